What follows belongs to an exercise in optimizing a design on an open flow for small area, a short achievable clock period and few clock cycles per item; a production flow would make more cautious choices.
RTL that was checked went through simulation tests only; none was proved equivalent to the original.
The runs stand in the order in which they began. Some may have run side by side, so a run need not build on the results above it, and the first need not be the original design.
Not every run is shown, and edits may drop behaviour that the tests do not exercise.
Function not checked in runs 3, 5 to 8, 12, 14 and 15: the RTL went through the layout flow alone.

==> design.v <==
`timescale 1ns / 1ps
package mcd_pkg;
    localparam int PT_W       = 11;
    localparam int CHAR_W     = 8;
    localparam int DIST_W     = 14;
    localparam int SQ_W       = 22;
    localparam int N_W        = 30;
    localparam int ROOT_STEPS = 15;
    localparam logic [CHAR_W-1:0] CHAR_NEWLINE = 8'd10;
    localparam logic [CHAR_W-1:0] CHAR_MARK    = 8'd42;
    localparam logic [DIST_W-1:0] DIST_MAX     = 14'h3FFF;
    localparam logic REG_POINT_COL = 1'b0;
    localparam logic REG_POINT_ROW = 1'b1;
    typedef struct packed {
        logic valid;
        logic row_end;
        logic sat;
    } mcd_tag_t;
endpackage
`timescale 1ns / 1ps
module mcd_front #(
    parameter int MAX_COLS = 1024,
    parameter int MAX_ROWS = 1024
) (
    input  logic                         aclk,
    input  logic                         aresetn,
    input  logic                         adv,
    input  logic                         s_tvalid,
    input  logic [mcd_pkg::CHAR_W-1:0]   s_tdata,
    input  logic                         cfg_wen,
    input  logic                         cfg_index,
    input  logic [mcd_pkg::PT_W-1:0]     cfg_data,
    output mcd_pkg::mcd_tag_t            tag_o,
    output logic [mcd_pkg::N_W-1:0]      n_o
);
    localparam int CW  = $clog2(MAX_COLS);
    localparam int RW  = $clog2(MAX_ROWS);
    localparam int CRW = (CW > RW) ? CW : RW;
    localparam int XW  = ((CRW > mcd_pkg::PT_W) ? CRW : mcd_pkg::PT_W) + 1;
    localparam logic [CW-1:0] COL_LAST = CW'(MAX_COLS - 1);
    localparam logic [RW-1:0] ROW_LAST = RW'(MAX_ROWS - 1);
    logic [mcd_pkg::PT_W-1:0] pcol_reg, prow_reg;
    logic [CW-1:0]            col_reg, col_next;
    logic [RW-1:0]            row_reg, row_next;
    mcd_pkg::mcd_tag_t        t1_reg, t1_next, t2_reg, t3_reg;
    logic [mcd_pkg::PT_W-1:0] dx_reg, dy_reg;
    logic [mcd_pkg::SQ_W-1:0] sqx_reg, sqy_reg;
    logic [mcd_pkg::N_W-1:0]  n_reg;
    logic                     accept, is_nl, is_mark;
    logic [XW-1:0]            ax, bx, ay, by, ddx, ddy;
    logic [mcd_pkg::SQ_W:0]   sum;
    assign accept  = s_tvalid && adv;
    assign is_nl   = (s_tdata == mcd_pkg::CHAR_NEWLINE);
    assign is_mark = (s_tdata == mcd_pkg::CHAR_MARK);
    always_comb begin
        col_next = col_reg;
        row_next = row_reg;
        if (accept) begin
            if (is_nl) begin
                col_next = '0;
                if (row_reg < ROW_LAST) begin
                    row_next = row_reg + RW'(1);
                end
            end else if (col_reg < COL_LAST) begin
                col_next = col_reg + CW'(1);
            end
        end
        ax  = XW'(pcol_reg);
        bx  = XW'(col_reg) + XW'(1);
        ay  = XW'(prow_reg);
        by  = XW'(row_reg) + XW'(1);
        ddx = (ax >= bx) ? (ax - bx) : (bx - ax);
        ddy = (ay >= by) ? (ay - by) : (by - ay);
        t1_next.valid   = accept && (is_nl || is_mark);
        t1_next.row_end = is_nl;
        t1_next.sat     = (|ddx[XW-1:mcd_pkg::PT_W]) || (|ddy[XW-1:mcd_pkg::PT_W]);
        sum = {1'b0, sqx_reg} + {1'b0, sqy_reg};
    end
    always_ff @(posedge aclk) begin
        if (!aresetn) begin
            pcol_reg <= '0;
            prow_reg <= '0;
            col_reg  <= '0;
            row_reg  <= '0;
            t1_reg   <= '0;
            t2_reg   <= '0;
            t3_reg   <= '0;
        end else begin
            if (cfg_wen) begin
                if (cfg_index == mcd_pkg::REG_POINT_COL) begin
                    pcol_reg <= cfg_data;
                end else if (cfg_index == mcd_pkg::REG_POINT_ROW) begin
                    prow_reg <= cfg_data;
                end
            end
            col_reg <= col_next;
            row_reg <= row_next;
            if (adv) begin
                t1_reg <= t1_next;
                t2_reg <= t1_reg;
                t3_reg <= t2_reg;
            end
        end
    end
    always_ff @(posedge aclk) begin
        if (adv) begin
            dx_reg  <= ddx[mcd_pkg::PT_W-1:0];
            dy_reg  <= ddy[mcd_pkg::PT_W-1:0];
            sqx_reg <= dx_reg * dx_reg;
            sqy_reg <= dy_reg * dy_reg;
            n_reg   <= (mcd_pkg::N_W'(sum) << 6) + (mcd_pkg::N_W'(sum) << 5)
                     + (mcd_pkg::N_W'(sum) << 2);
        end
    end
    assign tag_o = t3_reg;
    assign n_o   = n_reg;
endmodule
`timescale 1ns / 1ps
module mcd_sqrt_cell #(
    parameter int BIT_POS = 28
) (
    input  logic                        aclk,
    input  logic                        aresetn,
    input  logic                        adv,
    input  mcd_pkg::mcd_tag_t           tag_i,
    input  logic [mcd_pkg::N_W-1:0]     rem_i,
    input  logic [mcd_pkg::N_W-1:0]     root_i,
    output mcd_pkg::mcd_tag_t           tag_o,
    output logic [mcd_pkg::N_W-1:0]     rem_o,
    output logic [mcd_pkg::N_W-1:0]     root_o
);
    localparam logic [mcd_pkg::N_W-1:0] BIT_VAL = mcd_pkg::N_W'(1) << BIT_POS;
    mcd_pkg::mcd_tag_t          tag_reg;
    logic [mcd_pkg::N_W-1:0]    rem_reg, rem_next, root_reg, root_next, trial;
    always_comb begin
        trial = root_i + BIT_VAL;
        if (rem_i >= trial) begin
            rem_next  = rem_i - trial;
            root_next = (root_i >> 1) + BIT_VAL;
        end else begin
            rem_next  = rem_i;
            root_next = root_i >> 1;
        end
    end
    always_ff @(posedge aclk) begin
        if (!aresetn) begin
            tag_reg <= '0;
        end else if (adv) begin
            tag_reg <= tag_i;
        end
    end
    always_ff @(posedge aclk) begin
        if (adv) begin
            rem_reg  <= rem_next;
            root_reg <= root_next;
        end
    end
    assign tag_o  = tag_reg;
    assign rem_o  = rem_reg;
    assign root_o = root_reg;
endmodule
`timescale 1ns / 1ps
module mcd_out (
    input  logic                        aclk,
    input  logic                        aresetn,
    input  mcd_pkg::mcd_tag_t           tag_i,
    input  logic [mcd_pkg::N_W-1:0]     rem_i,
    input  logic [mcd_pkg::N_W-1:0]     root_i,
    input  logic                        m_tready,
    output logic                        adv,
    output logic                        m_tvalid,
    output logic [15:0]                 m_tdata,
    output logic [0:0]                  m_tuser
);
    localparam int RT_W = mcd_pkg::ROOT_STEPS;
    logic                       valid_reg;
    logic [mcd_pkg::DIST_W-1:0] dist_reg, dist_next;
    logic                       row_end_reg;
    logic [RT_W:0]              rounded;
    assign adv = !valid_reg || m_tready;
    always_comb begin
        rounded = {1'b0, root_i[RT_W-1:0]} + (RT_W+1)'(rem_i > root_i);
        if (tag_i.row_end) begin
            dist_next = '0;
        end else if (tag_i.sat || (|rounded[RT_W:mcd_pkg::DIST_W])) begin
            dist_next = mcd_pkg::DIST_MAX;
        end else begin
            dist_next = rounded[mcd_pkg::DIST_W-1:0];
        end
    end
    always_ff @(posedge aclk) begin
        if (!aresetn) begin
            valid_reg <= 1'b0;
        end else if (adv) begin
            valid_reg <= tag_i.valid;
        end
    end
    always_ff @(posedge aclk) begin
        if (adv && tag_i.valid) begin
            dist_reg    <= dist_next;
            row_end_reg <= tag_i.row_end;
        end
    end
    assign m_tvalid = valid_reg;
    assign m_tdata  = {2'b00, dist_reg};
    assign m_tuser  = row_end_reg;
endmodule
`timescale 1ns / 1ps
module marked_cell_distance #(
    parameter int MAX_COLS = 1024,
    parameter int MAX_ROWS = 1024
) (
    input  logic                        aclk,
    input  logic                        aresetn,
    input  logic                        s_tvalid,
    output logic                        s_tready,
    input  logic [7:0]                  s_tdata,    
    output logic                        m_tvalid,
    input  logic                        m_tready,
    output logic [15:0]                 m_tdata,    
    output logic [0:0]                  m_tuser,    
    input  logic                        cfg_wen,
    input  logic                        cfg_index,
    input  logic [mcd_pkg::PT_W-1:0]    cfg_data
);
    localparam int STEPS = mcd_pkg::ROOT_STEPS;
    logic                       adv;
    logic [STEPS:0][2:0]                  tag_c;   
    logic [STEPS:0][mcd_pkg::N_W-1:0]     rem_c;
    logic [STEPS:0][mcd_pkg::N_W-1:0]     root_c;
    assign s_tready  = adv;
    assign root_c[0] = '0;
    mcd_front #(
        .MAX_COLS (MAX_COLS),
        .MAX_ROWS (MAX_ROWS)
    ) u_front (
        .aclk      (aclk),
        .aresetn   (aresetn),
        .adv       (adv),
        .s_tvalid  (s_tvalid),
        .s_tdata   (s_tdata),
        .cfg_wen   (cfg_wen),
        .cfg_index (cfg_index),
        .cfg_data  (cfg_data),
        .tag_o     (tag_c[0]),
        .n_o       (rem_c[0])
    );
    for (genvar i = 0; i < STEPS; i++) begin : g_cell
        mcd_sqrt_cell #(
            .BIT_POS (2 * (STEPS - 1 - i))
        ) u_cell (
            .aclk    (aclk),
            .aresetn (aresetn),
            .adv     (adv),
            .tag_i   (tag_c[i]),
            .rem_i   (rem_c[i]),
            .root_i  (root_c[i]),
            .tag_o   (tag_c[i+1]),
            .rem_o   (rem_c[i+1]),
            .root_o  (root_c[i+1])
        );
    end
    mcd_out u_out (
        .aclk     (aclk),
        .aresetn  (aresetn),
        .tag_i    (tag_c[STEPS]),
        .rem_i    (rem_c[STEPS]),
        .root_i   (root_c[STEPS]),
        .m_tready (m_tready),
        .adv      (adv),
        .m_tvalid (m_tvalid),
        .m_tdata  (m_tdata),
        .m_tuser  (m_tuser)
    );
endmodule
==> run.sh <==
#!/bin/bash
# synth_recipe.tcl (not shown) runs the flow's synth.tcl, then flattens the netlist and writes it again
# the make line also repeats each setting of config.mk as NAME=value (left out here)
make -C /OpenROAD-flow-scripts/flow DESIGN_CONFIG=/design/flow/config.mk WORK_HOME=/design/flow/orfs CLKGATE_MAP_FILE= SYNTH_SCRIPT=/design/flow/synth_recipe.tcl finish
==> config.mk <==
export PLATFORM = sky130hd
export DESIGN_NAME = marked_cell_distance
export DESIGN_NICKNAME = marked_cell_distance
export VERILOG_FILES = /design/flow/design.v
export SDC_FILE = /design/flow/constraint.sdc
export NUM_CORES = 4
export LEC_CHECK = 0
export CAP_MARGIN = 20
export CORE_MARGIN = 2
export CORE_UTILIZATION = 40
export SLEW_MARGIN = 20
==> constraint.sdc <==
create_clock -name core_clock -period 6.5 [get_ports {aclk}]
set_input_delay 1.3000 -clock core_clock [delete_from_list [all_inputs] [get_ports {aclk}]]
set_output_delay 1.3000 -clock core_clock [all_outputs]
set_load 0.01 [all_outputs]
==> results of run 1 <==
-- cell usage after synthesis (all sizes together), types with 79 or more instances --
master	count	area share [%]
edfxtp	647	43
nor3	84	0.95
a21o	86	1.4
xnor2	198	3.8
a21oi	208	2.3
a21boi	90	1.5
xor2	132	2.6
nand2	363	3.0
clkbuf	79	0.66
nor2	195	1.7
fa	151	6.7
inv	504	4.2
ha	348	9.6
o21ai	154	1.7
dfxtp	97	4.3
-- cells by family (layout without fill, tap and decap cells) --
family | count (synthesis) | count (layout)
other cells | 1 | 4
fa+ha+maj | 499 | 499
mux | 48 | 48
buf+inv | 611 | 711
compound gates | 800 | 800
xor+xnor | 330 | 330
simple gates | 1103 | 1103
flops | 744 | 744
-- cell type report --
cell class,count,area (um2)
clock buffer,106,2270
clock inverter,47,551
fill,10600,62300
inverter,504,1900
multi-input combinational,2784,21600
sequential,744,21400
tap,1500,1880
timing repair buffer,54,526
-- stage by stage --
step	setup WS, ns	utilization, %	instance area, um2	cells
after floorplan	0.518	-	45300	4139
after global placement	0.686	42.0	47200	5585
after detailed placement	0.567	42.0	47200	5585
after CTS	0.556	44.5	50000	5738
after global routing	0.163	44.5	50000	5739
final	0.577	44.5	50000	5739
-- worst paths after layout --
check | startpoint | to | slack, ns
min | u_front.n_reg[8]$_DFFE_PN_ | g_cell[0].u_cell.rem_reg[8]$_DFFE_PN_ | 0.42
min reg2reg | u_front.n_reg[8]$_DFFE_PN_ | g_cell[0].u_cell.rem_reg[8]$_DFFE_PN_ | 0.42
max | u_front.dy_reg[7]$_DFFE_PN_ | u_front.sqy_reg[20]$_DFFE_PN_ | 0.58
max reg2reg | u_front.dy_reg[7]$_DFFE_PN_ | u_front.sqy_reg[20]$_DFFE_PN_ | 0.58
-- routing by layer --
layer | vias to the layer above | global-route usage (%) | share of wire [%]
met5 | - | 0 | 0
met4 | 0 | 4.33 | 2.2
met3 | 123 | 2.17 | 3.2
met2 | 400 | 27.0 | 50
met1 | 14000 | 19.7 | 44
li1 | 14600 | - | -
==> run notes, run 1 <==
Final Hold Violating Endpoints=0; Max Buffers Root-to-Sink=3; post-synthesis adder-cell area fraction=16.3%; max-slew violations=0; area share of xor/xnor cells in the synthesized design=6.39%; initial core utilization=40.3%; CP max-delay cell=or4b_2; crit end category=flop; commonest non-fill, non-tap cell in the layout=edfxtp_1; final setup fails=0; WP buf/inv=5; Slew headroom=26.5%; Die Ht=340 um; Worst Skew=0.0306 ns; via count=29200; startpoint types=flop; CP required=6.95 ns; share of layout cells above drive strength 1=5.24%; initial antenna violation count=0; reg2reg path depth=19; Worst-path clk slew=0.06 ns; CTS Sinks=744; Final GP Congestion=0.828; most frequent cells in the layout=edfxtp_1 (647), inv_1 (502), nand2_1 (363); Boundary Pins=44; Core Rows=123; # hold bufs at CTS=0; Worst path depth=19; DPL Wire Length=66300 um; P&R area growth vs syn=10.6%; CP Data Arrival Time=6.37 ns; synth unique cells=90; max reg flops=421; # DRC=0; DRT Wirelength=88800 um; mux share of post-synthesis cell area=1.18%; compound-cell area share of the yosys netlist=11.5%; vias in the first global route=28700; FF+latch count, synth=744; largest family of logic cells by synthesized area=adder cells; Root Buffer=clkbuf_16; largest net degree at the start of global routing=201; Worst-Skew Late Latency=0.64 ns; Post-Route Setup TNS=0 ns; critical path class=reg -> reg; H-tree depth=3; Antenna Nets Post-Route=0; Slew @ Worst Pin=1.10 ns; via/cell ratio=5.09; CTS Buf Count=84; worst-path cell chain=nand2_1, fa_1, inv_1, fa_1, inv_1, fa_1, inv_1, fa_1, inv_1, fa_1, inv_1, ha_1, nor4_1, o21ai_0, a21oi_1, a21oi_1, o31ai_1, or4b_2, o311ai_0; Final Cycle Share=91.1%; WL/cell=15.5 um; critical-path maximum fanout=11; IO Port Bufs=41; first-pass GRT wire length=147000 um; die area=0.116 mm2; Max Fclk=169 MHz; Top delay family on crit path=adder cells; Mapped Area=0.0453 mm2; # diodes=0; Worst Hold Path Cells=0; Iteration-0 DRC Markers=1755; TritonCTS clock tree=done; minimum clock period=5.92 ns; run status=no timing/DRC/antenna violations; TritonRoute pass-1 iters=5; cell count after synthesis=4136; GRT overflow=0; worst hold slack=0.419 ns; GRT Util Overall=15.4%; Core Region=0.112 mm2; Layout Nets=4696; Most used DFF post-synth=edfxtp_1; yosys synthesis warning count=17; post_cts resized=0; CP max stage delay=0.61 ns; chip width=340 um; total of max-cap violations=0; Simple-Gate Fraction of Synth Area=12.2%; RSZ-0062 raised after global routing=no; type of the most critical hold path=reg -> reg; EDFF count, synth=647; syn_area_per_cell=10.9 um2; register area share after synthesis=47.2%; Async S/R FF share, synth=0%; setup repair bufs after CTS=0
Testbench counts, summed over its fixed seeds: cycles 32,160, items 32,000.
Power of run 1 is left out: the tool's default activity adds up to more than one toggle a clock period on the data nets, which glitch-free logic cannot reach.
==> inputs of run 2 (changes only) <==
==> design.v (replaced) <==
`timescale 1ns / 1ps
package mcd_pkg;
    localparam int PT_W   = 11;
    localparam int CHAR_W = 8;
    localparam int DIST_W = 14;
    localparam int N_W    = 28;               
    localparam int X_W    = 29;               
    localparam logic [CHAR_W-1:0] CHAR_NEWLINE = 8'd10;
    localparam logic [CHAR_W-1:0] CHAR_MARK    = 8'd42;
    localparam logic REG_POINT_COL = 1'b0;
    localparam logic REG_POINT_ROW = 1'b1;
endpackage
`timescale 1ns / 1ps
module mcd_front (
    input  logic                         aclk,
    input  logic                         aresetn,
    input  logic                         adv,
    input  logic                         s_tvalid,
    input  logic [mcd_pkg::CHAR_W-1:0]   s_tdata,
    input  logic                         cfg_wen,
    input  logic                         cfg_index,
    input  logic [mcd_pkg::PT_W-1:0]     cfg_data,
    output logic                         v_o,
    output logic                         nl_o,
    output logic [mcd_pkg::X_W-1:0]      x_o
);
    logic [mcd_pkg::PT_W-1:0] pcol_reg, prow_reg;
    logic [mcd_pkg::PT_W-1:0] col_reg, row_reg;     
    logic                     accept, is_nl, is_mark;
    logic [mcd_pkg::PT_W:0]   ex, ey, fx, fy;
    logic [mcd_pkg::PT_W-1:0] dx, dy;
    logic                     va_reg, vb_reg, vc_reg, vd_reg;
    logic                     nla_reg, nlb_reg, nlc_reg, nld_reg;
    logic [mcd_pkg::PT_W-1:0] dxa_reg, dya_reg;
    logic [23:0]              sb_reg, cb_reg;
    logic [22:0]              mc_reg;
    logic [mcd_pkg::N_W-1:0]  nd_reg;
    logic [23:0]              pp_s, pp_c;
    logic [29:0]              n_full;
    assign accept  = s_tvalid && adv;
    assign is_nl   = (s_tdata == mcd_pkg::CHAR_NEWLINE);
    assign is_mark = (s_tdata == mcd_pkg::CHAR_MARK);
    assign ex = {1'b0, pcol_reg} - {1'b0, col_reg};
    assign fx = {1'b0, col_reg} - {1'b0, pcol_reg};
    assign ey = {1'b0, prow_reg} - {1'b0, row_reg};
    assign fy = {1'b0, row_reg} - {1'b0, prow_reg};
    assign dx = ex[mcd_pkg::PT_W] ? fx[mcd_pkg::PT_W-1:0] : ex[mcd_pkg::PT_W-1:0];
    assign dy = ey[mcd_pkg::PT_W] ? fy[mcd_pkg::PT_W-1:0] : ey[mcd_pkg::PT_W-1:0];
    mcd_sqsum u_sqsum (
        .a (dxa_reg),
        .b (dya_reg),
        .s (pp_s),
        .c (pp_c)
    );
    assign n_full = {mc_reg, 6'd0} + {1'b0, mc_reg, 5'd0} + {5'd0, mc_reg, 2'd0};
    always_ff @(posedge aclk) begin
        if (!aresetn) begin
            pcol_reg <= '0;
            prow_reg <= '0;
            col_reg  <= 11'd1;
            row_reg  <= 11'd1;
            va_reg   <= 1'b0;
            vb_reg   <= 1'b0;
            vc_reg   <= 1'b0;
            vd_reg   <= 1'b0;
        end else begin
            if (cfg_wen) begin
                if (cfg_index == mcd_pkg::REG_POINT_COL) pcol_reg <= cfg_data;
                else                                     prow_reg <= cfg_data;
            end
            if (accept) begin
                if (is_nl) begin
                    col_reg <= 11'd1;
                    if (!row_reg[10]) row_reg <= row_reg + 11'd1;
                end else if (!col_reg[10]) begin
                    col_reg <= col_reg + 11'd1;
                end
            end
            if (adv) begin
                va_reg <= accept && (is_nl || is_mark);
                vb_reg <= va_reg;
                vc_reg <= vb_reg;
                vd_reg <= vc_reg;
            end
        end
    end
    always_ff @(posedge aclk) begin
        if (adv) begin
            nla_reg <= is_nl;
            dxa_reg <= dx;
            dya_reg <= dy;
            nlb_reg <= nla_reg;
            sb_reg  <= pp_s;
            cb_reg  <= pp_c;
            nlc_reg <= nlb_reg;
            mc_reg  <= 23'(sb_reg + cb_reg);
            nld_reg <= nlc_reg;
            nd_reg  <= (|n_full[29:28]) ? {mcd_pkg::N_W{1'b1}} : n_full[27:0];
        end
    end
    assign v_o  = vd_reg;
    assign nl_o = nld_reg;
    assign x_o  = {1'b0, nd_reg};
endmodule
module mcd_sqsum (
    input  logic [10:0] a,
    input  logic [10:0] b,
    output logic [23:0] s,
    output logic [23:0] c
);
    logic w1, w2, w3, w4, w5, w6, w7, w8, w9, w10, w11, w12, w13, w14, w15, w16, w17, w18, w19, w20, w21, w22, w23, w24, w25, w26, w27, w28, w29, w30, w31, w32, w33, w34, w35, w36, w37, w38, w39, w40, w41, w42, w43, w44, w45, w46, w47, w48, w49, w50, w51, w52, w53, w54, w55, w56, w57, w58, w59, w60, w61, w62, w63, w64, w65, w66, w67, w68, w69, w70, w71, w72, w73, w74, w75, w76, w77, w78, w79, w80, w81, w82, w83, w84, w85, w86, w87, w88, w89, w90, w91, w92, w93, w94, w95, w96, w97, w98, w99, w100, w101, w102, w103, w104, w105, w106, w107, w108, w109, w110, w111, w112, w113, w114, w115, w116, w117, w118, w119, w120, w121, w122, w123, w124, w125, w126, w127, w128, w129, w130, w131, w132, w133, w134, w135, w136, w137, w138, w139, w140, w141, w142, w143, w144, w145, w146, w147, w148, w149, w150, w151, w152, w153, w154, w155, w156, w157, w158, w159, w160, w161, w162, w163, w164, w165, w166, w167, w168, w169, w170, w171, w172, w173, w174, w175, w176, w177, w178, w179, w180, w181, w182, w183, w184, w185, w186, w187, w188, w189, w190, w191, w192, w193, w194, w195, w196, w197, w198, w199, w200, w201, w202;
    assign w1 = (a[0] & a[7]) ^ (a[1] & a[6]);
    assign w2 = (a[0] & a[7]) & (a[1] & a[6]);
    assign w3 = (a[0] & a[9]) ^ (a[1] & a[8]) ^ (a[2] & a[7]);
    assign w4 = ((a[0] & a[9]) & (a[1] & a[8])) | ((a[0] & a[9]) & (a[2] & a[7])) | ((a[1] & a[8]) & (a[2] & a[7]));
    assign w5 = (a[3] & a[6]) ^ (a[4] & a[5]);
    assign w6 = (a[3] & a[6]) & (a[4] & a[5]);
    assign w7 = (a[0] & a[10]) ^ (a[1] & a[9]) ^ (a[2] & a[8]);
    assign w8 = ((a[0] & a[10]) & (a[1] & a[9])) | ((a[0] & a[10]) & (a[2] & a[8])) | ((a[1] & a[9]) & (a[2] & a[8]));
    assign w9 = (a[3] & a[7]) ^ (a[4] & a[6]);
    assign w10 = (a[3] & a[7]) & (a[4] & a[6]);
    assign w11 = (a[1] & a[10]) ^ (a[2] & a[9]) ^ (a[3] & a[8]);
    assign w12 = ((a[1] & a[10]) & (a[2] & a[9])) | ((a[1] & a[10]) & (a[3] & a[8])) | ((a[2] & a[9]) & (a[3] & a[8]));
    assign w13 = (a[4] & a[7]) ^ (a[5] & a[6]) ^ a[6];
    assign w14 = ((a[4] & a[7]) & (a[5] & a[6])) | ((a[4] & a[7]) & a[6]) | ((a[5] & a[6]) & a[6]);
    assign w15 = (b[1] & b[10]) ^ (b[2] & b[9]);
    assign w16 = (b[1] & b[10]) & (b[2] & b[9]);
    assign w17 = (a[2] & a[10]) ^ (a[3] & a[9]) ^ (a[4] & a[8]);
    assign w18 = ((a[2] & a[10]) & (a[3] & a[9])) | ((a[2] & a[10]) & (a[4] & a[8])) | ((a[3] & a[9]) & (a[4] & a[8]));
    assign w19 = (a[3] & a[10]) ^ (a[4] & a[9]) ^ (a[5] & a[8]);
    assign w20 = ((a[3] & a[10]) & (a[4] & a[9])) | ((a[3] & a[10]) & (a[5] & a[8])) | ((a[4] & a[9]) & (a[5] & a[8]));
    assign w21 = (a[0] & a[5]) ^ (a[1] & a[4]) ^ (a[2] & a[3]);
    assign w22 = ((a[0] & a[5]) & (a[1] & a[4])) | ((a[0] & a[5]) & (a[2] & a[3])) | ((a[1] & a[4]) & (a[2] & a[3]));
    assign w23 = (a[0] & a[6]) ^ (a[1] & a[5]);
    assign w24 = (a[0] & a[6]) & (a[1] & a[5]);
    assign w25 = w1 ^ (a[2] & a[5]) ^ (a[3] & a[4]);
    assign w26 = (w1 & (a[2] & a[5])) | (w1 & (a[3] & a[4])) | ((a[2] & a[5]) & (a[3] & a[4]));
    assign w27 = a[4] ^ (b[0] & b[7]) ^ (b[1] & b[6]);
    assign w28 = (a[4] & (b[0] & b[7])) | (a[4] & (b[1] & b[6])) | ((b[0] & b[7]) & (b[1] & b[6]));
    assign w29 = w2 ^ (a[0] & a[8]) ^ (a[1] & a[7]);
    assign w30 = (w2 & (a[0] & a[8])) | (w2 & (a[1] & a[7])) | ((a[0] & a[8]) & (a[1] & a[7]));
    assign w31 = (a[2] & a[6]) ^ (a[3] & a[5]) ^ (b[0] & b[8]);
    assign w32 = ((a[2] & a[6]) & (a[3] & a[5])) | ((a[2] & a[6]) & (b[0] & b[8])) | ((a[3] & a[5]) & (b[0] & b[8]));
    assign w33 = (b[1] & b[7]) ^ (b[2] & b[6]);
    assign w34 = (b[1] & b[7]) & (b[2] & b[6]);
    assign w35 = w3 ^ w5 ^ a[5];
    assign w36 = (w3 & w5) | (w3 & a[5]) | (w5 & a[5]);
    assign w37 = (b[0] & b[9]) ^ (b[1] & b[8]) ^ (b[2] & b[7]);
    assign w38 = ((b[0] & b[9]) & (b[1] & b[8])) | ((b[0] & b[9]) & (b[2] & b[7])) | ((b[1] & b[8]) & (b[2] & b[7]));
    assign w39 = (b[3] & b[6]) ^ (b[4] & b[5]) ^ b[5];
    assign w40 = ((b[3] & b[6]) & (b[4] & b[5])) | ((b[3] & b[6]) & b[5]) | ((b[4] & b[5]) & b[5]);
    assign w41 = w4 ^ w6 ^ w7;
    assign w42 = (w4 & w6) | (w4 & w7) | (w6 & w7);
    assign w43 = w9 ^ (b[0] & b[10]) ^ (b[1] & b[9]);
    assign w44 = (w9 & (b[0] & b[10])) | (w9 & (b[1] & b[9])) | ((b[0] & b[10]) & (b[1] & b[9]));
    assign w45 = (b[2] & b[8]) ^ (b[3] & b[7]) ^ (b[4] & b[6]);
    assign w46 = ((b[2] & b[8]) & (b[3] & b[7])) | ((b[2] & b[8]) & (b[4] & b[6])) | ((b[3] & b[7]) & (b[4] & b[6]));
    assign w47 = w8 ^ w10 ^ w11;
    assign w48 = (w8 & w10) | (w8 & w11) | (w10 & w11);
    assign w49 = w13 ^ w15 ^ (b[3] & b[8]);
    assign w50 = (w13 & w15) | (w13 & (b[3] & b[8])) | (w15 & (b[3] & b[8]));
    assign w51 = (b[4] & b[7]) ^ (b[5] & b[6]) ^ b[6];
    assign w52 = ((b[4] & b[7]) & (b[5] & b[6])) | ((b[4] & b[7]) & b[6]) | ((b[5] & b[6]) & b[6]);
    assign w53 = w12 ^ w14 ^ w16;
    assign w54 = (w12 & w14) | (w12 & w16) | (w14 & w16);
    assign w55 = w17 ^ (a[5] & a[7]) ^ (b[2] & b[10]);
    assign w56 = (w17 & (a[5] & a[7])) | (w17 & (b[2] & b[10])) | ((a[5] & a[7]) & (b[2] & b[10]));
    assign w57 = (b[3] & b[9]) ^ (b[4] & b[8]) ^ (b[5] & b[7]);
    assign w58 = ((b[3] & b[9]) & (b[4] & b[8])) | ((b[3] & b[9]) & (b[5] & b[7])) | ((b[4] & b[8]) & (b[5] & b[7]));
    assign w59 = w18 ^ w19 ^ (a[6] & a[7]);
    assign w60 = (w18 & w19) | (w18 & (a[6] & a[7])) | (w19 & (a[6] & a[7]));
    assign w61 = a[7] ^ (b[3] & b[10]) ^ (b[4] & b[9]);
    assign w62 = (a[7] & (b[3] & b[10])) | (a[7] & (b[4] & b[9])) | ((b[3] & b[10]) & (b[4] & b[9]));
    assign w63 = (b[5] & b[8]) ^ (b[6] & b[7]) ^ b[7];
    assign w64 = ((b[5] & b[8]) & (b[6] & b[7])) | ((b[5] & b[8]) & b[7]) | ((b[6] & b[7]) & b[7]);
    assign w65 = w20 ^ (a[4] & a[10]) ^ (a[5] & a[9]);
    assign w66 = (w20 & (a[4] & a[10])) | (w20 & (a[5] & a[9])) | ((a[4] & a[10]) & (a[5] & a[9]));
    assign w67 = (a[6] & a[8]) ^ (b[4] & b[10]) ^ (b[5] & b[9]);
    assign w68 = ((a[6] & a[8]) & (b[4] & b[10])) | ((a[6] & a[8]) & (b[5] & b[9])) | ((b[4] & b[10]) & (b[5] & b[9]));
    assign w69 = (a[5] & a[10]) ^ (a[6] & a[9]) ^ (a[7] & a[8]);
    assign w70 = ((a[5] & a[10]) & (a[6] & a[9])) | ((a[5] & a[10]) & (a[7] & a[8])) | ((a[6] & a[9]) & (a[7] & a[8]));
    assign w71 = a[8] ^ (b[5] & b[10]) ^ (b[6] & b[9]);
    assign w72 = (a[8] & (b[5] & b[10])) | (a[8] & (b[6] & b[9])) | ((b[5] & b[10]) & (b[6] & b[9]));
    assign w73 = (a[0] & a[3]) ^ (a[1] & a[2]) ^ a[2];
    assign w74 = ((a[0] & a[3]) & (a[1] & a[2])) | ((a[0] & a[3]) & a[2]) | ((a[1] & a[2]) & a[2]);
    assign w75 = (a[0] & a[4]) ^ (a[1] & a[3]);
    assign w76 = (a[0] & a[4]) & (a[1] & a[3]);
    assign w77 = w21 ^ a[3] ^ (b[0] & b[5]);
    assign w78 = (w21 & a[3]) | (w21 & (b[0] & b[5])) | (a[3] & (b[0] & b[5]));
    assign w79 = (b[1] & b[4]) ^ (b[2] & b[3]);
    assign w80 = (b[1] & b[4]) & (b[2] & b[3]);
    assign w81 = w22 ^ w23 ^ (a[2] & a[4]);
    assign w82 = (w22 & w23) | (w22 & (a[2] & a[4])) | (w23 & (a[2] & a[4]));
    assign w83 = (b[0] & b[6]) ^ (b[1] & b[5]) ^ (b[2] & b[4]);
    assign w84 = ((b[0] & b[6]) & (b[1] & b[5])) | ((b[0] & b[6]) & (b[2] & b[4])) | ((b[1] & b[5]) & (b[2] & b[4]));
    assign w85 = w24 ^ w25 ^ w27;
    assign w86 = (w24 & w25) | (w24 & w27) | (w25 & w27);
    assign w87 = (b[2] & b[5]) ^ (b[3] & b[4]) ^ b[4];
    assign w88 = ((b[2] & b[5]) & (b[3] & b[4])) | ((b[2] & b[5]) & b[4]) | ((b[3] & b[4]) & b[4]);
    assign w89 = w26 ^ w28 ^ w29;
    assign w90 = (w26 & w28) | (w26 & w29) | (w28 & w29);
    assign w91 = w31 ^ w33 ^ (b[3] & b[5]);
    assign w92 = (w31 & w33) | (w31 & (b[3] & b[5])) | (w33 & (b[3] & b[5]));
    assign w93 = w30 ^ w32 ^ w34;
    assign w94 = (w30 & w32) | (w30 & w34) | (w32 & w34);
    assign w95 = w35 ^ w37 ^ w39;
    assign w96 = (w35 & w37) | (w35 & w39) | (w37 & w39);
    assign w97 = w36 ^ w38 ^ w40;
    assign w98 = (w36 & w38) | (w36 & w40) | (w38 & w40);
    assign w99 = w41 ^ w43 ^ w45;
    assign w100 = (w41 & w43) | (w41 & w45) | (w43 & w45);
    assign w101 = w42 ^ w44 ^ w46;
    assign w102 = (w42 & w44) | (w42 & w46) | (w44 & w46);
    assign w103 = w47 ^ w49 ^ w51;
    assign w104 = (w47 & w49) | (w47 & w51) | (w49 & w51);
    assign w105 = w48 ^ w50 ^ w52;
    assign w106 = (w48 & w50) | (w48 & w52) | (w50 & w52);
    assign w107 = w53 ^ w55 ^ w57;
    assign w108 = (w53 & w55) | (w53 & w57) | (w55 & w57);
    assign w109 = w54 ^ w56 ^ w58;
    assign w110 = (w54 & w56) | (w54 & w58) | (w56 & w58);
    assign w111 = w59 ^ w61 ^ w63;
    assign w112 = (w59 & w61) | (w59 & w63) | (w61 & w63);
    assign w113 = w60 ^ w62 ^ w64;
    assign w114 = (w60 & w62) | (w60 & w64) | (w62 & w64);
    assign w115 = w65 ^ w67 ^ (b[6] & b[8]);
    assign w116 = (w65 & w67) | (w65 & (b[6] & b[8])) | (w67 & (b[6] & b[8]));
    assign w117 = w66 ^ w68 ^ w69;
    assign w118 = (w66 & w68) | (w66 & w69) | (w68 & w69);
    assign w119 = w71 ^ (b[7] & b[8]) ^ b[8];
    assign w120 = (w71 & (b[7] & b[8])) | (w71 & b[8]) | ((b[7] & b[8]) & b[8]);
    assign w121 = w70 ^ w72 ^ (a[6] & a[10]);
    assign w122 = (w70 & w72) | (w70 & (a[6] & a[10])) | (w72 & (a[6] & a[10]));
    assign w123 = (a[7] & a[9]) ^ (b[6] & b[10]) ^ (b[7] & b[9]);
    assign w124 = ((a[7] & a[9]) & (b[6] & b[10])) | ((a[7] & a[9]) & (b[7] & b[9])) | ((b[6] & b[10]) & (b[7] & b[9]));
    assign w125 = (a[7] & a[10]) ^ (a[8] & a[9]) ^ a[9];
    assign w126 = ((a[7] & a[10]) & (a[8] & a[9])) | ((a[7] & a[10]) & a[9]) | ((a[8] & a[9]) & a[9]);
    assign w127 = (b[7] & b[10]) ^ (b[8] & b[9]) ^ b[9];
    assign w128 = ((b[7] & b[10]) & (b[8] & b[9])) | ((b[7] & b[10]) & b[9]) | ((b[8] & b[9]) & b[9]);
    assign w129 = (a[0] & a[1]) ^ a[1];
    assign w130 = (a[0] & a[1]) & a[1];
    assign w131 = w73 ^ (b[0] & b[3]);
    assign w132 = w73 & (b[0] & b[3]);
    assign w133 = w74 ^ w75 ^ (b[0] & b[4]);
    assign w134 = (w74 & w75) | (w74 & (b[0] & b[4])) | (w75 & (b[0] & b[4]));
    assign w135 = w76 ^ w77 ^ w79;
    assign w136 = (w76 & w77) | (w76 & w79) | (w77 & w79);
    assign w137 = w78 ^ w80 ^ w81;
    assign w138 = (w78 & w80) | (w78 & w81) | (w80 & w81);
    assign w139 = w82 ^ w84 ^ w85;
    assign w140 = (w82 & w84) | (w82 & w85) | (w84 & w85);
    assign w141 = w86 ^ w88 ^ w89;
    assign w142 = (w86 & w88) | (w86 & w89) | (w88 & w89);
    assign w143 = w90 ^ w92 ^ w93;
    assign w144 = (w90 & w92) | (w90 & w93) | (w92 & w93);
    assign w145 = w94 ^ w96 ^ w97;
    assign w146 = (w94 & w96) | (w94 & w97) | (w96 & w97);
    assign w147 = w98 ^ w100 ^ w101;
    assign w148 = (w98 & w100) | (w98 & w101) | (w100 & w101);
    assign w149 = w102 ^ w104 ^ w105;
    assign w150 = (w102 & w104) | (w102 & w105) | (w104 & w105);
    assign w151 = w106 ^ w108 ^ w109;
    assign w152 = (w106 & w108) | (w106 & w109) | (w108 & w109);
    assign w153 = w110 ^ w112 ^ w113;
    assign w154 = (w110 & w112) | (w110 & w113) | (w112 & w113);
    assign w155 = w114 ^ w116 ^ w117;
    assign w156 = (w114 & w116) | (w114 & w117) | (w116 & w117);
    assign w157 = w118 ^ w120 ^ w121;
    assign w158 = (w118 & w120) | (w118 & w121) | (w120 & w121);
    assign w159 = w122 ^ w124 ^ w125;
    assign w160 = (w122 & w124) | (w122 & w125) | (w124 & w125);
    assign w161 = w126 ^ w128 ^ (a[8] & a[10]);
    assign w162 = (w126 & w128) | (w126 & (a[8] & a[10])) | (w128 & (a[8] & a[10]));
    assign w163 = (a[9] & a[10]) ^ a[10] ^ (b[9] & b[10]);
    assign w164 = ((a[9] & a[10]) & a[10]) | ((a[9] & a[10]) & (b[9] & b[10])) | (a[10] & (b[9] & b[10]));
    assign w165 = w129 ^ (b[0] & b[1]);
    assign w166 = w129 & (b[0] & b[1]);
    assign w167 = w130 ^ (a[0] & a[2]) ^ (b[0] & b[2]);
    assign w168 = (w130 & (a[0] & a[2])) | (w130 & (b[0] & b[2])) | ((a[0] & a[2]) & (b[0] & b[2]));
    assign w169 = w131 ^ (b[1] & b[2]) ^ b[2];
    assign w170 = (w131 & (b[1] & b[2])) | (w131 & b[2]) | ((b[1] & b[2]) & b[2]);
    assign w171 = w132 ^ w133 ^ (b[1] & b[3]);
    assign w172 = (w132 & w133) | (w132 & (b[1] & b[3])) | (w133 & (b[1] & b[3]));
    assign w173 = w134 ^ w135 ^ b[3];
    assign w174 = (w134 & w135) | (w134 & b[3]) | (w135 & b[3]);
    assign w175 = w136 ^ w137 ^ w83;
    assign w176 = (w136 & w137) | (w136 & w83) | (w137 & w83);
    assign w177 = w138 ^ w139 ^ w87;
    assign w178 = (w138 & w139) | (w138 & w87) | (w139 & w87);
    assign w179 = w140 ^ w141 ^ w91;
    assign w180 = (w140 & w141) | (w140 & w91) | (w141 & w91);
    assign w181 = w142 ^ w143 ^ w95;
    assign w182 = (w142 & w143) | (w142 & w95) | (w143 & w95);
    assign w183 = w144 ^ w145 ^ w99;
    assign w184 = (w144 & w145) | (w144 & w99) | (w145 & w99);
    assign w185 = w146 ^ w147 ^ w103;
    assign w186 = (w146 & w147) | (w146 & w103) | (w147 & w103);
    assign w187 = w148 ^ w149 ^ w107;
    assign w188 = (w148 & w149) | (w148 & w107) | (w149 & w107);
    assign w189 = w150 ^ w151 ^ w111;
    assign w190 = (w150 & w151) | (w150 & w111) | (w151 & w111);
    assign w191 = w152 ^ w153 ^ w115;
    assign w192 = (w152 & w153) | (w152 & w115) | (w153 & w115);
    assign w193 = w154 ^ w155 ^ w119;
    assign w194 = (w154 & w155) | (w154 & w119) | (w155 & w119);
    assign w195 = w156 ^ w157 ^ w123;
    assign w196 = (w156 & w157) | (w156 & w123) | (w157 & w123);
    assign w197 = w158 ^ w159 ^ w127;
    assign w198 = (w158 & w159) | (w158 & w127) | (w159 & w127);
    assign w199 = w160 ^ w161 ^ (b[8] & b[10]);
    assign w200 = (w160 & w161) | (w160 & (b[8] & b[10])) | (w161 & (b[8] & b[10]));
    assign w201 = w162 ^ w163 ^ b[10];
    assign w202 = (w162 & w163) | (w162 & b[10]) | (w163 & b[10]);
    assign s = {1'b0, 1'b0, w202, w200, w198, w196, w194, w192, w190, w188, w186, w184, w182, w180, w178, w176, w174, w172, w170, w168, w166, w165, 1'b0, a[0]};
    assign c = {1'b0, 1'b0, w164, w201, w199, w197, w195, w193, w191, w189, w187, w185, w183, w181, w179, w177, w175, w173, w171, w169, w167, b[1], 1'b0, b[0]};
endmodule
`timescale 1ns / 1ps
module mcd_sqrt_step #(
    parameter int K = 0
) (
    input  logic [mcd_pkg::X_W-1:0] x,
    output logic [mcd_pkg::X_W-1:0] y
);
    localparam int RW = K + 5;      
    localparam int DW = K + 6;      
    logic [13:0]   q;
    logic [RW-1:0] rp;
    logic [DW-1:0] d1, d2, d3;
    logic [1:0]    dig;
    logic [K+2:0]  rn;
    assign q  = 14'(x >> (mcd_pkg::X_W - K));
    assign rp = x[mcd_pkg::X_W-1-K -: RW];
    assign d1 = DW'(rp) - DW'({q, 3'b001});                        
    assign d2 = DW'(rp) - DW'({q, 4'b0100});                       
    assign d3 = DW'(rp) - DW'({q, 4'b0000}) - DW'({q, 3'b000}) - DW'(9);   
    always_comb begin
        if (!d3[DW-1]) begin
            dig = 2'd3;
            rn  = d3[K+2:0];
        end else if (!d2[DW-1]) begin
            dig = 2'd2;
            rn  = d2[K+2:0];
        end else if (!d1[DW-1]) begin
            dig = 2'd1;
            rn  = d1[K+2:0];
        end else begin
            dig = 2'd0;
            rn  = rp[K+2:0];
        end
    end
    assign y = (mcd_pkg::X_W'({q, dig}) << (mcd_pkg::X_W - 2 - K))
             | (mcd_pkg::X_W'(rn) << (24 - 2 * K))
             | (x & ((mcd_pkg::X_W'(1) << (24 - 2 * K)) - mcd_pkg::X_W'(1)));
endmodule
module mcd_sqrt_cell #(
    parameter int K = 0
) (
    input  logic                     aclk,
    input  logic                     aresetn,
    input  logic                     adv,
    input  logic                     v_i,
    input  logic                     nl_i,
    input  logic [mcd_pkg::X_W-1:0]  x_i,
    output logic                     v_o,
    output logic                     nl_o,
    output logic [mcd_pkg::X_W-1:0]  x_o
);
    logic                     v_reg, nl_reg;
    logic [mcd_pkg::X_W-1:0]  x_reg, x_next;
    mcd_sqrt_step #(.K(K)) u_step (.x(x_i), .y(x_next));
    always_ff @(posedge aclk) begin
        if (!aresetn)  v_reg <= 1'b0;
        else if (adv)  v_reg <= v_i;
    end
    always_ff @(posedge aclk) begin
        if (adv) begin
            nl_reg <= nl_i;
            x_reg  <= x_next;
        end
    end
    assign v_o  = v_reg;
    assign nl_o = nl_reg;
    assign x_o  = x_reg;
endmodule
`timescale 1ns / 1ps
module mcd_out (
    input  logic                        aclk,
    input  logic                        aresetn,
    input  logic                        v_i,
    input  logic                        nl_i,
    input  logic [mcd_pkg::X_W-1:0]     x_i,
    input  logic                        m_tready,
    output logic                        adv,
    output logic                        s_tready,
    output logic                        m_tvalid,
    output logic [15:0]                 m_tdata,
    output logic [0:0]                  m_tuser
);
    logic [13:0] q, q1;
    logic [14:0] r;
    logic        up;
    logic [14:0] word;            
    logic        h_valid, b_valid, b_valid_next, rdy_reg;
    logic [14:0] h_word, b_word;
    logic        take;
    assign q  = x_i[28:15];
    assign r  = x_i[14:0];
    assign q1 = q + 14'd1;
    assign up = (r > {1'b0, q});
    always_comb begin
        if (nl_i)                 word = {1'b1, 14'd0};
        else if (up && (&q))      word = {1'b0, 14'h3FFF};
        else if (up)              word = {1'b0, q1};
        else                      word = {1'b0, q};
    end
    assign adv  = !b_valid;
    assign take = h_valid && m_tready;
    always_comb begin
        if (!h_valid || take) b_valid_next = 1'b0;
        else                  b_valid_next = b_valid || (adv && v_i);
    end
    always_ff @(posedge aclk) begin
        if (!aresetn) begin
            h_valid <= 1'b0;
            b_valid <= 1'b0;
            rdy_reg <= 1'b0;
        end else begin
            if (!h_valid || take) h_valid <= b_valid || (adv && v_i);
            b_valid <= b_valid_next;
            rdy_reg <= b_valid_next;
        end
    end
    always_ff @(posedge aclk) begin
        if (!h_valid || take) begin
            h_word <= b_valid ? b_word : word;
        end
        if (!b_valid) begin
            b_word <= word;
        end
    end
    assign s_tready = !rdy_reg;
    assign m_tvalid = h_valid;
    assign m_tdata  = {2'b00, h_word[13:0]};
    assign m_tuser  = h_word[14];
endmodule
`timescale 1ns / 1ps
module marked_cell_distance #(
    parameter int MAX_COLS = 1024,
    parameter int MAX_ROWS = 1024
) (
    input  logic                        aclk,
    input  logic                        aresetn,
    input  logic                        s_tvalid,
    output logic                        s_tready,
    input  logic [7:0]                  s_tdata,    
    output logic                        m_tvalid,
    input  logic                        m_tready,
    output logic [15:0]                 m_tdata,    
    output logic [0:0]                  m_tuser,    
    input  logic                        cfg_wen,
    input  logic                        cfg_index,
    input  logic [mcd_pkg::PT_W-1:0]    cfg_data
);
    localparam int NS = 7;     
    logic                                adv;
    logic [NS:0]                         v_c, nl_c;
    logic [NS:0][mcd_pkg::X_W-1:0]       x_c;
    mcd_front u_front (
        .aclk      (aclk),
        .aresetn   (aresetn),
        .adv       (adv),
        .s_tvalid  (s_tvalid),
        .s_tdata   (s_tdata),
        .cfg_wen   (cfg_wen),
        .cfg_index (cfg_index),
        .cfg_data  (cfg_data),
        .v_o       (v_c[0]),
        .nl_o      (nl_c[0]),
        .x_o       (x_c[0])
    );
    for (genvar i = 0; i < NS; i++) begin : g_cell
        mcd_sqrt_cell #(
            .K (2 * i)
        ) u_cell (
            .aclk    (aclk),
            .aresetn (aresetn),
            .adv     (adv),
            .v_i     (v_c[i]),
            .nl_i    (nl_c[i]),
            .x_i     (x_c[i]),
            .v_o     (v_c[i+1]),
            .nl_o    (nl_c[i+1]),
            .x_o     (x_c[i+1])
        );
    end
    mcd_out u_out (
        .aclk     (aclk),
        .aresetn  (aresetn),
        .v_i      (v_c[NS]),
        .nl_i     (nl_c[NS]),
        .x_i      (x_c[NS]),
        .m_tready (m_tready),
        .adv      (adv),
        .s_tready (s_tready),
        .m_tvalid (m_tvalid),
        .m_tdata  (m_tdata),
        .m_tuser  (m_tuser)
    );
endmodule
--- a/config.mk
+++ b/config.mk
@@ -7,2 +7,3 @@
 export LEC_CHECK = 0
+export ABC_CLOCK_PERIOD_IN_PS = 2500
 export CAP_MARGIN = 20
@@ -10,2 +11,3 @@
 export CORE_UTILIZATION = 40
+export SETUP_SLACK_MARGIN = 3.8
 export SLEW_MARGIN = 20
==> run 2 against run 1 <==
Critical path depth is 7 lower. Sequential share of layout area fell by 12 points. Maximum frequency increased by 70%. Wire length is 21% lower. Cell count fell by 25%. Setup slack gained 2.4 ns. Critical path type unchanged.
==> run notes, run 2 <==
GRT Util Overall=17.5%; RSZ-0062 raised after global routing=yes; CP required=6.84 ns; share of layout cells above drive strength 1=22.0%; IO Port Bufs=41; Post-Route Setup TNS=0 ns; Most used DFF post-synth=edfxtp_1; fill count=6752; # hold bufs at CTS=0; first-pass GRT wire length=114000 um; vias in the first global route=22800; register area share after synthesis=37.6%; TritonCTS clock tree=done; minimum clock period=3.49 ns; CTS Buf Count=47; top cell type's share of synthesized area=32.9%; final core occ=50.0%; CTS Sinks=409; GRT overflow=0; Final Cycle Share=53.7%; Iteration-0 DRC Markers=1152; Core Region=0.0761 mm2; initial core utilization=40.5%; cell count after synthesis=2972; via count=22300; P&R area growth vs syn=23.5%; Synth top cells by count=inv_1 (397), ha_1 (360), edfxtp_1 (337); Synth area leaders=edfxtp_1 (33%), ha_1 (15%), fa_1 (9.5%); initial antenna violation count=0; yosys synthesis warning count=16; type of the most critical hold path=reg -> reg; chip width=281 um; Max Buffers Root-to-Sink=3; syn_area_per_cell=10.4 um2; Final GP Congestion=0.875; DRT Wirelength=70200 um; Antenna Nets Post-Route=0; leading area contributor after synthesis=edfxtp_1; WL/cell=16.3 um; DPL Wire Length=48300 um; Layout Nets=3780; FF+latch count, synth=409; Mapped Area=0.0308 mm2; die area=0.0792 mm2; crit end category=flop; TritonRoute pass-1 iters=5; Max Fclk=287 MHz; # DRC=0; max reg flops=197; critical-path maximum fanout=5; run status=no timing/DRC/antenna violations; Slew @ Worst Pin=0.885 ns; synth unique cells=86; via/cell ratio=5.16; most frequent cells in the layout=inv_1 (337), edfxtp_1 (337), ha_1 (314); most common cell in the netlist=inv_1; Worst-path clk slew=0.06 ns; # diodes=0; CP Data Arrival Time=3.83 ns; total of max-cap violations=0; Final Hold Violating Endpoints=0; startpoint types=flop; Root Buffer=clkbuf_16; largest net degree at the start of global routing=149; critical path class=reg -> reg; Die Ht=281 um; Slew headroom=41.0%; Async S/R FF share, synth=0%; Boundary Pins=44; Core Rows=101; Worst Skew=0.0416 ns; EDFF count, synth=337; Worst-Skew Late Latency=0.59 ns; max-slew violations=0; H-tree depth=2; final setup fails=0
## run 2: path summary, 6_finish.rpt
path / start / slack [ns] / cells past startpoint / end
max: g_cell[4].u_cell.x_reg[20]$_SDFFCE_PN1N_ / 3.01 / 12 / g_cell[5].u_cell.x_reg[14]$_DFFE_PN_
min: u_front.nd_reg[14]$_SDFFCE_PP1N_ / 0.41 / 0 / g_cell[0].u_cell.x_reg[14]$_DFFE_PN_
max reg2reg: g_cell[4].u_cell.x_reg[20]$_SDFFCE_PN1N_ / 3.01 / 12 / g_cell[5].u_cell.x_reg[14]$_DFFE_PN_
min reg2reg: u_front.nd_reg[14]$_SDFFCE_PP1N_ / 0.41 / 0 / g_cell[0].u_cell.x_reg[14]$_DFFE_PN_
## run 2: stage by stage
| step | area, um2 | cells | hold slack (ns) | worst slack [ns] |
|---|---|---|---|---|
| 6_report | 38000 | 4315 | 0.409 | 3.01 |
| 5_1_grt | 38000 | 4315 | 0.420 | 2.89 |
| 4_1_cts | 36900 | 4258 | 0.411 | 3.02 |
| 3_5_place_dp | 32700 | 3988 | 0.405 | 2.51 |
| 3_3_place_gp | 32700 | 3988 | 0.401 | 2.61 |
| 2_1_floorplan | 31400 | 2973 | 0.400 | 0.0452 |
## run 2: logic make-up (layout without fill, tap and decap cells)
| logic type | after synthesis | count (layout) | share of synthesized area, % |
|---|---|---|---|
| AND/OR/NAND/NOR | 726 | 727 | 11.7 |
| XOR/XNOR | 180 | 180 | 5.12 |
| AO/OA/AOI/OAI | 610 | 614 | 13.2 |
| flip-flops | 409 | 409 | 37.6 |
| adder cells (fa/ha/maj) | 506 | 506 | 24.1 |
| buffers and inverters | 464 | 770 | 5.77 |
| multiplexers | 76 | 77 | 2.55 |
| other | 1 | 2 | 0.0122 |
## run 2: cell type report
cell class	instances	area [um2]	area share (%)
multi-input combinational	2106	19400	51.1
clock buffer	64	1400	3.68
inverter	398	1500	3.95
sequential	409	11600	30.4
clock inverter	21	176	0.464
timing repair buffer	287	2680	7.04
tap	1030	1290	3.39
## run 2: repair_timing
action / 4_1_cts / 5_1_grt
pin swaps: 107 / 89
cloned: 10 / 0
setup endpoints to repair: 205 / 181
gates resized for setup: 273 / 163
setup buffers: 175 / 57
## run 2: metal layers
layer | vias up | track usage, % | wire length, um | part of all wire (%)
met5 | - | 0 | 0 | 0
met2 | 346 | 30.6 | 34900 | 50
met1 | 10900 | 22.5 | 31400 | 45
li1 | 10900 | - | - | -
met3 | 94 | 2.83 | 2650 | 3.8
met4 | 0 | 4.24 | 1200 | 1.7
## run 2: worst max-delay path, cell delays in order, from the launching register on
cell	delay (ns)
edfxtp_1	0.44
ha_1	0.31
fa_1	0.51
inv_2	0.05
ha_4	0.26
o21a_1	0.12
o31a_1	0.27
o2111ai_4	0.16
a21boi_2	0.23
o31ai_4	0.08
buf_4	0.15
a21oi_4	0.35
mux2_4	0.33
Testbench counts for the RTL of run 2, summed over its fixed seeds: cycles 32,104, items 32,000.
Power of run 2 is left out for the same reason.
==> inputs of run 3 (changes only) <==
--- a/design.v
+++ b/design.v
@@ -16,3 +16,3 @@
     input  logic                         aresetn,
-    input  logic                         adv,
+    input  logic                         s_tready,
     input  logic                         s_tvalid,
@@ -24,2 +24,3 @@
     output logic                         nl_o,
+    output logic                         w_acc_o,
     output logic [mcd_pkg::X_W-1:0]      x_o
@@ -39,3 +40,3 @@
     logic [29:0]              n_full;
-    assign accept  = s_tvalid && adv;
+    assign accept  = s_tvalid && s_tready;
     assign is_nl   = (s_tdata == mcd_pkg::CHAR_NEWLINE);
@@ -78,8 +79,6 @@
             end
-            if (adv) begin
-                va_reg <= accept && (is_nl || is_mark);
-                vb_reg <= va_reg;
-                vc_reg <= vb_reg;
-                vd_reg <= vc_reg;
-            end
+            va_reg <= accept && (is_nl || is_mark);
+            vb_reg <= va_reg;
+            vc_reg <= vb_reg;
+            vd_reg <= vc_reg;
         end
@@ -87,15 +86,14 @@
     always_ff @(posedge aclk) begin
-        if (adv) begin
-            nla_reg <= is_nl;
-            dxa_reg <= dx;
-            dya_reg <= dy;
-            nlb_reg <= nla_reg;
-            sb_reg  <= pp_s;
-            cb_reg  <= pp_c;
-            nlc_reg <= nlb_reg;
-            mc_reg  <= 23'(sb_reg + cb_reg);
-            nld_reg <= nlc_reg;
-            nd_reg  <= (|n_full[29:28]) ? {mcd_pkg::N_W{1'b1}} : n_full[27:0];
-        end
+        nla_reg <= is_nl;
+        dxa_reg <= dx;
+        dya_reg <= dy;
+        nlb_reg <= nla_reg;
+        sb_reg  <= pp_s;
+        cb_reg  <= pp_c;
+        nlc_reg <= nlb_reg;
+        mc_reg  <= 23'(sb_reg + cb_reg);
+        nld_reg <= nlc_reg;
+        nd_reg  <= (|n_full[29:28]) ? {mcd_pkg::N_W{1'b1}} : n_full[27:0];
     end
+    assign w_acc_o = accept && (is_nl || is_mark);
     assign v_o  = vd_reg;
@@ -321,3 +319,5 @@
     input  logic [mcd_pkg::X_W-1:0] x,
-    output logic [mcd_pkg::X_W-1:0] y
+    input  logic [15:0]             u,
+    output logic [mcd_pkg::X_W-1:0] y,
+    output logic [15:0]             u_o
 );
@@ -330,7 +330,10 @@
     logic [K+2:0]  rn;
+    logic [15:0]   um, up;
     assign q  = 14'(x >> (mcd_pkg::X_W - K));
     assign rp = x[mcd_pkg::X_W-1-K -: RW];
-    assign d1 = DW'(rp) - DW'({q, 3'b001});                        
-    assign d2 = DW'(rp) - DW'({q, 4'b0100});                       
-    assign d3 = DW'(rp) - DW'({q, 4'b0000}) - DW'({q, 3'b000}) - DW'(9);   
+    assign d1 = DW'(rp) - DW'({q, 3'b001});        
+    assign d2 = DW'(rp) - DW'({q, 4'b0100});       
+    assign d3 = DW'(rp) - DW'({u, 3'b001});        
+    assign um = u - 16'd1;
+    assign up = u + 16'd1;
     always_comb begin
@@ -339,2 +342,3 @@
             rn  = d3[K+2:0];
+            u_o = {up[13:0], 2'b10};
         end else if (!d2[DW-1]) begin
@@ -342,2 +346,3 @@
             rn  = d2[K+2:0];
+            u_o = {u[13:0], 2'b11};
         end else if (!d1[DW-1]) begin
@@ -345,2 +350,3 @@
             rn  = d1[K+2:0];
+            u_o = {u[13:0], 2'b00};
         end else begin
@@ -348,2 +354,3 @@
             rn  = rp[K+2:0];
+            u_o = {um[13:0], 2'b01};
         end
@@ -359,3 +366,2 @@
     input  logic                     aresetn,
-    input  logic                     adv,
     input  logic                     v_i,
@@ -363,5 +369,7 @@
     input  logic [mcd_pkg::X_W-1:0]  x_i,
+    input  logic [15:0]              u_i,
     output logic                     v_o,
     output logic                     nl_o,
-    output logic [mcd_pkg::X_W-1:0]  x_o
+    output logic [mcd_pkg::X_W-1:0]  x_o,
+    output logic [15:0]              u_o
 );
@@ -369,12 +377,13 @@
     logic [mcd_pkg::X_W-1:0]  x_reg, x_next;
-    mcd_sqrt_step #(.K(K)) u_step (.x(x_i), .y(x_next));
+    logic [K+3:0]             u_reg;
+    logic [15:0]              u_next;
+    mcd_sqrt_step #(.K(K)) u_step (.x(x_i), .u(u_i), .y(x_next), .u_o(u_next));
     always_ff @(posedge aclk) begin
-        if (!aresetn)  v_reg <= 1'b0;
-        else if (adv)  v_reg <= v_i;
+        if (!aresetn) v_reg <= 1'b0;
+        else          v_reg <= v_i;
     end
     always_ff @(posedge aclk) begin
-        if (adv) begin
-            nl_reg <= nl_i;
-            x_reg  <= x_next;
-        end
+        nl_reg <= nl_i;
+        x_reg  <= x_next;
+        u_reg  <= u_next[K+3:0];
     end
@@ -383,7 +392,12 @@
     assign x_o  = x_reg;
+    assign u_o  = 16'(u_reg);
 endmodule
 `timescale 1ns / 1ps
-module mcd_out (
+module mcd_out #(
+    parameter int QN = 7,                  
+    parameter int QB = (QN > 1) ? $clog2(QN) : 1
+) (
     input  logic                        aclk,
     input  logic                        aresetn,
+    input  logic                        w_acc,       
     input  logic                        v_i,
@@ -392,3 +406,2 @@
     input  logic                        m_tready,
-    output logic                        adv,
     output logic                        s_tready,
@@ -398,9 +411,14 @@
 );
-    logic [13:0] q, q1;
-    logic [14:0] r;
-    logic        up;
-    logic [14:0] word;            
-    logic        h_valid, b_valid, b_valid_next, rdy_reg;
-    logic [14:0] h_word, b_word;
-    logic        take;
+    localparam int CW = $clog2(QN + 2);
+    logic [13:0]   q, q1;
+    logic [14:0]   r;
+    logic          up;
+    logic [14:0]   word;            
+    logic          h_valid, rdy_reg, take, h_free;
+    logic [14:0]   h_word;
+    logic [14:0]   mem [QN];
+    logic [QB-1:0] wp, rp;
+    logic [QB:0]   qcnt;
+    logic [CW-1:0] cnt, cnt_next;
+    logic          q_empty, push, pop;
     assign q  = x_i[28:15];
@@ -415,7 +433,11 @@
     end
-    assign adv  = !b_valid;
-    assign take = h_valid && m_tready;
+    assign take    = h_valid && m_tready;
+    assign h_free  = !h_valid || take;
+    assign q_empty = (qcnt == '0);
+    assign pop     = h_free && !q_empty;
+    assign push    = v_i && !(h_free && q_empty);
     always_comb begin
-        if (!h_valid || take) b_valid_next = 1'b0;
-        else                  b_valid_next = b_valid || (adv && v_i);
+        cnt_next = cnt;
+        if (w_acc && !take)      cnt_next = cnt + CW'(1);
+        else if (!w_acc && take) cnt_next = cnt - CW'(1);
     end
@@ -424,8 +446,15 @@
             h_valid <= 1'b0;
-            b_valid <= 1'b0;
-            rdy_reg <= 1'b0;
+            rdy_reg <= 1'b1;
+            cnt     <= '0;
+            wp      <= '0;
+            rp      <= '0;
+            qcnt    <= '0;
         end else begin
-            if (!h_valid || take) h_valid <= b_valid || (adv && v_i);
-            b_valid <= b_valid_next;
-            rdy_reg <= b_valid_next;
+            if (h_free) h_valid <= v_i || !q_empty;
+            rdy_reg <= (cnt_next <= CW'(QN));
+            cnt     <= cnt_next;
+            if (push) wp <= (wp == QB'(QN - 1)) ? '0 : wp + QB'(1);
+            if (pop)  rp <= (rp == QB'(QN - 1)) ? '0 : rp + QB'(1);
+            if (push && !pop)      qcnt <= qcnt + (QB+1)'(1);
+            else if (pop && !push) qcnt <= qcnt - (QB+1)'(1);
         end
@@ -433,10 +462,6 @@
     always_ff @(posedge aclk) begin
-        if (!h_valid || take) begin
-            h_word <= b_valid ? b_word : word;
-        end
-        if (!b_valid) begin
-            b_word <= word;
-        end
+        if (h_free) h_word <= q_empty ? word : mem[rp];
+        if (push)   mem[wp] <= word;
     end
-    assign s_tready = !rdy_reg;
+    assign s_tready = rdy_reg;
     assign m_tvalid = h_valid;
@@ -464,5 +489,7 @@
     localparam int NS = 7;     
-    logic                                adv;
+    logic                                w_acc;
     logic [NS:0]                         v_c, nl_c;
     logic [NS:0][mcd_pkg::X_W-1:0]       x_c;
+    logic [NS:0][15:0]                   u_c;
+    assign u_c[0] = 16'd1;      
     mcd_front u_front (
@@ -470,3 +497,3 @@
         .aresetn   (aresetn),
-        .adv       (adv),
+        .s_tready  (s_tready),
         .s_tvalid  (s_tvalid),
@@ -478,2 +505,3 @@
         .nl_o      (nl_c[0]),
+        .w_acc_o   (w_acc),
         .x_o       (x_c[0])
@@ -486,3 +514,2 @@
             .aresetn (aresetn),
-            .adv     (adv),
             .v_i     (v_c[i]),
@@ -490,5 +517,7 @@
             .x_i     (x_c[i]),
+            .u_i     (u_c[i]),
             .v_o     (v_c[i+1]),
             .nl_o    (nl_c[i+1]),
-            .x_o     (x_c[i+1])
+            .x_o     (x_c[i+1]),
+            .u_o     (u_c[i+1])
         );
@@ -502,3 +531,3 @@
         .m_tready (m_tready),
-        .adv      (adv),
+        .w_acc    (w_acc),
         .s_tready (s_tready),
==> run 3 against run 2 <==
Non-clock buffer count shrank 107. First-iteration DRC count grew 12%. Maximum frequency grew 2.9%. Flip-flop and latch count grew 161. Clock skew shrank 0.010 ns. Cell area grew 2.0%. Die area grew 5.0%. Utilization shrank 1.7 points. Sequential share of layout area grew 2.5 points. Via count grew 7.6%. Clock-buffer cell count grew 13. Critical path depth grew 1. Critical endpoint is now u_front.nd_reg[6]$_SDFF_PP1_. Highest routed layer unchanged.
==> run notes, run 3 <==
Mapped Area=0.0323 mm2; via count=24000; max reg flops=197; syn_area_per_cell=9.59 um2; Die Ht=288 um; GRT overflow=0; Finished Cell Area=0.0388 mm2; Worst Skew=0.0316 ns; final setup fails=0; placed instance count=4390; Max Fclk=295 MHz; minimum clock period=3.39 ns; GRT Util Overall=17.9%; Core Rows=104; die area=0.0832 mm2; # diodes=0; Layout Nets=3944; H-tree depth=2; run status=no timing/DRC/antenna violations; share of layout cells above drive strength 1=17.8%; fill count=7421; DPL Wire Length=54200 um; first-pass GRT wire length=122000 um; # hold bufs at CTS=0; Final GP Congestion=0.888; Worst Hold Path Cells=0; total of max-cap violations=0; Final Cycle Share=52.2%; Reg2Reg Capture Point=u_front.nd_reg[6]$_SDFF_PP1_; Worst-path clk slew=0.07 ns; most common cell in the netlist=dfxtp_1; EDFF count, synth=120; synth unique cells=85; yosys synthesis warning count=16; Async S/R FF share, synth=0%; Iteration-0 DRC Markers=1294; reg2reg path depth=13; RSZ-0062 raised after global routing=yes; setup slack, reg-to-reg=3.11 ns; hold path startpoint=u_front.nd_reg[7]$_SDFF_PP1_; Synth top cells by count=dfxtp_1 (450), inv_1 (347), ha_1 (294); largest net degree at the start of global routing=65; cell count after synthesis=3372; dpl cell area=0.0341 mm2; WHS Endpoint=g_cell[0].u_cell.x_reg[7]$_DFF_P_; initial core utilization=40.3%; Worst-Skew Late Latency=0.62 ns; critical path class=reg -> reg; Boundary Pins=44; Most used DFF post-synth=dfxtp_1; type of the most critical hold path=reg -> reg; via/cell ratio=5.18; Core Region=0.0803 mm2; Antenna Nets Post-Route=0; P&R area growth vs syn=19.9%; critical-path maximum fanout=13; Final Hold Violating Endpoints=0; CTS Sinks=570; TritonCTS clock tree=done; Slew headroom=36.4%; FF+latch count, synth=570; Root Buffer=clkbuf_16; initial antenna violation count=1; TritonRoute pass-1 iters=5; Synth area leaders=dfxtp_1 (28%), ha_1 (11%), edfxtp_1 (11%); commonest non-fill, non-tap cell in the layout=dfxtp_1; crit end category=flop; worst hold slack=0.292 ns; vias in the first global route=23400; DRT Wirelength=76200 um; CTS Buf Count=59; max-slew violations=0; Slew @ Worst Pin=0.953 ns; register area share after synthesis=39.0%; IO Port Bufs=41; Max Buffers Root-to-Sink=3; top cell type's share of synthesized area=27.8%; startpoint types=flop; final non-filler cell total=4630; WL/cell=16.5 um; Post-Route Setup TNS=0 ns; leading area contributor after synthesis=dfxtp_1; CP Data Arrival Time=3.88 ns; CP required=6.99 ns; chip width=288 um; most frequent cells in the layout=dfxtp_1 (385), inv_1 (315), ha_1 (271); FF-to-FF Start=u_front.mc_reg[0]$_DFF_P_; # DRC=0
==> run 3: changes by cell type in the layout (fill, tap and decap cells not counted), moves of 32 or more <==
cell      change
edfxtp_1    -217
o21ai_0      +62
nand2_1      +65
buf_6        -38
xnor2_1      +33
dfxtp_1     +316
dfxtp_2      +41
nor2_1       +32
buf_4        -69
ha_1         -43
==> run 3: stage by stage <==
stage          setup slack [ns]  util (%)
2_1_floorplan              3.27         -
3_3_place_gp               2.72      42.5
3_5_place_dp               2.63      42.5
4_1_cts                    3.09      46.8
5_1_grt                    2.94      48.3
6_report                   3.11      48.3
==> run 3: layout make-up <==
class                   count  area (um2)  area share [%]
flip-flops and latches    570       12700            32.9
clock inverters            34         454            1.17
inverters                 348        1320            3.40
well taps                1060        1330            3.42
multi-input cells        2361       19600            50.7
clock buffers              77        1650            4.24
repair buffers            180        1640            4.24
==> run 3: worst max-delay path by stage <==
stage,startpoint,end,slack [ns]
final,u_front.mc_reg[0]$_DFF_P_,u_front.nd_reg[6]$_SDFF_PP1_,3.11
after global routing,u_front.mc_reg[0]$_DFF_P_,u_front.nd_reg[20]$_SDFF_PP1_,2.94
after global placement,u_front.mc_reg[7]$_DFF_P_,u_front.nd_reg[27]$_SDFF_PP1_,2.72
after floorplan,u_front.mc_reg[0]$_DFF_P_,u_front.nd_reg[27]$_SDFF_PP1_,3.27
after CTS,u_front.mc_reg[0]$_DFF_P_,u_front.nd_reg[6]$_SDFF_PP1_,3.09
after detailed placement,s_tdata[4],u_front.row_reg[9]$_SDFFE_PN0P_,2.63
==> run 3: cells by family after synthesis <==
logic type | after synthesis | share of synthesized area (%)
DFF | 570 | 39.0
adders and majority gates | 399 | 17.9
muxes | 77 | 2.97
and+or+nand+nor | 922 | 14.1
other | 1 | 0.0116
AOI/OAI and AO/OA | 733 | 14.8
xor gates and xnor gates | 222 | 6.01
buffers and inverters | 448 | 5.31
==> run 3: layer usage <==
| layer | share of wire (%) | up-vias | GRT usage, % | wire length (um) |
|---|---|---|---|---|
| li1 | - | 12000 | - | - |
| met1 | 45 | 11500 | 23.2 | 34500 |
| met2 | 49 | 363 | 31.4 | 37200 |
| met3 | 3.1 | 128 | 1.94 | 2360 |
| met5 | 0 | - | 0 | 0 |
| met4 | 2.8 | 0 | 5.61 | 2120 |
==> run 3: worst max-delay path: stages, from the launching register on <==
cell and delay, ns:
dfxtp_2 0.33, fa_1 0.48, ha_2 0.22, fa_2 0.34, a211o_1 0.31, a2111oi_4 0.35, o21ai_2 0.10, a311oi_2 0.30
o31a_1 0.23, o211ai_1 0.11, buf_4 0.19, o31ai_4 0.08, buf_12 0.18, nand2b_1 0.05
==> run 3: timing repair <==
item,CTS,global route
setup buffers,67,52
endpoints found under the setup margin,379,263
pin swaps,68,70
endpoints found under the hold margin,0,0
gates cloned,6,4
resized for setup,224,189
Power of run 3 is left out for the same reason.
==> inputs of run 4 (changes only) <==
==> design.v: back to that of run 2 <==
--- a/config.mk
+++ b/config.mk
@@ -7,3 +7,3 @@
 export LEC_CHECK = 0
-export ABC_CLOCK_PERIOD_IN_PS = 2500
+export ABC_CLOCK_PERIOD_IN_PS = 2800
 export CAP_MARGIN = 20
@@ -11,3 +11,3 @@
 export CORE_UTILIZATION = 40
-export SETUP_SLACK_MARGIN = 3.8
+export SETUP_SLACK_MARGIN = 3.5
 export SLEW_MARGIN = 20
==> run 4 against run 3 <==
First-iteration DRC count shrank 3.3%. Clock-buffer cell count shrank 16. Wire length shrank 7.7%. Critical path depth shrank 1. Synthesized cell count shrank 12%. Global-route usage shrank 0.29 points. Still clean. Non-clock buffer count grew 72. Clock skew grew 0.0055 ns. Utilization grew 0.94 points. Cell count shrank 7.5%.
==> run notes, run 4 <==
syn_area_per_cell=10.4 um2; synth unique cells=86; Reg2Reg Capture Point=g_cell[5].u_cell.x_reg[14]$_DFFE_PN_; Worst-Skew Late Latency=0.62 ns; Core Rows=101; total of max-cap violations=0; highest routed layer=met5; Worst path depth=12; TritonCTS clock tree=done; H-tree depth=2; metal3 WL=2520 um; Worst-path clk slew=0.07 ns; Root Buffer=clkbuf_16; die area=0.0792 mm2; Setup crit start=g_cell[4].u_cell.x_reg[22]$_DFFE_PN_; CP required=6.87 ns; GRT overflow=0; top cell type's share of synthesized area=32.9%; FF+latch count, synth=409; yosys synthesis warning count=16; TritonRoute pass-1 iters=5; Max Fclk=288 MHz; register area share after synthesis=37.6%; Layout Nets=3745; GRT Util Overall=17.7%; chip width=281 um; via/cell ratio=5.22; leading area contributor after synthesis=edfxtp_1; max reg flops=197; area of the multi-input gates=0.0191 mm2; WP buf/inv=3; Iteration-0 DRC Markers=1251; CP max stage delay=0.53 ns; setup slack, reg-to-reg=3.03 ns; # hold bufs at CTS=0; WL/cell=16.4 um; largest net degree at the start of global routing=173; Die Ht=281 um; cell count after synthesis=2972; initial core utilization=40.5%; Slew headroom=30.7%; met2 WL=34600 um; worst-path cell chain=ha_1, fa_1, inv_2, ha_4, or4_4, o2111ai_4, a21boi_2, o31ai_4, buf_4, a21oi_4, buf_4, mux2_4; Async S/R FF share, synth=0%; via count=22300; DRT Wirelength=70300 um; met1 wire length=30900 um; # diodes=0; fill count=6784; Synth area leaders=edfxtp_1 (33%), ha_1 (15%), fa_1 (9.5%); minimum clock period=3.47 ns; Most used DFF post-synth=edfxtp_1; critical path class=reg -> reg; register area=0.0116 mm2; Post-Route Setup TNS=0 ns; crit end category=flop; type of the most critical hold path=reg -> reg; Critical Path End=g_cell[5].u_cell.x_reg[14]$_DFFE_PN_; final core occ=49.2%; Top delay family on crit path=adder cells; Mapped Area=0.0308 mm2; vias in the first global route=23000; CP max-delay cell=or4_4; Boundary Pins=44; critical-path maximum fanout=4; share of layout cells above drive strength 1=18.8%; P&R area growth vs syn=21.7%; # DRC=0; final setup fails=0; Antenna Nets Post-Route=0; most common cell in the netlist=inv_1; Final Cycle Share=53.3%; CTS Sinks=409; startpoint types=flop; Final Hold Violating Endpoints=0; max-slew violations=0; Core Region=0.0761 mm2; IO Port Bufs=41; Synth top cells by count=inv_1 (397), ha_1 (360), edfxtp_1 (337); FF-to-FF Start=g_cell[4].u_cell.x_reg[22]$_DFFE_PN_; most frequent CP cell=buf_4; Final GP Congestion=0.869; most frequent cells in the layout=inv_1 (356), edfxtp_1 (337), ha_1 (319); Worst Skew=0.0371 ns; DPL Wire Length=49600 um; CTS Buf Count=48; first-pass GRT wire length=115000 um; CP Data Arrival Time=3.84 ns; reg2reg path depth=12; commonest non-fill, non-tap cell in the layout=inv_1; RSZ-0062 raised after global routing=yes; Slew @ Worst Pin=1.04 ns; EDFF count, synth=337; initial antenna violation count=2; Max Buffers Root-to-Sink=3; run status=no timing/DRC/antenna violations
-- run 4: layer usage --
layer	up-vias	GRT usage, %
met2	410	30.8
met1	11000	22.6
met4	2	5.88
met5	-	0
li1	10800	-
met3	153	2.23
-- run 4: per-stage QoR --
step / worst slack [ns] / instances / instance area (um2) / hold slack (ns)
6_report: 3.03 / 4282 / 37500 / 0.406
5_1_grt: 2.91 / 4282 / 37500 / 0.409
3_5_place_dp: 2.58 / 3987 / 32600 / 0.405
4_1_cts: 3.06 / 4216 / 36500 / 0.409
2_1_floorplan: 0.0452 / 2973 / 31200 / 0.400
3_3_place_gp: 2.65 / 3987 / 32600 / 0.404
-- run 4: area by class of cell --
type	count	area share, %
Multi-Input combinational cell	2105	50.9
Sequential cell	409	30.9
Timing Repair Buffer	252	6.23
Inverter	398	4.00
Clock buffer	61	3.50
Tap cell	1030	3.44
Clock inverter	27	1.06
-- run 4: kinds of logic after synthesis --
group,share of synthesized area [%]
flops,37.6
buf+inv,5.77
compound gates,13.2
xor+xnor,5.12
other cells,0.0122
simple gates,11.7
fa+ha+maj,24.1
mux,2.55
-- run 4: worst min path at each step --
| stage | start | to | slack (ns) | depth (start not counted) |
|---|---|---|---|---|
| 6_report | g_cell[0].u_cell.x_reg[17]$_DFFE_PN_ | g_cell[1].u_cell.x_reg[17]$_DFFE_PN_ | 0.41 | 0 |
| 2_1_floorplan | u_front.nld_reg$_DFFE_PN_ | g_cell[0].u_cell.nl_reg$_DFFE_PN_ | 0.40 | 0 |
| 3_5_place_dp | g_cell[0].u_cell.x_reg[13]$_DFFE_PN_ | g_cell[1].u_cell.x_reg[13]$_DFFE_PN_ | 0.40 | 0 |
| 5_1_grt | g_cell[0].u_cell.x_reg[17]$_DFFE_PN_ | g_cell[1].u_cell.x_reg[17]$_DFFE_PN_ | 0.41 | 0 |
| 4_1_cts | g_cell[0].u_cell.x_reg[17]$_DFFE_PN_ | g_cell[1].u_cell.x_reg[17]$_DFFE_PN_ | 0.41 | 0 |
| 3_3_place_gp | g_cell[3].u_cell.x_reg[7]$_DFFE_PN_ | g_cell[4].u_cell.x_reg[7]$_DFFE_PN_ | 0.40 | 0 |
-- run 4: repair_timing --
action | in CTS | in global routing
resized for setup | 230 | 97
gates cloned | 7 | 1
endpoints found under the hold margin | 0 | 0
pin swaps | 86 | 51
endpoints found under the setup margin | 149 | 160
setup buffers | 134 | 65
Testbench counts for the RTL of run 4, summed over its fixed seeds: cycles 32,104, items 32,000.
Power of run 4 is left out for the same reason.
==> inputs of run 5 (changes only) <==
--- a/design.v
+++ b/design.v
@@ -16,3 +16,3 @@
     input  logic                         aresetn,
-    input  logic                         adv,
+    input  logic                         s_tready,
     input  logic                         s_tvalid,
@@ -24,2 +24,4 @@
     output logic                         nl_o,
+    output logic                         sat_o,
+    output logic                         w_acc_o,
     output logic [mcd_pkg::X_W-1:0]      x_o
@@ -34,8 +36,9 @@
     logic [mcd_pkg::PT_W-1:0] dxa_reg, dya_reg;
-    logic [23:0]              sb_reg, cb_reg;
+    logic [23:0]              sb_reg, cb_reg, eb_reg;
+    logic                     satd_reg;
     logic [22:0]              mc_reg;
     logic [mcd_pkg::N_W-1:0]  nd_reg;
-    logic [23:0]              pp_s, pp_c;
+    logic [23:0]              pp_s, pp_c, pp_e;
     logic [29:0]              n_full;
-    assign accept  = s_tvalid && adv;
+    assign accept  = s_tvalid && s_tready;
     assign is_nl   = (s_tdata == mcd_pkg::CHAR_NEWLINE);
@@ -52,3 +55,4 @@
         .s (pp_s),
-        .c (pp_c)
+        .c (pp_c),
+        .e (pp_e)
     );
@@ -78,8 +82,6 @@
             end
-            if (adv) begin
-                va_reg <= accept && (is_nl || is_mark);
-                vb_reg <= va_reg;
-                vc_reg <= vb_reg;
-                vd_reg <= vc_reg;
-            end
+            va_reg <= accept && (is_nl || is_mark);
+            vb_reg <= va_reg;
+            vc_reg <= vb_reg;
+            vd_reg <= vc_reg;
         end
@@ -87,17 +89,19 @@
     always_ff @(posedge aclk) begin
-        if (adv) begin
-            nla_reg <= is_nl;
-            dxa_reg <= dx;
-            dya_reg <= dy;
-            nlb_reg <= nla_reg;
-            sb_reg  <= pp_s;
-            cb_reg  <= pp_c;
-            nlc_reg <= nlb_reg;
-            mc_reg  <= 23'(sb_reg + cb_reg);
-            nld_reg <= nlc_reg;
-            nd_reg  <= (|n_full[29:28]) ? {mcd_pkg::N_W{1'b1}} : n_full[27:0];
-        end
+        nla_reg <= is_nl;
+        dxa_reg <= dx;
+        dya_reg <= dy;
+        nlb_reg <= nla_reg;
+        sb_reg  <= pp_s;
+        cb_reg  <= pp_c;
+        eb_reg  <= pp_e;
+        nlc_reg <= nlb_reg;
+        mc_reg  <= 23'(sb_reg + cb_reg + eb_reg);
+        nld_reg <= nlc_reg;
+        nd_reg  <= n_full[27:0];
+        satd_reg <= |n_full[29:28];
     end
+    assign w_acc_o = accept && (is_nl || is_mark);
     assign v_o  = vd_reg;
     assign nl_o = nld_reg;
+    assign sat_o = satd_reg;
     assign x_o  = {1'b0, nd_reg};
@@ -108,5 +112,6 @@
     output logic [23:0] s,
-    output logic [23:0] c
+    output logic [23:0] c,
+    output logic [23:0] e
 );
-    logic w1, w2, w3, w4, w5, w6, w7, w8, w9, w10, w11, w12, w13, w14, w15, w16, w17, w18, w19, w20, w21, w22, w23, w24, w25, w26, w27, w28, w29, w30, w31, w32, w33, w34, w35, w36, w37, w38, w39, w40, w41, w42, w43, w44, w45, w46, w47, w48, w49, w50, w51, w52, w53, w54, w55, w56, w57, w58, w59, w60, w61, w62, w63, w64, w65, w66, w67, w68, w69, w70, w71, w72, w73, w74, w75, w76, w77, w78, w79, w80, w81, w82, w83, w84, w85, w86, w87, w88, w89, w90, w91, w92, w93, w94, w95, w96, w97, w98, w99, w100, w101, w102, w103, w104, w105, w106, w107, w108, w109, w110, w111, w112, w113, w114, w115, w116, w117, w118, w119, w120, w121, w122, w123, w124, w125, w126, w127, w128, w129, w130, w131, w132, w133, w134, w135, w136, w137, w138, w139, w140, w141, w142, w143, w144, w145, w146, w147, w148, w149, w150, w151, w152, w153, w154, w155, w156, w157, w158, w159, w160, w161, w162, w163, w164, w165, w166, w167, w168, w169, w170, w171, w172, w173, w174, w175, w176, w177, w178, w179, w180, w181, w182, w183, w184, w185, w186, w187, w188, w189, w190, w191, w192, w193, w194, w195, w196, w197, w198, w199, w200, w201, w202;
+    logic w1, w2, w3, w4, w5, w6, w7, w8, w9, w10, w11, w12, w13, w14, w15, w16, w17, w18, w19, w20, w21, w22, w23, w24, w25, w26, w27, w28, w29, w30, w31, w32, w33, w34, w35, w36, w37, w38, w39, w40, w41, w42, w43, w44, w45, w46, w47, w48, w49, w50, w51, w52, w53, w54, w55, w56, w57, w58, w59, w60, w61, w62, w63, w64, w65, w66, w67, w68, w69, w70, w71, w72, w73, w74, w75, w76, w77, w78, w79, w80, w81, w82, w83, w84, w85, w86, w87, w88, w89, w90, w91, w92, w93, w94, w95, w96, w97, w98, w99, w100, w101, w102, w103, w104, w105, w106, w107, w108, w109, w110, w111, w112, w113, w114, w115, w116, w117, w118, w119, w120, w121, w122, w123, w124, w125, w126, w127, w128, w129, w130, w131, w132, w133, w134, w135, w136, w137, w138, w139, w140, w141, w142, w143, w144, w145, w146, w147, w148, w149, w150, w151, w152, w153, w154, w155, w156, w157, w158, w159, w160, w161, w162, w163, w164;
     assign w1 = (a[0] & a[7]) ^ (a[1] & a[6]);
@@ -275,42 +280,5 @@
     assign w164 = ((a[9] & a[10]) & a[10]) | ((a[9] & a[10]) & (b[9] & b[10])) | (a[10] & (b[9] & b[10]));
-    assign w165 = w129 ^ (b[0] & b[1]);
-    assign w166 = w129 & (b[0] & b[1]);
-    assign w167 = w130 ^ (a[0] & a[2]) ^ (b[0] & b[2]);
-    assign w168 = (w130 & (a[0] & a[2])) | (w130 & (b[0] & b[2])) | ((a[0] & a[2]) & (b[0] & b[2]));
-    assign w169 = w131 ^ (b[1] & b[2]) ^ b[2];
-    assign w170 = (w131 & (b[1] & b[2])) | (w131 & b[2]) | ((b[1] & b[2]) & b[2]);
-    assign w171 = w132 ^ w133 ^ (b[1] & b[3]);
-    assign w172 = (w132 & w133) | (w132 & (b[1] & b[3])) | (w133 & (b[1] & b[3]));
-    assign w173 = w134 ^ w135 ^ b[3];
-    assign w174 = (w134 & w135) | (w134 & b[3]) | (w135 & b[3]);
-    assign w175 = w136 ^ w137 ^ w83;
-    assign w176 = (w136 & w137) | (w136 & w83) | (w137 & w83);
-    assign w177 = w138 ^ w139 ^ w87;
-    assign w178 = (w138 & w139) | (w138 & w87) | (w139 & w87);
-    assign w179 = w140 ^ w141 ^ w91;
-    assign w180 = (w140 & w141) | (w140 & w91) | (w141 & w91);
-    assign w181 = w142 ^ w143 ^ w95;
-    assign w182 = (w142 & w143) | (w142 & w95) | (w143 & w95);
-    assign w183 = w144 ^ w145 ^ w99;
-    assign w184 = (w144 & w145) | (w144 & w99) | (w145 & w99);
-    assign w185 = w146 ^ w147 ^ w103;
-    assign w186 = (w146 & w147) | (w146 & w103) | (w147 & w103);
-    assign w187 = w148 ^ w149 ^ w107;
-    assign w188 = (w148 & w149) | (w148 & w107) | (w149 & w107);
-    assign w189 = w150 ^ w151 ^ w111;
-    assign w190 = (w150 & w151) | (w150 & w111) | (w151 & w111);
-    assign w191 = w152 ^ w153 ^ w115;
-    assign w192 = (w152 & w153) | (w152 & w115) | (w153 & w115);
-    assign w193 = w154 ^ w155 ^ w119;
-    assign w194 = (w154 & w155) | (w154 & w119) | (w155 & w119);
-    assign w195 = w156 ^ w157 ^ w123;
-    assign w196 = (w156 & w157) | (w156 & w123) | (w157 & w123);
-    assign w197 = w158 ^ w159 ^ w127;
-    assign w198 = (w158 & w159) | (w158 & w127) | (w159 & w127);
-    assign w199 = w160 ^ w161 ^ (b[8] & b[10]);
-    assign w200 = (w160 & w161) | (w160 & (b[8] & b[10])) | (w161 & (b[8] & b[10]));
-    assign w201 = w162 ^ w163 ^ b[10];
-    assign w202 = (w162 & w163) | (w162 & b[10]) | (w163 & b[10]);
-    assign s = {1'b0, 1'b0, w202, w200, w198, w196, w194, w192, w190, w188, w186, w184, w182, w180, w178, w176, w174, w172, w170, w168, w166, w165, 1'b0, a[0]};
-    assign c = {1'b0, 1'b0, w164, w201, w199, w197, w195, w193, w191, w189, w187, w185, w183, w181, w179, w177, w175, w173, w171, w169, w167, b[1], 1'b0, b[0]};
+    assign s = {1'b0, 1'b0, w164, w162, w160, w158, w156, w154, w152, w150, w148, w146, w144, w142, w140, w138, w136, w134, w132, w131, w130, w129, 1'b0, a[0]};
+    assign c = {1'b0, 1'b0, 1'b0, w163, w161, w159, w157, w155, w153, w151, w149, w147, w145, w143, w141, w139, w137, w135, w133, (b[1] & b[2]), (a[0] & a[2]), (b[0] & b[1]), 1'b0, b[0]};
+    assign e = {1'b0, 1'b0, 1'b0, b[10], (b[8] & b[10]), w127, w123, w119, w115, w111, w107, w103, w99, w95, w91, w87, w83, b[3], (b[1] & b[3]), b[2], (b[0] & b[2]), b[1], 1'b0, 1'b0};
 endmodule
@@ -321,3 +289,5 @@
     input  logic [mcd_pkg::X_W-1:0] x,
-    output logic [mcd_pkg::X_W-1:0] y
+    input  logic [15:0]             u,
+    output logic [mcd_pkg::X_W-1:0] y,
+    output logic [15:0]             u_o
 );
@@ -330,7 +300,10 @@
     logic [K+2:0]  rn;
+    logic [15:0]   um, up;
     assign q  = 14'(x >> (mcd_pkg::X_W - K));
     assign rp = x[mcd_pkg::X_W-1-K -: RW];
-    assign d1 = DW'(rp) - DW'({q, 3'b001});                        
-    assign d2 = DW'(rp) - DW'({q, 4'b0100});                       
-    assign d3 = DW'(rp) - DW'({q, 4'b0000}) - DW'({q, 3'b000}) - DW'(9);   
+    assign d1 = DW'(rp) - DW'({q, 3'b001});        
+    assign d2 = DW'(rp) - DW'({q, 4'b0100});       
+    assign d3 = DW'(rp) - DW'({u, 3'b001});        
+    assign um = u - 16'd1;
+    assign up = u + 16'd1;
     always_comb begin
@@ -339,2 +312,3 @@
             rn  = d3[K+2:0];
+            u_o = {up[13:0], 2'b10};
         end else if (!d2[DW-1]) begin
@@ -342,2 +316,3 @@
             rn  = d2[K+2:0];
+            u_o = {u[13:0], 2'b11};
         end else if (!d1[DW-1]) begin
@@ -345,2 +320,3 @@
             rn  = d1[K+2:0];
+            u_o = {u[13:0], 2'b00};
         end else begin
@@ -348,2 +324,3 @@
             rn  = rp[K+2:0];
+            u_o = {um[13:0], 2'b01};
         end
@@ -359,22 +336,27 @@
     input  logic                     aresetn,
-    input  logic                     adv,
     input  logic                     v_i,
     input  logic                     nl_i,
+    input  logic                     sat_i,
     input  logic [mcd_pkg::X_W-1:0]  x_i,
+    input  logic [15:0]              u_i,
     output logic                     v_o,
     output logic                     nl_o,
-    output logic [mcd_pkg::X_W-1:0]  x_o
+    output logic                     sat_o,
+    output logic [mcd_pkg::X_W-1:0]  x_o,
+    output logic [15:0]              u_o
 );
-    logic                     v_reg, nl_reg;
+    logic                     v_reg, nl_reg, sat_reg;
     logic [mcd_pkg::X_W-1:0]  x_reg, x_next;
-    mcd_sqrt_step #(.K(K)) u_step (.x(x_i), .y(x_next));
+    logic [K+3:0]             u_reg;
+    logic [15:0]              u_next;
+    mcd_sqrt_step #(.K(K)) u_step (.x(x_i), .u(u_i), .y(x_next), .u_o(u_next));
     always_ff @(posedge aclk) begin
-        if (!aresetn)  v_reg <= 1'b0;
-        else if (adv)  v_reg <= v_i;
+        if (!aresetn) v_reg <= 1'b0;
+        else          v_reg <= v_i;
     end
     always_ff @(posedge aclk) begin
-        if (adv) begin
-            nl_reg <= nl_i;
-            x_reg  <= x_next;
-        end
+        nl_reg <= nl_i;
+        sat_reg <= sat_i;
+        x_reg  <= x_next;
+        u_reg  <= u_next[K+3:0];
     end
@@ -382,13 +364,19 @@
     assign nl_o = nl_reg;
+    assign sat_o = sat_reg;
     assign x_o  = x_reg;
+    assign u_o  = 16'(u_reg);
 endmodule
 `timescale 1ns / 1ps
-module mcd_out (
+module mcd_out #(
+    parameter int QN = 7,                  
+    parameter int QB = (QN > 1) ? $clog2(QN) : 1
+) (
     input  logic                        aclk,
     input  logic                        aresetn,
+    input  logic                        w_acc,       
     input  logic                        v_i,
     input  logic                        nl_i,
+    input  logic                        sat_i,       
     input  logic [mcd_pkg::X_W-1:0]     x_i,
     input  logic                        m_tready,
-    output logic                        adv,
     output logic                        s_tready,
@@ -398,9 +386,14 @@
 );
-    logic [13:0] q, q1;
-    logic [14:0] r;
-    logic        up;
-    logic [14:0] word;            
-    logic        h_valid, b_valid, b_valid_next, rdy_reg;
-    logic [14:0] h_word, b_word;
-    logic        take;
+    localparam int CW = $clog2(QN + 2);
+    logic [13:0]   q, q1;
+    logic [14:0]   r;
+    logic          up;
+    logic [14:0]   word;            
+    logic          h_valid, rdy_reg, take, h_free;
+    logic [14:0]   h_word;
+    logic [14:0]   mem [QN];
+    logic [QB-1:0] wp, rp;
+    logic [QB:0]   qcnt;
+    logic [CW-1:0] cnt, cnt_next;
+    logic          q_empty, push, pop;
     assign q  = x_i[28:15];
@@ -411,3 +404,3 @@
         if (nl_i)                 word = {1'b1, 14'd0};
-        else if (up && (&q))      word = {1'b0, 14'h3FFF};
+        else if (sat_i || (up && (&q))) word = {1'b0, 14'h3FFF};
         else if (up)              word = {1'b0, q1};
@@ -415,7 +408,11 @@
     end
-    assign adv  = !b_valid;
-    assign take = h_valid && m_tready;
+    assign take    = h_valid && m_tready;
+    assign h_free  = !h_valid || take;
+    assign q_empty = (qcnt == '0);
+    assign pop     = h_free && !q_empty;
+    assign push    = v_i && !(h_free && q_empty);
     always_comb begin
-        if (!h_valid || take) b_valid_next = 1'b0;
-        else                  b_valid_next = b_valid || (adv && v_i);
+        cnt_next = cnt;
+        if (w_acc && !take)      cnt_next = cnt + CW'(1);
+        else if (!w_acc && take) cnt_next = cnt - CW'(1);
     end
@@ -424,8 +421,15 @@
             h_valid <= 1'b0;
-            b_valid <= 1'b0;
-            rdy_reg <= 1'b0;
+            rdy_reg <= 1'b1;
+            cnt     <= '0;
+            wp      <= '0;
+            rp      <= '0;
+            qcnt    <= '0;
         end else begin
-            if (!h_valid || take) h_valid <= b_valid || (adv && v_i);
-            b_valid <= b_valid_next;
-            rdy_reg <= b_valid_next;
+            if (h_free) h_valid <= v_i || !q_empty;
+            rdy_reg <= (cnt_next <= CW'(QN));
+            cnt     <= cnt_next;
+            if (push) wp <= (wp == QB'(QN - 1)) ? '0 : wp + QB'(1);
+            if (pop)  rp <= (rp == QB'(QN - 1)) ? '0 : rp + QB'(1);
+            if (push && !pop)      qcnt <= qcnt + (QB+1)'(1);
+            else if (pop && !push) qcnt <= qcnt - (QB+1)'(1);
         end
@@ -433,10 +437,6 @@
     always_ff @(posedge aclk) begin
-        if (!h_valid || take) begin
-            h_word <= b_valid ? b_word : word;
-        end
-        if (!b_valid) begin
-            b_word <= word;
-        end
+        if (h_free) h_word <= q_empty ? word : mem[rp];
+        if (push)   mem[wp] <= word;
     end
-    assign s_tready = !rdy_reg;
+    assign s_tready = rdy_reg;
     assign m_tvalid = h_valid;
@@ -464,5 +464,7 @@
     localparam int NS = 7;     
-    logic                                adv;
-    logic [NS:0]                         v_c, nl_c;
+    logic                                w_acc;
+    logic [NS:0]                         v_c, nl_c, sat_c;
     logic [NS:0][mcd_pkg::X_W-1:0]       x_c;
+    logic [NS:0][15:0]                   u_c;
+    assign u_c[0] = 16'd1;      
     mcd_front u_front (
@@ -470,3 +472,3 @@
         .aresetn   (aresetn),
-        .adv       (adv),
+        .s_tready  (s_tready),
         .s_tvalid  (s_tvalid),
@@ -478,2 +480,4 @@
         .nl_o      (nl_c[0]),
+        .sat_o     (sat_c[0]),
+        .w_acc_o   (w_acc),
         .x_o       (x_c[0])
@@ -486,9 +490,12 @@
             .aresetn (aresetn),
-            .adv     (adv),
             .v_i     (v_c[i]),
             .nl_i    (nl_c[i]),
+            .sat_i   (sat_c[i]),
             .x_i     (x_c[i]),
+            .u_i     (u_c[i]),
             .v_o     (v_c[i+1]),
             .nl_o    (nl_c[i+1]),
-            .x_o     (x_c[i+1])
+            .sat_o   (sat_c[i+1]),
+            .x_o     (x_c[i+1]),
+            .u_o     (u_c[i+1])
         );
@@ -500,5 +507,6 @@
         .nl_i     (nl_c[NS]),
+        .sat_i    (sat_c[NS]),
         .x_i      (x_c[NS]),
         .m_tready (m_tready),
-        .adv      (adv),
+        .w_acc    (w_acc),
         .s_tready (s_tready),
--- a/config.mk
+++ b/config.mk
@@ -7,3 +7,3 @@
 export LEC_CHECK = 0
-export ABC_CLOCK_PERIOD_IN_PS = 2800
+export ABC_CLOCK_PERIOD_IN_PS = 2500
 export CAP_MARGIN = 20
@@ -11,3 +11,3 @@
 export CORE_UTILIZATION = 40
-export SETUP_SLACK_MARGIN = 3.5
+export SETUP_SLACK_MARGIN = 3.8
 export SLEW_MARGIN = 20
==> run 5 against run 4 <==
Clock-buffer cell count rose by 12. Still clean on timing, DRC and antenna. Flip-flop and latch count rose by 178. Clock skew rose by 0.013 ns. Synthesized cell count rose by 7.4%. Die area rose by 3.4%. Largest cell class unchanged. Cell area rose by 4.7%. Utilization rose by 0.50 points. Non-clock buffer count fell by 2. Highest routed layer is now met4.
==> run notes, run 5 <==
max reg flops=189; crit end category=flop; Worst-Skew Late Latency=0.64 ns; Worst Skew=0.0505 ns; Root Buffer=clkbuf_16; Final Cycle Share=48.5%; critical-path maximum fanout=3; via/cell ratio=5.10; syn_area_per_cell=9.98 um2; worst hold slack=0.314 ns; Max Buffers Root-to-Sink=3; GRT overflow=0; Finished Cell Area=0.0392 mm2; run status=no timing/DRC/antenna violations; RSZ-0062 raised after global routing=yes; setup slack, reg-to-reg=3.35 ns; Slew @ Worst Pin=0.793 ns; initial core utilization=40.4%; area of the multi-input gates=0.0193 mm2; Final GP Congestion=0.838; Iteration-0 DRC Markers=1250; hold path startpoint=u_front.nd_reg[5]$_DFF_P_; cell count after synthesis=3191; register area=0.0131 mm2; critical path class=reg -> reg; Worst-path clk slew=0.07 ns; Most used DFF post-synth=dfxtp_1; CTS Buf Count=60; H-tree depth=2; Max Fclk=317 MHz; largest net degree at the start of global routing=38; max-slew violations=0; WL/cell=16.6 um; share of layout cells above drive strength 1=22.0%; yosys synthesis warning count=16; die area=0.0819 mm2; Core Region=0.0789 mm2; Antenna Nets Post-Route=0; dpl cell area=0.0336 mm2; TritonCTS clock tree=done; register area share after synthesis=40.7%; Synth area leaders=dfxtp_1 (29%), edfxtp_1 (11%), ha_1 (11%); IO Port Bufs=41; commonest non-fill, non-tap cell in the layout=dfxtp_1; Die Ht=286 um; DPL Wire Length=52400 um; final core occ=49.7%; Layout Nets=3837; total of max-cap violations=0; Boundary Pins=44; CP required=7.02 ns; GRT Util Overall=17.8%; Final Hold Violating Endpoints=0; Core Rows=103; chip width=286 um; most frequent cells in the layout=dfxtp_1 (380), inv_1 (289), ha_1 (244); FF+latch count, synth=587; Reg2Reg Capture Point=u_front.nd_reg[26]$_DFF_P_; most common cell in the netlist=dfxtp_1; type of the most critical hold path=reg -> reg; vias in the first global route=22900; FF-to-FF Start=u_front.mc_reg[1]$_DFF_P_; Worst Hold Path Cells=0; final setup fails=0; Synth top cells by count=dfxtp_1 (467), inv_1 (321), ha_1 (287); startpoint types=flop; TritonRoute pass-1 iters=7; # hold bufs at CTS=0; via count=23000; Mapped Area=0.0319 mm2; initial antenna violation count=0; DRT Wirelength=74800 um; CTS Sinks=587; P&R area growth vs syn=23.2%; CP Data Arrival Time=3.67 ns; EDFF count, synth=120; first-pass GRT wire length=119000 um; synth unique cells=97; # diodes=0; # DRC=0; Async S/R FF share, synth=0%; reg2reg path depth=12; minimum clock period=3.15 ns; WHS Endpoint=g_cell[0].u_cell.x_reg[5]$_DFF_P_; leading area contributor after synthesis=dfxtp_1; Post-Route Setup TNS=0 ns; Slew headroom=46.7%; fill count=7120; top cell type's share of synthesized area=29.4%
[run 5: area by class of cell]
| type | count | share of cell area [%] |
|---|---|---|
| inverters | 321 | 3.09 |
| well taps | 1050 | 3.35 |
| repair buffers | 250 | 5.54 |
| flip-flops and latches | 587 | 33.5 |
| clock buffers | 73 | 4.03 |
| multi-input cells | 2196 | 49.3 |
| clock inverters | 38 | 1.19 |
[run 5: metal layers]
| layer | routed length (um) | up-vias | share of wire (%) | GRT usage [%] |
|---|---|---|---|---|
| met4 | 1920 | 0 | 2.6 | 4.53 |
| li1 | - | 11500 | - | - |
| met1 | 32900 | 11000 | 44 | 22.3 |
| met2 | 37600 | 345 | 50 | 32.1 |
| met3 | 2490 | 132 | 3.3 | 2.33 |
| met5 | 0 | - | 0 | 0 |
[run 5: worst max-delay path by stage]
stage                                    from                          to  slack (ns)  cells after the start
finish              u_front.mc_reg[1]$_DFF_P_  u_front.nd_reg[26]$_DFF_P_        3.35                     12
global route        u_front.mc_reg[1]$_DFF_P_  u_front.nd_reg[26]$_DFF_P_        3.23                     12
CTS                 u_front.mc_reg[1]$_DFF_P_  u_front.nd_reg[26]$_DFF_P_        3.34                     12
detailed placement                   m_tready  u_out.mem[6][13]$_DFFE_PP_        2.84                      6
global placement                     m_tready  u_out.mem[6][12]$_DFFE_PP_        2.88                      6
floorplan           u_front.mc_reg[0]$_DFF_P_  u_front.nd_reg[26]$_DFF_P_        3.52                     12
[run 5: logic make-up after synthesis]
group | Yosys count | synth area share [%]
compound gates | 683 | 14.2
xor+xnor | 234 | 6.43
fa+ha+maj | 396 | 18.1
buf+inv | 412 | 5.02
flops | 587 | 40.7
mux | 84 | 3.26
other cells | 1 | 0.0118
simple gates | 794 | 12.3
[run 5: what timing repair did]
item / 4_1_cts / 5_1_grt
gates cloned: 6 / 6
resized for setup: 253 / 285
pin swaps: 84 / 140
setup endpoints to repair: 334 / 283
setup buffers: 99 / 83
[run 5: worst max-delay path, cell delays in order, from the launching register on]
cell and delay [ns]:
dfxtp_4 0.35, fa_1 0.45, ha_2 0.20, fa_2 0.34, a21o_1 0.19, a311oi_2 0.34, o31ai_2 0.12, o21a_1 0.22
a211o_1 0.30, a21oi_4 0.17, o21bai_1 0.08, a21o_1 0.18, xor2_1 0.13
[run 5: stage by stage]
step	instances	setup WS, ns
3_3_place_gp	4210	2.88
2_1_floorplan	3192	3.52
5_1_grt	4515	3.23
3_5_place_dp	4210	2.84
6_report	4515	3.35
4_1_cts	4426	3.34
Power of run 5 is left out for the same reason.
==> inputs of run 6 (changes only) <==
--- a/design.v
+++ b/design.v
@@ -41,3 +41,3 @@
     logic [23:0]              pp_s, pp_c, pp_e;
-    logic [29:0]              n_full;
+    logic [27:0]              n_full;
     assign accept  = s_tvalid && s_tready;
@@ -58,3 +58,3 @@
     );
-    assign n_full = {mc_reg, 6'd0} + {1'b0, mc_reg, 5'd0} + {5'd0, mc_reg, 2'd0};
+    assign n_full = 28'({mc_reg, 6'd0}) + 28'({mc_reg, 5'd0}) + 28'({mc_reg, 2'd0});
     always_ff @(posedge aclk) begin
@@ -100,3 +100,3 @@
         nd_reg  <= n_full[27:0];
-        satd_reg <= |n_full[29:28];
+        satd_reg <= (mc_reg >= 23'd2684355);
     end
@@ -390,3 +390,4 @@
     logic          up;
-    logic [14:0]   word;            
+    logic [14:0]   word_next, word;    
+    logic          wv_reg;
     logic          h_valid, rdy_reg, take, h_free;
@@ -403,6 +404,13 @@
     always_comb begin
-        if (nl_i)                 word = {1'b1, 14'd0};
-        else if (sat_i || (up && (&q))) word = {1'b0, 14'h3FFF};
-        else if (up)              word = {1'b0, q1};
-        else                      word = {1'b0, q};
+        if (nl_i)                       word_next = {1'b1, 14'd0};
+        else if (sat_i || (up && (&q))) word_next = {1'b0, 14'h3FFF};
+        else if (up)                    word_next = {1'b0, q1};
+        else                            word_next = {1'b0, q};
+    end
+    always_ff @(posedge aclk) begin
+        if (!aresetn) wv_reg <= 1'b0;
+        else          wv_reg <= v_i;
+    end
+    always_ff @(posedge aclk) begin
+        word <= word_next;
     end
@@ -412,3 +420,3 @@
     assign pop     = h_free && !q_empty;
-    assign push    = v_i && !(h_free && q_empty);
+    assign push    = wv_reg && !(h_free && q_empty);
     always_comb begin
@@ -427,3 +435,3 @@
         end else begin
-            if (h_free) h_valid <= v_i || !q_empty;
+            if (h_free) h_valid <= wv_reg || !q_empty;
             rdy_reg <= (cnt_next <= CW'(QN));
--- a/config.mk
+++ b/config.mk
@@ -10,3 +10,3 @@
 export CORE_MARGIN = 2
-export CORE_UTILIZATION = 40
+export CORE_UTILIZATION = 60
 export SETUP_SLACK_MARGIN = 3.8
==> run 6 against run 5 <==
Synthesized area grew 2.3%. Synthesized cell count rose by 3.5%. Global-route usage increased by 7.9 points. Critical path depth shrank 2. Highest routed layer unchanged.
==> run notes, run 6 <==
initial antenna violation count=0; minimum clock period=3.00 ns; Async S/R FF share, synth=0%; Mapped Area=0.0326 mm2; Worst-path clk slew=0.06 ns; CP Data Arrival Time=3.51 ns; P&R area growth vs syn=17.2%; most frequent CP cell=a21oi_2; Post-Route Setup TNS=0 ns; synth unique cells=87; Final Cycle Share=46.1%; CP max-delay cell=fa_1; commonest non-fill, non-tap cell in the layout=dfxtp_1; Boundary Pins=44; cell count after synthesis=3304; TritonRoute pass-1 iters=17; Final GP Congestion=0.877; Finished Cell Area=0.0382 mm2; largest net degree at the start of global routing=46; DRT Wirelength=72500 um; TritonCTS clock tree=done; GRT Util Overall=25.6%; IO Port Bufs=41; max-slew violations=0; DPL Wire Length=52100 um; share of layout cells above drive strength 1=15.0%; CP required=7.01 ns; # DRC=0; vias in the first global route=24000; # hold bufs at CTS=0; max reg flops=189; total of max-cap violations=0; syn_area_per_cell=9.86 um2; FF+latch count, synth=603; Max Fclk=334 MHz; # diodes=0; type of the most critical hold path=reg -> reg; via count=23900; yosys synthesis warning count=16; Root Buffer=clkbuf_16; Core Region=0.0537 mm2; Die Ht=237 um; critical-path maximum fanout=6; worst-path cell chain=fa_1, ha_4, or2_2, a21oi_2, a31oi_4, a2111oi_4, nor3_2, a2111o_1, a21oi_2, xnor2_1; Synth area leaders=dfxtp_1 (30%), ha_1 (12%), edfxtp_1 (11%); startpoint types=flop; EDFF count, synth=120; Worst Skew=0.0354 ns; register area share after synthesis=40.7%; Slew @ Worst Pin=1.03 ns; CTS Buf Count=66; WL/cell=17.3 um; worst hold slack=0.322 ns; GRT overflow=0; Max Buffers Root-to-Sink=3; most common cell in the netlist=dfxtp_1; Top delay family on crit path=compound AO/OA/AOI/OAI gates; first-pass GRT wire length=118000 um; final setup fails=0; final non-filler cell total=4199; initial core utilization=60.7%; setup slack, reg-to-reg=3.50 ns; Layout Nets=3897; critical path class=reg -> reg; Synth top cells by count=dfxtp_1 (483), inv_1 (316), ha_1 (311); leading area contributor after synthesis=dfxtp_1; WP buf/inv=0; Slew headroom=31.6%; H-tree depth=3; placed instance count=3966; register area=0.0134 mm2; CTS Sinks=603; dpl cell area=0.0338 mm2; via/cell ratio=5.69; chip width=237 um; Core Rows=85; Iteration-0 DRC Markers=1550; Worst-Skew Late Latency=0.62 ns; top cell type's share of synthesized area=29.7%; Final Hold Violating Endpoints=0; area of the multi-input gates=0.0191 mm2; fill count=3987; Antenna Nets Post-Route=0; run status=no timing/DRC/antenna violations; die area=0.0562 mm2; RSZ-0062 raised after global routing=yes; Most used DFF post-synth=dfxtp_1; crit end category=flop; most frequent cells in the layout=dfxtp_1 (424), inv_1 (303), ha_1 (285); CP max stage delay=0.59 ns
run 6: cell types whose count changed in the layout (fill, tap and decap cells not counted), moves of 14 or more:
cell,change
o21ai_0,+64
buf_4,-57
dfxtp_1,+44
ha_1,+41
nand2_1,+36
buf_6,-24
dfxtp_2,-24
a21o_1,-21
ha_4,-16
inv_2,-16
inv_1,+14
nor2_1,+14
run 6: layout make-up:
class / count / area share [%]
Tap cell: 696 / 2.28
Multi-Input combinational cell: 2304 / 50.0
Sequential cell: 603 / 35.1
Clock buffer: 89 / 4.84
Clock inverter: 30 / 0.944
Timing Repair Buffer: 161 / 3.67
Inverter: 316 / 3.11
run 6: worst paths after layout:
kind	start	endpoint	cells after the start
worst max-delay path	u_front.mc_reg[6]$_DFF_P_	u_front.nd_reg[24]$_DFF_P_	10
worst min-delay path	g_cell[0].u_cell.x_reg[3]$_DFF_P_	g_cell[1].u_cell.x_reg[3]$_DFF_P_	0
worst max register to register	u_front.mc_reg[6]$_DFF_P_	u_front.nd_reg[24]$_DFF_P_	10
worst min register to register	g_cell[0].u_cell.x_reg[3]$_DFF_P_	g_cell[1].u_cell.x_reg[3]$_DFF_P_	0
run 6: cell families (layout without fill, tap and decap cells):
group / after synthesis / after routing / synth area share, %
xor gates and xnor gates: 233 / 233 / 6.26
and+or+nand+nor: 851 / 851 / 12.7
muxes: 78 / 78 / 2.97
other: 1 / 2 / 0.0115
AOI/OAI and AO/OA: 716 / 720 / 14.0
buffers and inverters: 402 / 596 / 4.68
adders and majority gates: 420 / 420 / 18.6
DFF: 603 / 603 / 40.7
run 6: per-layer routing:
layer	vias to the layer above	wire (um)	track usage [%]
met2	426	35900	44.7
met5	-	0	0
met4	0	1550	7.38
met1	11600	32700	33.5
li1	11800	-	-
met3	125	2310	3.28
run 6: worst reg2reg max path, delay by kind of cell, from the launching register on:
family | cells | cell delay, ns
compound gates | 5 | 1.20
xor+xnor | 1 | 0.13
fa+ha+maj | 2 | 0.83
flops | 1 | 0.38
simple gates | 2 | 0.38
run 6: what timing repair did:
item                                    in CTS  in global routing
endpoints found under the setup margin     288                189
pin swaps                                   52                 67
setup buffers                               59                 51
cloned                                       2                  2
resized for setup                          182                157
run 6: per-stage QoR:
stage          setup slack, ns  utilization (%)
2_1_floorplan             3.56                -
3_3_place_gp              2.49             63.0
3_5_place_dp              2.41             63.0
4_1_cts                   3.52             69.2
5_1_grt                   3.37             71.1
6_report                  3.50             71.1
Power of run 6 is left out for the same reason.
==> inputs of run 7 (changes only) <==
--- a/config.mk
+++ b/config.mk
@@ -10,3 +10,3 @@
 export CORE_MARGIN = 2
-export CORE_UTILIZATION = 60
+export CORE_UTILIZATION = 40
 export SETUP_SLACK_MARGIN = 3.8
==> run 7 against run 6 <==
Wire length up 1.5%. Non-clock buffer count down 9. Via count down 1.9%. Synthesized area unchanged. Clock-buffer cell count up 1. Utilization down 23 points. Critical path type unchanged. Critical endpoint is now u_front.nd_reg[26]$_DFF_P_. Largest cell class unchanged.
==> run notes, run 7 <==
run status=no timing/DRC/antenna violations; Max Fclk=341 MHz; Core Rows=104; leading area contributor after synthesis=dfxtp_1; Most used DFF post-synth=dfxtp_1; via count=23400; CP required=6.99 ns; EDFF count, synth=120; first-pass GRT wire length=119000 um; Post-Route Setup TNS=0 ns; IO Port Bufs=41; CP Data Arrival Time=3.42 ns; Slew headroom=48.3%; CP max stage delay=0.54 ns; P&R area growth vs syn=18.6%; type of the most critical hold path=reg -> reg; share of layout cells above drive strength 1=15.0%; # DRC=0; placed instance count=4331; Die Ht=289 um; CTS Sinks=603; TritonCTS clock tree=done; TritonRoute pass-1 iters=6; CP max-delay cell=fa_1; GRT Util Overall=17.6%; Top delay family on crit path=adder cells; Root Buffer=clkbuf_16; Synth area leaders=dfxtp_1 (30%), ha_1 (12%), edfxtp_1 (11%); crit end category=flop; CTS Buf Count=67; DPL Wire Length=53100 um; Antenna Nets Post-Route=0; initial core utilization=40.4%; minimum clock period=2.93 ns; Finished Cell Area=0.0386 mm2; critical-path maximum fanout=3; WL/cell=16.2 um; Worst Skew=0.0213 ns; # diodes=0; register area share after synthesis=40.7%; final non-filler cell total=4558; commonest non-fill, non-tap cell in the layout=dfxtp_1; WP buf/inv=1; max reg flops=189; largest net degree at the start of global routing=46; Worst-path clk slew=0.06 ns; syn_area_per_cell=9.86 um2; Async S/R FF share, synth=0%; Max Buffers Root-to-Sink=3; vias in the first global route=22900; total of max-cap violations=0; GRT overflow=0; Final Cycle Share=45.1%; Slew @ Worst Pin=0.773 ns; top cell type's share of synthesized area=29.7%; synth unique cells=87; Final Hold Violating Endpoints=0; die area=0.0837 mm2; most common cell in the netlist=dfxtp_1; yosys synthesis warning count=16; final setup fails=0; initial antenna violation count=0; H-tree depth=3; Mapped Area=0.0326 mm2; cell count after synthesis=3304; Worst-Skew Late Latency=0.60 ns; max-slew violations=0; Final GP Congestion=0.862; dpl cell area=0.0343 mm2; startpoint types=flop; Synth top cells by count=dfxtp_1 (483), inv_1 (316), ha_1 (311); via/cell ratio=5.14; Layout Nets=3891; worst-path cell chain=fa_1, ha_2, inv_2, fa_2, nor2b_4, o2111ai_4, a31oi_4, a2111oi_4, o21bai_1, a21oi_2, o31a_1, xnor2_1; Iteration-0 DRC Markers=1227; critical path class=reg -> reg; chip width=289 um; DRT Wirelength=73600 um; RSZ-0062 raised after global routing=yes; Core Region=0.0805 mm2; Boundary Pins=44; most frequent cells in the layout=dfxtp_1 (423), inv_1 (305), ha_1 (284); FF+latch count, synth=603
==> run 7: cell counts after synthesis <==
No cell type changed its count.
==> run 7: path summary, 6_finish.rpt <==
check	end	slack, ns	start	cells past startpoint
setup / recovery	u_front.nd_reg[26]$_DFF_P_	3.57	u_front.mc_reg[0]$_DFF_P_	12
hold / removal	g_cell[0].u_cell.x_reg[19]$_DFF_P_	0.31	u_front.nd_reg[19]$_DFF_P_	0
setup reg to reg	u_front.nd_reg[26]$_DFF_P_	3.57	u_front.mc_reg[0]$_DFF_P_	12
hold reg to reg	g_cell[0].u_cell.x_reg[19]$_DFF_P_	0.31	u_front.nd_reg[19]$_DFF_P_	0
==> run 7: through the flow <==
stage	utilization (%)	hold slack (ns)	worst slack, ns
after floorplan	-	0.310	3.56
after global placement	42.6	0.310	2.48
after detailed placement	42.6	0.312	2.40
after CTS	46.7	0.311	3.51
after global routing	48.0	0.325	3.42
final	48.0	0.314	3.57
==> run 7: layout make-up <==
class	instances	area [um2]
clock buffers	90	1920
fillers	7430	41900
clock inverters	31	328
repair buffers	152	1330
multi-input cells	2306	19200
flip-flops and latches	603	13400
well taps	1060	1330
inverters	316	1190
==> run 7: worst reg2reg max path, stage by stage, from the launching register on <==
cell,delay [ns]
dfxtp_4,0.35
fa_1,0.54
ha_2,0.20
inv_2,0.04
fa_2,0.36
nor2b_4,0.16
o2111ai_4,0.14
a31oi_4,0.24
a2111oi_4,0.13
o21bai_1,0.19
a21oi_2,0.08
o31a_1,0.27
xnor2_1,0.13
==> run 7: metal layers <==
metal	track usage, %	up-vias	share of wire (%)
met4	5.32	0	2.6
li1	-	11700	-
met1	23.8	11200	47
met3	2.55	126	3.7
met2	29.0	378	47
met5	0	-	0
==> run 7: repair_timing <==
| item | 4_1_cts | 5_1_grt |
|---|---|---|
| resized for setup | 179 | 151 |
| endpoints found under the setup margin | 275 | 149 |
| gates cloned | 6 | 1 |
| pin swaps | 61 | 75 |
| setup buffers | 54 | 45 |
| hold buffers | 0 | 0 |
==> run 7: cells by family (layout without fill, tap and decap cells) <==
logic type,after synthesis,in the layout,share of synthesized area (%)
buffers and inverters,402,589,4.68
XOR/XNOR,233,233,6.26
flip-flops,603,603,40.7
adder cells (fa/ha/maj),420,420,18.6
multiplexers,78,78,2.97
other,1,2,0.0115
AND/OR/NAND/NOR,851,851,12.7
AO/OA/AOI/OAI,716,722,14.0
Power of run 7 is left out for the same reason.
==> inputs of run 8 (changes only) <==
--- a/config.mk
+++ b/config.mk
@@ -13 +13,2 @@
 export SLEW_MARGIN = 20
+export TNS_END_PERCENT = 5
==> run 8 against run 7 <==
Still clean. Setup slack lost 0.057 ns. Synthesized cell count is the same. Global-route usage shrank 0.29 points. Wire length shrank 1.0%. Die area is the same. Cell area shrank 2.5%. Cell count shrank 0.97%. Hold slack lost 0.0026 ns. Non-clock buffer count shrank 44. Flip-flop and latch count is the same. Critical endpoint unchanged. Largest cell class unchanged. Highest routed layer unchanged.
==> run notes, run 8 <==
Synth top cells by count=dfxtp_1 (483), inv_1 (316), ha_1 (311); largest net degree at the start of global routing=46; CP required=7.00 ns; most common cell in the netlist=dfxtp_1; GRT Util Overall=17.3%; final setup fails=0; critical path class=reg -> reg; via count=23200; WHS Endpoint=g_cell[0].u_cell.x_reg[22]$_DFF_P_; synth unique cells=87; Worst-path clk slew=0.06 ns; Slew @ Worst Pin=1.04 ns; reg2reg path depth=12; RSZ-0062 raised after global routing=yes; register area share after synthesis=40.7%; Synth area leaders=dfxtp_1 (30%), ha_1 (12%), edfxtp_1 (11%); syn_area_per_cell=9.86 um2; # diodes=0; vias in the first global route=22300; Reg2Reg Capture Point=u_front.nd_reg[26]$_DFF_P_; CP max stage delay=0.54 ns; DRT Wirelength=72900 um; fill count=7503; type of the most critical hold path=reg -> reg; # DRC=0; worst hold slack=0.312 ns; commonest non-fill, non-tap cell in the layout=dfxtp_1; most frequent cells in the layout=dfxtp_1 (452), inv_1 (311), ha_1 (300); critical-path maximum fanout=4; Async S/R FF share, synth=0%; total of max-cap violations=0; Max Buffers Root-to-Sink=3; DPL Wire Length=53500 um; Core Rows=104; TritonRoute pass-1 iters=5; CTS Buf Count=68; Final Hold Violating Endpoints=0; Root Buffer=clkbuf_16; Die Ht=289 um; die area=0.0837 mm2; WL/cell=16.1 um; Antenna Nets Post-Route=0; H-tree depth=3; CTS Sinks=603; share of layout cells above drive strength 1=10.4%; Worst Hold Path Cells=0; Max Fclk=335 MHz; FF-to-FF Start=u_front.mc_reg[0]$_DFF_P_; initial core utilization=40.4%; Iteration-0 DRC Markers=1238; cell count after synthesis=3304; first-pass GRT wire length=116000 um; run status=no timing/DRC/antenna violations; GRT overflow=0; CP Data Arrival Time=3.48 ns; crit end category=flop; Final Cycle Share=46.0%; Worst Skew=0.0260 ns; minimum clock period=2.99 ns; Final GP Congestion=0.867; EDFF count, synth=120; worst-path cell chain=fa_1, ha_2, inv_2, fa_2, nor2b_4, o2111ai_4, a31oi_4, a2111oi_4, o21bai_1, a21oi_2, o31a_1, xnor2_1; max reg flops=189; FF+latch count, synth=603; IO Port Bufs=41; top cell type's share of synthesized area=29.7%; Post-Route Setup TNS=0 ns; setup slack, reg-to-reg=3.51 ns; leading area contributor after synthesis=dfxtp_1; # hold bufs at CTS=0; Boundary Pins=44; Core Region=0.0805 mm2; via/cell ratio=5.14; Most used DFF post-synth=dfxtp_1; TritonCTS clock tree=done; initial antenna violation count=1; max-slew violations=0; Layout Nets=3847; P&R area growth vs syn=15.7%; CP max-delay cell=fa_1; hold path startpoint=u_front.nd_reg[22]$_DFF_P_; Mapped Area=0.0326 mm2; Worst-Skew Late Latency=0.61 ns; chip width=289 um; Slew headroom=30.9%; yosys synthesis warning count=16; startpoint types=flop
==> run 8: critical path: cells and delay by family, from the launching register on <==
| family | cells | cell delay [ns] |
|---|---|---|
| compound gates | 6 | 1.09 |
| xor+xnor | 1 | 0.12 |
| buf+inv | 1 | 0.04 |
| simple gates | 1 | 0.16 |
| fa+ha+maj | 3 | 1.10 |
| flops | 1 | 0.36 |
==> run 8: worst max-delay path by stage <==
stage,endpoint,cells after the start,start,slack (ns)
6_report,u_front.nd_reg[26]$_DFF_P_,12,u_front.mc_reg[0]$_DFF_P_,3.51
5_1_grt,u_front.nd_reg[24]$_DFF_P_,12,u_front.mc_reg[0]$_DFF_P_,3.38
4_1_cts,u_front.cb_reg[11]$_DFF_P_,8,u_front.dxa_reg[9]$_DFF_P_,3.41
3_5_place_dp,u_out.mem[3][3]$_DFFE_PP_,6,m_tready,2.54
3_3_place_gp,u_out.mem[3][3]$_DFFE_PP_,6,m_tready,2.60
2_1_floorplan,u_front.row_reg[7]$_SDFFE_PN0P_,7,s_tdata[4],3.54
==> run 8: area by class of cell <==
cell class | instances | area (um2) | area share [%]
flip-flops and latches | 603 | 13300 | 35.4
clock inverters | 32 | 478 | 1.27
multi-input cells | 2305 | 18500 | 49.1
clock buffers | 90 | 1920 | 5.08
well taps | 1060 | 1330 | 3.52
inverters | 316 | 1190 | 3.15
repair buffers | 108 | 945 | 2.51
==> run 8: through the flow <==
| stage | setup slack [ns] | cells | area, um2 | util [%] |
|---|---|---|---|---|
| 2_1_floorplan | 3.54 | 3305 | 32700 | - |
| 3_3_place_gp | 2.60 | 4331 | 34200 | 42.4 |
| 3_5_place_dp | 2.54 | 4331 | 34200 | 42.4 |
| 4_1_cts | 3.41 | 4490 | 37200 | 46.2 |
| 5_1_grt | 3.38 | 4514 | 37700 | 46.8 |
| 6_report | 3.51 | 4514 | 37700 | 46.8 |
==> run 8: per-layer routing <==
metal / global-route usage [%] / vias to the layer above / wire length [um]
met5: 0 / - / 0
met4: 5.93 / 0 / 2080
met3: 2.46 / 128 / 2690
met2: 28.1 / 424 / 33600
met1: 23.5 / 11000 / 34500
li1: - / 11700 / -
==> run 8: cell families after synthesis <==
| logic type | Yosys count | share of synthesized area, % |
|---|---|---|
| AO/OA/AOI/OAI | 716 | 14.0 |
| XOR/XNOR | 233 | 6.26 |
| adder cells (fa/ha/maj) | 420 | 18.6 |
| buffers and inverters | 402 | 4.68 |
| flip-flops | 603 | 40.7 |
| multiplexers | 78 | 2.97 |
| other | 1 | 0.0115 |
| AND/OR/NAND/NOR | 851 | 12.7 |
==> run 8: timing repair <==
action                                  in CTS  in global routing
endpoints found under the setup margin     250                288
setup buffers                               33                 23
pin swaps                                   39                 28
hold endpoints to repair                     0                  0
gates resized for setup                     84                 75
cloned                                       4                  1
Power of run 8 is left out for the same reason.
==> inputs of run 9 (changes only) <==
--- a/design.v
+++ b/design.v
@@ -38,6 +38,6 @@
     logic                     satd_reg;
-    logic [22:0]              mc_reg;
+    logic [27:0]              yc0_reg, yc1_reg;
     logic [mcd_pkg::N_W-1:0]  nd_reg;
     logic [23:0]              pp_s, pp_c, pp_e;
-    logic [27:0]              n_full;
+    logic [27:0]              n_full, y0, y1;
     assign accept  = s_tvalid && s_tready;
@@ -58,3 +58,10 @@
     );
-    assign n_full = 28'({mc_reg, 6'd0}) + 28'({mc_reg, 5'd0}) + 28'({mc_reg, 2'd0});
+    mcd_x25 u_x25 (
+        .s  (sb_reg),
+        .c  (cb_reg),
+        .e  (eb_reg),
+        .y0 (y0),
+        .y1 (y1)
+    );
+    assign n_full = yc0_reg + yc1_reg;
     always_ff @(posedge aclk) begin
@@ -97,6 +104,7 @@
         nlc_reg <= nlb_reg;
-        mc_reg  <= 23'(sb_reg + cb_reg + eb_reg);
+        yc0_reg <= y0;
+        yc1_reg <= y1;
         nld_reg <= nlc_reg;
-        nd_reg  <= n_full[27:0];
-        satd_reg <= (mc_reg >= 23'd2684355);
+        nd_reg  <= {n_full[25:0], 2'b00};
+        satd_reg <= |n_full[27:26];
     end
@@ -284,2 +292,245 @@
 endmodule
+module mcd_x25 (
+    input  logic [23:0] s,
+    input  logic [23:0] c,
+    input  logic [23:0] e,
+    output logic [27:0] y0,
+    output logic [27:0] y1
+);
+    logic w1, w2, w3, w4, w5, w6, w7, w8, w9, w10, w11, w12, w13, w14, w15, w16, w17, w18, w19, w20, w21, w22, w23, w24, w25, w26, w27, w28, w29, w30, w31, w32, w33, w34, w35, w36, w37, w38, w39, w40, w41, w42, w43, w44, w45, w46, w47, w48, w49, w50, w51, w52, w53, w54, w55, w56, w57, w58, w59, w60, w61, w62, w63, w64, w65, w66, w67, w68, w69, w70, w71, w72, w73, w74, w75, w76, w77, w78, w79, w80, w81, w82, w83, w84, w85, w86, w87, w88, w89, w90, w91, w92, w93, w94, w95, w96, w97, w98, w99, w100, w101, w102, w103, w104, w105, w106, w107, w108, w109, w110, w111, w112, w113, w114, w115, w116, w117, w118, w119, w120, w121, w122, w123, w124, w125, w126, w127, w128, w129, w130, w131, w132, w133, w134, w135, w136, w137, w138, w139, w140, w141, w142, w143, w144, w145, w146, w147, w148, w149, w150, w151, w152, w153, w154, w155, w156, w157, w158, w159, w160, w161, w162, w163, w164, w165, w166, w167, w168, w169, w170, w171, w172, w173, w174, w175, w176, w177, w178, w179, w180, w181, w182, w183, w184, w185, w186, w187, w188, w189, w190, w191, w192, w193, w194, w195, w196, w197, w198, w199, w200, w201, w202, w203, w204, w205, w206, w207, w208, w209, w210, w211, w212, w213, w214, w215, w216, w217, w218, w219, w220, w221, w222, w223, w224, w225, w226, w227, w228, w229, w230, w231, w232;
+    assign w1 = s[0] ^ c[0] ^ e[0];
+    assign w2 = (s[0] & c[0]) | (s[0] & e[0]) | (c[0] & e[0]);
+    assign w3 = s[1] ^ c[1] ^ e[1];
+    assign w4 = (s[1] & c[1]) | (s[1] & e[1]) | (c[1] & e[1]);
+    assign w5 = s[2] ^ c[2] ^ e[2];
+    assign w6 = (s[2] & c[2]) | (s[2] & e[2]) | (c[2] & e[2]);
+    assign w7 = s[3] ^ c[3] ^ e[3];
+    assign w8 = (s[3] & c[3]) | (s[3] & e[3]) | (c[3] & e[3]);
+    assign w9 = s[4] ^ c[4] ^ e[4];
+    assign w10 = (s[4] & c[4]) | (s[4] & e[4]) | (c[4] & e[4]);
+    assign w11 = s[5] ^ c[5] ^ e[5];
+    assign w12 = (s[5] & c[5]) | (s[5] & e[5]) | (c[5] & e[5]);
+    assign w13 = s[6] ^ c[6] ^ e[6];
+    assign w14 = (s[6] & c[6]) | (s[6] & e[6]) | (c[6] & e[6]);
+    assign w15 = s[7] ^ c[7] ^ e[7];
+    assign w16 = (s[7] & c[7]) | (s[7] & e[7]) | (c[7] & e[7]);
+    assign w17 = s[8] ^ c[8] ^ e[8];
+    assign w18 = (s[8] & c[8]) | (s[8] & e[8]) | (c[8] & e[8]);
+    assign w19 = s[9] ^ c[9] ^ e[9];
+    assign w20 = (s[9] & c[9]) | (s[9] & e[9]) | (c[9] & e[9]);
+    assign w21 = s[10] ^ c[10] ^ e[10];
+    assign w22 = (s[10] & c[10]) | (s[10] & e[10]) | (c[10] & e[10]);
+    assign w23 = s[11] ^ c[11] ^ e[11];
+    assign w24 = (s[11] & c[11]) | (s[11] & e[11]) | (c[11] & e[11]);
+    assign w25 = s[12] ^ c[12] ^ e[12];
+    assign w26 = (s[12] & c[12]) | (s[12] & e[12]) | (c[12] & e[12]);
+    assign w27 = s[13] ^ c[13] ^ e[13];
+    assign w28 = (s[13] & c[13]) | (s[13] & e[13]) | (c[13] & e[13]);
+    assign w29 = s[14] ^ c[14] ^ e[14];
+    assign w30 = (s[14] & c[14]) | (s[14] & e[14]) | (c[14] & e[14]);
+    assign w31 = s[15] ^ c[15] ^ e[15];
+    assign w32 = (s[15] & c[15]) | (s[15] & e[15]) | (c[15] & e[15]);
+    assign w33 = s[16] ^ c[16] ^ e[16];
+    assign w34 = (s[16] & c[16]) | (s[16] & e[16]) | (c[16] & e[16]);
+    assign w35 = s[17] ^ c[17] ^ e[17];
+    assign w36 = (s[17] & c[17]) | (s[17] & e[17]) | (c[17] & e[17]);
+    assign w37 = s[18] ^ c[18] ^ e[18];
+    assign w38 = (s[18] & c[18]) | (s[18] & e[18]) | (c[18] & e[18]);
+    assign w39 = s[19] ^ c[19] ^ e[19];
+    assign w40 = (s[19] & c[19]) | (s[19] & e[19]) | (c[19] & e[19]);
+    assign w41 = s[20] ^ c[20] ^ e[20];
+    assign w42 = (s[20] & c[20]) | (s[20] & e[20]) | (c[20] & e[20]);
+    assign w43 = s[21] ^ c[21] ^ e[21];
+    assign w44 = (s[21] & c[21]) | (s[21] & e[21]) | (c[21] & e[21]);
+    assign w45 = s[22] ^ c[22] ^ e[22];
+    assign w46 = (s[22] & c[22]) | (s[22] & e[22]) | (c[22] & e[22]);
+    assign w47 = s[23] ^ c[23] ^ e[23];
+    assign w48 = (s[23] & c[23]) | (s[23] & e[23]) | (c[23] & e[23]);
+    assign w49 = w1 ^ w3;
+    assign w50 = w1 & w3;
+    assign w51 = w3 ^ w5 ^ w11;
+    assign w52 = (w3 & w5) | (w3 & w11) | (w5 & w11);
+    assign w53 = w2 ^ w4;
+    assign w54 = w2 & w4;
+    assign w55 = w5 ^ w7 ^ w13;
+    assign w56 = (w5 & w7) | (w5 & w13) | (w7 & w13);
+    assign w57 = w4 ^ w6 ^ w12;
+    assign w58 = (w4 & w6) | (w4 & w12) | (w6 & w12);
+    assign w59 = w7 ^ w9 ^ w15;
+    assign w60 = (w7 & w9) | (w7 & w15) | (w9 & w15);
+    assign w61 = w6 ^ w8 ^ w14;
+    assign w62 = (w6 & w8) | (w6 & w14) | (w8 & w14);
+    assign w63 = w9 ^ w11 ^ w17;
+    assign w64 = (w9 & w11) | (w9 & w17) | (w11 & w17);
+    assign w65 = w8 ^ w10 ^ w16;
+    assign w66 = (w8 & w10) | (w8 & w16) | (w10 & w16);
+    assign w67 = w11 ^ w13 ^ w19;
+    assign w68 = (w11 & w13) | (w11 & w19) | (w13 & w19);
+    assign w69 = w10 ^ w12 ^ w18;
+    assign w70 = (w10 & w12) | (w10 & w18) | (w12 & w18);
+    assign w71 = w13 ^ w15 ^ w21;
+    assign w72 = (w13 & w15) | (w13 & w21) | (w15 & w21);
+    assign w73 = w12 ^ w14 ^ w20;
+    assign w74 = (w12 & w14) | (w12 & w20) | (w14 & w20);
+    assign w75 = w15 ^ w17 ^ w23;
+    assign w76 = (w15 & w17) | (w15 & w23) | (w17 & w23);
+    assign w77 = w14 ^ w16 ^ w22;
+    assign w78 = (w14 & w16) | (w14 & w22) | (w16 & w22);
+    assign w79 = w17 ^ w19 ^ w25;
+    assign w80 = (w17 & w19) | (w17 & w25) | (w19 & w25);
+    assign w81 = w16 ^ w18 ^ w24;
+    assign w82 = (w16 & w18) | (w16 & w24) | (w18 & w24);
+    assign w83 = w19 ^ w21 ^ w27;
+    assign w84 = (w19 & w21) | (w19 & w27) | (w21 & w27);
+    assign w85 = w18 ^ w20 ^ w26;
+    assign w86 = (w18 & w20) | (w18 & w26) | (w20 & w26);
+    assign w87 = w21 ^ w23 ^ w29;
+    assign w88 = (w21 & w23) | (w21 & w29) | (w23 & w29);
+    assign w89 = w20 ^ w22 ^ w28;
+    assign w90 = (w20 & w22) | (w20 & w28) | (w22 & w28);
+    assign w91 = w23 ^ w25 ^ w31;
+    assign w92 = (w23 & w25) | (w23 & w31) | (w25 & w31);
+    assign w93 = w22 ^ w24 ^ w30;
+    assign w94 = (w22 & w24) | (w22 & w30) | (w24 & w30);
+    assign w95 = w25 ^ w27 ^ w33;
+    assign w96 = (w25 & w27) | (w25 & w33) | (w27 & w33);
+    assign w97 = w24 ^ w26 ^ w32;
+    assign w98 = (w24 & w26) | (w24 & w32) | (w26 & w32);
+    assign w99 = w27 ^ w29 ^ w35;
+    assign w100 = (w27 & w29) | (w27 & w35) | (w29 & w35);
+    assign w101 = w26 ^ w28 ^ w34;
+    assign w102 = (w26 & w28) | (w26 & w34) | (w28 & w34);
+    assign w103 = w29 ^ w31 ^ w37;
+    assign w104 = (w29 & w31) | (w29 & w37) | (w31 & w37);
+    assign w105 = w28 ^ w30 ^ w36;
+    assign w106 = (w28 & w30) | (w28 & w36) | (w30 & w36);
+    assign w107 = w31 ^ w33 ^ w39;
+    assign w108 = (w31 & w33) | (w31 & w39) | (w33 & w39);
+    assign w109 = w30 ^ w32 ^ w38;
+    assign w110 = (w30 & w32) | (w30 & w38) | (w32 & w38);
+    assign w111 = w33 ^ w35 ^ w41;
+    assign w112 = (w33 & w35) | (w33 & w41) | (w35 & w41);
+    assign w113 = w32 ^ w34 ^ w40;
+    assign w114 = (w32 & w34) | (w32 & w40) | (w34 & w40);
+    assign w115 = w35 ^ w37 ^ w43;
+    assign w116 = (w35 & w37) | (w35 & w43) | (w37 & w43);
+    assign w117 = w34 ^ w36 ^ w42;
+    assign w118 = (w34 & w36) | (w34 & w42) | (w36 & w42);
+    assign w119 = w37 ^ w39 ^ w45;
+    assign w120 = (w37 & w39) | (w37 & w45) | (w39 & w45);
+    assign w121 = w36 ^ w38 ^ w44;
+    assign w122 = (w36 & w38) | (w36 & w44) | (w38 & w44);
+    assign w123 = w39 ^ w41 ^ w47;
+    assign w124 = (w39 & w41) | (w39 & w47) | (w41 & w47);
+    assign w125 = w38 ^ w40 ^ w46;
+    assign w126 = (w38 & w40) | (w38 & w46) | (w40 & w46);
+    assign w127 = w41 ^ w43 ^ w40;
+    assign w128 = (w41 & w43) | (w41 & w40) | (w43 & w40);
+    assign w129 = w42 ^ w48;
+    assign w130 = w42 & w48;
+    assign w131 = w43 ^ w45 ^ w42;
+    assign w132 = (w43 & w45) | (w43 & w42) | (w45 & w42);
+    assign w133 = w45 ^ w47;
+    assign w134 = w45 & w47;
+    assign w135 = w49 ^ w9;
+    assign w136 = w49 & w9;
+    assign w137 = w50 ^ w51 ^ w53;
+    assign w138 = (w50 & w51) | (w50 & w53) | (w51 & w53);
+    assign w139 = w52 ^ w54 ^ w55;
+    assign w140 = (w52 & w54) | (w52 & w55) | (w54 & w55);
+    assign w141 = w56 ^ w58 ^ w59;
+    assign w142 = (w56 & w58) | (w56 & w59) | (w58 & w59);
+    assign w143 = w60 ^ w62 ^ w63;
+    assign w144 = (w60 & w62) | (w60 & w63) | (w62 & w63);
+    assign w145 = w64 ^ w66 ^ w67;
+    assign w146 = (w64 & w66) | (w64 & w67) | (w66 & w67);
+    assign w147 = w68 ^ w70 ^ w71;
+    assign w148 = (w68 & w70) | (w68 & w71) | (w70 & w71);
+    assign w149 = w72 ^ w74 ^ w75;
+    assign w150 = (w72 & w74) | (w72 & w75) | (w74 & w75);
+    assign w151 = w76 ^ w78 ^ w79;
+    assign w152 = (w76 & w78) | (w76 & w79) | (w78 & w79);
+    assign w153 = w80 ^ w82 ^ w83;
+    assign w154 = (w80 & w82) | (w80 & w83) | (w82 & w83);
+    assign w155 = w84 ^ w86 ^ w87;
+    assign w156 = (w84 & w86) | (w84 & w87) | (w86 & w87);
+    assign w157 = w88 ^ w90 ^ w91;
+    assign w158 = (w88 & w90) | (w88 & w91) | (w90 & w91);
+    assign w159 = w92 ^ w94 ^ w95;
+    assign w160 = (w92 & w94) | (w92 & w95) | (w94 & w95);
+    assign w161 = w96 ^ w98 ^ w99;
+    assign w162 = (w96 & w98) | (w96 & w99) | (w98 & w99);
+    assign w163 = w100 ^ w102 ^ w103;
+    assign w164 = (w100 & w102) | (w100 & w103) | (w102 & w103);
+    assign w165 = w104 ^ w106 ^ w107;
+    assign w166 = (w104 & w106) | (w104 & w107) | (w106 & w107);
+    assign w167 = w108 ^ w110 ^ w111;
+    assign w168 = (w108 & w110) | (w108 & w111) | (w110 & w111);
+    assign w169 = w112 ^ w114 ^ w115;
+    assign w170 = (w112 & w114) | (w112 & w115) | (w114 & w115);
+    assign w171 = w116 ^ w118 ^ w119;
+    assign w172 = (w116 & w118) | (w116 & w119) | (w118 & w119);
+    assign w173 = w120 ^ w122 ^ w123;
+    assign w174 = (w120 & w122) | (w120 & w123) | (w122 & w123);
+    assign w175 = w124 ^ w126 ^ w127;
+    assign w176 = (w124 & w126) | (w124 & w127) | (w126 & w127);
+    assign w177 = w128 ^ w130 ^ w131;
+    assign w178 = (w128 & w130) | (w128 & w131) | (w130 & w131);
+    assign w179 = w132 ^ w133 ^ w44;
+    assign w180 = (w132 & w133) | (w132 & w44) | (w133 & w44);
+    assign w181 = w134 ^ w47 ^ w46;
+    assign w182 = (w134 & w47) | (w134 & w46) | (w47 & w46);
+    assign w183 = w1 ^ w7;
+    assign w184 = w1 & w7;
+    assign w185 = w135 ^ w2 ^ w8;
+    assign w186 = (w135 & w2) | (w135 & w8) | (w2 & w8);
+    assign w187 = w136 ^ w137 ^ w10;
+    assign w188 = (w136 & w137) | (w136 & w10) | (w137 & w10);
+    assign w189 = w138 ^ w139 ^ w57;
+    assign w190 = (w138 & w139) | (w138 & w57) | (w139 & w57);
+    assign w191 = w140 ^ w141 ^ w61;
+    assign w192 = (w140 & w141) | (w140 & w61) | (w141 & w61);
+    assign w193 = w142 ^ w143 ^ w65;
+    assign w194 = (w142 & w143) | (w142 & w65) | (w143 & w65);
+    assign w195 = w144 ^ w145 ^ w69;
+    assign w196 = (w144 & w145) | (w144 & w69) | (w145 & w69);
+    assign w197 = w146 ^ w147 ^ w73;
+    assign w198 = (w146 & w147) | (w146 & w73) | (w147 & w73);
+    assign w199 = w148 ^ w149 ^ w77;
+    assign w200 = (w148 & w149) | (w148 & w77) | (w149 & w77);
+    assign w201 = w150 ^ w151 ^ w81;
+    assign w202 = (w150 & w151) | (w150 & w81) | (w151 & w81);
+    assign w203 = w152 ^ w153 ^ w85;
+    assign w204 = (w152 & w153) | (w152 & w85) | (w153 & w85);
+    assign w205 = w154 ^ w155 ^ w89;
+    assign w206 = (w154 & w155) | (w154 & w89) | (w155 & w89);
+    assign w207 = w156 ^ w157 ^ w93;
+    assign w208 = (w156 & w157) | (w156 & w93) | (w157 & w93);
+    assign w209 = w158 ^ w159 ^ w97;
+    assign w210 = (w158 & w159) | (w158 & w97) | (w159 & w97);
+    assign w211 = w160 ^ w161 ^ w101;
+    assign w212 = (w160 & w161) | (w160 & w101) | (w161 & w101);
+    assign w213 = w162 ^ w163 ^ w105;
+    assign w214 = (w162 & w163) | (w162 & w105) | (w163 & w105);
+    assign w215 = w164 ^ w165 ^ w109;
+    assign w216 = (w164 & w165) | (w164 & w109) | (w165 & w109);
+    assign w217 = w166 ^ w167 ^ w113;
+    assign w218 = (w166 & w167) | (w166 & w113) | (w167 & w113);
+    assign w219 = w168 ^ w169 ^ w117;
+    assign w220 = (w168 & w169) | (w168 & w117) | (w169 & w117);
+    assign w221 = w170 ^ w171 ^ w121;
+    assign w222 = (w170 & w171) | (w170 & w121) | (w171 & w121);
+    assign w223 = w172 ^ w173 ^ w125;
+    assign w224 = (w172 & w173) | (w172 & w125) | (w173 & w125);
+    assign w225 = w174 ^ w175 ^ w129;
+    assign w226 = (w174 & w175) | (w174 & w129) | (w175 & w129);
+    assign w227 = w176 ^ w177 ^ w44;
+    assign w228 = (w176 & w177) | (w176 & w44) | (w177 & w44);
+    assign w229 = w178 ^ w179 ^ w46;
+    assign w230 = (w178 & w179) | (w178 & w46) | (w179 & w46);
+    assign w231 = w180 ^ w181 ^ w48;
+    assign w232 = (w180 & w181) | (w180 & w48) | (w181 & w48);
+    assign y0 = {w230, w228, w226, w224, w222, w220, w218, w216, w214, w212, w210, w208, w206, w204, w202, w200, w198, w196, w194, w192, w190, w188, w186, w184, w183, w5, w3, w1};
+    assign y1 = {w231, w229, w227, w225, w223, w221, w219, w217, w215, w213, w211, w209, w207, w205, w203, w201, w199, w197, w195, w193, w191, w189, w187, w185, w6, w4, w2, 1'b0};
+endmodule
 `timescale 1ns / 1ps
--- a/config.mk
+++ b/config.mk
@@ -13,2 +13 @@
 export SLEW_MARGIN = 20
-export TNS_END_PERCENT = 5
==> run 9 against run 8 <==
Synthesized area up 4.8%. Critical path type unchanged. Flip-flop and latch count increased by 29. Clock-buffer cell count increased by 5.
==> run notes, run 9 <==
Core Region=0.0849 mm2; Root Buffer=clkbuf_16; Synth top cells by count=dfxtp_1 (512), inv_1 (404), ha_1 (290); Antenna Nets Post-Route=0; top cell type's share of synthesized area=30.0%; Final GP Congestion=0.849; TritonCTS clock tree=done; IO Port Bufs=41; run status=no timing/DRC/antenna violations; cell count after synthesis=3415; reg2reg path depth=11; max reg flops=189; register area share after synthesis=40.6%; via/cell ratio=4.98; die area=0.0877 mm2; Worst-path clk slew=0.06 ns; hold path startpoint=g_cell[0].u_cell.x_reg[13]$_DFF_P_; commonest non-fill, non-tap cell in the layout=dfxtp_1; # DRC=0; most common cell in the netlist=dfxtp_1; Max Fclk=377 MHz; syn_area_per_cell=10.0 um2; Worst-Skew Late Latency=0.61 ns; critical path class=reg -> reg; Slew headroom=32.0%; WL/cell=15.9 um; chip width=296 um; CTS Buf Count=70; final setup fails=0; minimum clock period=2.65 ns; worst hold slack=0.313 ns; Worst Hold Path Cells=0; final non-filler cell total=4728; Synth area leaders=dfxtp_1 (30%), ha_1 (11%), edfxtp_1 (11%); # hold bufs at CTS=0; GRT overflow=0; Layout Nets=3994; CP Data Arrival Time=3.16 ns; initial antenna violation count=0; crit end category=flop; Iteration-0 DRC Markers=1173; leading area contributor after synthesis=dfxtp_1; Final Cycle Share=40.8%; # diodes=0; P&R area growth vs syn=17.0%; Core Rows=107; max-slew violations=0; via count=23600; WHS Endpoint=g_cell[1].u_cell.x_reg[13]$_DFF_P_; RSZ-0062 raised after global routing=yes; Final Hold Violating Endpoints=0; Reg2Reg Capture Point=g_cell[5].u_cell.u_reg[11]$_DFF_P_; FF+latch count, synth=632; TritonRoute pass-1 iters=6; startpoint types=flop; H-tree depth=3; Post-Route Setup TNS=0 ns; FF-to-FF Start=g_cell[4].u_cell.u_reg[1]$_SDFF_PN1_; synth unique cells=84; Worst Skew=0.0243 ns; Max Buffers Root-to-Sink=3; yosys synthesis warning count=16; DRT Wirelength=75400 um; Async S/R FF share, synth=0%; first-pass GRT wire length=121000 um; total of max-cap violations=0; most frequent cells in the layout=dfxtp_1 (465), inv_1 (393), ha_1 (276); Mapped Area=0.0341 mm2; EDFF count, synth=120; placed instance count=4523; DPL Wire Length=55500 um; Die Ht=296 um; largest net degree at the start of global routing=65; type of the most critical hold path=reg -> reg; Most used DFF post-synth=dfxtp_1; setup slack, reg-to-reg=3.85 ns; critical-path maximum fanout=14; CTS Sinks=632; Boundary Pins=44; share of layout cells above drive strength 1=12.7%; vias in the first global route=23200; initial core utilization=40.2%; GRT Util Overall=17.1%; Slew @ Worst Pin=1.02 ns; CP required=7.01 ns
## run 9: routing by layer
metal	share of wire, %	up-vias	global-route usage, %
li1	-	11900	-
met1	45	11200	21.9
met2	49	337	29.9
met3	2.9	119	2.21
met4	2.6	0	5.11
met5	0	-	0
## run 9: logic make-up after synthesis
logic type / count (synthesis) / synth area share (%)
simple gates: 872 / 12.8
fa+ha+maj: 440 / 19.4
xor+xnor: 221 / 5.67
other cells: 1 / 0.0110
mux: 96 / 3.39
buf+inv: 492 / 5.52
flops: 632 / 40.6
compound gates: 661 / 12.6
## run 9: how the worst max path moves through the flow
stage                                                     start                                  to  slack [ns]  cells after the start
after CTS                            u_front.yc0_reg[3]$_DFF_P_          u_front.nd_reg[27]$_DFF_P_        3.79                     11
after floorplan                                      s_tdata[4]     u_front.row_reg[5]$_SDFFE_PN0P_        3.55                      8
after global routing      g_cell[2].u_cell.x_reg[23]$_SDFF_PN1_   g_cell[3].u_cell.u_reg[9]$_DFF_P_        3.69                     10
after detailed placement                             s_tdata[4]     u_front.row_reg[5]$_SDFFE_PN0P_        2.82                      9
after global placement                               s_tdata[4]     u_front.row_reg[5]$_SDFFE_PN0P_        2.79                      9
final                      g_cell[4].u_cell.u_reg[1]$_SDFF_PN1_  g_cell[5].u_cell.u_reg[11]$_DFF_P_        3.85                     11
## run 9: area by class of cell
cell class                      count  area (um2)
Sequential cell                   632       13900
Multi-Input combinational cell   2297       19500
Tap cell                         1144        1430
Clock buffer                       95        1940
Fill cell                        7967       44900
Clock inverter                     32         470
Inverter                          404        1520
Timing Repair Buffer              124        1170
## run 9: critical path, cell delays in order, from the launching register on
cell       delay [ns]
dfxtp_2          0.35
inv_2            0.08
ha_4             0.29
and2_1           0.12
a311o_1          0.23
o2bb2ai_2        0.12
o21ai_4          0.26
o21ai_4          0.12
buf_8            0.17
or4_4            0.53
a21boi_1         0.15
xnor2_1          0.12
## run 9: metrics by stage
| step | utilization, % | cell area, um2 | worst slack, ns |
|---|---|---|---|
| detailed placement | 42.2 | 35800 | 2.82 |
| global placement | 42.2 | 35800 | 2.79 |
| finish | 47.0 | 39900 | 3.85 |
| CTS | 46.1 | 39100 | 3.79 |
| floorplan | - | 34300 | 3.55 |
| global route | 47.0 | 39900 | 3.69 |
## run 9: repair_timing
| item | CTS | global route |
|---|---|---|
| resized for setup | 149 | 131 |
| pin swaps | 34 | 58 |
| hold endpoints to repair | 0 | 0 |
| setup buffers | 36 | 34 |
| cloned | 4 | 4 |
| setup endpoints to repair | 253 | 175 |
Testbench counts for the RTL of run 9, summed over its fixed seeds: cycles 32,247, items 32,000.
Power of run 9 is left out for the same reason.
==> inputs of run 10 (changes only) <==
--- a/config.mk
+++ b/config.mk
@@ -7,2 +7,3 @@
 export LEC_CHECK = 0
+export ABC_AREA = 1
 export ABC_CLOCK_PERIOD_IN_PS = 2500
@@ -13 +14,2 @@
 export SLEW_MARGIN = 20
+export TNS_END_PERCENT = 5
==> run 10 against run 9 <==
Cell area rose by 4.2%. Still clean. Global-route usage rose by 0.85 points. Clock-buffer cell count rose by 1.
==> run notes, run 10 <==
Worst Setup Slack, final=3.69 ns; metal3 WL=3140 um; CP required=6.72 ns; TritonRoute pass-1 iters=7; final setup fails=0; run status=no timing/DRC/antenna violations; Layout Nets=5283; # diodes=0; Boundary Pins=44; largest net degree at the start of global routing=50; DRT Wirelength=88000 um; Final GP Congestion=0.902; chip width=311 um; critical-path maximum fanout=18; Core Rows=112; IO Port Bufs=41; worst-path cell chain=clkdlybuf4s50_1, nor2_4, inv_6, nand2_2, nand2_4, nor4_4; Async S/R FF share, synth=0%; WL/cell=14.4 um; via/cell ratio=4.79; Iteration-0 DRC Markers=1702; share of layout cells above drive strength 1=4.80%; GRT Util Overall=17.9%; total of max-cap violations=0; initial core utilization=40.3%; Final Hold Violating Endpoints=0; Worst-path clk slew=0.06 ns; Final Cycle Share=43.3%; via count=29400; most common cell in the netlist=nand2_1; fill count=9318; CP Data Arrival Time=3.03 ns; EDFF count, synth=120; type of the most critical hold path=reg -> reg; Max Fclk=356 MHz; CP max stage delay=0.81 ns; CP max-delay cell=nor4_4; Die Ht=311 um; # DRC=0; syn_area_per_cell=7.83 um2; minimum clock period=2.81 ns; startpoint types=input pin; Synth area leaders=dfxtp_1 (27%), nand2_1 (13%), ha_1 (9.6%); most frequent cells in the layout=nand2_1 (1303), inv_1 (772), dfxtp_1 (499); Post-Route Setup TNS=0 ns; vias in the first global route=28200; die area=0.0966 mm2; critical path class=in -> reg; cell count after synthesis=4811; Synth top cells by count=nand2_1 (1307), inv_1 (776), dfxtp_1 (512); first-pass GRT wire length=143000 um; met2 WL=41600 um; RSZ-0062 raised after global routing=yes; yosys synthesis warning count=16; H-tree depth=3; TritonCTS clock tree=done; Antenna Nets Post-Route=0; Most used DFF post-synth=dfxtp_1; CTS Sinks=632; Core Region=0.0933 mm2; Slew headroom=29.0%; top cell type's share of synthesized area=27.2%; Slew @ Worst Pin=1.06 ns; Root Buffer=clkbuf_16; Max Buffers Root-to-Sink=3; Worst Skew=0.0255 ns; met1 wire length=40900 um; commonest non-fill, non-tap cell in the layout=nand2_1; dpl cell area=0.0392 mm2; pre-CTS setup slack=2.98 ns; Worst-Skew Late Latency=0.61 ns; GRT overflow=0; FF+latch count, synth=632; synth unique cells=61; DPL Wire Length=67600 um; register area share after synthesis=36.8%; P&R area growth vs syn=10.5%; max-slew violations=0; Mapped Area=0.0377 mm2; max reg flops=189; CTS Buf Count=71; leading area contributor after synthesis=dfxtp_1; Finished Cell Area=0.0416 mm2; final core occ=44.6%; highest routed layer=met4; initial antenna violation count=1; crit end category=flop
-- run 10: worst max-delay path: cells and delay by family --
family	cells	cell delay, ns
AND/OR/NAND/NOR	4	1.16
buffers and inverters	2	0.56
-- run 10: worst paths after layout --
kind	startpoint	end	slack (ns)	cells past startpoint
worst max-delay path	m_tready	u_out.mem[6][1]$_DFFE_PP_	3.69	6
worst min-delay path	u_front.nd_reg[6]$_DFF_P_	g_cell[0].u_cell.x_reg[6]$_DFF_P_	0.31	0
worst max register to register	u_front.dxa_reg[8]$_DFF_P_	u_front.cb_reg[11]$_DFF_P_	3.73	8
worst min register to register	u_front.nd_reg[6]$_DFF_P_	g_cell[0].u_cell.x_reg[6]$_DFF_P_	0.31	0
-- run 10: per-layer routing --
metal  vias to the layer above  track usage [%]
met1                     13500             23.8
met3                       155             2.07
li1                      15200                -
met4                         0             5.39
met5                         -                0
met2                       522             30.6
-- run 10: per-stage QoR --
stage | std cells | hold slack (ns)
2_1_floorplan | 4812 | 0.310
3_3_place_gp | 5995 | 0.310
3_5_place_dp | 5995 | 0.312
4_1_cts | 6123 | 0.316
5_1_grt | 6126 | 0.322
6_report | 6126 | 0.306
-- run 10: repair_timing --
item	in CTS	in global routing
gates cloned	0	1
resized for setup	8	19
setup buffers	1	2
endpoints found under the setup margin	138	222
hold buffers	0	0
pin swaps	1	1
-- run 10: layout make-up --
class	count	area (um2)	area share, %
clock inverter	31	302	0.725
timing repair inverter	1	5.00	0.0120
inverter	789	2980	7.17
sequential	632	13900	33.4
tap	1254	1570	3.77
clock buffer	96	2030	4.89
multi-input combinational	3274	20300	48.9
timing repair buffer	49	483	1.16
-- run 10: kinds of logic (layout without fill, tap and decap cells) --
| group | count (synthesis) | after routing | share of synthesized area (%) |
|---|---|---|---|
| other | 1 | 2 | 0.00996 |
| XOR/XNOR | 211 | 211 | 4.91 |
| flip-flops | 632 | 632 | 36.8 |
| AND/OR/NAND/NOR | 2100 | 2100 | 23.4 |
| AO/OA/AOI/OAI | 521 | 521 | 7.80 |
| adder cells (fa/ha/maj) | 440 | 440 | 17.6 |
| buffers and inverters | 906 | 966 | 9.45 |
Power of run 10 is left out for the same reason.
==> inputs of run 11 (changes only) <==
--- a/config.mk
+++ b/config.mk
@@ -7,3 +7,2 @@
 export LEC_CHECK = 0
-export ABC_AREA = 1
 export ABC_CLOCK_PERIOD_IN_PS = 2500
==> run 11 against run 10 <==
Via count shrank 20%. Non-clock buffer count grew 34. Cell area shrank 6.5%. Still clean on timing, DRC and antenna. Utilization grew 1.3 points. Clock-buffer cell count shrank 6. Critical endpoint is now u_front.row_reg[7]$_SDFFE_PN0P_. Hold slack gained 0.0043 ns. Die area shrank 9.2%.
==> run notes, run 11 <==
run status=no timing/DRC/antenna violations; FF-to-FF Start=u_front.dxa_reg[2]$_DFF_P_; Layout Nets=3949; CP Data Arrival Time=3.46 ns; crit end category=flop; max reg flops=189; minimum clock period=2.92 ns; Synth area leaders=dfxtp_1 (30%), ha_1 (11%), edfxtp_1 (11%); placed instance count=4525; TritonCTS clock tree=done; via/cell ratio=5.00; FF+latch count, synth=632; total of max-cap violations=0; leading area contributor after synthesis=dfxtp_1; Slew headroom=33.0%; initial core utilization=40.2%; WL/cell=16.0 um; # hold bufs at CTS=0; startpoint types=input pin; EDFF count, synth=120; syn_area_per_cell=10.0 um2; Slew @ Worst Pin=1.00 ns; vias in the first global route=22800; H-tree depth=3; Boundary Pins=44; most common cell in the netlist=dfxtp_1; final non-filler cell total=4683; cell count after synthesis=3415; Worst Skew=0.0262 ns; type of the most critical hold path=reg -> reg; Max Buffers Root-to-Sink=3; DRT Wirelength=74800 um; Worst-Skew Late Latency=0.61 ns; synth unique cells=84; Post-Route Setup TNS=0 ns; die area=0.0877 mm2; via count=23400; Core Rows=107; fill count=8058; CTS Sinks=632; first-pass GRT wire length=119000 um; most frequent cells in the layout=dfxtp_1 (498), inv_1 (403), ha_1 (290); CP required=7.04 ns; # diodes=0; share of layout cells above drive strength 1=8.11%; Mapped Area=0.0341 mm2; largest net degree at the start of global routing=65; P&R area growth vs syn=14.0%; GRT Util Overall=16.9%; yosys synthesis warning count=16; chip width=296 um; Most used DFF post-synth=dfxtp_1; DPL Wire Length=55900 um; final core occ=45.8%; Antenna Nets Post-Route=0; Final Cycle Share=44.9%; # DRC=0; final setup fails=0; worst-path cell chain=clkdlybuf4s50_1, nor4b_4, nand4_1, or2_4, nor2_4, nand4_1, or3_1, a21boi_1; Worst-path clk slew=0.06 ns; CP max stage delay=0.45 ns; top cell type's share of synthesized area=30.0%; Synth top cells by count=dfxtp_1 (512), inv_1 (404), ha_1 (290); CP max-delay cell=clkdlybuf4s50_1; Core Region=0.0849 mm2; TritonRoute pass-1 iters=5; hold path startpoint=g_cell[0].u_cell.x_reg[19]$_DFF_P_; CTS Buf Count=68; RSZ-0062 raised after global routing=yes; commonest non-fill, non-tap cell in the layout=dfxtp_1; Setup crit start=s_tdata[6]; Root Buffer=clkbuf_16; register area share after synthesis=40.6%; critical path class=in -> reg; initial antenna violation count=0; GRT overflow=0; max-slew violations=0; Max Fclk=342 MHz; Final GP Congestion=0.866; Async S/R FF share, synth=0%; Die Ht=296 um; critical-path maximum fanout=6; Final Hold Violating Endpoints=0; IO Port Bufs=41; Iteration-0 DRC Markers=1153; most frequent CP cell=nand4_1
## run 11: cell count changes after synthesis, moves of 74 or more
| cell | previous run | this run |
|---|---|---|
| xor2_1 | 178 | 65 |
| nand3_1 | 286 | 55 |
| and2_1 | 5 | 122 |
| xnor2_1 | 33 | 156 |
| nand2_1 | 1307 | 231 |
| mux2i_1 | 0 | 74 |
| inv_1 | 776 | 404 |
| nor2_1 | 330 | 167 |
## run 11: path summary, 6_finish.rpt
check                                                           to  slack (ns)  cells after the start
worst max-delay path               u_front.row_reg[7]$_SDFFE_PN0P_        3.58                      8
worst min-delay path            g_cell[1].u_cell.x_reg[19]$_DFF_P_        0.31                      0
worst max register to register          u_front.cb_reg[11]$_DFF_P_        3.60                      8
worst min register to register  g_cell[1].u_cell.x_reg[19]$_DFF_P_        0.31                      0
## run 11: per-stage QoR
step / worst slack (ns) / hold WS (ns) / cell area, um2
6_report: 3.58 / 0.311 / 38900
5_1_grt: 3.46 / 0.307 / 38900
4_1_cts: 3.47 / 0.308 / 38400
3_5_place_dp: 2.76 / 0.312 / 35800
3_3_place_gp: 2.79 / 0.310 / 35800
2_1_floorplan: 3.54 / 0.310 / 34200
## run 11: cell families (layout without fill, tap and decap cells)
family                   after synthesis  in the layout  share of synthesized area (%)
other                                  1              2                         0.0110
AO/OA/AOI/OAI                        661            664                           12.6
buffers and inverters                492            612                           5.52
AND/OR/NAND/NOR                      872            872                           12.8
multiplexers                          96             96                           3.39
adder cells (fa/ha/maj)              440            440                           19.4
XOR/XNOR                             221            221                           5.67
flip-flops                           632            632                           40.6
## run 11: routing by layer
metal / track usage [%] / up-vias / share of wire (%)
met2: 28.9 / 404 / 48
met5: 0 / - / 0
met3: 2.50 / 130 / 3.4
met4: 5.05 / 0 / 2.9
li1: - / 11800 / -
met1: 22.1 / 11100 / 46
## run 11: what timing repair did
item | 4_1_cts | 5_1_grt
setup endpoints to repair | 245 | 296
setup buffers | 8 | 19
cloned | 1 | 4
gates resized for setup | 31 | 63
pin swaps | 10 | 17
## run 11: critical path: cells and delay by family
kind                   cells  cell delay [ns]
AO/OA/AOI/OAI              1             0.13
AND/OR/NAND/NOR            6             1.57
buffers and inverters      1             0.45
## run 11: cell type report
| class | instances | area, um2 | share of cell area [%] |
|---|---|---|---|
| well taps | 1144 | 1430 | 3.68 |
| repair buffers | 83 | 797 | 2.05 |
| inverters | 404 | 1520 | 3.91 |
| clock buffers | 90 | 1910 | 4.91 |
| multi-input cells | 2295 | 18900 | 48.5 |
| clock inverters | 35 | 492 | 1.26 |
| flip-flops and latches | 632 | 13900 | 35.7 |
Power of run 11 is left out for the same reason.
==> inputs of run 12 (changes only) <==
--- a/design.v
+++ b/design.v
@@ -540,5 +540,5 @@
     input  logic [mcd_pkg::X_W-1:0] x,
-    input  logic [15:0]             u,
+    input  logic [15:0]             un,
     output logic [mcd_pkg::X_W-1:0] y,
-    output logic [15:0]             u_o
+    output logic [15:0]             un_o
 );
@@ -546,3 +546,3 @@
     localparam int DW = K + 6;      
-    logic [13:0]   q;
+    logic [13:0]   qn;              
     logic [RW-1:0] rp;
@@ -551,30 +551,30 @@
     logic [K+2:0]  rn;
-    logic [15:0]   um, up;
-    assign q  = 14'(x >> (mcd_pkg::X_W - K));
+    logic [15:0]   unm, unp;
+    assign qn = 14'(x >> (mcd_pkg::X_W - K)) | ~((14'd1 << K) - 14'd1);
     assign rp = x[mcd_pkg::X_W-1-K -: RW];
-    assign d1 = DW'(rp) - DW'({q, 3'b001});        
-    assign d2 = DW'(rp) - DW'({q, 4'b0100});       
-    assign d3 = DW'(rp) - DW'({u, 3'b001});        
-    assign um = u - 16'd1;
-    assign up = u + 16'd1;
+    assign d1 = DW'(rp) + DW'({2'b11, qn, 3'b111});     
+    assign d2 = DW'(rp) + DW'({1'b1, qn, 4'b1100});     
+    assign d3 = DW'(rp) + DW'({un, 3'b111});            
+    assign unm = un - 16'd1;                            
+    assign unp = un + 16'd1;                            
     always_comb begin
         if (!d3[DW-1]) begin
-            dig = 2'd3;
-            rn  = d3[K+2:0];
-            u_o = {up[13:0], 2'b10};
+            dig  = 2'd3;
+            rn   = d3[K+2:0];
+            un_o = {unm[13:0], 2'b01};
         end else if (!d2[DW-1]) begin
-            dig = 2'd2;
-            rn  = d2[K+2:0];
-            u_o = {u[13:0], 2'b11};
+            dig  = 2'd2;
+            rn   = d2[K+2:0];
+            un_o = {un[13:0], 2'b00};
         end else if (!d1[DW-1]) begin
-            dig = 2'd1;
-            rn  = d1[K+2:0];
-            u_o = {u[13:0], 2'b00};
+            dig  = 2'd1;
+            rn   = d1[K+2:0];
+            un_o = {un[13:0], 2'b11};
         end else begin
-            dig = 2'd0;
-            rn  = rp[K+2:0];
-            u_o = {um[13:0], 2'b01};
+            dig  = 2'd0;
+            rn   = rp[K+2:0];
+            un_o = {unp[13:0], 2'b10};
         end
     end
-    assign y = (mcd_pkg::X_W'({q, dig}) << (mcd_pkg::X_W - 2 - K))
+    assign y = (mcd_pkg::X_W'({qn, ~dig} & ((16'd1 << (K + 2)) - 16'd1)) << (mcd_pkg::X_W - 2 - K))
              | (mcd_pkg::X_W'(rn) << (24 - 2 * K))
@@ -591,3 +591,3 @@
     input  logic [mcd_pkg::X_W-1:0]  x_i,
-    input  logic [15:0]              u_i,
+    input  logic [15:0]              un_i,
     output logic                     v_o,
@@ -596,3 +596,3 @@
     output logic [mcd_pkg::X_W-1:0]  x_o,
-    output logic [15:0]              u_o
+    output logic [15:0]              un_o
 );
@@ -600,5 +600,5 @@
     logic [mcd_pkg::X_W-1:0]  x_reg, x_next;
-    logic [K+3:0]             u_reg;
-    logic [15:0]              u_next;
-    mcd_sqrt_step #(.K(K)) u_step (.x(x_i), .u(u_i), .y(x_next), .u_o(u_next));
+    logic [K+3:0]             un_reg;
+    logic [15:0]              un_next;
+    mcd_sqrt_step #(.K(K)) u_step (.x(x_i), .un(un_i), .y(x_next), .un_o(un_next));
     always_ff @(posedge aclk) begin
@@ -611,3 +611,3 @@
         x_reg  <= x_next;
-        u_reg  <= u_next[K+3:0];
+        un_reg <= un_next[K+3:0];
     end
@@ -617,3 +617,3 @@
     assign x_o  = x_reg;
-    assign u_o  = 16'(u_reg);
+    assign un_o = 16'(un_reg) | ~((16'd1 << (K + 4)) - 16'd1);
 endmodule
@@ -650,3 +650,3 @@
     logic          q_empty, push, pop;
-    assign q  = x_i[28:15];
+    assign q  = ~x_i[28:15];             
     assign r  = x_i[14:0];
@@ -726,4 +726,4 @@
     logic [NS:0][mcd_pkg::X_W-1:0]       x_c;
-    logic [NS:0][15:0]                   u_c;
-    assign u_c[0] = 16'd1;      
+    logic [NS:0][15:0]                   un_c;
+    assign un_c[0] = ~16'd1;    
     mcd_front u_front (
@@ -753,3 +753,3 @@
             .x_i     (x_c[i]),
-            .u_i     (u_c[i]),
+            .un_i    (un_c[i]),
             .v_o     (v_c[i+1]),
@@ -758,3 +758,3 @@
             .x_o     (x_c[i+1]),
-            .u_o     (u_c[i+1])
+            .un_o    (un_c[i+1])
         );
--- a/config.mk
+++ b/config.mk
@@ -13,2 +13 @@
 export SLEW_MARGIN = 20
-export TNS_END_PERCENT = 5
==> run 12 against run 11 <==
Still clean. Synthesized area is 2.5% lower. Clock-buffer cell count grew 12. Flip-flop and latch count grew 1. Maximum frequency increased by 8.7%. Critical path depth is 1 lower. Register-to-register slack better by 0.25 ns. Clock skew up 0.013 ns. Setup slack better by 0.23 ns. Via count shrank 3.4%. Synthesized cell count decreased by 5.7%. Non-clock buffer count increased by 45. Utilization is 1.3 points higher. Highest routed layer unchanged.
==> run notes, run 12 <==
DPL Wire Length=52200 um; Boundary Pins=44; Final Hold Violating Endpoints=0; critical path class=in -> reg; Slew @ Worst Pin=0.992 ns; crit end category=flop; TritonCTS clock tree=done; share of layout cells above drive strength 1=12.6%; GRT Util Overall=16.7%; Worst-path clk slew=0.06 ns; Worst-Skew Late Latency=0.62 ns; Antenna Nets Post-Route=0; max reg flops=190; CP Data Arrival Time=3.24 ns; minimum clock period=2.69 ns; Synth area leaders=dfxtp_1 (31%), ha_1 (11%), edfxtp_1 (11%); cell count after synthesis=3220; FF+latch count, synth=633; P&R area growth vs syn=16.4%; run status=no timing/DRC/antenna violations; H-tree depth=3; first-pass GRT wire length=116000 um; IO Port Bufs=41; largest net degree at the start of global routing=47; Core Region=0.0822 mm2; Async S/R FF share, synth=0%; WL/cell=16.0 um; RSZ-0062 raised after global routing=yes; Max Buffers Root-to-Sink=3; CTS Buf Count=69; GRT overflow=0; yosys synthesis warning count=16; Most used DFF post-synth=dfxtp_1; Max Fclk=372 MHz; most common cell in the netlist=dfxtp_1; Iteration-0 DRC Markers=1031; Root Buffer=clkbuf_16; Post-Route Setup TNS=0 ns; initial antenna violation count=0; final setup fails=0; fill count=7562; register area share after synthesis=41.7%; Mapped Area=0.0333 mm2; type of the most critical hold path=reg -> reg; CTS Sinks=633; Worst Skew=0.0389 ns; commonest non-fill, non-tap cell in the layout=dfxtp_1; die area=0.0855 mm2; synth unique cells=89; most frequent cells in the layout=dfxtp_1 (475), ha_1 (280), inv_1 (259); DRT Wirelength=71700 um; via/cell ratio=5.07; chip width=292 um; EDFF count, synth=120; TritonRoute pass-1 iters=5; Final Cycle Share=41.3%; # diodes=0; startpoint types=input pin; via count=22600; Layout Nets=3813; top cell type's share of synthesized area=30.9%; initial core utilization=40.5%; syn_area_per_cell=10.3 um2; # DRC=0; total of max-cap violations=0; leading area contributor after synthesis=dfxtp_1; Die Ht=292 um; Core Rows=105; CP required=7.05 ns; Final GP Congestion=0.844; vias in the first global route=22400; max-slew violations=0; Synth top cells by count=dfxtp_1 (513), ha_1 (291), inv_1 (267); Slew headroom=33.8%; critical-path maximum fanout=5
-- run 12: final timing paths --
kind                                           start                                  to  slack [ns]  cells past startpoint
setup / recovery                          s_tdata[1]     u_front.row_reg[7]$_SDFFE_PN0P_        3.81                      7
hold / removal    g_cell[1].u_cell.x_reg[11]$_DFF_P_  g_cell[2].u_cell.x_reg[11]$_DFF_P_        0.31                      0
setup reg to reg   g_cell[5].u_cell.x_reg[2]$_DFF_P_  g_cell[6].u_cell.x_reg[14]$_DFF_P_        3.85                     11
hold reg to reg   g_cell[1].u_cell.x_reg[11]$_DFF_P_  g_cell[2].u_cell.x_reg[11]$_DFF_P_        0.31                      0
-- run 12: routing by layer --
| metal | vias to the layer above | share of wire [%] | GRT usage [%] |
|---|---|---|---|
| met2 | 335 | 49 | 29.1 |
| met4 | 0 | 2.5 | 4.80 |
| met1 | 10800 | 45 | 21.5 |
| li1 | 11400 | - | - |
| met3 | 128 | 3.3 | 2.22 |
| met5 | - | 0 | 0 |
-- run 12: repair_timing --
item | CTS | global route
setup buffers | 42 | 33
endpoints found under the setup margin | 234 | 118
pin swaps | 31 | 43
gates resized for setup | 107 | 141
gates cloned | 3 | 2
hold buffers | 0 | 0
-- run 12: metrics by stage --
| stage | area (um2) | utilization (%) | hold slack [ns] | std cells | setup WS [ns] |
|---|---|---|---|---|---|
| 2_1_floorplan | 33400 | - | 0.310 | 3221 | 3.53 |
| 3_3_place_gp | 34900 | 42.4 | 0.310 | 4265 | 2.82 |
| 3_5_place_dp | 34900 | 42.4 | 0.312 | 4266 | 2.78 |
| 4_1_cts | 37900 | 46.1 | 0.309 | 4435 | 3.68 |
| 5_1_grt | 38700 | 47.1 | 0.322 | 4470 | 3.71 |
| 6_report | 38700 | 47.1 | 0.307 | 4470 | 3.81 |
-- run 12: cell type report --
| class | instances | area (um2) | share of cell area (%) |
|---|---|---|---|
| Sequential cell | 633 | 14000 | 36.0 |
| Inverter | 267 | 1010 | 2.61 |
| Multi-Input combinational cell | 2248 | 18900 | 48.9 |
| Timing Repair Buffer | 128 | 1130 | 2.92 |
| Clock buffer | 102 | 1980 | 5.12 |
| Tap cell | 1070 | 1340 | 3.46 |
| Clock inverter | 22 | 392 | 1.01 |
-- run 12: critical path, cell delays in order --
cell,delay [ns]
clkdlybuf4s50_1,0.48
nand3_2,0.10
or3_4,0.44
nor2_4,0.14
nand4_1,0.21
or3_1,0.43
a21oi_2,0.13
-- run 12: kinds of logic (layout without fill, tap and decap cells) --
group / count (synthesis) / after routing / share of synthesized area (%)
and+or+nand+nor: 826 / 827 / 12.3
AOI/OAI and AO/OA: 639 / 642 / 12.2
DFF: 633 / 633 / 41.7
adders and majority gates: 441 / 441 / 20.0
buffers and inverters: 344 / 519 / 4.06
xor gates and xnor gates: 246 / 246 / 6.48
muxes: 90 / 90 / 3.30
other: 1 / 2 / 0.0113
Power of run 12 is left out for the same reason.
==> inputs of run 13 (changes only) <==
==> design.v: back to that of run 9 <==
--- a/config.mk
+++ b/config.mk
@@ -11,2 +11,3 @@
 export CORE_UTILIZATION = 40
+export CTS_BUF_LIST = sky130_fd_sc_hd__clkbuf_4 sky130_fd_sc_hd__clkbuf_8
 export SETUP_SLACK_MARGIN = 3.8
==> run 13 against run 12 <==
Cell area grew 3.3%. Flip-flop and latch count shrank 1. Highest routed layer unchanged. Setup slack gained 0.016 ns. Clock-buffer cell count grew 59. Still clean. Wire length grew 5.3%. Sequential share of layout area shrank 1.1 points. Non-clock buffer count shrank 1. Largest cell class unchanged. Via count grew 5.2%. Cell count grew 7.4%.
==> run notes, run 13 <==
run status=no timing/DRC/antenna violations; startpoint types=flop; Post-Route Setup TNS=0 ns; Synth top cells by count=dfxtp_1 (512), inv_1 (404), ha_1 (290); share of layout cells above drive strength 1=14.7%; GRT Util Overall=17.1%; met3 usage=2.55%; Iteration-0 DRC Markers=1170; yosys synthesis warning count=16; leading area contributor after synthesis=dfxtp_1; GRT met1 Usage=21.7%; via/cell ratio=4.96; Layout Nets=4031; max-slew violations=0; register area share after synthesis=40.6%; pre-CTS setup slack=2.82 ns; crit end category=flop; FF+latch count, synth=632; WL/cell=15.7 um; vias in the first global route=23600; busiest grt layer=met2; met2 GRT Util=30.0%; initial core utilization=40.2%; TritonRoute pass-1 iters=5; final setup fails=0; CP required=7.04 ns; CP max-delay cell=fa_1; Top delay family on crit path=adder cells; Die Ht=296 um; minimum clock period=2.67 ns; initial antenna violation count=0; chip width=296 um; Max Fclk=374 MHz; Reg2Reg Capture Point=u_front.cb_reg[13]$_DFF_P_; type of the most critical hold path=reg -> reg; H-tree depth=3; Worst Setup Slack, final=3.83 ns; # DRC=0; most frequent CP cell=fa_1; final non-filler cell total=4800; setup slack, reg-to-reg=3.83 ns; worst-path cell chain=and2_4, fa_1, inv_1, fa_1, inv_2, fa_2, fa_1; Max Buffers Root-to-Sink=3; Final GP Congestion=0.849; DRT Wirelength=75500 um; largest net degree at the start of global routing=65; CTS Buf Count=103; RSZ-0062 raised after global routing=yes; IO Port Bufs=41; critical-path maximum fanout=6; Worst Skew=0.0719 ns; Synth area leaders=dfxtp_1 (30%), ha_1 (11%), edfxtp_1 (11%); placed instance count=4523; cell count after synthesis=3415; Root Buffer=clkbuf_8; fill count=7958; CTS Sinks=632; Mapped Area=0.0341 mm2; synth unique cells=84; P&R area growth vs syn=17.2%; Worst Hold Path Cells=0; GRT overflow=0; Slew @ Worst Pin=1.01 ns; first-pass GRT wire length=121000 um; Final Hold Violating Endpoints=0; Core Region=0.0849 mm2; Most used DFF post-synth=dfxtp_1; most common cell in the netlist=dfxtp_1; top cell type's share of synthesized area=30.0%; most frequent cells in the layout=dfxtp_1 (465), inv_1 (388), ha_1 (277); Async S/R FF share, synth=0%; Boundary Pins=44; FF-to-FF Start=u_front.dxa_reg[10]$_DFF_P_; CP max stage delay=0.53 ns; Worst-Skew Late Latency=0.74 ns; Final Cycle Share=41.1%; WP buf/inv=2; commonest non-fill, non-tap cell in the layout=dfxtp_1; WHS Endpoint=g_cell[1].u_cell.x_reg[9]$_DFF_P_; # hold bufs at CTS=0; Slew headroom=32.6%; Core Rows=107; Antenna Nets Post-Route=0; reg2reg path depth=7; hold path startpoint=g_cell[0].u_cell.x_reg[9]$_DFF_P_; TritonCTS clock tree=done; critical path class=reg -> reg; CP Data Arrival Time=3.21 ns; total of max-cap violations=0; EDFF count, synth=120; syn_area_per_cell=10.0 um2; Worst-path clk slew=0.06 ns; die area=0.0877 mm2; via count=23800; max reg flops=189; DPL Wire Length=55500 um
[run 13: cell types whose count changed after synthesis, sizes merged, moves of 21 or more]
cell,change
nand3,+22
xor2,-29
a21oi,-39
a21boi,+38
a211oi,-21
nor2,-30
inv,+137
[run 13: stage by stage]
| stage | instance area [um2] | hold WS, ns | util, % |
|---|---|---|---|
| finish | 40000 | 0.315 | 47.1 |
| global route | 40000 | 0.321 | 47.1 |
| CTS | 39200 | 0.316 | 46.2 |
| detailed placement | 35800 | 0.312 | 42.2 |
| global placement | 35800 | 0.310 | 42.2 |
| floorplan | 34300 | 0.310 | - |
[run 13: kinds of logic (layout without fill, tap and decap cells)]
| family | Yosys count | after routing | synth area share [%] |
|---|---|---|---|
| simple gates | 872 | 872 | 12.8 |
| compound gates | 661 | 667 | 12.6 |
| flops | 632 | 632 | 40.6 |
| buf+inv | 492 | 725 | 5.52 |
| fa+ha+maj | 440 | 440 | 19.4 |
| xor+xnor | 221 | 221 | 5.67 |
| mux | 96 | 96 | 3.39 |
| other cells | 1 | 3 | 0.0110 |
[run 13: final cells by class]
class | instances | area, um2 | area share, %
Multi-Input combinational cell | 2298 | 19400 | 48.5
Sequential cell | 632 | 13900 | 34.9
Clock buffer | 161 | 2030 | 5.09
Inverter | 404 | 1520 | 3.81
Tap cell | 1144 | 1430 | 3.58
Timing Repair Buffer | 127 | 1140 | 2.85
Clock inverter | 33 | 509 | 1.27
Antenna cell | 1 | 2.50 | 0.00626
[run 13: what timing repair did]
action / in CTS / in global routing
gates resized for setup: 166 / 134
pin swaps: 35 / 55
setup endpoints to repair: 211 / 185
setup buffers: 41 / 32
cloned: 5 / 3
[run 13: how the worst max path moves through the flow]
stage	startpoint	endpoint	slack, ns	depth (start not counted)
floorplan	s_tdata[4]	u_front.row_reg[5]$_SDFFE_PN0P_	3.55	8
global placement	s_tdata[4]	u_front.row_reg[5]$_SDFFE_PN0P_	2.79	9
detailed placement	s_tdata[4]	u_front.row_reg[5]$_SDFFE_PN0P_	2.82	9
CTS	g_cell[4].u_cell.u_reg[1]$_SDFF_PN1_	g_cell[5].u_cell.u_reg[11]$_DFF_P_	3.74	11
global route	g_cell[5].u_cell.x_reg[2]$_DFF_P_	g_cell[6].u_cell.x_reg[14]$_DFF_P_	3.68	9
finish	u_front.dxa_reg[10]$_DFF_P_	u_front.cb_reg[13]$_DFF_P_	3.83	7
[run 13: routing by layer]
| layer | wire [um] | up-vias |
|---|---|---|
| li1 | - | 12000 |
| met1 | 34000 | 11300 |
| met2 | 37400 | 364 |
| met3 | 2310 | 127 |
| met4 | 1760 | 0 |
| met5 | 0 | - |
Testbench counts for the RTL of run 13, summed over its fixed seeds: cycles 32,247, items 32,000.
Power of run 13 is left out for the same reason.
==> inputs of run 14 (changes only) <==
==> design.v: back to that of run 12 <==
--- a/config.mk
+++ b/config.mk
@@ -11,4 +11,3 @@
 export CORE_UTILIZATION = 40
-export CTS_BUF_LIST = sky130_fd_sc_hd__clkbuf_4 sky130_fd_sc_hd__clkbuf_8
-export SETUP_SLACK_MARGIN = 3.8
+export SETUP_SLACK_MARGIN = 4.0
 export SLEW_MARGIN = 20
==> run 14 against run 13 <==
First-iteration DRC count down 16%. Setup slack got worse by 0.021 ns. Synthesized cell count shrank 5.7%. Register-to-register slack lost 0.02 ns. Synthesized area shrank 2.5%. Die area shrank 2.5%. Cell area grew 0.87%. Global-route usage decreased by 0.18 points. Cell count decreased by 5.7%. Clock skew down 0.050 ns. Still clean on timing, DRC and antenna. Wire length fell by 1.7%.
==> run notes, run 14 <==
run status=no timing/DRC/antenna violations; Worst-path clk slew=0.06 ns; via/cell ratio=5.13; total of max-cap violations=0; max-slew violations=0; Finished Cell Area=0.0404 mm2; met2 WL=36800 um; met1 wire length=32900 um; dpl cell area=0.0350 mm2; WL/cell=16.4 um; H-tree depth=3; Slew @ Worst Pin=0.969 ns; Die Ht=292 um; GRT Util Overall=16.9%; max reg flops=190; initial antenna violation count=0; die area=0.0855 mm2; Max Buffers Root-to-Sink=3; final setup fails=0; EDFF count, synth=120; most common cell in the netlist=dfxtp_1; vias in the first global route=22800; yosys synthesis warning count=16; minimum clock period=2.69 ns; register area share after synthesis=41.7%; FF+latch count, synth=633; CTS Sinks=633; share of layout cells above drive strength 1=22.1%; startpoint types=flop; Root Buffer=clkbuf_16; metal3 WL=2380 um; Final GP Congestion=0.816; Core Rows=105; GRT overflow=0; RSZ-0062 raised after global routing=yes; Core Region=0.0822 mm2; Synth area leaders=dfxtp_1 (31%), ha_1 (11%), edfxtp_1 (11%); final core occ=49.1%; initial core utilization=40.5%; Mapped Area=0.0333 mm2; DPL Wire Length=51700 um; Worst Setup Slack, final=3.81 ns; # DRC=0; Max Fclk=371 MHz; Final Cycle Share=41.4%; Worst-Skew Late Latency=0.60 ns; CP Data Arrival Time=3.17 ns; TritonCTS clock tree=done; fill count=7460; chip width=292 um; Most used DFF post-synth=dfxtp_1; IO Port Bufs=41; Iteration-0 DRC Markers=987; DRT Wirelength=74300 um; syn_area_per_cell=10.3 um2; via count=23200; Final Hold Violating Endpoints=0; most frequent cells in the layout=dfxtp_1 (409), ha_1 (249), inv_1 (228); crit end category=flop; largest net degree at the start of global routing=48; critical-path maximum fanout=3; P&R area growth vs syn=21.3%; Boundary Pins=44; CTS Buf Count=68; # diodes=0; Antenna Nets Post-Route=0; TritonRoute pass-1 iters=6; Slew headroom=35.3%; type of the most critical hold path=reg -> reg; # hold bufs at CTS=0; CP required=6.98 ns; highest routed layer=met4; Async S/R FF share, synth=0%; Worst Skew=0.0215 ns; Post-Route Setup TNS=0 ns; first-pass GRT wire length=118000 um; cell count after synthesis=3220; pre-CTS setup slack=2.73 ns; top cell type's share of synthesized area=30.9%; commonest non-fill, non-tap cell in the layout=dfxtp_1; Synth top cells by count=dfxtp_1 (513), ha_1 (291), inv_1 (267); Layout Nets=3868; leading area contributor after synthesis=dfxtp_1; critical path class=reg -> reg; synth unique cells=89
==> run 14: changes by cell type in the layout (fill, tap and decap cells not counted), sizes merged, moves of 15 or more <==
cell | previous run | this run
inv | 404 | 266
clkbuf | 163 | 91
buf | 88 | 159
a21oi | 176 | 216
a21boi | 43 | 5
nor2 | 169 | 199
xor2 | 65 | 94
nand3 | 55 | 33
a211oi | 19 | 40
nand2 | 232 | 216
and2 | 123 | 108
==> run 14: metal layers <==
metal | GRT usage [%] | vias up
li1 | - | 11500
met1 | 21.6 | 11200
met2 | 29.5 | 390
met3 | 2.33 | 146
met4 | 5.52 | 0
met5 | 0 | -
==> run 14: final timing paths <==
kind                                   start                         endpoint  slack [ns]  depth (start not counted)
max               u_front.yc1_reg[4]$_DFF_P_         u_front.satd_reg$_DFF_P_        3.81                         12
max reg2reg       u_front.yc1_reg[4]$_DFF_P_         u_front.satd_reg$_DFF_P_        3.81                         12
min          g_cell[5].u_cell.nl_reg$_DFF_P_  g_cell[6].u_cell.nl_reg$_DFF_P_        0.32                          0
min reg2reg  g_cell[5].u_cell.nl_reg$_DFF_P_  g_cell[6].u_cell.nl_reg$_DFF_P_        0.32                          0
==> run 14: cells by family (layout without fill, tap and decap cells) <==
| logic type | Yosys count | in the layout | share of synthesized area (%) |
|---|---|---|---|
| buffers and inverters | 344 | 573 | 4.06 |
| other | 1 | 2 | 0.0113 |
| muxes | 90 | 90 | 3.30 |
| and+or+nand+nor | 826 | 827 | 12.3 |
| AOI/OAI and AO/OA | 639 | 645 | 12.2 |
| adders and majority gates | 441 | 441 | 20.0 |
| xor gates and xnor gates | 246 | 246 | 6.48 |
| DFF | 633 | 633 | 41.7 |
==> run 14: area by class of cell <==
cell class	count	area [um2]	area share [%]
Clock inverter	35	478	1.18
Tap cell	1070	1340	3.32
Inverter	267	1010	2.51
Multi-Input combinational cell	2251	20000	49.6
Timing Repair Buffer	181	1530	3.79
Sequential cell	633	14100	34.9
Clock buffer	90	1890	4.68
==> run 14: worst max-delay path, stage by stage (launching register included) <==
cell     delay [ns]
dfxtp_1        0.40
inv_1          0.09
fa_2           0.36
or2b_1         0.25
a21oi_2        0.17
o41a_1         0.16
buf_6          0.11
a211o_1        0.16
nand4_1        0.20
o21ai_2        0.22
a21oi_2        0.08
nor4_2         0.26
nand2_1        0.11
==> run 14: metrics by stage <==
stage,cells,hold slack (ns)
after global placement,4264,0.310
after floorplan,3221,0.310
after global routing,4527,0.327
after detailed placement,4264,0.312
final,4527,0.316
after CTS,4475,0.317
==> run 14: repair_timing <==
action / CTS / global route
gates cloned: 6 / 3
pin swaps: 105 / 147
setup buffers: 80 / 49
endpoints found under the hold margin: 0 / 0
setup endpoints to repair: 327 / 227
resized for setup: 330 / 267
Power of run 14 is left out for the same reason.
==> inputs of run 15 (changes only) <==
--- a/config.mk
+++ b/config.mk
@@ -11,3 +11,3 @@
 export CORE_UTILIZATION = 40
-export SETUP_SLACK_MARGIN = 4.0
+export SETUP_SLACK_MARGIN = 3.6
 export SLEW_MARGIN = 20
==> run 15 against run 14 <==
Wire length shrank 4.5%. Die area stayed put. Global-route usage decreased by 0.41 points. Setup slack got worse by 0.15 ns. Clock-buffer cell count up 4. Non-clock buffer count down 89. Critical path type unchanged. Largest cell class unchanged. Highest routed layer unchanged.
==> run notes, run 15 <==
Simple-Gate Fraction of Synth Area=12.3%; Top delay family on crit path=compound AO/OA/AOI/OAI gates; final setup fails=0; Root Buffer=clkbuf_16; dpl cell area=0.0348 mm2; # DRC=0; CP max stage delay=0.57 ns; Max Buffers Root-to-Sink=3; leading area contributor after synthesis=dfxtp_1; synth unique cells=89; Synth area leaders=dfxtp_1 (31%), ha_1 (11%), edfxtp_1 (11%); Async S/R FF share, synth=0%; Die Ht=292 um; Finished Cell Area=0.0381 mm2; vias in the first global route=22400; WP buf/inv=0; minimum clock period=2.84 ns; CP Data Arrival Time=3.36 ns; initial core utilization=40.5%; WL/cell=16.0 um; worst hold slack=0.307 ns; crit end category=flop; max-slew violations=0; initial antenna violation count=0; CP required=7.02 ns; Worst-path clk slew=0.06 ns; Final GP Congestion=0.829; commonest non-fill, non-tap cell in the layout=dfxtp_1; largest net degree at the start of global routing=48; post-synthesis adder-cell area fraction=20.0%; total of max-cap violations=0; DRT Wirelength=70900 um; area share of xor/xnor cells in the synthesized design=6.48%; GRT Util Overall=16.5%; yosys synthesis warning count=16; critical-path maximum fanout=11; most common cell in the netlist=dfxtp_1; first-pass GRT wire length=115000 um; CTS Buf Count=71; Most used DFF post-synth=dfxtp_1; die area=0.0855 mm2; most frequent cells in the layout=dfxtp_1 (494), ha_1 (290), inv_1 (265); Final Cycle Share=43.7%; type of the most critical hold path=reg -> reg; IO Port Bufs=41; Worst Skew=0.0282 ns; Synth top cells by count=dfxtp_1 (513), ha_1 (291), inv_1 (267); via/cell ratio=5.04; Core Rows=105; chip width=292 um; CTS Sinks=633; TritonRoute pass-1 iters=5; Final Hold Violating Endpoints=0; compound-cell area share of the yosys netlist=12.2%; top cell type's share of synthesized area=30.9%; max reg flops=190; Max Fclk=352 MHz; critical path class=reg -> reg; H-tree depth=3; P&R area growth vs syn=14.5%; GRT overflow=0; via count=22400; Iteration-0 DRC Markers=994; # hold bufs at CTS=0; register area share after synthesis=41.7%; Worst-Skew Late Latency=0.61 ns; Antenna Nets Post-Route=0; startpoint types=flop; cell count after synthesis=3220; Boundary Pins=44; RSZ-0062 raised after global routing=yes; Slew @ Worst Pin=1.05 ns; EDFF count, synth=120; DPL Wire Length=52200 um; Core Region=0.0822 mm2; mux share of post-synthesis cell area=3.30%; Mapped Area=0.0333 mm2; Layout Nets=3778; syn_area_per_cell=10.3 um2; run status=no timing/DRC/antenna violations; CP max-delay cell=a211oi_1; final core occ=46.3%; Slew headroom=30.2%; Post-Route Setup TNS=0 ns; largest family of logic cells by synthesized area=adder cells; share of layout cells above drive strength 1=9.20%; FF+latch count, synth=633; # diodes=0; worst-path cell chain=ha_1, a21oi_1, nor2b_1, a311oi_2, a211oi_1, a31oi_2, a21oi_4, nor2_2, a221o_1; TritonCTS clock tree=done
run 15: cell types whose count changed in the layout (fill, tap and decap cells not counted), sizes merged, moves of 2 or more:
cell / delta
clkbuf: +4
inv: +4
dlymetal6s2s: +2
clkdlybuf4s50: +21
buf: -109
clkinv: -4
clkinvlp: +2
clkdlybuf4s15: -2
a211o: -3
run 15: cells by family after synthesis:
family,count (synthesis)
fa+ha+maj,441
simple gates,826
compound gates,639
flops,633
xor+xnor,246
other cells,1
buf+inv,344
mux,90
run 15: area by class of cell:
cell class,count,area [um2]
Tap cell,1070,1340
Multi-Input combinational cell,2247,18500
Timing Repair Buffer,92,895
Clock inverter,37,514
Fill cell,7685,44100
Sequential cell,633,13900
Inverter,267,1010
Clock buffer,94,1980
run 15: metrics by stage:
stage	cells	worst slack, ns
final	4440	3.66
after global routing	4440	3.47
after CTS	4411	3.55
after detailed placement	4265	2.51
after global placement	4265	2.53
after floorplan	3221	3.42
run 15: layer usage:
layer  track usage (%)  part of all wire [%]
met4              5.12                   2.8
met3              2.25                   3.1
met5                 0                     0
met2              29.1                    49
met1              20.9                    45
run 15: worst reg2reg max path: cells and delay by family (launching register included):
kind | cells | cell delay (ns)
fa+ha+maj | 1 | 0.38
compound gates | 6 | 1.71
simple gates | 2 | 0.30
flops | 1 | 0.37
run 15: final timing paths:
check                                                        start                                 end  slack, ns  cells past startpoint
worst max-delay path             g_cell[5].u_cell.x_reg[5]$_DFF_P_  g_cell[6].u_cell.x_reg[14]$_DFF_P_       3.66                      9
worst min register to register  g_cell[1].u_cell.x_reg[11]$_DFF_P_  g_cell[2].u_cell.x_reg[11]$_DFF_P_       0.31                      0
worst max register to register   g_cell[5].u_cell.x_reg[5]$_DFF_P_  g_cell[6].u_cell.x_reg[14]$_DFF_P_       3.66                      9
worst min-delay path            g_cell[1].u_cell.x_reg[11]$_DFF_P_  g_cell[2].u_cell.x_reg[11]$_DFF_P_       0.31                      0
run 15: what timing repair did:
action,CTS,global route
setup endpoints to repair,144,137
gates cloned,2,2
setup buffers,13,27
resized for setup,39,58
pin swaps,10,26
Power of run 15 is left out for the same reason.
==> inputs of run 16 (changes only) <==
--- a/design.v
+++ b/design.v
@@ -583,3 +583,4 @@
 module mcd_sqrt_cell #(
-    parameter int K = 0
+    parameter int K = 0,
+    parameter int N = 1
 ) (
@@ -600,5 +601,17 @@
     logic [mcd_pkg::X_W-1:0]  x_reg, x_next;
-    logic [K+3:0]             un_reg;
-    logic [15:0]              un_next;
-    mcd_sqrt_step #(.K(K)) u_step (.x(x_i), .un(un_i), .y(x_next), .un_o(un_next));
+    localparam int KO = K + 2 * N;      
+    logic [KO+1:0]                 un_reg;
+    logic [N:0][mcd_pkg::X_W-1:0]  xs;
+    logic [N:0][15:0]              uns;
+    assign xs[0]  = x_i;
+    assign uns[0] = un_i;
+    for (genvar j = 0; j < N; j++) begin : g_step
+        mcd_sqrt_step #(.K(K + 2 * j)) u_step (
+            .x    (xs[j]),
+            .un   (uns[j]),
+            .y    (xs[j+1]),
+            .un_o (uns[j+1])
+        );
+    end
+    assign x_next = xs[N];
     always_ff @(posedge aclk) begin
@@ -611,3 +624,3 @@
         x_reg  <= x_next;
-        un_reg <= un_next[K+3:0];
+        un_reg <= uns[N][KO+1:0];
     end
@@ -617,3 +630,3 @@
     assign x_o  = x_reg;
-    assign un_o = 16'(un_reg) | ~((16'd1 << (K + 4)) - 16'd1);
+    assign un_o = 16'(un_reg) | ~((16'd1 << (KO + 2)) - 16'd1);
 endmodule
@@ -722,3 +735,3 @@
 );
-    localparam int NS = 7;     
+    localparam int NS = 6;     
     logic                                w_acc;
@@ -745,3 +758,4 @@
         mcd_sqrt_cell #(
-            .K (2 * i)
+            .K ((i == 0) ? 0 : 2 * i + 2),
+            .N ((i == 0) ? 2 : 1)
         ) u_cell (
--- a/config.mk
+++ b/config.mk
@@ -11,3 +11,3 @@
 export CORE_UTILIZATION = 40
-export SETUP_SLACK_MARGIN = 3.6
+export SETUP_SLACK_MARGIN = 3.9
 export SLEW_MARGIN = 20
==> run 16 against run 15 <==
Still clean. Clock skew rose by 0.012 ns. Die area is essentially flat. First-iteration DRC count up 7.5%. Cell area increased by 3.8%.
==> run notes, run 16 <==
max reg flops=163; vias in the first global route=23300; EDFF count, synth=120; via/cell ratio=5.13; DRT Wirelength=74600 um; cell count after synthesis=3314; Synth top cells by count=dfxtp_1 (479), inv_1 (333), ha_1 (277); area of the multi-input gates=0.0197 mm2; WL/cell=16.3 um; IO Port Bufs=41; via count=23500; Iteration-0 DRC Markers=1069; max-slew violations=0; type of the most critical hold path=reg -> reg; synth unique cells=95; commonest non-fill, non-tap cell in the layout=dfxtp_1; Synth area leaders=dfxtp_1 (29%), edfxtp_1 (11%), ha_1 (10%); H-tree depth=3; RSZ-0062 raised after global routing=yes; Post-Route Setup TNS=0 ns; Mapped Area=0.0333 mm2; CP Data Arrival Time=3.21 ns; share of layout cells above drive strength 1=17.1%; # DRC=0; chip width=293 um; Die Ht=293 um; GRT Util Overall=17.1%; minimum clock period=2.68 ns; die area=0.0856 mm2; FF+latch count, synth=599; GRT overflow=0; Core Region=0.0822 mm2; TritonRoute pass-1 iters=5; P&R area growth vs syn=18.7%; Final GP Congestion=0.863; Final Cycle Share=41.2%; Max Buffers Root-to-Sink=3; critical-path maximum fanout=5; Worst-path clk slew=0.06 ns; syn_area_per_cell=10.0 um2; run status=no timing/DRC/antenna violations; Max Fclk=373 MHz; Worst Skew=0.0406 ns; CTS Buf Count=67; final core occ=48.1%; Worst-Skew Late Latency=0.62 ns; initial antenna violation count=0; Slew @ Worst Pin=1.05 ns; crit end category=flop; first-pass GRT wire length=120000 um; Most used DFF post-synth=dfxtp_1; DPL Wire Length=54100 um; initial core utilization=40.5%; # hold bufs at CTS=0; yosys synthesis warning count=15; Boundary Pins=44; startpoint types=flop; Antenna Nets Post-Route=0; register area share after synthesis=39.6%; # diodes=0; Layout Nets=3923; Root Buffer=clkbuf_16; Core Rows=105; total of max-cap violations=0; CP required=7.03 ns; final setup fails=0; CTS Sinks=599; leading area contributor after synthesis=dfxtp_1; register area=0.0134 mm2; largest net degree at the start of global routing=68; Slew headroom=30.0%; top cell type's share of synthesized area=28.8%; fill count=7595; Final Hold Violating Endpoints=0; TritonCTS clock tree=done; most frequent cells in the layout=dfxtp_1 (393), inv_1 (319), ha_1 (245); Async S/R FF share, synth=0%; critical path class=reg -> reg; most common cell in the netlist=dfxtp_1
-- run 16: cell count changes after synthesis, sizes merged, moves of 23 or more --
| cell | before | now |
|---|---|---|
| inv | 267 | 333 |
| nor2 | 199 | 158 |
| a21boi | 5 | 39 |
| dfxtp | 513 | 479 |
| clkbuf | 50 | 79 |
| a21oi | 215 | 188 |
| nand2 | 216 | 239 |
-- run 16: final cells by class --
type / count / area share [%]
Inverter: 333 / 3.19
Multi-Input combinational cell: 2282 / 49.7
Tap cell: 1070 / 3.39
Clock buffer: 84 / 4.60
Timing Repair Buffer: 177 / 3.89
Sequential cell: 599 / 33.8
Clock inverter: 34 / 1.42
-- run 16: worst max-delay path: stages (launching register included) --
cell	delay (ns)
dfxtp_4	0.36
ha_4	0.24
a21o_1	0.15
a211o_1	0.28
or3_4	0.38
nor3_4	0.19
nor2_2	0.06
buf_6	0.15
or4_4	0.46
o32ai_4	0.15
xor2_1	0.17
-- run 16: final timing paths --
path	start	endpoint	slack [ns]	cells past startpoint
worst min-delay path	g_cell[0].u_cell.x_reg[11]$_DFF_P_	g_cell[1].u_cell.x_reg[11]$_DFF_P_	0.31	0
worst max register to register	g_cell[3].u_cell.x_reg[27]$_DFF_P_	g_cell[4].u_cell.un_reg[12]$_DFF_P_	3.82	10
worst max-delay path	g_cell[3].u_cell.x_reg[27]$_DFF_P_	g_cell[4].u_cell.un_reg[12]$_DFF_P_	3.82	10
worst min register to register	g_cell[0].u_cell.x_reg[11]$_DFF_P_	g_cell[1].u_cell.x_reg[11]$_DFF_P_	0.31	0
-- run 16: logic make-up after synthesis --
group | share of synthesized area (%)
AO/OA/AOI/OAI | 14.3
adder cells (fa/ha/maj) | 20.1
flip-flops | 39.6
buffers and inverters | 5.04
multiplexers | 2.92
other | 0.0113
XOR/XNOR | 5.52
AND/OR/NAND/NOR | 12.5
-- run 16: what timing repair did --
action | 4_1_cts | 5_1_grt
endpoints found under the setup margin | 252 | 180
pin swaps | 30 | 126
setup buffers | 25 | 95
hold endpoints to repair | 0 | 0
resized for setup | 180 | 223
gates cloned | 0 | 4
-- run 16: layer usage --
layer | vias up | global-route usage, % | share of wire [%]
met4 | 0 | 4.87 | 2.5
met5 | - | 0 | 0
met3 | 123 | 2.31 | 3.5
met2 | 375 | 30.3 | 49
li1 | 11700 | - | -
met1 | 11200 | 21.7 | 44
-- run 16: through the flow --
stage | area [um2] | setup slack [ns] | hold slack [ns] | std cells
after global routing | 39500 | 3.75 | 0.309 | 4579
after floorplan | 33500 | 3.72 | 0.310 | 3315
after detailed placement | 34900 | 3.00 | 0.312 | 4336
after global placement | 34900 | 2.97 | 0.310 | 4336
final | 39500 | 3.82 | 0.306 | 4579
after CTS | 38000 | 3.76 | 0.303 | 4479
Testbench counts for the RTL of run 16, summed over its fixed seeds: cycles 32,176, items 32,000.
Power of run 16 is left out for the same reason.
==> inputs of run 17 (changes only) <==
--- a/config.mk
+++ b/config.mk
@@ -11,3 +11,3 @@
 export CORE_UTILIZATION = 40
-export SETUP_SLACK_MARGIN = 3.9
+export SETUP_SLACK_MARGIN = 3.8
 export SLEW_MARGIN = 20
==> run 17 against run 16 <==
Still clean. Utilization fell by 1.2 points. Flip-flop and latch count stayed put. Clock-buffer cell count increased by 1. Setup slack worse by 0.029 ns. Non-clock buffer count is 59 lower. First-iteration DRC count grew 21%. Global-route usage decreased by 0.38 points. Clock skew decreased by 0.0077 ns. Die area stayed put. Cell area is 2.4% lower. Cell count down 1.3%. Register-to-register slack worse by 0.03 ns. Critical endpoint unchanged.
==> run notes, run 17 <==
Final GP Congestion=0.863; Core Region=0.0822 mm2; hold path startpoint=g_cell[3].u_cell.x_reg[2]$_DFF_P_; Die Ht=293 um; initial antenna violation count=0; yosys synthesis warning count=15; share of layout cells above drive strength 1=12.2%; most frequent cells in the layout=dfxtp_1 (425), inv_1 (326), ha_1 (260); Root Buffer=clkbuf_16; WHS Endpoint=g_cell[4].u_cell.x_reg[2]$_DFF_P_; area of the multi-input gates=0.0192 mm2; pre-CTS setup slack=2.97 ns; die area=0.0856 mm2; reg2reg path depth=9; via count=23100; DPL Wire Length=53800 um; CTS Buf Count=66; CTS Sinks=599; Worst Skew=0.0329 ns; register area share after synthesis=39.6%; Final Hold Violating Endpoints=0; setup slack, reg-to-reg=3.79 ns; Most used DFF post-synth=dfxtp_1; critical path class=reg -> reg; cell count after synthesis=3314; WP buf/inv=0; FF+latch count, synth=599; FF-to-FF Start=g_cell[3].u_cell.x_reg[12]$_DFF_P_; syn_area_per_cell=10.0 um2; Boundary Pins=44; fill count=7633; CP required=7.04 ns; largest net degree at the start of global routing=68; Core Rows=105; via/cell ratio=5.11; initial core utilization=40.5%; CP max stage delay=0.59 ns; Finished Cell Area=0.0386 mm2; Top delay family on crit path=compound AO/OA/AOI/OAI gates; # DRC=0; most common cell in the netlist=dfxtp_1; IO Port Bufs=41; first-pass GRT wire length=116000 um; # diodes=0; Iteration-0 DRC Markers=1292; final setup fails=0; crit end category=flop; Worst-Skew Late Latency=0.61 ns; register area=0.0133 mm2; Synth area leaders=dfxtp_1 (29%), edfxtp_1 (11%), ha_1 (10%); DRT Wirelength=72400 um; startpoint types=flop; CP max-delay cell=or4_4; Post-Route Setup TNS=0 ns; type of the most critical hold path=reg -> reg; RSZ-0062 raised after global routing=yes; EDFF count, synth=120; Layout Nets=3862; CP Data Arrival Time=3.25 ns; WL/cell=16.0 um; vias in the first global route=22500; Async S/R FF share, synth=0%; top cell type's share of synthesized area=28.8%; Reg2Reg Capture Point=g_cell[4].u_cell.un_reg[12]$_DFF_P_; most frequent CP cell=a21o_1; P&R area growth vs syn=15.8%; dpl cell area=0.0348 mm2; Slew @ Worst Pin=1.01 ns; chip width=293 um; # hold bufs at CTS=0; synth unique cells=95; max-slew violations=0; Max Buffers Root-to-Sink=3; TritonCTS clock tree=done; worst-path cell chain=ha_1, a21o_1, a21o_1, a21oi_1, o21ai_2, o221a_4, or4_4, o32ai_2, xor2_1; GRT Util Overall=16.7%; Slew headroom=32.9%; Synth top cells by count=dfxtp_1 (479), inv_1 (333), ha_1 (277); critical-path maximum fanout=25; Worst Hold Path Cells=0; GRT overflow=0; TritonRoute pass-1 iters=5; H-tree depth=3; max reg flops=163; Max Fclk=369 MHz; total of max-cap violations=0; Mapped Area=0.0333 mm2; Antenna Nets Post-Route=0; Final Cycle Share=41.7%; Worst Setup Slack, final=3.79 ns; leading area contributor after synthesis=dfxtp_1; Worst-path clk slew=0.06 ns; minimum clock period=2.71 ns; run status=no timing/DRC/antenna violations; commonest non-fill, non-tap cell in the layout=dfxtp_1
[run 17: cell counts after synthesis]
Identical to the previous run, type by type.
[run 17: cell families (layout without fill, tap and decap cells)]
kind of cell	count (synthesis)	count (layout)	share of synthesized area [%]
AND/OR/NAND/NOR	830	830	12.5
flip-flops	599	599	39.6
AO/OA/AOI/OAI	723	723	14.3
multiplexers	78	78	2.92
adder cells (fa/ha/maj)	438	438	20.1
XOR/XNOR	210	210	5.52
buffers and inverters	435	571	5.04
other	1	2	0.0113
[run 17: what timing repair did]
action                     4_1_cts  5_1_grt
setup endpoints to repair      201      118
pin swaps                       13       50
resized for setup              106      153
cloned                           0        1
hold endpoints to repair         0        0
setup buffers                   19       43
[run 17: metal layers]
| metal | vias up | part of all wire (%) | track usage [%] |
|---|---|---|---|
| met5 | - | 0 | 0 |
| met3 | 121 | 3.4 | 2.21 |
| li1 | 11600 | - | - |
| met2 | 364 | 48 | 28.5 |
| met1 | 11000 | 46 | 22.0 |
| met4 | 0 | 2.7 | 5.20 |
[run 17: worst max-delay path by stage]
stage,end,cells after the start,startpoint
floorplan,u_front.row_reg[9]$_SDFFE_PN0P_,6,s_tdata[2]
detailed placement,u_out.mem[3][12]$_DFFE_PP_,6,m_tready
CTS,u_out.qcnt[0]$_SDFFE_PN0P_,8,m_tready
finish,g_cell[4].u_cell.un_reg[12]$_DFF_P_,9,g_cell[3].u_cell.x_reg[12]$_DFF_P_
global placement,u_out.mem[3][12]$_DFFE_PP_,6,m_tready
global route,g_cell[4].u_cell.un_reg[12]$_DFF_P_,10,g_cell[3].u_cell.x_reg[16]$_DFF_P_
[run 17: per-stage QoR]
step | std cells | utilization [%] | hold slack [ns]
2_1_floorplan | 3315 | - | 0.310
3_3_place_gp | 4337 | 42.4 | 0.310
3_5_place_dp | 4337 | 42.4 | 0.312
4_1_cts | 4476 | 45.9 | 0.302
5_1_grt | 4521 | 46.9 | 0.312
6_report | 4521 | 46.9 | 0.308
[run 17: cell type report]
cell class / instances / area share (%)
clock inverters: 35 / 1.38
well taps: 1070 / 3.47
repair buffers: 118 / 2.78
multi-input cells: 2281 / 49.9
flip-flops and latches: 599 / 34.5
clock buffers: 85 / 4.70
inverters: 333 / 3.26
[run 17: worst reg2reg max path, stage by stage (launching register included)]
cell and delay [ns]:
dfxtp_1 0.43, ha_1 0.35, a21o_1 0.19, a21o_1 0.16
a21oi_1 0.16, o21ai_2 0.11, o221a_4 0.36, or4_4 0.59
o32ai_2 0.12, xor2_1 0.17
Power of run 17 is left out for the same reason.
==> inputs of run 18 (changes only) <==
--- a/config.mk
+++ b/config.mk
@@ -7,3 +7,3 @@
 export LEC_CHECK = 0
-export ABC_CLOCK_PERIOD_IN_PS = 2500
+export ABC_CLOCK_PERIOD_IN_PS = 3200
 export CAP_MARGIN = 20
==> run 18 against run 17 <==
Largest cell class unchanged. Cell count is the same. Setup slack is the same. Wire length is the same. First-iteration DRC count is the same. Clock skew is the same. Synthesized area is the same. Die area is the same. Still clean. Via count is the same. Synthesized cell count is the same. Non-clock buffer count is the same.
==> run notes, run 18 <==
CTS Sinks=599; Antenna Nets Post-Route=0; TritonRoute pass-1 iters=5; area share of xor/xnor cells in the synthesized design=5.52%; most frequent CP cell=a21o_1; # hold bufs at CTS=0; synth unique cells=95; initial core utilization=40.5%; Root Buffer=clkbuf_16; final setup fails=0; commonest non-fill, non-tap cell in the layout=dfxtp_1; max reg flops=163; vias in the first global route=22500; Die Ht=293 um; largest net degree at the start of global routing=68; FF+latch count, synth=599; Synth top cells by count=dfxtp_1 (479), inv_1 (333), ha_1 (277); die area=0.0856 mm2; via count=23100; leading area contributor after synthesis=dfxtp_1; Slew @ Worst Pin=1.01 ns; Final GP Congestion=0.863; crit end category=flop; GRT overflow=0; cell count after synthesis=3314; Async S/R FF share, synth=0%; Mapped Area=0.0333 mm2; via/cell ratio=5.11; Max Buffers Root-to-Sink=3; minimum clock period=2.71 ns; WP buf/inv=0; Final Cycle Share=41.7%; Final Hold Violating Endpoints=0; top cell type's share of synthesized area=28.8%; DPL Wire Length=53800 um; register area share after synthesis=39.6%; IO Port Bufs=41; critical path class=reg -> reg; compound-cell area share of the yosys netlist=14.3%; Worst Skew=0.0329 ns; type of the most critical hold path=reg -> reg; Core Region=0.0822 mm2; CTS Buf Count=66; Worst-Skew Late Latency=0.61 ns; largest family of logic cells by synthesized area=adder cells; Post-Route Setup TNS=0 ns; run status=no timing/DRC/antenna violations; Worst path depth=9; chip width=293 um; # DRC=0; Simple-Gate Fraction of Synth Area=12.5%; RSZ-0062 raised after global routing=yes; GRT Util Overall=16.7%; Top delay family on crit path=compound AO/OA/AOI/OAI gates; worst-path cell chain=ha_1, a21o_1, a21o_1, a21oi_1, o21ai_2, o221a_4, or4_4, o32ai_2, xor2_1; Slew headroom=32.9%; post-synthesis adder-cell area fraction=20.1%; max-slew violations=0; first-pass GRT wire length=116000 um; Boundary Pins=44; CP max stage delay=0.59 ns; CP Data Arrival Time=3.25 ns; syn_area_per_cell=10.0 um2; Worst-path clk slew=0.06 ns; reg2reg path depth=9; # diodes=0; EDFF count, synth=120; Most used DFF post-synth=dfxtp_1; share of layout cells above drive strength 1=12.2%; Layout Nets=3862; Max Fclk=369 MHz; CP max-delay cell=or4_4; H-tree depth=3; Iteration-0 DRC Markers=1292; DRT Wirelength=72400 um; critical-path maximum fanout=25; Core Rows=105; Worst Hold Path Cells=0; Synth area leaders=dfxtp_1 (29%), edfxtp_1 (11%), ha_1 (10%); startpoint types=flop; yosys synthesis warning count=15; WL/cell=16.0 um; mux share of post-synthesis cell area=2.92%; TritonCTS clock tree=done; initial antenna violation count=0; most common cell in the netlist=dfxtp_1; CP required=7.04 ns; P&R area growth vs syn=15.8%; total of max-cap violations=0; most frequent cells in the layout=dfxtp_1 (425), inv_1 (326), ha_1 (260)
run 18: worst paths after layout:
path / slack, ns / end / start
hold / removal: 0.31 / g_cell[4].u_cell.x_reg[2]$_DFF_P_ / g_cell[3].u_cell.x_reg[2]$_DFF_P_
hold reg to reg: 0.31 / g_cell[4].u_cell.x_reg[2]$_DFF_P_ / g_cell[3].u_cell.x_reg[2]$_DFF_P_
setup / recovery: 3.79 / g_cell[4].u_cell.un_reg[12]$_DFF_P_ / g_cell[3].u_cell.x_reg[12]$_DFF_P_
setup reg to reg: 3.79 / g_cell[4].u_cell.un_reg[12]$_DFF_P_ / g_cell[3].u_cell.x_reg[12]$_DFF_P_
run 18: what timing repair did:
action / in CTS / in global routing
gates cloned: 0 / 1
pin swaps: 13 / 50
setup buffers: 19 / 43
setup endpoints to repair: 201 / 118
gates resized for setup: 106 / 153
run 18: cell families after synthesis:
| family | count (synthesis) |
|---|---|
| other | 1 |
| flip-flops | 599 |
| multiplexers | 78 |
| adder cells (fa/ha/maj) | 438 |
| XOR/XNOR | 210 |
| AND/OR/NAND/NOR | 830 |
| AO/OA/AOI/OAI | 723 |
| buffers and inverters | 435 |
run 18: area by class of cell:
class,count,area [um2]
multi-input combinational,2281,19200
clock buffer,85,1810
tap,1070,1340
timing repair buffer,118,1070
clock inverter,35,533
inverter,333,1260
sequential,599,13300
fill,7633,43700
run 18: routing by layer:
metal / share of wire (%) / up-vias / track usage (%)
met3: 3.4 / 121 / 2.21
met4: 2.7 / 0 / 5.20
met1: 46 / 11000 / 22.0
met2: 48 / 364 / 28.5
met5: 0 / - / 0
li1: - / 11600 / -
run 18: per-stage QoR:
stage	cells	hold slack (ns)	setup slack (ns)	utilization, %	cell area [um2]
after floorplan	3315	0.310	3.72	-	33400
after CTS	4476	0.302	3.73	45.9	37700
after global placement	4337	0.310	2.97	42.4	34800
after global routing	4521	0.312	3.67	46.9	38600
final	4521	0.308	3.79	46.9	38600
after detailed placement	4337	0.312	2.97	42.4	34800
Power of run 18 is left out for the same reason.
==> inputs of run 19 (changes only) <==
--- a/config.mk
+++ b/config.mk
@@ -7,3 +7,3 @@
 export LEC_CHECK = 0
-export ABC_CLOCK_PERIOD_IN_PS = 3200
+export ABC_CLOCK_PERIOD_IN_PS = 2500
 export CAP_MARGIN = 20
@@ -11,2 +11,4 @@
 export CORE_UTILIZATION = 40
+export CTS_CLUSTER_DIAMETER = 60
+export CTS_CLUSTER_SIZE = 24
 export SETUP_SLACK_MARGIN = 3.8
==> run 19 against run 18 <==
Still clean on timing, DRC and antenna. Wire length fell by 0.69%. Die area did not move. Clock skew rose by 0.0097 ns. First-iteration DRC count fell by 13%. Global-route usage fell by 0.22 points. Setup slack improved by 0.018 ns. Maximum frequency rose by 0.65%. Cell area fell by 1.4%. Synthesized cell count did not move. Flip-flop and latch count did not move. Critical endpoint is now g_cell[4].u_cell.un_reg[8]$_DFF_P_.
==> run notes, run 19 <==
GRT overflow=0; type of the most critical hold path=reg -> reg; crit end category=flop; first-pass GRT wire length=116000 um; Max Buffers Root-to-Sink=3; Final Cycle Share=41.4%; P&R area growth vs syn=14.2%; pre-CTS setup slack=2.97 ns; Mapped Area=0.0333 mm2; CP required=7.05 ns; Slew headroom=32.6%; Worst Hold Path Cells=0; # DRC=0; largest net degree at the start of global routing=68; RSZ-0062 raised after global routing=yes; register area share after synthesis=39.6%; chip width=293 um; final setup fails=0; Final GP Congestion=0.863; Synth top cells by count=dfxtp_1 (479), inv_1 (333), ha_1 (277); # diodes=0; TritonRoute pass-1 iters=5; Final Hold Violating Endpoints=0; Root Buffer=clkbuf_16; cell count after synthesis=3314; share of layout cells above drive strength 1=12.0%; Core Region=0.0822 mm2; initial antenna violation count=0; EDFF count, synth=120; Reg2Reg Capture Point=g_cell[4].u_cell.un_reg[8]$_DFF_P_; Synth area leaders=dfxtp_1 (29%), edfxtp_1 (11%), ha_1 (10%); Setup crit start=g_cell[3].u_cell.x_reg[12]$_DFF_P_; leading area contributor after synthesis=dfxtp_1; Boundary Pins=44; Die Ht=293 um; top cell type's share of synthesized area=28.8%; Most used DFF post-synth=dfxtp_1; CTS Sinks=599; TritonCTS clock tree=done; Post-Route Setup TNS=0 ns; max reg flops=163; CTS Buf Count=47; Worst-Skew Late Latency=0.61 ns; Max Fclk=372 MHz; Layout Nets=3851; WHS Endpoint=g_cell[0].u_cell.x_reg[13]$_DFF_P_; DRT Wirelength=71900 um; total of max-cap violations=0; Iteration-0 DRC Markers=1130; startpoint types=flop; most common cell in the netlist=dfxtp_1; die area=0.0856 mm2; fill count=7691; IO Port Bufs=41; Worst Setup Slack, final=3.81 ns; syn_area_per_cell=10.0 um2; commonest non-fill, non-tap cell in the layout=dfxtp_1; Async S/R FF share, synth=0%; FF+latch count, synth=599; critical path class=reg -> reg; critical-path maximum fanout=25; Core Rows=105; run status=no timing/DRC/antenna violations; hold path startpoint=u_front.nd_reg[13]$_DFF_P_; via count=23000; worst hold slack=0.313 ns; most frequent cells in the layout=dfxtp_1 (423), inv_1 (325), ha_1 (258); yosys synthesis warning count=15; WL/cell=16.0 um; Worst Skew=0.0426 ns; FF-to-FF Start=g_cell[3].u_cell.x_reg[12]$_DFF_P_; Antenna Nets Post-Route=0; H-tree depth=2; max-slew violations=0; Slew @ Worst Pin=1.01 ns; GRT Util Overall=16.5%; minimum clock period=2.69 ns; initial core utilization=40.5%; reg2reg path depth=9; vias in the first global route=22400; CP Data Arrival Time=3.24 ns; setup slack, reg-to-reg=3.81 ns; via/cell ratio=5.11; DPL Wire Length=53800 um; Worst-path clk slew=0.09 ns; synth unique cells=95
==> run 19: stage by stage <==
stage / std cells / instance area (um2) / util, %
after floorplan: 3315 / 33400 / -
after global placement: 4337 / 34800 / 42.4
after detailed placement: 4337 / 34800 / 42.4
after CTS: 4445 / 37100 / 45.2
after global routing: 4496 / 38000 / 46.3
final: 4496 / 38000 / 46.3
==> run 19: timing repair <==
| item | CTS | global route |
|---|---|---|
| hold buffers | 0 | 0 |
| hold endpoints to repair | 0 | 0 |
| gates cloned | 0 | 1 |
| setup endpoints to repair | 206 | 123 |
| gates resized for setup | 110 | 142 |
| setup buffers | 21 | 49 |
| pin swaps | 10 | 58 |
==> run 19: worst max path at each step <==
| stage | to | slack (ns) | depth (start not counted) |
|---|---|---|---|
| final | g_cell[4].u_cell.un_reg[8]$_DFF_P_ | 3.81 | 9 |
| after global routing | g_cell[4].u_cell.un_reg[12]$_DFF_P_ | 3.67 | 9 |
| after CTS | u_out.rdy_reg$_SDFF_PN1_ | 3.72 | 9 |
| after detailed placement | u_out.mem[3][12]$_DFFE_PP_ | 2.97 | 6 |
| after global placement | u_out.mem[3][12]$_DFFE_PP_ | 2.97 | 6 |
| after floorplan | u_front.row_reg[9]$_SDFFE_PN0P_ | 3.72 | 6 |
==> run 19: critical path, cell delays in order (launching register included) <==
cell and delay, ns:
dfxtp_1 0.43, ha_1 0.34, a21o_1 0.19, a21o_1 0.16, a21oi_1 0.16, o21ai_2 0.10
o221a_4 0.36, or4_4 0.60, o21ai_2 0.15, xor2_1 0.14
==> run 19: layout make-up <==
type | instances | area [um2] | area share (%)
Sequential cell | 599 | 13300 | 35.0
Inverter | 333 | 1260 | 3.30
Timing Repair Buffer | 126 | 1140 | 2.99
Multi-Input combinational cell | 2281 | 19300 | 50.6
Clock buffer | 49 | 1200 | 3.17
Clock inverter | 38 | 544 | 1.43
Tap cell | 1070 | 1340 | 3.52
==> run 19: logic make-up after synthesis <==
kind of cell,after synthesis,synth area share (%)
simple gates,830,12.5
compound gates,723,14.3
flops,599,39.6
fa+ha+maj,438,20.1
buf+inv,435,5.04
xor+xnor,210,5.52
mux,78,2.92
other cells,1,0.0113
==> run 19: per-layer routing <==
| layer | vias up | routed length, um | GRT usage (%) | share of wire, % |
|---|---|---|---|---|
| met1 | 10900 | 33300 | 21.8 | 46 |
| met2 | 345 | 34500 | 28.3 | 48 |
| met5 | - | 0 | 0 | 0 |
| met4 | 0 | 1840 | 4.84 | 2.6 |
| met3 | 117 | 2280 | 1.94 | 3.2 |
| li1 | 11600 | - | - | - |
Power of run 19 is left out for the same reason.
==> inputs of run 20 (changes only) <==
--- a/config.mk
+++ b/config.mk
@@ -8,8 +8,8 @@
 export ABC_CLOCK_PERIOD_IN_PS = 2500
-export CAP_MARGIN = 20
+export CAP_MARGIN = 10
 export CORE_MARGIN = 2
 export CORE_UTILIZATION = 40
-export CTS_CLUSTER_DIAMETER = 60
-export CTS_CLUSTER_SIZE = 24
+export CTS_CLUSTER_DIAMETER = 80
+export CTS_CLUSTER_SIZE = 30
 export SETUP_SLACK_MARGIN = 3.8
-export SLEW_MARGIN = 20
+export SLEW_MARGIN = 10
==> run 20 against run 19 <==
Still clean. Clock-buffer cell count shrank 13. Die area is the same. Synthesized area is the same. Wire length is essentially flat. Maximum frequency grew 0.50%. Via count shrank 0.24%. Cell count shrank 0.56%. Hold slack lost 0.0025 ns. Setup slack gained 0.013 ns. Register-to-register slack is essentially flat. Cell area shrank 1.6%. Critical endpoint unchanged. Highest routed layer unchanged.
==> run notes, run 20 <==
CP required=7.09 ns; Worst Skew=0.0420 ns; initial antenna violation count=0; total of max-cap violations=0; Slew headroom=28.1%; top cell type's share of synthesized area=28.8%; max reg flops=163; Root Buffer=clkbuf_16; dpl cell area=0.0348 mm2; Final GP Congestion=0.863; minimum clock period=2.68 ns; type of the most critical hold path=reg -> reg; Finished Cell Area=0.0374 mm2; commonest non-fill, non-tap cell in the layout=dfxtp_1; met2 WL=34500 um; share of layout cells above drive strength 1=11.2%; GRT Util Overall=16.3%; Die Ht=293 um; EDFF count, synth=120; Core Rows=105; final setup fails=0; met1 wire length=33300 um; CTS Buf Count=31; highest routed layer=met4; WL/cell=16.1 um; fill count=7748; Worst Hold Path Cells=0; first-pass GRT wire length=115000 um; leading area contributor after synthesis=dfxtp_1; Final Cycle Share=41.2%; DPL Wire Length=53800 um; P&R area growth vs syn=12.4%; TritonCTS clock tree=done; Antenna Nets Post-Route=0; most common cell in the netlist=dfxtp_1; crit end category=flop; Boundary Pins=44; # diodes=0; cell count after synthesis=3314; H-tree depth=1; GRT overflow=0; yosys synthesis warning count=15; startpoint types=flop; Worst-path clk slew=0.11 ns; FF+latch count, synth=599; run status=no timing/DRC/antenna violations; Final Hold Violating Endpoints=0; Max Buffers Root-to-Sink=3; chip width=293 um; RSZ-0062 raised after global routing=yes; metal3 WL=2290 um; syn_area_per_cell=10.0 um2; critical-path maximum fanout=6; Iteration-0 DRC Markers=1270; largest net degree at the start of global routing=68; Slew @ Worst Pin=1.08 ns; Mapped Area=0.0333 mm2; DRT Wirelength=71900 um; Layout Nets=3841; Async S/R FF share, synth=0%; CTS Sinks=599; TritonRoute pass-1 iters=5; most frequent cells in the layout=dfxtp_1 (424), inv_1 (325), ha_1 (260); register area share after synthesis=39.6%; die area=0.0856 mm2; Core Region=0.0822 mm2; via/cell ratio=5.13; CP Data Arrival Time=3.26 ns; Synth top cells by count=dfxtp_1 (479), inv_1 (333), ha_1 (277); critical path class=reg -> reg; vias in the first global route=22100; # DRC=0; Max Fclk=374 MHz; IO Port Bufs=41; via count=22900; Post-Route Setup TNS=0 ns; reg2reg path depth=10; Synth area leaders=dfxtp_1 (29%), edfxtp_1 (11%), ha_1 (10%); max-slew violations=0; initial core utilization=40.5%; Most used DFF post-synth=dfxtp_1; synth unique cells=95; Worst-Skew Late Latency=0.66 ns
run 20: cell counts after synthesis:
No cell type changed its count.
run 20: routing by layer:
layer / vias to the layer above / track usage, %
li1: 11600 / -
met1: 10900 / 21.9
met3: 86 / 1.57
met4: 0 / 3.84
met5: - / 0
met2: 349 / 28.4
run 20: cells by family (layout without fill, tap and decap cells):
logic type	count (synthesis)	in the layout	share of synthesized area [%]
DFF	599	599	39.6
other	1	2	0.0113
AOI/OAI and AO/OA	723	724	14.3
xor gates and xnor gates	210	210	5.52
and+or+nand+nor	830	830	12.5
buffers and inverters	435	520	5.04
muxes	78	78	2.92
adders and majority gates	438	438	20.1
run 20: worst paths after layout:
check | from | to | slack, ns
worst min-delay path | g_cell[1].u_cell.nl_reg$_DFF_P_ | g_cell[2].u_cell.nl_reg$_DFF_P_ | 0.31
worst max register to register | g_cell[3].u_cell.x_reg[16]$_DFF_P_ | g_cell[4].u_cell.un_reg[8]$_DFF_P_ | 3.82
worst min register to register | g_cell[1].u_cell.nl_reg$_DFF_P_ | g_cell[2].u_cell.nl_reg$_DFF_P_ | 0.31
worst max-delay path | g_cell[3].u_cell.x_reg[16]$_DFF_P_ | g_cell[4].u_cell.un_reg[8]$_DFF_P_ | 3.82
run 20: critical path: stages (launching register included):
cell and delay (ns):
dfxtp_4 0.38, ha_4 0.25, a21o_1 0.17, a211o_1 0.28
or3_4 0.35, nor3_4 0.20, nor2_2 0.08, buf_6 0.15
or4_4 0.47, o21ai_2 0.15, xor2_1 0.14
run 20: layout make-up:
cell class	count	area, um2	share of cell area (%)
clock buffers	36	795	2.12
clock inverters	20	319	0.853
inverters	333	1260	3.36
multi-input cells	2282	19200	51.4
flip-flops and latches	599	13300	35.6
well taps	1070	1340	3.58
repair buffers	131	1150	3.07
run 20: repair_timing:
item | 4_1_cts | 5_1_grt
hold buffers | 0 | 0
setup buffers | 21 | 53
cloned | 1 | 3
resized for setup | 118 | 141
setup endpoints to repair | 175 | 135
pin swaps | 14 | 57
run 20: through the flow:
stage / setup slack, ns / hold WS (ns) / util, % / instances
after floorplan: 3.72 / 0.310 / - / 3315
after global placement: 2.97 / 0.310 / 42.4 / 4337
after detailed placement: 2.97 / 0.312 / 42.4 / 4337
after CTS: 3.77 / 0.309 / 44.4 / 4415
after global routing: 3.71 / 0.320 / 45.5 / 4471
final: 3.82 / 0.310 / 45.5 / 4471
Power of run 20 is left out for the same reason.
==> inputs of run 21 (changes only) <==
--- a/config.mk
+++ b/config.mk
@@ -8,8 +8,8 @@
 export ABC_CLOCK_PERIOD_IN_PS = 2500
-export CAP_MARGIN = 10
+export CAP_MARGIN = 20
 export CORE_MARGIN = 2
 export CORE_UTILIZATION = 40
-export CTS_CLUSTER_DIAMETER = 80
+export CTS_CLUSTER_DIAMETER = 60
 export CTS_CLUSTER_SIZE = 30
 export SETUP_SLACK_MARGIN = 3.8
-export SLEW_MARGIN = 10
+export SLEW_MARGIN = 20
==> run 21 against run 20 <==
First-iteration DRC count down 6.6%. Synthesized area unchanged. Clock-buffer cell count increased by 11. Die area did not move. Flip-flop and latch count did not move. Setup slack improved by 0.022 ns. Critical path type unchanged. Critical endpoint unchanged. Largest cell class unchanged.
==> run notes, run 21 <==
CP Data Arrival Time=3.21 ns; Worst-Skew Late Latency=0.61 ns; # hold bufs at CTS=0; Post-Route Setup TNS=0 ns; run status=no timing/DRC/antenna violations; initial antenna violation count=0; WL/cell=16.1 um; Slew headroom=33.6%; Core Region=0.0822 mm2; top cell type's share of synthesized area=28.8%; cell count after synthesis=3314; RSZ-0062 raised after global routing=yes; Final Cycle Share=40.8%; first-pass GRT wire length=116000 um; final setup fails=0; Top delay family on crit path=simple AND/OR/NAND/NOR gates; area share of xor/xnor cells in the synthesized design=5.52%; worst-path cell chain=ha_4, a21o_1, a211o_1, or3_4, nor3_4, nor2_2, buf_6, or4_4, o21ai_2, xor2_1; Max Buffers Root-to-Sink=3; Synth area leaders=dfxtp_1 (29%), edfxtp_1 (11%), ha_1 (10%); Reg2Reg Capture Point=g_cell[4].u_cell.un_reg[8]$_DFF_P_; Most used DFF post-synth=dfxtp_1; total of max-cap violations=0; GRT Util Overall=16.5%; initial core utilization=40.5%; reg2reg path depth=10; register area share after synthesis=39.6%; P&R area growth vs syn=14.5%; hold path startpoint=u_front.nd_reg[2]$_DFF_P_; WHS Endpoint=g_cell[0].u_cell.x_reg[2]$_DFF_P_; critical path class=reg -> reg; EDFF count, synth=120; Max Fclk=377 MHz; most frequent cells in the layout=dfxtp_1 (420), inv_1 (324), ha_1 (256); Boundary Pins=44; largest net degree at the start of global routing=68; setup slack, reg-to-reg=3.85 ns; critical-path maximum fanout=6; crit end category=flop; syn_area_per_cell=10.0 um2; die area=0.0856 mm2; H-tree depth=2; Async S/R FF share, synth=0%; most common cell in the netlist=dfxtp_1; CP max-delay cell=or4_4; FF+latch count, synth=599; share of layout cells above drive strength 1=12.2%; TritonRoute pass-1 iters=5; via/cell ratio=5.12; Root Buffer=clkbuf_16; Final Hold Violating Endpoints=0; minimum clock period=2.65 ns; CP max stage delay=0.46 ns; leading area contributor after synthesis=dfxtp_1; DRT Wirelength=72300 um; Antenna Nets Post-Route=0; Mapped Area=0.0333 mm2; Iteration-0 DRC Markers=1186; IO Port Bufs=41; Layout Nets=3859; vias in the first global route=22300; commonest non-fill, non-tap cell in the layout=dfxtp_1; DPL Wire Length=53800 um; synth unique cells=95; max reg flops=163; mux share of post-synthesis cell area=2.92%; Die Ht=293 um; Final GP Congestion=0.863; # diodes=0; yosys synthesis warning count=15; type of the most critical hold path=reg -> reg; Simple-Gate Fraction of Synth Area=12.5%; startpoint types=flop; CTS Sinks=599; compound-cell area share of the yosys netlist=14.3%; Synth top cells by count=dfxtp_1 (479), inv_1 (333), ha_1 (277); WP buf/inv=1; Slew @ Worst Pin=0.995 ns; chip width=293 um; Core Rows=105; largest family of logic cells by synthesized area=adder cells; CTS Buf Count=45; GRT overflow=0; FF-to-FF Start=g_cell[3].u_cell.x_reg[16]$_DFF_P_; max-slew violations=0; # DRC=0; CP required=7.05 ns; via count=23100; post-synthesis adder-cell area fraction=20.1%; Worst Hold Path Cells=0; Worst-path clk slew=0.10 ns; fill count=7694; Worst Skew=0.0418 ns; TritonCTS clock tree=done
## run 21: changes by cell type in the layout (fill, tap and decap cells not counted), moves of 5 or more
cell,change
clkbuf_1,-5
dfxtp_2,+5
inv_16,+5
dlygate4sd2_1,+5
clkdlybuf4s15_1,-5
clkbuf_16,+15
## run 21: cell families after synthesis
logic type,Yosys count
buffers and inverters,435
muxes,78
DFF,599
adders and majority gates,438
AOI/OAI and AO/OA,723
xor gates and xnor gates,210
and+or+nand+nor,830
other,1
## run 21: worst max path at each step
| stage | to | startpoint | cells after the start | slack [ns] |
|---|---|---|---|---|
| after floorplan | u_front.row_reg[9]$_SDFFE_PN0P_ | s_tdata[2] | 6 | 3.72 |
| after global placement | u_out.mem[3][12]$_DFFE_PP_ | m_tready | 6 | 2.97 |
| after detailed placement | u_out.mem[3][12]$_DFFE_PP_ | m_tready | 6 | 2.97 |
| after CTS | u_out.qcnt[0]$_SDFFE_PN0P_ | m_tready | 8 | 3.74 |
| after global routing | g_cell[1].u_cell.x_reg[19]$_DFF_P_ | g_cell[0].u_cell.un_reg[0]$_SDFF_PN1_ | 9 | 3.69 |
| final | g_cell[4].u_cell.un_reg[8]$_DFF_P_ | g_cell[3].u_cell.x_reg[16]$_DFF_P_ | 10 | 3.85 |
## run 21: final cells by class
class	count	area (um2)	share of cell area (%)
clock buffer	47	1160	3.06
timing repair buffer	135	1220	3.19
sequential	599	13300	34.9
tap	1070	1340	3.51
inverter	333	1260	3.29
multi-input combinational	2282	19300	50.5
clock inverter	36	569	1.49
## run 21: layer usage
| layer | vias up | wire [um] | track usage, % |
|---|---|---|---|
| met5 | - | 0 | 0 |
| met4 | 0 | 1880 | 4.78 |
| met3 | 110 | 2330 | 1.74 |
| met2 | 336 | 34900 | 28.4 |
| met1 | 11000 | 33300 | 21.9 |
| li1 | 11600 | - | - |
## run 21: per-stage QoR
stage	worst slack [ns]	hold WS [ns]	area, um2	util [%]	instances
2_1_floorplan	3.72	0.310	33400	-	3315
3_3_place_gp	2.97	0.310	34800	42.4	4337
3_5_place_dp	2.97	0.312	34800	42.4	4337
4_1_cts	3.74	0.317	37100	45.1	4440
5_1_grt	3.69	0.323	38100	46.4	4502
6_report	3.85	0.308	38100	46.4	4502
## run 21: what timing repair did
| item | CTS | global route |
|---|---|---|
| pin swaps | 11 | 58 |
| endpoints found under the setup margin | 217 | 119 |
| gates cloned | 0 | 3 |
| resized for setup | 116 | 140 |
| setup buffers | 20 | 58 |
Power of run 21 is left out for the same reason.
==> inputs of run 22 (changes only) <==
--- a/config.mk
+++ b/config.mk
@@ -13,2 +13,3 @@
 export CTS_CLUSTER_SIZE = 30
+export PLACE_DENSITY = 0.75
 export SETUP_SLACK_MARGIN = 3.8
==> run 22 against run 21 <==
Sequential share of layout area up 0.13 points. Maximum frequency fell by 1.2%. Wire length up 1.4%. Register-to-register slack got worse by 0.03 ns. Synthesized area did not move. Flip-flop and latch count unchanged. Die area stayed put. Utilization fell by 0.10 points. Clock skew rose by 0.0018 ns. Cell area fell by 0.22%. Cell count shrank 0.27%. Non-clock buffer count did not move.
==> run notes, run 22 <==
run status=no timing/DRC/antenna violations; initial core utilization=40.5%; Slew @ Worst Pin=1.02 ns; Core Rows=105; CP Data Arrival Time=3.21 ns; max-slew violations=0; cell count after synthesis=3314; chip width=293 um; Post-Route Setup TNS=0 ns; Iteration-0 DRC Markers=1591; synth unique cells=95; Worst-Skew Late Latency=0.60 ns; H-tree depth=2; syn_area_per_cell=10.0 um2; TritonCTS clock tree=done; worst-path cell chain=inv_1, fa_1, inv_2, fa_1, inv_1, fa_1, inv_2, fa_2; die area=0.0856 mm2; DPL Wire Length=53000 um; Layout Nets=3854; Async S/R FF share, synth=0%; commonest non-fill, non-tap cell in the layout=dfxtp_1; most common cell in the netlist=dfxtp_1; final setup fails=0; leading area contributor after synthesis=dfxtp_1; Synth area leaders=dfxtp_1 (29%), edfxtp_1 (11%), ha_1 (10%); most frequent CP cell=fa_1; dpl cell area=0.0348 mm2; Mapped Area=0.0333 mm2; CP required=7.02 ns; CP max stage delay=0.58 ns; # DRC=0; setup slack, reg-to-reg=3.81 ns; Boundary Pins=44; largest net degree at the start of global routing=68; Finished Cell Area=0.0380 mm2; FF+latch count, synth=599; Reg2Reg Capture Point=u_front.yc1_reg[18]$_DFF_P_; WP buf/inv=4; WHS Endpoint=g_cell[0].u_cell.x_reg[13]$_DFF_P_; GRT overflow=0; Most used DFF post-synth=dfxtp_1; Slew headroom=31.9%; RSZ-0062 raised after global routing=yes; GRT Util Overall=16.5%; Root Buffer=clkbuf_16; TritonRoute pass-1 iters=5; Die Ht=293 um; vias in the first global route=23300; initial antenna violation count=0; # hold bufs at CTS=0; max reg flops=163; top cell type's share of synthesized area=28.8%; type of the most critical hold path=reg -> reg; Top delay family on crit path=adder cells; most frequent cells in the layout=dfxtp_1 (406), inv_1 (319), ha_1 (254); hold path startpoint=u_front.nd_reg[13]$_DFF_P_; first-pass GRT wire length=117000 um; register area share after synthesis=39.6%; IO Port Bufs=41; Worst-path clk slew=0.11 ns; Core Region=0.0822 mm2; Final Cycle Share=41.3%; CP max-delay cell=fa_1; WL/cell=16.3 um; reg2reg path depth=8; Final GP Congestion=0.886; Worst Setup Slack, final=3.81 ns; CTS Buf Count=38; final non-filler cell total=4490; critical path class=reg -> reg; Synth top cells by count=dfxtp_1 (479), inv_1 (333), ha_1 (277); via count=23800; DRT Wirelength=73400 um; Max Fclk=372 MHz; startpoint types=flop; critical-path maximum fanout=2; P&R area growth vs syn=14.2%; pre-CTS setup slack=2.99 ns; Worst Skew=0.0435 ns; placed instance count=4334; Final Hold Violating Endpoints=0; total of max-cap violations=0; CTS Sinks=599; via/cell ratio=5.30; EDFF count, synth=120; Worst Hold Path Cells=0; Antenna Nets Post-Route=0; crit end category=flop; yosys synthesis warning count=15; share of layout cells above drive strength 1=13.1%; Max Buffers Root-to-Sink=3; FF-to-FF Start=u_front.eb_reg[18]$_DFF_P_; minimum clock period=2.69 ns
-- run 22: cell counts after synthesis --
No cell type changed its count.
-- run 22: area by class of cell --
| type | instances | area (um2) |
|---|---|---|
| fillers | 7372 | 44200 |
| repair buffers | 135 | 1220 |
| diodes | 1 | 2.50 |
| flip-flops and latches | 599 | 13300 |
| clock inverters | 27 | 518 |
| clock buffers | 41 | 993 |
| well taps | 1070 | 1340 |
| inverters | 333 | 1260 |
| multi-input cells | 2284 | 19400 |
-- run 22: worst max path at each step --
stage	depth (start not counted)	slack, ns	endpoint	startpoint
2_1_floorplan	6	3.72	u_front.row_reg[9]$_SDFFE_PN0P_	s_tdata[2]
3_3_place_gp	6	3.04	u_out.mem[3][1]$_DFFE_PP_	m_tready
3_5_place_dp	6	2.99	u_out.mem[3][5]$_DFFE_PP_	m_tready
4_1_cts	9	3.74	g_cell[4].u_cell.un_reg[13]$_DFF_P_	g_cell[3].u_cell.un_reg[3]$_DFF_P_
5_1_grt	8	3.71	u_front.yc1_reg[19]$_DFF_P_	u_front.eb_reg[19]$_DFF_P_
6_report	8	3.81	u_front.yc1_reg[18]$_DFF_P_	u_front.eb_reg[18]$_DFF_P_
-- run 22: stage by stage --
step | hold slack [ns] | util, %
global route | 0.292 | 46.3
global placement | 0.310 | 42.3
floorplan | 0.310 | -
finish | 0.297 | 46.3
CTS | 0.289 | 44.9
detailed placement | 0.312 | 42.3
-- run 22: cell families after synthesis --
family	Yosys count	synth area share, %
XOR/XNOR	210	5.52
other	1	0.0113
buffers and inverters	435	5.04
flip-flops	599	39.6
AO/OA/AOI/OAI	723	14.3
adder cells (fa/ha/maj)	438	20.1
multiplexers	78	2.92
AND/OR/NAND/NOR	830	12.5
-- run 22: routing by layer --
| layer | part of all wire, % | GRT usage, % |
|---|---|---|
| met1 | 42 | 20.7 |
| met2 | 50 | 29.6 |
| met3 | 4.7 | 2.10 |
| met4 | 2.6 | 4.70 |
| met5 | 0 | 0 |
-- run 22: worst reg2reg max path: stages, from the launching register on --
cell     delay (ns)
dfxtp_2        0.33
inv_1          0.05
fa_1           0.58
inv_2          0.07
fa_1           0.48
inv_1          0.05
fa_1           0.49
inv_2          0.04
fa_2           0.51
-- run 22: repair_timing --
action                     CTS  global route
setup buffers               30            52
cloned                       1             4
setup endpoints to repair  247           147
gates resized for setup    128           176
pin swaps                   21            54
Power of run 22 is left out for the same reason.
==> inputs of run 23 (changes only) <==
--- a/config.mk
+++ b/config.mk
@@ -13,4 +13,3 @@
 export CTS_CLUSTER_SIZE = 30
-export PLACE_DENSITY = 0.75
-export SETUP_SLACK_MARGIN = 3.8
+export SETUP_SLACK_MARGIN = 3.85
 export SLEW_MARGIN = 20
==> run 23 against run 22 <==
Still clean on timing, DRC and antenna. Hold slack gained 0.031 ns. First-iteration DRC count shrank 28%. Setup slack gained 0.055 ns. Utilization rose by 0.52 points. Die area unchanged. Flip-flop and latch count did not move. Via count is 2.8% lower. Sequential share of layout area is 0.36 points lower. Maximum frequency increased by 2.1%. Cell count increased by 0.58%. Largest cell class unchanged. Highest routed layer unchanged.
==> run notes, run 23 <==
CP required=7.05 ns; cell count after synthesis=3314; DPL Wire Length=53700 um; EDFF count, synth=120; Boundary Pins=44; critical-path maximum fanout=5; # diodes=0; TritonCTS clock tree=done; yosys synthesis warning count=15; chip width=293 um; fill count=7604; initial core utilization=40.5%; commonest non-fill, non-tap cell in the layout=dfxtp_1; GRT Util Overall=16.7%; WL/cell=16.1 um; Iteration-0 DRC Markers=1145; share of layout cells above drive strength 1=14.5%; syn_area_per_cell=10.0 um2; Async S/R FF share, synth=0%; crit end category=flop; Worst-Skew Late Latency=0.61 ns; # hold bufs at CTS=0; first-pass GRT wire length=118000 um; CTS Buf Count=46; FF+latch count, synth=599; total of max-cap violations=0; TritonRoute pass-1 iters=5; Final Cycle Share=40.5%; via count=23200; synth unique cells=95; type of the most critical hold path=reg -> reg; P&R area growth vs syn=15.5%; largest net degree at the start of global routing=68; CP Data Arrival Time=3.18 ns; CTS Sinks=599; max-slew violations=0; Max Buffers Root-to-Sink=3; Slew headroom=28.0%; Worst Skew=0.0428 ns; Antenna Nets Post-Route=0; Core Rows=105; initial antenna violation count=0; reg2reg path depth=8; # DRC=0; critical path class=reg -> reg; Final Hold Violating Endpoints=0; top cell type's share of synthesized area=28.8%; DRT Wirelength=72900 um; Mapped Area=0.0333 mm2; register area share after synthesis=39.6%; H-tree depth=2; leading area contributor after synthesis=dfxtp_1; Root Buffer=clkbuf_16; die area=0.0856 mm2; RSZ-0062 raised after global routing=yes; Max Fclk=380 MHz; most common cell in the netlist=dfxtp_1; max reg flops=163; vias in the first global route=22600; Synth top cells by count=dfxtp_1 (479), inv_1 (333), ha_1 (277); minimum clock period=2.63 ns; final setup fails=0; Worst Hold Path Cells=0; via/cell ratio=5.13; Synth area leaders=dfxtp_1 (29%), edfxtp_1 (11%), ha_1 (10%); Slew @ Worst Pin=1.08 ns; Core Region=0.0822 mm2; Worst-path clk slew=0.09 ns; run status=no timing/DRC/antenna violations; GRT overflow=0; Die Ht=293 um; Most used DFF post-synth=dfxtp_1; Layout Nets=3871; Final GP Congestion=0.858; startpoint types=flop; IO Port Bufs=41; Post-Route Setup TNS=0 ns; most frequent cells in the layout=dfxtp_1 (407), inv_1 (325), ha_1 (249)
-- run 23: stage by stage --
step,setup slack [ns],instance area [um2],hold WS [ns],util (%),cells
finish,3.87,38500,0.328,46.8,4516
CTS,3.83,37200,0.328,45.2,4447
floorplan,3.72,33400,0.310,-,3315
global route,3.73,38500,0.332,46.8,4516
global placement,3.01,34800,0.310,42.4,4336
detailed placement,2.99,34800,0.312,42.4,4336
-- run 23: metal layers --
metal / routed length, um / vias up / track usage, %
met2: 35800 / 288 / 29.2
met5: 0 / - / 0
met4: 1320 / 0 / 3.68
met1: 33700 / 11100 / 22.2
li1: - / 11700 / -
met3: 2060 / 83 / 2.11
-- run 23: final cells by class --
| type | instances | area, um2 | share of cell area, % |
|---|---|---|---|
| Multi-Input combinational cell | 2282 | 19600 | 50.9 |
| Sequential cell | 599 | 13400 | 34.7 |
| Tap cell | 1070 | 1340 | 3.48 |
| Timing Repair Buffer | 146 | 1300 | 3.37 |
| Inverter | 333 | 1260 | 3.27 |
| Clock buffer | 53 | 1230 | 3.19 |
| Clock inverter | 33 | 418 | 1.09 |
-- run 23: worst paths after layout --
check,from,endpoint,slack (ns)
min,u_front.nd_reg[12]$_DFF_P_,g_cell[0].u_cell.x_reg[12]$_DFF_P_,0.33
max reg2reg,g_cell[3].u_cell.un_reg[9]$_DFF_P_,g_cell[4].u_cell.un_reg[12]$_DFF_P_,3.87
max,g_cell[3].u_cell.un_reg[9]$_DFF_P_,g_cell[4].u_cell.un_reg[12]$_DFF_P_,3.87
min reg2reg,u_front.nd_reg[12]$_DFF_P_,g_cell[0].u_cell.x_reg[12]$_DFF_P_,0.33
-- run 23: logic make-up (layout without fill, tap and decap cells) --
group                      after synthesis  in the layout  synth area share, %
AOI/OAI and AO/OA                      723            724                 14.3
muxes                                   78             78                 2.92
adders and majority gates              438            438                 20.1
buffers and inverters                  435            565                 5.04
and+or+nand+nor                        830            830                 12.5
DFF                                    599            599                 39.6
xor gates and xnor gates               210            210                 5.52
other                                    1              2               0.0113
-- run 23: critical path: stages, from the launching register on --
cell     delay (ns)
dfxtp_2        0.36
ha_1           0.35
a21o_1         0.19
a211o_4        0.36
a31o_2         0.27
o221a_4        0.16
or4_4          0.57
o32ai_4        0.13
xor2_1         0.17
-- run 23: what timing repair did --
item	CTS	global route
pin swaps	27	72
endpoints found under the setup margin	241	140
resized for setup	156	195
gates cloned	1	2
setup buffers	24	67
Power of run 23 is left out for the same reason.
==> inputs of run 24 (changes only) <==
--- a/config.mk
+++ b/config.mk
@@ -13,3 +13,3 @@
 export CTS_CLUSTER_SIZE = 30
-export SETUP_SLACK_MARGIN = 3.85
+export SETUP_SLACK_MARGIN = 3.75
 export SLEW_MARGIN = 20
==> run 24 against run 23 <==
Still clean on timing, DRC and antenna. Largest cell class unchanged. Non-clock buffer count fell by 37. Cell count down 0.73%. Maximum frequency is 2.8% lower. Critical path depth unchanged. Critical path type unchanged. Clock-buffer cell count down 3.
==> run notes, run 24 <==
run status=no timing/DRC/antenna violations; Root Buffer=clkbuf_16; Final GP Congestion=0.851; DRT Wirelength=72300 um; GRT Util Overall=16.6%; leading area contributor after synthesis=dfxtp_1; Setup crit start=g_cell[3].u_cell.un_reg[9]$_DFF_P_; chip width=293 um; Max Fclk=369 MHz; Slew @ Worst Pin=1.03 ns; Final Cycle Share=41.7%; cell count after synthesis=3314; max-slew violations=0; Most used DFF post-synth=dfxtp_1; initial core utilization=40.5%; RSZ-0062 raised after global routing=yes; total of max-cap violations=0; Worst Skew=0.0413 ns; Core Region=0.0822 mm2; CTS Sinks=599; via count=23100; synth unique cells=95; IO Port Bufs=41; worst-path cell chain=ha_1, a21o_1, a211o_4, a31o_2, o221a_4, or4_4, o32ai_4, xor2_1; TritonCTS clock tree=done; P&R area growth vs syn=13.7%; FF-to-FF Start=g_cell[3].u_cell.un_reg[9]$_DFF_P_; setup slack, reg-to-reg=3.79 ns; register area share after synthesis=39.6%; Final Hold Violating Endpoints=0; Mapped Area=0.0333 mm2; most common cell in the netlist=dfxtp_1; largest net degree at the start of global routing=68; Worst Hold Path Cells=0; EDFF count, synth=120; startpoint types=flop; syn_area_per_cell=10.0 um2; GRT overflow=0; top cell type's share of synthesized area=28.8%; final setup fails=0; WL/cell=16.1 um; Boundary Pins=44; first-pass GRT wire length=116000 um; Post-Route Setup TNS=0 ns; CP max stage delay=0.58 ns; commonest non-fill, non-tap cell in the layout=dfxtp_1; reg2reg path depth=8; # DRC=0; Synth area leaders=dfxtp_1 (29%), edfxtp_1 (11%), ha_1 (10%); Layout Nets=3837; CP required=7.03 ns; Die Ht=293 um; Iteration-0 DRC Markers=1123; share of layout cells above drive strength 1=11.1%; Max Buffers Root-to-Sink=3; critical-path maximum fanout=13; yosys synthesis warning count=15; Async S/R FF share, synth=0%; Reg2Reg Capture Point=g_cell[4].u_cell.un_reg[12]$_DFF_P_; critical path class=reg -> reg; Core Rows=105; # diodes=0; Worst-path clk slew=0.08 ns; max reg flops=163; most frequent cells in the layout=dfxtp_1 (425), inv_1 (327), ha_1 (262); die area=0.0856 mm2; vias in the first global route=22200; minimum clock period=2.71 ns; H-tree depth=2; CTS Buf Count=49; FF+latch count, synth=599; Antenna Nets Post-Route=0; # hold bufs at CTS=0; Worst-Skew Late Latency=0.63 ns; CP max-delay cell=or4_4; TritonRoute pass-1 iters=5; via/cell ratio=5.15; DPL Wire Length=54100 um; Slew headroom=31.3%; type of the most critical hold path=reg -> reg; Synth top cells by count=dfxtp_1 (479), inv_1 (333), ha_1 (277); initial antenna violation count=1; CP Data Arrival Time=3.24 ns; crit end category=flop; Critical Path End=g_cell[4].u_cell.un_reg[12]$_DFF_P_
-- run 24: metrics by stage --
stage	setup slack [ns]	util [%]	instance area, um2	instances	hold WS, ns
2_1_floorplan	3.66	-	33400	3315	0.310
3_3_place_gp	2.93	42.4	34800	4337	0.310
3_5_place_dp	2.92	42.4	34800	4337	0.312
4_1_cts	3.72	45.0	37000	4441	0.319
5_1_grt	3.69	46.0	37900	4483	0.321
6_report	3.79	46.0	37900	4483	0.321
-- run 24: area by class of cell --
cell class,count,area (um2)
clock buffer,50,1240
clock inverter,40,613
fill,7666,44400
inverter,333,1250
multi-input combinational,2282,19200
sequential,599,13300
tap,1070,1340
timing repair buffer,109,956
-- run 24: logic make-up (layout without fill, tap and decap cells) --
kind of cell / Yosys count / count (layout) / synth area share (%)
XOR/XNOR: 210 / 210 / 5.52
AND/OR/NAND/NOR: 830 / 830 / 12.5
buffers and inverters: 435 / 532 / 5.04
multiplexers: 78 / 78 / 2.92
other: 1 / 2 / 0.0113
AO/OA/AOI/OAI: 723 / 724 / 14.3
flip-flops: 599 / 599 / 39.6
adder cells (fa/ha/maj): 438 / 438 / 20.1
-- run 24: worst min path at each step --
stage | endpoint | startpoint | slack [ns]
after global routing | g_cell[0].u_cell.x_reg[8]$_DFF_P_ | u_front.nd_reg[8]$_DFF_P_ | 0.32
after global placement | u_front.nd_reg[3]$_DFF_P_ | u_front.yc1_reg[1]$_DFF_P_ | 0.31
after floorplan | g_cell[0].u_cell.nl_reg$_DFF_P_ | u_front.nld_reg$_DFF_P_ | 0.31
after detailed placement | g_cell[0].u_cell.nl_reg$_DFF_P_ | u_front.nld_reg$_DFF_P_ | 0.31
final | g_cell[1].u_cell.x_reg[13]$_DFF_P_ | g_cell[0].u_cell.x_reg[13]$_DFF_P_ | 0.32
after CTS | g_cell[3].u_cell.nl_reg$_DFF_P_ | g_cell[2].u_cell.nl_reg$_DFF_P_ | 0.32
-- run 24: what timing repair did --
action / in CTS / in global routing
setup buffers: 14 / 40
hold endpoints to repair: 0 / 0
setup endpoints to repair: 183 / 122
gates cloned: 0 / 2
pin swaps: 8 / 34
gates resized for setup: 84 / 134
-- run 24: metal layers --
metal  global-route usage [%]  share of wire, %
met1                     22.2                46
met2                     28.6                49
met3                     2.13               3.7
met4                     3.70               1.9
met5                        0                 0
-- run 24: worst max-delay path: cells and delay by family (launching register included) --
family	cells	cell delay, ns
AO/OA/AOI/OAI	5	1.15
XOR/XNOR	1	0.20
AND/OR/NAND/NOR	1	0.58
flip-flops	1	0.35
adder cells (fa/ha/maj)	1	0.35
Power of run 24 is left out for the same reason.
==> inputs of run 25 (changes only) <==
--- a/config.mk
+++ b/config.mk
@@ -13,3 +13,3 @@
 export CTS_CLUSTER_SIZE = 30
-export SETUP_SLACK_MARGIN = 3.75
+export SETUP_SLACK_MARGIN = 3.9
 export SLEW_MARGIN = 20
==> run 25 against run 24 <==
Cell area is 3.5% higher. Die area is the same. Synthesized cell count unchanged. Flip-flop and latch count did not move. Cell count is 1.8% higher. Critical path depth increased by 2. Setup slack better by 0.052 ns. Clock skew increased by 0.0084 ns. Utilization increased by 1.6 points. Critical endpoint is now g_cell[4].u_cell.un_reg[8]$_DFF_P_.
==> run notes, run 25 <==
Root Buffer=clkbuf_16; Worst Skew=0.0498 ns; cell count after synthesis=3314; Slew headroom=30.2%; hold path startpoint=g_cell[0].u_cell.x_reg[10]$_DFF_P_; EDFF count, synth=120; most common cell in the netlist=dfxtp_1; # diodes=0; area of the multi-input gates=0.0197 mm2; total of max-cap violations=0; share of layout cells above drive strength 1=17.6%; # DRC=0; CP required=7.06 ns; die area=0.0856 mm2; Die Ht=293 um; RSZ-0062 raised after global routing=yes; GRT overflow=0; Core Region=0.0822 mm2; minimum clock period=2.66 ns; Layout Nets=3912; CTS Sinks=599; Iteration-0 DRC Markers=1079; FF+latch count, synth=599; Max Buffers Root-to-Sink=3; via count=23300; Async S/R FF share, synth=0%; type of the most critical hold path=reg -> reg; GRT Util Overall=16.9%; Final Hold Violating Endpoints=0; fill count=7596; critical path class=reg -> reg; TritonCTS clock tree=done; first-pass GRT wire length=119000 um; Slew @ Worst Pin=1.04 ns; leading area contributor after synthesis=dfxtp_1; chip width=293 um; FF-to-FF Start=g_cell[3].u_cell.x_reg[27]$_DFF_P_; Synth area leaders=dfxtp_1 (29%), edfxtp_1 (11%), ha_1 (10%); initial antenna violation count=0; synth unique cells=95; top cell type's share of synthesized area=28.8%; P&R area growth vs syn=17.7%; worst hold slack=0.286 ns; register area share after synthesis=39.6%; yosys synthesis warning count=15; Boundary Pins=44; max reg flops=163; run status=no timing/DRC/antenna violations; commonest non-fill, non-tap cell in the layout=dfxtp_1; Most used DFF post-synth=dfxtp_1; crit end category=flop; TritonRoute pass-1 iters=5; CTS Buf Count=51; IO Port Bufs=41; critical-path maximum fanout=5; WL/cell=16.2 um; vias in the first global route=23000; Final Cycle Share=40.9%; Worst-path clk slew=0.09 ns; Final GP Congestion=0.863; Antenna Nets Post-Route=0; Synth top cells by count=dfxtp_1 (479), inv_1 (333), ha_1 (277); register area=0.0134 mm2; syn_area_per_cell=10.0 um2; initial core utilization=40.5%; Mapped Area=0.0333 mm2; Max Fclk=377 MHz; via/cell ratio=5.11; DPL Wire Length=54100 um; CP Data Arrival Time=3.22 ns; most frequent cells in the layout=dfxtp_1 (385), inv_1 (316), ha_1 (242); Worst-Skew Late Latency=0.63 ns; final core occ=47.7%; startpoint types=flop; Setup crit start=g_cell[3].u_cell.x_reg[27]$_DFF_P_; final setup fails=0; largest net degree at the start of global routing=68; Post-Route Setup TNS=0 ns; Core Rows=105; H-tree depth=2; max-slew violations=0; DRT Wirelength=73800 um
## run 25: cell families (layout without fill, tap and decap cells)
family | after synthesis | count (layout) | synth area share [%]
simple gates | 830 | 830 | 12.5
compound gates | 723 | 724 | 14.3
flops | 599 | 599 | 39.6
fa+ha+maj | 438 | 438 | 20.1
buf+inv | 435 | 611 | 5.04
xor+xnor | 210 | 210 | 5.52
mux | 78 | 78 | 2.92
other cells | 1 | 2 | 0.0113
## run 25: worst paths after layout
| check | endpoint | slack (ns) | cells past startpoint |
|---|---|---|---|
| min reg2reg | g_cell[1].u_cell.x_reg[10]$_DFF_P_ | 0.29 | 0 |
| max | g_cell[4].u_cell.un_reg[8]$_DFF_P_ | 3.84 | 10 |
| min | g_cell[1].u_cell.x_reg[10]$_DFF_P_ | 0.29 | 0 |
| max reg2reg | g_cell[4].u_cell.un_reg[8]$_DFF_P_ | 3.84 | 10 |
## run 25: cell type report
type | instances | share of cell area (%)
Multi-Input combinational cell | 2282 | 50.4
Clock inverter | 39 | 1.46
Clock buffer | 57 | 3.44
Sequential cell | 599 | 34.2
Inverter | 333 | 3.21
Tap cell | 1070 | 3.42
Timing Repair Buffer | 182 | 3.96
## run 25: what timing repair did
action                                  4_1_cts  5_1_grt
pin swaps                                    32      121
hold buffers                                  0        0
cloned                                        1        3
setup buffers                                39       86
gates resized for setup                     200      234
endpoints found under the setup margin      234      172
## run 25: routing by layer
metal | up-vias | wire length (um) | track usage (%)
met5 | - | 0 | 0
met4 | 0 | 1470 | 4.39
met3 | 97 | 2230 | 1.84
met2 | 331 | 36800 | 30.2
met1 | 11200 | 33200 | 21.7
li1 | 11700 | - | -
## run 25: metrics by stage
stage | instance area, um2 | setup WS [ns] | instances
after floorplan | 33500 | 3.72 | 3315
after global placement | 34900 | 2.97 | 4336
after detailed placement | 34900 | 3.00 | 4336
after CTS | 37700 | 3.78 | 4472
after global routing | 39200 | 3.78 | 4562
final | 39200 | 3.84 | 4562
## run 25: critical path, stage by stage (launching register included)
cell     delay (ns)
dfxtp_4        0.37
ha_4           0.24
a21o_1         0.15
a211o_1        0.28
or3_4          0.38
nor3_4         0.19
nor2_2         0.06
buf_6          0.14
or4_4          0.46
o21ai_2        0.16
xor2_1         0.14
Power of run 25 is left out for the same reason.
==> inputs of run 26 (changes only) <==
--- a/config.mk
+++ b/config.mk
@@ -11,5 +11,5 @@
 export CORE_UTILIZATION = 40
-export CTS_CLUSTER_DIAMETER = 60
+export CTS_CLUSTER_DIAMETER = 70
 export CTS_CLUSTER_SIZE = 30
-export SETUP_SLACK_MARGIN = 3.9
+export SETUP_SLACK_MARGIN = 3.85
 export SLEW_MARGIN = 20
==> run 26 against run 25 <==
Still clean on timing, DRC and antenna. Cell area decreased by 2.9%. Register-to-register slack is essentially flat. Global-route usage is 0.22 points lower. Maximum frequency about the same. Cell count fell by 1.4%. Largest cell class unchanged.
==> run notes, run 26 <==
Die Ht=293 um; via/cell ratio=5.13; critical-path maximum fanout=13; chip width=293 um; GRT overflow=0; synth unique cells=95; Finished Cell Area=0.0381 mm2; final setup fails=0; DPL Wire Length=53700 um; WL/cell=16.1 um; EDFF count, synth=120; minimum clock period=2.65 ns; mux share of post-synthesis cell area=2.92%; Final GP Congestion=0.858; Root Buffer=clkbuf_16; H-tree depth=2; IO Port Bufs=41; area share of xor/xnor cells in the synthesized design=5.52%; Layout Nets=3862; CP required=7.02 ns; via count=23100; Final Hold Violating Endpoints=0; Post-Route Setup TNS=0 ns; total of max-cap violations=0; largest family of logic cells by synthesized area=adder cells; Max Buffers Root-to-Sink=3; Worst-Skew Late Latency=0.60 ns; # DRC=0; register area share after synthesis=39.6%; Simple-Gate Fraction of Synth Area=12.5%; worst hold slack=0.317 ns; compound-cell area share of the yosys netlist=14.3%; Slew headroom=31.4%; FF+latch count, synth=599; Worst Skew=0.0477 ns; CP Data Arrival Time=3.17 ns; Slew @ Worst Pin=1.03 ns; Max Fclk=377 MHz; startpoint types=flop; dpl cell area=0.0348 mm2; syn_area_per_cell=10.0 um2; CTS Buf Count=37; largest net degree at the start of global routing=68; first-pass GRT wire length=117000 um; RSZ-0062 raised after global routing=yes; Iteration-0 DRC Markers=1118; most frequent cells in the layout=dfxtp_1 (408), inv_1 (323), ha_1 (252); type of the most critical hold path=reg -> reg; max-slew violations=0; crit end category=flop; die area=0.0856 mm2; initial antenna violation count=0; vias in the first global route=22400; yosys synthesis warning count=15; GRT Util Overall=16.7%; Async S/R FF share, synth=0%; Mapped Area=0.0333 mm2; CTS Sinks=599; initial core utilization=40.5%; DRT Wirelength=72400 um; Synth top cells by count=dfxtp_1 (479), inv_1 (333), ha_1 (277); post-synthesis adder-cell area fraction=20.1%; Boundary Pins=44; run status=no timing/DRC/antenna violations; P&R area growth vs syn=14.3%; leading area contributor after synthesis=dfxtp_1; cell count after synthesis=3314; critical path class=reg -> reg; Core Rows=105; Final Cycle Share=40.8%; Most used DFF post-synth=dfxtp_1; max reg flops=163; TritonRoute pass-1 iters=7; Antenna Nets Post-Route=0; Core Region=0.0822 mm2; Synth area leaders=dfxtp_1 (29%), edfxtp_1 (11%), ha_1 (10%); most common cell in the netlist=dfxtp_1; Worst-path clk slew=0.10 ns; commonest non-fill, non-tap cell in the layout=dfxtp_1; TritonCTS clock tree=done; share of layout cells above drive strength 1=14.0%; top cell type's share of synthesized area=28.8%
==> run 26: cell counts after synthesis <==
Identical to the previous run, type by type.
==> run 26: path summary, 6_finish.rpt <==
path                                           start                             endpoint  slack, ns  depth (start not counted)
setup / recovery  g_cell[3].u_cell.un_reg[8]$_DFF_P_  g_cell[4].u_cell.un_reg[12]$_DFF_P_       3.85                          8
hold / removal     g_cell[1].u_cell.x_reg[4]$_DFF_P_    g_cell[2].u_cell.x_reg[4]$_DFF_P_       0.32                          0
setup reg to reg  g_cell[3].u_cell.un_reg[8]$_DFF_P_  g_cell[4].u_cell.un_reg[12]$_DFF_P_       3.85                          8
hold reg to reg    g_cell[1].u_cell.x_reg[4]$_DFF_P_    g_cell[2].u_cell.x_reg[4]$_DFF_P_       0.32                          0
==> run 26: final cells by class <==
cell class | count | area (um2)
fill | 7649 | 44200
multi-input combinational | 2282 | 19500
clock inverter | 26 | 407
timing repair buffer | 146 | 1230
antenna | 1 | 2.50
tap | 1070 | 1340
inverter | 333 | 1260
sequential | 599 | 13300
clock buffer | 40 | 958
==> run 26: timing repair <==
item                       4_1_cts  5_1_grt
setup buffers                   27       65
pin swaps                       27       71
resized for setup              161      175
setup endpoints to repair      244      145
hold buffers                     0        0
gates cloned                     1        1
==> run 26: cell families (layout without fill, tap and decap cells) <==
logic type      Yosys count  after routing
xor+xnor                210            210
simple gates            830            830
flops                   599            599
buf+inv                 435            545
other cells               1              3
compound gates          723            724
mux                      78             78
fa+ha+maj               438            438
==> run 26: worst max-delay path: stages (launching register included) <==
cell and delay (ns):
dfxtp_2 0.37, ha_1 0.24, a21o_1 0.19, a211o_1 0.39, a31o_2 0.30, o221a_4 0.20, or4_4 0.59, o32ai_4 0.12
xor2_1 0.17
==> run 26: through the flow <==
step	std cells	utilization [%]	worst slack [ns]
finish	4497	46.3	3.85
CTS	4430	44.9	3.80
global placement	4336	42.4	3.01
global route	4496	46.3	3.71
floorplan	3315	-	3.72
detailed placement	4336	42.4	2.99
==> run 26: metal layers <==
layer | share of wire (%) | wire length (um) | global-route usage, % | vias to the layer above
li1 | - | - | - | 11600
met1 | 46 | 33200 | 22.1 | 11000
met2 | 49 | 35600 | 29.3 | 303
met3 | 3.0 | 2140 | 1.72 | 83
met4 | 2.0 | 1450 | 3.95 | 0
met5 | 0 | 0 | 0 | -
Power of run 26 is left out for the same reason.
==> inputs of run 27 (changes only) <==
--- a/config.mk
+++ b/config.mk
@@ -11,5 +11,6 @@
 export CORE_UTILIZATION = 40
-export CTS_CLUSTER_DIAMETER = 70
+export CTS_CLUSTER_DIAMETER = 60
 export CTS_CLUSTER_SIZE = 30
-export SETUP_SLACK_MARGIN = 3.85
+export GPL_ROUTABILITY_DRIVEN = 0
+export SETUP_SLACK_MARGIN = 3.8
 export SLEW_MARGIN = 20
==> run 27 against run 26 <==
Still clean. Wire length about the same. Flip-flop and latch count unchanged. Synthesized area unchanged. Maximum frequency about the same. Clock-buffer cell count rose by 7. Non-clock buffer count down 11. Hold slack got worse by 0.0091 ns. Setup slack hardly changed. Cell count rose by 0.11%. Sequential share of layout area decreased by 0.14 points.
==> run notes, run 27 <==
RSZ-0062 raised after global routing=yes; synth unique cells=95; GRT Util Overall=16.5%; max reg flops=163; Die Ht=293 um; fill count=7694; FF+latch count, synth=599; Synth area leaders=dfxtp_1 (29%), edfxtp_1 (11%), ha_1 (10%); Mapped Area=0.0333 mm2; critical-path maximum fanout=6; Worst Skew=0.0418 ns; Synth top cells by count=dfxtp_1 (479), inv_1 (333), ha_1 (277); max-slew violations=0; # diodes=0; register area=0.0133 mm2; share of layout cells above drive strength 1=12.2%; initial antenna violation count=0; Async S/R FF share, synth=0%; startpoint types=flop; Antenna Nets Post-Route=0; DRT Wirelength=72300 um; initial core utilization=40.5%; most frequent cells in the layout=dfxtp_1 (420), inv_1 (324), ha_1 (256); via count=23100; CTS Buf Count=45; run status=no timing/DRC/antenna violations; Final Hold Violating Endpoints=0; commonest non-fill, non-tap cell in the layout=dfxtp_1; Final Cycle Share=40.8%; IO Port Bufs=41; EDFF count, synth=120; first-pass GRT wire length=116000 um; cell count after synthesis=3314; syn_area_per_cell=10.0 um2; CP Data Arrival Time=3.21 ns; # DRC=0; GRT overflow=0; chip width=293 um; Boundary Pins=44; most common cell in the netlist=dfxtp_1; leading area contributor after synthesis=dfxtp_1; # hold bufs at CTS=0; crit end category=flop; CP required=7.05 ns; TritonRoute pass-1 iters=5; top cell type's share of synthesized area=28.8%; Slew headroom=33.6%; final setup fails=0; Core Rows=105; Root Buffer=clkbuf_16; yosys synthesis warning count=15; minimum clock period=2.65 ns; Post-Route Setup TNS=0 ns; type of the most critical hold path=reg -> reg; WL/cell=16.1 um; Worst-Skew Late Latency=0.61 ns; Core Region=0.0822 mm2; dpl cell area=0.0348 mm2; pre-CTS setup slack=2.97 ns; Worst-path clk slew=0.10 ns; Slew @ Worst Pin=0.995 ns; total of max-cap violations=0; Most used DFF post-synth=dfxtp_1; H-tree depth=2; P&R area growth vs syn=14.5%; Layout Nets=3859; area of the multi-input gates=0.0193 mm2; TritonCTS clock tree=done; Max Fclk=377 MHz; CTS Sinks=599; DPL Wire Length=53800 um; die area=0.0856 mm2; vias in the first global route=22300; via/cell ratio=5.12; largest net degree at the start of global routing=68; Max Buffers Root-to-Sink=3; Finished Cell Area=0.0381 mm2; register area share after synthesis=39.6%; Worst Setup Slack, final=3.85 ns; Iteration-0 DRC Markers=1186; critical path class=reg -> reg
-- run 27: final timing paths --
path / slack, ns / from / end / cells after the start
worst max-delay path: 3.85 / g_cell[3].u_cell.x_reg[16]$_DFF_P_ / g_cell[4].u_cell.un_reg[8]$_DFF_P_ / 10
worst min-delay path: 0.31 / u_front.nd_reg[2]$_DFF_P_ / g_cell[0].u_cell.x_reg[2]$_DFF_P_ / 0
worst max register to register: 3.85 / g_cell[3].u_cell.x_reg[16]$_DFF_P_ / g_cell[4].u_cell.un_reg[8]$_DFF_P_ / 10
worst min register to register: 0.31 / u_front.nd_reg[2]$_DFF_P_ / g_cell[0].u_cell.x_reg[2]$_DFF_P_ / 0
-- run 27: per-layer routing --
metal  part of all wire, %  global-route usage (%)
met1                    46                    21.9
met2                    48                    28.4
met3                   3.2                    1.74
met4                   2.6                    4.78
met5                     0                       0
-- run 27: layout make-up --
cell class	instances	area share (%)
well taps	1070	3.51
clock buffers	47	3.06
repair buffers	135	3.19
inverters	333	3.29
flip-flops and latches	599	34.9
clock inverters	36	1.49
multi-input cells	2282	50.5
-- run 27: per-stage QoR --
stage | hold slack [ns] | utilization (%) | cells
floorplan | 0.310 | - | 3315
global placement | 0.310 | 42.4 | 4337
detailed placement | 0.312 | 42.4 | 4337
CTS | 0.317 | 45.1 | 4440
global route | 0.323 | 46.4 | 4502
finish | 0.308 | 46.4 | 4502
-- run 27: critical path: stages, from the launching register on --
cell and delay, ns:
dfxtp_4 0.38, ha_4 0.24, a21o_1 0.17, a211o_1 0.27, or3_4 0.35, nor3_4 0.20
nor2_2 0.06, buf_6 0.15, or4_4 0.46, o21ai_2 0.16, xor2_1 0.14
-- run 27: logic make-up after synthesis --
family                     after synthesis  share of synthesized area (%)
DFF                                    599                           39.6
muxes                                   78                           2.92
xor gates and xnor gates               210                           5.52
adders and majority gates              438                           20.1
other                                    1                         0.0113
AOI/OAI and AO/OA                      723                           14.3
buffers and inverters                  435                           5.04
and+or+nand+nor                        830                           12.5
-- run 27: repair_timing --
action / CTS / global route
pin swaps: 11 / 58
setup buffers: 20 / 58
gates resized for setup: 116 / 140
gates cloned: 0 / 3
endpoints found under the setup margin: 217 / 119
Power of run 27 is left out for the same reason.
==> inputs of run 28 (changes only) <==
--- a/config.mk
+++ b/config.mk
@@ -11,5 +11,4 @@
 export CORE_UTILIZATION = 40
-export CTS_CLUSTER_DIAMETER = 60
+export CTS_CLUSTER_DIAMETER = 80
 export CTS_CLUSTER_SIZE = 30
-export GPL_ROUTABILITY_DRIVEN = 0
 export SETUP_SLACK_MARGIN = 3.8
==> run 28 against run 27 <==
Still clean. Wire length down 0.81%. Hold slack better by 0.0021 ns. Setup slack worse by 0.020 ns. Synthesized cell count unchanged. Maximum frequency down 0.74%. Flip-flop and latch count unchanged. Cell count down 0.62%. Critical path type unchanged.
==> run notes, run 28 <==
Final Cycle Share=41.1%; Layout Nets=3844; Reg2Reg Capture Point=g_cell[4].u_cell.un_reg[8]$_DFF_P_; Root Buffer=clkbuf_16; initial antenna violation count=0; startpoint types=flop; chip width=293 um; register area share after synthesis=39.6%; WL/cell=16.0 um; Core Rows=105; Worst-path clk slew=0.11 ns; leading area contributor after synthesis=dfxtp_1; crit end category=flop; Synth top cells by count=dfxtp_1 (479), inv_1 (333), ha_1 (277); # diodes=0; first-pass GRT wire length=115000 um; H-tree depth=1; synth unique cells=95; critical path class=reg -> reg; CP Data Arrival Time=3.26 ns; max reg flops=163; Post-Route Setup TNS=0 ns; top cell type's share of synthesized area=28.8%; Most used DFF post-synth=dfxtp_1; max-slew violations=0; largest net degree at the start of global routing=68; DPL Wire Length=53800 um; FF+latch count, synth=599; commonest non-fill, non-tap cell in the layout=dfxtp_1; Final Hold Violating Endpoints=0; Core Region=0.0822 mm2; Mapped Area=0.0333 mm2; TritonRoute pass-1 iters=5; share of layout cells above drive strength 1=11.4%; Max Fclk=374 MHz; register area=0.0133 mm2; Setup crit start=g_cell[3].u_cell.x_reg[16]$_DFF_P_; DRT Wirelength=71800 um; syn_area_per_cell=10.0 um2; Antenna Nets Post-Route=0; CTS Buf Count=31; RSZ-0062 raised after global routing=yes; via count=22900; FF-to-FF Start=g_cell[3].u_cell.x_reg[16]$_DFF_P_; Worst-Skew Late Latency=0.66 ns; IO Port Bufs=41; yosys synthesis warning count=15; reg2reg path depth=10; area of the multi-input gates=0.0193 mm2; # DRC=0; pre-CTS setup slack=2.97 ns; setup slack, reg-to-reg=3.83 ns; hold path startpoint=g_cell[1].u_cell.nl_reg$_DFF_P_; via/cell ratio=5.12; most common cell in the netlist=dfxtp_1; Worst Hold Path Cells=0; minimum clock period=2.67 ns; critical-path maximum fanout=6; most frequent cells in the layout=dfxtp_1 (424), inv_1 (325), ha_1 (260); Worst Setup Slack, final=3.83 ns; CP required=7.09 ns; Slew @ Worst Pin=1.00 ns; final setup fails=0; CTS Sinks=599; # hold bufs at CTS=0; total of max-cap violations=0; vias in the first global route=22100; Final GP Congestion=0.863; Iteration-0 DRC Markers=1214; GRT Util Overall=16.3%; die area=0.0856 mm2; type of the most critical hold path=reg -> reg; Synth area leaders=dfxtp_1 (29%), edfxtp_1 (11%), ha_1 (10%); Async S/R FF share, synth=0%; final core occ=45.6%; P&R area growth vs syn=12.5%; Max Buffers Root-to-Sink=3; Boundary Pins=44; run status=no timing/DRC/antenna violations; cell count after synthesis=3314; fill count=7743; initial core utilization=40.5%; GRT overflow=0; EDFF count, synth=120; Slew headroom=33.1%; WHS Endpoint=g_cell[2].u_cell.nl_reg$_DFF_P_; TritonCTS clock tree=done; Die Ht=293 um; Worst Skew=0.0405 ns
-- run 28: worst max-delay path: stages, from the launching register on --
cell	delay [ns]
dfxtp_4	0.38
ha_4	0.25
a21o_1	0.17
a211o_1	0.28
or3_4	0.35
nor3_4	0.20
nor2_2	0.08
buf_6	0.15
or4_4	0.47
o21ai_2	0.15
xor2_1	0.14
-- run 28: worst max path at each step --
| stage | endpoint |
|---|---|
| floorplan | u_front.row_reg[9]$_SDFFE_PN0P_ |
| global placement | u_out.mem[3][12]$_DFFE_PP_ |
| detailed placement | u_out.mem[3][12]$_DFFE_PP_ |
| CTS | u_out.qcnt[0]$_SDFFE_PN0P_ |
| global route | g_cell[4].u_cell.un_reg[12]$_DFF_P_ |
| finish | g_cell[4].u_cell.un_reg[8]$_DFF_P_ |
-- run 28: repair_timing --
item	4_1_cts	5_1_grt
gates resized for setup	118	142
endpoints found under the setup margin	175	135
gates cloned	1	3
setup buffers	21	55
pin swaps	14	56
-- run 28: cell type report --
cell class	count	share of cell area (%)
clock buffer	36	2.12
clock inverter	20	0.851
inverter	333	3.35
multi-input combinational	2282	51.4
sequential	599	35.5
tap	1070	3.57
timing repair buffer	134	3.17
-- run 28: cells by family (layout without fill, tap and decap cells) --
logic type | Yosys count | count (layout) | share of synthesized area [%]
other cells | 1 | 2 | 0.0113
mux | 78 | 78 | 2.92
compound gates | 723 | 724 | 14.3
simple gates | 830 | 830 | 12.5
buf+inv | 435 | 523 | 5.04
fa+ha+maj | 438 | 438 | 20.1
flops | 599 | 599 | 39.6
xor+xnor | 210 | 210 | 5.52
-- run 28: layer usage --
layer	GRT usage, %	routed length (um)	up-vias
met3	1.57	2350	83
met4	3.84	1660	0
met5	0	0	-
li1	-	-	11600
met1	21.9	33100	10900
met2	28.4	34600	353
-- run 28: through the flow --
stage	cells	cell area, um2	hold slack [ns]
after floorplan	3315	33400	0.310
after global placement	4337	34800	0.310
after detailed placement	4337	34800	0.312
after CTS	4415	36500	0.309
after global routing	4474	37500	0.320
final	4474	37500	0.310
Power of run 28 is left out for the same reason.

-- static timing again, ports no longer ideal --
How much do the figures lean on ideal ports? The routed layouts below were timed once more, with nothing changed but the port constraints.
Step 1, drivers: a clkbuf_16 drives aclk and a buf_2 each remaining input, both assumed.
Step 2 also shifts input and output timing later by t, the mid clock arrival at the registers, as if the neighbouring blocks saw the same clock.
a / b / c = ideal / step 1 / step 2; a / b = the first two.
run | t, ns | slack for setup (ns) | slew at the worst register clock pin (ns) | worst data-port slew with drivers (ns) | pins driven straight from the clock port
run 1 | 0.700 | 0.577 / 0.577 / 0.577 | 0.07 / 0.07 | 0.04 | 1
run 2 | 0.631 | 3.011 / 3.011 / 3.011 | 0.06 / 0.06 | 0.05 | 1
run 3 | 0.665 | 3.110 / 3.110 / 3.110 | 0.07 / 0.07 | 0.04 | 1
run 4 | 0.665 | 3.033 / 3.033 / 2.963 | 0.07 / 0.07 | 0.04 | 1
run 5 | 0.681 | 3.347 / 3.347 / 3.278 | 0.07 / 0.07 | 0.04 | 1
run 6 | 0.663 | 3.502 / 3.502 / 3.229 | 0.07 / 0.07 | 0.04 | 1
run 7 | 0.655 | 3.570 / 3.570 / 3.287 | 0.06 / 0.06 | 0.07 | 1
run 8 | 0.661 | 3.513 / 3.513 / 2.958 | 0.06 / 0.06 | 0.06 | 1
run 9 | 0.672 | 3.849 / 3.848 / 3.291 | 0.06 / 0.06 | 0.04 | 1
run 10 | 0.674 | 3.689 / 3.627 / 3.064 | 0.06 / 0.06 | 0.04 | 1
run 11 | 0.661 | 3.579 / 3.561 / 2.962 | 0.06 / 0.06 | 0.05 | 1
run 12 | 0.670 | 3.813 / 3.802 / 3.170 | 0.06 / 0.06 | 0.04 | 1
run 13 | 0.764 | 3.829 / 3.824 / 3.225 | 0.07 / 0.07 | 0.04 | 1
run 14 | 0.663 | 3.808 / 3.808 / 3.298 | 0.06 / 0.06 | 0.04 | 1
run 15 | 0.666 | 3.659 / 3.640 / 3.065 | 0.06 / 0.06 | 0.05 | 1
run 16 | 0.667 | 3.821 / 3.821 / 3.372 | 0.07 / 0.07 | 0.04 | 1
run 17 | 0.670 | 3.792 / 3.792 / 3.275 | 0.06 / 0.06 | 0.04 | 1
run 18 | 0.670 | 3.792 / 3.792 / 3.275 | 0.06 / 0.06 | 0.04 | 1
run 19 | 0.659 | 3.810 / 3.810 / 3.300 | 0.09 / 0.09 | 0.04 | 1
run 20 | 0.704 | 3.823 / 3.778 / 3.203 | 0.12 / 0.12 | 0.04 | 1
run 21 | 0.659 | 3.845 / 3.834 / 3.283 | 0.10 / 0.10 | 0.04 | 1
run 22 | 0.647 | 3.814 / 3.777 / 3.278 | 0.11 / 0.11 | 0.05 | 1
run 23 | 0.658 | 3.869 / 3.854 / 3.315 | 0.09 / 0.09 | 0.05 | 1
run 24 | 0.666 | 3.792 / 3.792 / 3.187 | 0.10 / 0.10 | 0.04 | 1
run 25 | 0.670 | 3.844 / 3.844 / 3.387 | 0.09 / 0.09 | 0.04 | 1
run 26 | 0.647 | 3.846 / 3.846 / 3.356 | 0.11 / 0.11 | 0.04 | 1
run 27 | 0.659 | 3.845 / 3.834 / 3.283 | 0.10 / 0.10 | 0.04 | 1
run 28 | 0.704 | 3.826 / 3.778 / 3.206 | 0.12 / 0.12 | 0.04 | 1
After both steps every run listed still meets setup and hold. For run 12, which loses most, drivers alone change the setup slack by -0.011 ns; drivers and shift together by -0.643 ns.
